This design comes from an exercise in tuning for a short achievable clock period and few clock cycles on the open sky130 flow, not from production work.
In this exercise RTL edits were held to simulation tests only and were not proved equivalent to the original.
Order is by start time. A run may have started before the one above it ended, and the first run may already hold edits.
The series may have gaps, and a smaller design here may also do less where the tests do not look.

==> flow/design.v <==
package corePkg;
    localparam logic [5:0] opSpecial = 6'h00;
    localparam logic [5:0] opJ       = 6'h02;
    localparam logic [5:0] opBeq     = 6'h04;
    localparam logic [5:0] opOri     = 6'h0d;
    localparam logic [5:0] opLui     = 6'h0f;
    localparam logic [5:0] opLw      = 6'h23;
    localparam logic [5:0] opSw      = 6'h2b;
    localparam logic [5:0] fnAddu = 6'h21;
    localparam logic [5:0] fnSubu = 6'h23;
    localparam logic [1:0] fwdNone = 2'd0;
    localparam logic [1:0] fwdMem  = 2'd1;
    localparam logic [1:0] fwdWb   = 2'd2;
    localparam int dmemWords    = 64;
    localparam int dmemAddrBits = $clog2(dmemWords);
    typedef struct packed {
        logic [5:0] opcode;
        logic [4:0] rs;
        logic [4:0] rt;
        logic [4:0] rd;
        logic [4:0] shamt;
        logic [5:0] funct;
    } rFormatT;
    typedef struct packed {
        logic [5:0]  opcode;
        logic [4:0]  rs;
        logic [4:0]  rt;
        logic [15:0] imm16;
    } iFormatT;
    typedef union packed {
        rFormatT r;
        iFormatT i;
    } instrT;
    function automatic logic [31:0] fwdMux(
        input logic [1:0]  sel,
        input logic [31:0] regVal,
        input logic [31:0] memVal,
        input logic [31:0] wbVal
    );
        case (sel)
            fwdMem:  fwdMux = memVal;
            fwdWb:   fwdMux = wbVal;
            default: fwdMux = regVal;
        endcase
    endfunction
endpackage
module fetchStage (
    input  logic           clk,
    input  logic           rst,
    input  logic           stall,
    input  logic           redirect,
    input  logic [31:0]    target,
    input  logic [31:0]    imemData,
    output logic [31:0]    imemAddr,
    output corePkg::instrT instrD,
    output logic [31:0]    pcPlus4D
);
    logic [31:0] pc;
    logic [31:0] pcPlus4;
    logic [31:0] pcNext;
    assign imemAddr = pc;
    assign pcPlus4  = pc + 32'd4;
    always_comb begin
        if (stall) begin
            pcNext = pc;
        end else if (redirect) begin
            pcNext = target;
        end else begin
            pcNext = pcPlus4;
        end
    end
    always_ff @(posedge clk) begin
        if (rst) begin
            pc <= '0;
        end else begin
            pc <= pcNext;
        end
    end
    always_ff @(posedge clk) begin
        if (rst) begin
            instrD <= '0;
        end else if (!stall) begin
            instrD <= imemData;
        end
    end
    always_ff @(posedge clk) begin
        if (!stall) begin
            pcPlus4D <= pcPlus4;
        end
    end
endmodule
module decodeStage (
    input  logic           clk,
    input  logic           rst,
    input  logic           stall,
    input  corePkg::instrT instrD,
    input  logic [31:0]    pcPlus4D,
    input  logic           wbWe,
    input  logic [4:0]     wbReg,
    input  logic [31:0]    wbData,
    input  logic [31:0]    aluM,
    input  logic [1:0]     cmpASel,
    input  logic [1:0]     cmpBSel,
    output logic           redirect,
    output logic [31:0]    target,
    output corePkg::instrT instrE,
    output logic [31:0]    aE,
    output logic [31:0]    bE,
    output logic [31:0]    immE,
    output logic [4:0]     destE,
    output logic [31:0]    pcE
);
    logic [31:0] regFile [32];
    logic [4:0]  rs;
    logic [4:0]  rt;
    logic [31:0] rdA;
    logic [31:0] rdB;
    logic [31:0] cmpA;
    logic [31:0] cmpB;
    logic [31:0] imm;
    logic [31:0] branchOff;
    logic [4:0]  dest;
    logic        isBeq;
    logic        isJ;
    assign rs = instrD.r.rs;
    assign rt = instrD.r.rt;
    always_ff @(posedge clk) begin
        if (wbWe) begin
            regFile[wbReg] <= wbData;
        end
    end
    assign rdA = (rs == 5'd0) ? '0 : (wbWe && wbReg == rs) ? wbData : regFile[rs];
    assign rdB = (rt == 5'd0) ? '0 : (wbWe && wbReg == rt) ? wbData : regFile[rt];
    assign cmpA = corePkg::fwdMux(cmpASel, rdA, aluM, wbData);
    assign cmpB = corePkg::fwdMux(cmpBSel, rdB, aluM, wbData);
    assign isBeq     = instrD.i.opcode == corePkg::opBeq;
    assign isJ       = instrD.i.opcode == corePkg::opJ;
    assign branchOff = {{14{instrD.i.imm16[15]}}, instrD.i.imm16, 2'b00};
    assign target = isJ ? {pcPlus4D[31:28], instrD.i.rs, instrD.i.rt, instrD.i.imm16, 2'b00}
                        : pcPlus4D + branchOff;
    assign redirect = !stall && (isJ || (isBeq && cmpA == cmpB));
    always_comb begin
        case (instrD.i.opcode)
            corePkg::opOri: imm = {16'h0000, instrD.i.imm16};
            corePkg::opLui: imm = {instrD.i.imm16, 16'h0000};
            default:        imm = {{16{instrD.i.imm16[15]}}, instrD.i.imm16};
        endcase
    end
    always_comb begin
        case (instrD.i.opcode)
            corePkg::opSpecial: begin
                if (instrD.r.funct == corePkg::fnAddu || instrD.r.funct == corePkg::fnSubu) begin
                    dest = instrD.r.rd;
                end else begin
                    dest = 5'd0;
                end
            end
            corePkg::opOri, corePkg::opLui, corePkg::opLw: dest = rt;
            default: dest = 5'd0;
        endcase
    end
    always_ff @(posedge clk) begin
        if (rst || stall) begin
            instrE <= '0;
            destE  <= '0;
        end else begin
            instrE <= instrD;
            destE  <= dest;
        end
    end
    always_ff @(posedge clk) begin
        aE   <= rdA;
        bE   <= rdB;
        immE <= imm;
        pcE  <= pcPlus4D - 32'd4;
    end
endmodule
module executeStage (
    input  logic           clk,
    input  logic           rst,
    input  corePkg::instrT instrE,
    input  logic [31:0]    aE,
    input  logic [31:0]    bE,
    input  logic [31:0]    immE,
    input  logic [4:0]     destE,
    input  logic [31:0]    pcE,
    input  logic [31:0]    wbData,
    input  logic [1:0]     aluASel,
    input  logic [1:0]     aluBSel,
    output corePkg::instrT instrM,
    output logic [31:0]    aluM,
    output logic [31:0]    storeM,
    output logic [4:0]     destM,
    output logic [31:0]    pcM
);
    logic [31:0] opA;
    logic [31:0] fwdB;
    logic [31:0] opB;
    logic [31:0] aluOut;
    assign opA  = corePkg::fwdMux(aluASel, aE, aluM, wbData);
    assign fwdB = corePkg::fwdMux(aluBSel, bE, aluM, wbData);
    assign opB  = (instrE.r.opcode == corePkg::opSpecial) ? fwdB : immE;
    always_comb begin
        case (instrE.r.opcode)
            corePkg::opSpecial: begin
                case (instrE.r.funct)
                    corePkg::fnAddu: aluOut = opA + opB;
                    corePkg::fnSubu: aluOut = opA - opB;
                    default:         aluOut = '0;
                endcase
            end
            corePkg::opOri:              aluOut = opA | opB;
            corePkg::opLui:              aluOut = opB;
            corePkg::opLw, corePkg::opSw: aluOut = opA + opB;
            default:                     aluOut = '0;
        endcase
    end
    always_ff @(posedge clk) begin
        if (rst) begin
            instrM <= '0;
            destM  <= '0;
        end else begin
            instrM <= instrE;
            destM  <= destE;
        end
    end
    always_ff @(posedge clk) begin
        aluM   <= aluOut;
        storeM <= fwdB;
        pcM    <= pcE;
    end
endmodule
module memoryStage (
    input  logic           clk,
    input  logic           rst,
    input  corePkg::instrT instrM,
    input  logic [31:0]    aluM,
    input  logic [31:0]    storeM,
    input  logic [4:0]     destM,
    input  logic [31:0]    pcM,
    output logic           wbWe,
    output logic [4:0]     wbReg,
    output logic [31:0]    wbData,
    output logic [31:0]    wbPc
);
    logic [31:0]                     dmem [corePkg::dmemWords];
    logic [corePkg::dmemAddrBits-1:0] wordAddr;
    logic [31:0]                     storeData;
    logic                            isLw;
    logic                            isSw;
    assign wordAddr = aluM[corePkg::dmemAddrBits+1:2];
    assign isLw     = instrM.i.opcode == corePkg::opLw;
    assign isSw     = instrM.i.opcode == corePkg::opSw;
    assign storeData = (wbWe && wbReg == instrM.i.rt) ? wbData : storeM;
    always_ff @(posedge clk) begin
        if (isSw) begin
            dmem[wordAddr] <= storeData;
        end
    end
    always_ff @(posedge clk) begin
        if (rst) begin
            wbWe  <= 1'b0;
            wbReg <= '0;
        end else begin
            wbWe  <= destM != 5'd0;
            wbReg <= destM;
        end
    end
    always_ff @(posedge clk) begin
        wbData <= isLw ? dmem[wordAddr] : aluM;
        wbPc   <= pcM;
    end
endmodule
module hazardUnit (
    input  corePkg::instrT instrD,
    input  corePkg::instrT instrE,
    input  logic [4:0]     destE,
    input  logic [4:0]     destM,
    input  logic [4:0]     wbReg,
    input  logic           wbWe,
    input  logic           loadInE,
    input  logic           loadInM,
    output logic           stall,
    output logic [1:0]     cmpASel,
    output logic [1:0]     cmpBSel,
    output logic [1:0]     aluASel,
    output logic [1:0]     aluBSel
);
    logic [4:0] rsD;
    logic [4:0] rtD;
    logic       useRsD;
    logic       useRtD;
    logic       isBeqD;
    logic       hitE;
    logic       hitM;
    logic       loadUse;
    logic       branchWait;
    function automatic logic [1:0] pickSrc(input logic [4:0] src, input logic [4:0] memDest,
                                           input logic [4:0] wbDest, input logic wbValid);
        if (src != 5'd0 && src == memDest) begin
            pickSrc = corePkg::fwdMem;
        end else if (wbValid && src == wbDest) begin
            pickSrc = corePkg::fwdWb;
        end else begin
            pickSrc = corePkg::fwdNone;
        end
    endfunction
    assign rsD    = instrD.r.rs;
    assign rtD    = instrD.r.rt;
    assign isBeqD = instrD.i.opcode == corePkg::opBeq;
    assign useRsD = instrD.i.opcode == corePkg::opSpecial || instrD.i.opcode == corePkg::opOri ||
                    instrD.i.opcode == corePkg::opLw || instrD.i.opcode == corePkg::opSw ||
                    instrD.i.opcode == corePkg::opBeq;
    assign useRtD = instrD.i.opcode == corePkg::opSpecial || instrD.i.opcode == corePkg::opBeq;
    assign hitE = destE != 5'd0 && ((useRsD && rsD == destE) || (useRtD && rtD == destE));
    assign hitM = destM != 5'd0 && (rsD == destM || rtD == destM);
    assign loadUse    = loadInE && hitE;
    assign branchWait = isBeqD && (hitE || (loadInM && hitM));
    assign stall      = loadUse || branchWait;
    assign cmpASel = pickSrc(rsD, destM, wbReg, wbWe);
    assign cmpBSel = pickSrc(rtD, destM, wbReg, wbWe);
    assign aluASel = pickSrc(instrE.r.rs, destM, wbReg, wbWe);
    assign aluBSel = pickSrc(instrE.r.rt, destM, wbReg, wbWe);
endmodule
module pipelineCore (
    input  logic        clk,
    input  logic        rst,
    input  logic [31:0] imemData,
    output logic [31:0] imemAddr,
    output logic        wbWe,
    output logic [4:0]  wbReg,
    output logic [31:0] wbData,
    output logic [31:0] wbPc
);
    corePkg::instrT instrD;
    corePkg::instrT instrE;
    corePkg::instrT instrM;
    logic [31:0]    pcPlus4D;
    logic [31:0]    target;
    logic           redirect;
    logic           stall;
    logic [31:0]    aE;
    logic [31:0]    bE;
    logic [31:0]    immE;
    logic [4:0]     destE;
    logic [31:0]    pcE;
    logic [31:0]    aluM;
    logic [31:0]    storeM;
    logic [4:0]     destM;
    logic [31:0]    pcM;
    logic [1:0]     cmpASel;
    logic [1:0]     cmpBSel;
    logic [1:0]     aluASel;
    logic [1:0]     aluBSel;
    logic           loadInE;
    logic           loadInM;
    assign loadInE = instrE.i.opcode == corePkg::opLw;
    assign loadInM = instrM.i.opcode == corePkg::opLw;
    fetchStage fetch (
        .clk(clk), .rst(rst), .stall(stall), .redirect(redirect), .target(target),
        .imemData(imemData), .imemAddr(imemAddr), .instrD(instrD), .pcPlus4D(pcPlus4D)
    );
    decodeStage decode (
        .clk(clk), .rst(rst), .stall(stall), .instrD(instrD), .pcPlus4D(pcPlus4D),
        .wbWe(wbWe), .wbReg(wbReg), .wbData(wbData), .aluM(aluM),
        .cmpASel(cmpASel), .cmpBSel(cmpBSel), .redirect(redirect), .target(target),
        .instrE(instrE), .aE(aE), .bE(bE), .immE(immE), .destE(destE), .pcE(pcE)
    );
    executeStage execute (
        .clk(clk), .rst(rst), .instrE(instrE), .aE(aE), .bE(bE), .immE(immE),
        .destE(destE), .pcE(pcE), .wbData(wbData), .aluASel(aluASel), .aluBSel(aluBSel),
        .instrM(instrM), .aluM(aluM), .storeM(storeM), .destM(destM), .pcM(pcM)
    );
    memoryStage memory (
        .clk(clk), .rst(rst), .instrM(instrM), .aluM(aluM), .storeM(storeM),
        .destM(destM), .pcM(pcM), .wbWe(wbWe), .wbReg(wbReg), .wbData(wbData), .wbPc(wbPc)
    );
    hazardUnit hazard (
        .instrD(instrD), .instrE(instrE), .destE(destE), .destM(destM),
        .wbReg(wbReg), .wbWe(wbWe), .loadInE(loadInE), .loadInM(loadInM),
        .stall(stall), .cmpASel(cmpASel), .cmpBSel(cmpBSel),
        .aluASel(aluASel), .aluBSel(aluBSel)
    );
endmodule
==> flow/run.sh <==
#!/bin/bash
# synth_recipe.tcl (not shown) runs the flow's synth.tcl, then flattens the netlist and writes it again
# the make line also repeats each setting of config.mk as NAME=value (left out here)
make -C /OpenROAD-flow-scripts/flow DESIGN_CONFIG=/design/flow/config.mk WORK_HOME=/design/flow/orfs CLKGATE_MAP_FILE= SYNTH_SCRIPT=/design/flow/synth_recipe.tcl finish
==> flow/config.mk <==
export PLATFORM = sky130hd
export DESIGN_NAME = pipelineCore
export DESIGN_NICKNAME = pipelineCore
export VERILOG_FILES = /design/flow/design.v
export SDC_FILE = /design/flow/constraint.sdc
export NUM_CORES = 4
export LEC_CHECK = 0
export CAP_MARGIN = 20
export CORE_MARGIN = 2
export CORE_UTILIZATION = 30
export PLACE_DENSITY = 0.5
export SLEW_MARGIN = 20
==> flow/constraint.sdc <==
create_clock -name core_clock -period 7.0 [get_ports {clk}]
set_input_delay 1.4000 -clock core_clock [delete_from_list [all_inputs] [get_ports {clk}]]
set_output_delay 1.4000 -clock core_clock [all_outputs]
set_load 0.01 [all_outputs]
==> reports/qor.yml, run 1 <==
status:
  outcome: "finished clean"
clock_network:
  cts_buffers: 362
  path_clk_slew_ns: 0.06
  cts_resized: 0
  cts_tree: "done"
  cts_hold_buf: 0
  cts_buffer_depth: 4
  insertion_delay_ns: 1.02
  clkSinkCount: 3515
  root_buffer: "clkbuf_16"
  cts_setup_buffers: 0
  h-tree-depth: 5
worst_setup_path:
  r2r_setup_slack_ns: 0.39
  crit_fanout: 34
  regToRegEndpoint: "fetch.pc[14]"
  end_kind: "flop"
  startpoint_type: "flop"
  critPathRequiredTime_ns: 7.84
  cp.arrival_ns: 7.46
  reg2reg_depth: 16
  critPathKind: "reg2reg"
placed_design:
  placed_area_mm2: 0.157
  dp_hpwl_um: 320000
  io_buffers: 135
  gp_congestion: 0.872
synthesis:
  synthCells: 9453
  synth_common_cells: "edfxtp_1 (3104), a22oi_1 (968), mux2i_1 (539)"
  syn-cell-area_mm2: 0.146
  synth_edf_count: 3104
  synth.most_common_cell: "edfxtp_1"
  yosys.area.top_type: "edfxtp_1"
  ys_ff_latch: 3515
  yosys_warnings: 5
  ys_async_sr_fraction: 0
  ys.flop_type: "edfxtp_1"
  yosys.area.top_type_share: 0.637
  yosysSeqAreaShare: 0.693
  synth_area_leaders: "edfxtp_1 (64%), dfxtp_1 (5.6%), a22oi_1 (5.0%), mux4_2 (4.3%), mux2i_1 (3.7%)"
  avgSynthCellArea_um2: 15.5
  yosysUniqueCellTypes: 108
routing:
  drt_iter0_drc: 11984
  vias: 93113
  detail-route-antenna-nets: 0
  vias_per_cell: 5.65
  avgRoutedWirePerCell_um: 32.0
  drc_errors: 0
  wl_um: 528000
  drt_pre_antenna_iters: 6
floorplan:
  placementRows: 256
  die_w_um: 703
  io_pins: 136
  die-area_mm2: 0.494
  die_h_um: 703
  core_area_mm2: 0.486
  start_util: 0.301
sta:
  fin_crit_sh: 0.945
  skew_ns: 0.0839
  setup_tns_ns: 0
  max-slew-margin-rel: 0.174
  hold_viol: 0
  max_freq_ghz: 0.151
  worst_slew_pin_slew_ns: 1.24
  grt_setup_unrepaired: "no"
  finalSetupViolCount: 0
  drv_slew: 0
  period_needed_ns: 6.61
grt:
  antenna_found_initial: 30
  grt_max_degree: 105
  grt_overflow_total: 0
  grt_pass1_vias: 90995
  grt_pass1_wl_um: 729000
  grt_usage: 0.207
cells_and_area:
  final_area_mm2: 0.169
  final_nets: 9894
  layout-area-overhead-vs-synth_pct: 15.3
  drive_gt1_frac: 0.153
min_path:
  hp-start: "execute.pcM[12]"
  worstHoldEndpoint: "memory.wbPc[12]"
  min_delay_path_depth: 0
  worstHoldPathType: "reg2reg"
job:
  cap_violations: 0
## through the flow
step	utilization	hold WS, ns	worst slack (ns)	cells
after CTS	0.347	0.326	0.544	16477
after detailed placement	0.323	0.312	0.573	15817
after global placement	0.323	0.313	0.613	15812
after global routing	0.347	0.330	0.294	16480
after floorplan	-	0.310	1.44	9453
final	0.347	0.324	0.387	16490
## worst max-delay path: stages (launching register included)
cell and delay (ns):
dfxtp_4 0.87, buf_4 0.52, mux2i_1 0.33, o22ai_1 0.10
nor4_1 0.75, nand3_1 0.43, o21ai_1 0.36, xnor2_1 0.17
o21ai_0 0.18, o22ai_1 0.19, or4_1 0.51, or4_1 0.64
nor2_4 0.42, buf_4 0.32, a21oi_1 0.12, a21o_1 0.19
a22o_1 0.22
## logic make-up (layout without fill, tap and decap cells)
kind of cell    count (synthesis)  after routing  synth area share
other cells                     0             12                 0
flops                        3515           3515             0.693
mux                           909            909            0.0904
compound gates               2393           2393             0.117
buf+inv                       769           1344            0.0262
xor+xnor                      164            164           0.00981
fa+ha+maj                     128            128            0.0111
simple gates                 1575           1575            0.0526
## worst max path at each step
stage	end	depth (start not counted)	slack, ns	start
after floorplan	execute.aluM[30]	25	1.44	memory.wbReg[3]
after global placement	fetch.pc[14]	16	0.61	flop
after detailed placement	fetch.pc[14]	16	0.57	flop
after CTS	fetch.pc[14]	16	0.54	flop
after global routing	fetch.pc[14]	16	0.29	flop
final	fetch.pc[14]	16	0.39	flop
## flip-flops by register name, indices dropped and copies added (netlist names), 11 cells and up, named ones only
name / cells
execute.storeM: 32
decode.immE: 32
memory.wbPc: 32
decode.instrE: 22
execute.pcM: 32
decode.regFile: 1024
fetch.instrD: 32
fetch.pc: 32
fetch.pcPlus4D: 32
decode.aE: 32
execute.instrM: 11
memory.dmem: 2048
decode.pcE: 32
memory.wbData: 32
execute.aluM: 32
decode.bE: 32
## cells in the final DEF, fill, tap and decap left out, drive strengths merged, types with 93 or more instances in the layout
| cell type | Yosys | routed |
|---|---|---|
| clkinv | 1 | 158 |
| a221oi | 207 | 207 |
| inv | 116 | 137 |
| xnor2 | 93 | 93 |
| o21ai | 157 | 157 |
| mux4 | 315 | 315 |
| clkbuf | 362 | 447 |
| nand3 | 128 | 128 |
| a22oi | 972 | 972 |
| a21oi | 378 | 378 |
| mux2i | 539 | 539 |
| edfxtp | 3104 | 3104 |
| a22o | 162 | 162 |
| ha | 125 | 125 |
| clkdlybuf4s50 | 0 | 134 |
| nand2 | 394 | 394 |
| nor2 | 454 | 454 |
| nand4 | 220 | 220 |
| a31oi | 94 | 94 |
| buf | 290 | 432 |
| dfxtp | 411 | 411 |
## final cells by class
type | count | area (um^2)
multi-input cells | 5169 | 42100
fillers | 46254 | 317000
flip-flops and latches | 3515 | 102000
inverters | 117 | 439
repair buffers | 567 | 5050
clock inverters | 214 | 1910
clock buffers | 446 | 9670
diodes | 12 | 30.0
well taps | 6450 | 8070
## routing by layer
| layer | track usage | part of all wire |
|---|---|---|
| met1 | 0.280 | 0.41 |
| met2 | 0.335 | 0.47 |
| met3 | 0.0326 | 0.079 |
| met4 | 0.0768 | 0.041 |
| met5 | 0 | 0.000025 |
Testbench counts, summed over its fixed seeds: cycles 43,806.
Power of run 1 is not shown: the default activity estimate is doubtful for this run.
==> inputs of run 2 (changes only) <==
==> flow/design.v (replaced) <==
package corePkg;
    localparam logic [5:0] opSpecial = 6'h00;
    localparam logic [5:0] opJ       = 6'h02;
    localparam logic [5:0] opBeq     = 6'h04;
    localparam logic [5:0] opOri     = 6'h0d;
    localparam logic [5:0] opLui     = 6'h0f;
    localparam logic [5:0] opLw      = 6'h23;
    localparam logic [5:0] opSw      = 6'h2b;
    localparam logic [5:0] fnAddu = 6'h21;
    localparam logic [5:0] fnSubu = 6'h23;
    localparam logic [1:0] fwdNone = 2'd0;
    localparam logic [1:0] fwdMem  = 2'd1;
    localparam logic [1:0] fwdWb   = 2'd2;
    localparam int dmemWords    = 64;
    localparam int dmemAddrBits = $clog2(dmemWords);
    typedef struct packed {
        logic [5:0] opcode;
        logic [4:0] rs;
        logic [4:0] rt;
        logic [4:0] rd;
        logic [4:0] shamt;
        logic [5:0] funct;
    } rFormatT;
    typedef struct packed {
        logic [5:0]  opcode;
        logic [4:0]  rs;
        logic [4:0]  rt;
        logic [15:0] imm16;
    } iFormatT;
    typedef union packed {
        rFormatT r;
        iFormatT i;
    } instrT;
    function automatic logic [31:0] fwdMux(
        input logic [1:0]  sel,
        input logic [31:0] regVal,
        input logic [31:0] memVal,
        input logic [31:0] wbVal
    );
        case (sel)
            fwdMem:  fwdMux = memVal;
            fwdWb:   fwdMux = wbVal;
            default: fwdMux = regVal;
        endcase
    endfunction
endpackage
module pipelineCore (
    input  logic        clk,
    input  logic        rst,
    input  logic [31:0] imemData,
    output logic [31:0] imemAddr,
    output logic        wbWe,
    output logic [4:0]  wbReg,
    output logic [31:0] wbData,
    output logic [31:0] wbPc
);
    logic [31:0] fpc;
    logic        ovrV;           
    logic [31:0] ovrT;
    logic        vD;
    logic [31:0] irD;
    logic [31:0] pcD;
    logic [31:0] pc4D;
    logic [4:0]  destE;          
    logic        subE;
    logic        oriE;
    logic        lwE;
    logic        swE;
    logic        beqE;           
    logic        deferE;         
    logic [31:0] aE;
    logic [31:0] bE;             
    logic [31:0] sE;             
    logic        fwdAE;          
    logic        fwdBE;
    logic        fwdSE;
    logic        sFromWE;        
    logic [31:0] pcE;
    logic [31:0] brTgtE;
    logic [4:0]  destM;
    logic        lwM;
    logic        swM;
    logic [31:0] aluM;
    logic [31:0] storeM;
    logic        sFromWM;
    logic [63:0] idxM;           
    logic [31:0] pcM;
    logic [31:0] rf   [32];
    logic [31:0] dmem [64];
    logic [5:0]  opD;
    logic [4:0]  rsD;
    logic [4:0]  rtD;
    logic [4:0]  rdD;
    logic [5:0]  fnD;
    logic [15:0] immD;
    logic        adduD;
    logic        subuD;
    logic        oriD;
    logic        luiD;
    logic        lwD;
    logic        swD;
    logic        beqD;
    logic        jD;
    logic        beqSameD;
    logic        beqChkD;
    logic        predTkD;
    logic [31:0] predTgtD;
    logic [31:0] brTgtD;
    logic [4:0]  destD;
    logic        useRsD;
    logic        useRtD;
    logic        useImmD;
    logic [31:0] immValD;
    assign opD  = irD[31:26];
    assign rsD  = irD[25:21];
    assign rtD  = irD[20:16];
    assign rdD  = irD[15:11];
    assign fnD  = irD[5:0];
    assign immD = irD[15:0];
    assign adduD = vD && opD == 6'h00 && fnD == 6'h21;
    assign subuD = vD && opD == 6'h00 && fnD == 6'h23;
    assign oriD  = vD && opD == 6'h0d;
    assign luiD  = vD && opD == 6'h0f;
    assign lwD   = vD && opD == 6'h23;
    assign swD   = vD && opD == 6'h2b;
    assign beqD  = vD && opD == 6'h04;
    assign jD    = vD && opD == 6'h02;
    assign beqSameD = beqD && rsD == rtD;
    assign beqChkD  = beqD && rsD != rtD;
    assign brTgtD   = pc4D + {{14{immD[15]}}, immD, 2'b00};
    assign predTkD  = jD || beqSameD;
    assign predTgtD = jD ? {pc4D[31:28], irD[25:0], 2'b00} : brTgtD;
    always_comb begin
        if (adduD || subuD) destD = rdD;
        else if (oriD || luiD || lwD) destD = rtD;
        else destD = 5'd0;
    end
    assign useRsD  = adduD || subuD || oriD || lwD || swD || beqChkD;
    assign useRtD  = adduD || subuD || beqChkD;
    assign useImmD = oriD || luiD || lwD || swD;
    always_comb begin
        if (oriD) immValD = {16'h0000, immD};
        else if (luiD) immValD = {immD, 16'h0000};
        else immValD = {{16{immD[15]}}, immD};
    end
    logic [31:0] mRes;
    logic        hitEA;
    logic        hitEB;
    logic        hitMA;
    logic        hitMB;
    logic [31:0] rsVal;
    logic [31:0] rtVal;
    logic        stall;
    assign hitEA = destE != 5'd0 && destE == rsD;
    assign hitEB = destE != 5'd0 && destE == rtD;
    assign hitMA = destM != 5'd0 && destM == rsD;
    assign hitMB = destM != 5'd0 && destM == rtD;
    assign rsVal = (rsD == 5'd0) ? 32'd0 : hitMA ? mRes : rf[rsD];
    assign rtVal = (rtD == 5'd0) ? 32'd0 : hitMB ? mRes : rf[rtD];
    assign stall = lwE && ((useRsD && hitEA) || (useRtD && hitEB));
    logic [31:0] opA;
    logic [31:0] opB;
    logic [31:0] sumE;
    logic [31:0] resE;
    logic        mispE;
    logic [7:0]  addrE;
    assign opA = fwdAE ? aluM : aE;
    assign opB = fwdBE ? (aluM ^ {32{subE}}) : bE;
    logic [32:0] sum33;
    assign sum33 = {opA, 1'b1} + {opB, subE};
    assign sumE  = sum33[32:1];
    assign resE  = oriE ? (opA | opB) : sumE;
    assign mispE = beqE && opA == opB;
    assign addrE = opA[7:0] + bE[7:0];
    logic [31:0] fpc4;
    logic [31:0] fpcN;
    logic        killF;
    assign imemAddr = fpc;
    assign fpc4     = {fpc[31:2] + 30'd1, 2'b00};
    assign killF    = mispE && !deferE;
    always_comb begin
        if (mispE) fpcN = brTgtE;
        else if (stall) fpcN = fpc;
        else if (ovrV) fpcN = ovrT;
        else if (predTkD) fpcN = predTgtD;
        else fpcN = fpc4;
    end
    always_ff @(posedge clk) begin
        if (rst) begin
            fpc    <= 32'd0;
            ovrV   <= 1'b0;
            vD     <= 1'b0;
            deferE <= 1'b0;
        end else begin
            fpc    <= fpcN;
            ovrV   <= killF && predTkD;
            deferE <= killF;
            if (!stall) vD <= !killF;
        end
    end
    always_ff @(posedge clk) begin
        ovrT <= predTgtD;
        if (!stall) begin
            irD  <= imemData;
            pcD  <= fpc;
            pc4D <= fpc4;
        end
    end
    always_ff @(posedge clk) begin
        if (rst || stall) begin
            destE <= 5'd0;
            subE  <= 1'b0;
            oriE  <= 1'b0;
            lwE   <= 1'b0;
            swE   <= 1'b0;
            beqE  <= 1'b0;
            fwdAE <= 1'b0;
            fwdBE <= 1'b0;
            fwdSE <= 1'b0;
            sFromWE <= 1'b0;
        end else begin
            destE <= destD;
            subE  <= subuD;
            oriE  <= oriD;
            lwE   <= lwD;
            swE   <= swD;
            beqE  <= beqChkD;
            fwdAE <= useRsD && hitEA;
            fwdBE <= useRtD && hitEB;
            fwdSE <= swD && hitEB && !lwE;
            sFromWE <= swD && hitEB && lwE;
        end
    end
    always_ff @(posedge clk) begin
        aE     <= luiD ? 32'd0 : rsVal;
        bE     <= useImmD ? immValD : (subuD ? ~rtVal : rtVal);
        sE     <= rtVal;
        pcE    <= pcD;
        brTgtE <= brTgtD;
    end
    always_ff @(posedge clk) begin
        if (rst) begin
            destM <= 5'd0;
            lwM   <= 1'b0;
            swM   <= 1'b0;
        end else begin
            destM <= destE;
            lwM   <= lwE;
            swM   <= swE;
        end
    end
    always_ff @(posedge clk) begin
        aluM    <= resE;
        storeM  <= fwdSE ? aluM : sE;
        sFromWM <= sFromWE;
        idxM    <= 64'd1 << addrE[7:2];
        pcM     <= pcE;
    end
    logic [31:0] loadData;
    logic [31:0] storeData;
    always_comb begin
        loadData = 32'd0;
        for (int i = 0; i < 64; i++) begin
            loadData = loadData | (dmem[i] & {32{idxM[i]}});
        end
    end
    assign mRes      = lwM ? loadData : aluM;
    assign storeData = sFromWM ? wbData : storeM;
    always_ff @(posedge clk) begin
        for (int i = 0; i < 64; i++) begin
            if (swM && idxM[i]) dmem[i] <= storeData;
        end
    end
    always_ff @(posedge clk) begin
        if (destM != 5'd0) rf[destM] <= mRes;
    end
    always_ff @(posedge clk) begin
        if (rst) begin
            wbWe  <= 1'b0;
            wbReg <= 5'd0;
        end else begin
            wbWe  <= destM != 5'd0;
            wbReg <= destM;
        end
    end
    always_ff @(posedge clk) begin
        wbData <= mRes;
        wbPc   <= pcM;
    end
endmodule
==> run 2 against run 1 <==
Global-route usage grew 3.1 points. Worst setup slack better by 1.7 ns. Worst hold slack got worse by 0.070 ns. Area after synthesis shrank 1.8%. Clock-buffer cell count up 63. Non-clock buffer count down 89. First-iteration DRC count is 33% higher. Critical path depth fell by 9. Register-to-register slack improved by 1.7 ns. Maximum frequency is 34% higher. Clock skew up 0.017 ns.
==> reports/qor.yml, run 2 <==
status:
  outcome: "finished clean"
synthesis:
  avgSynthCellArea_um2: 17.4  # +12%
  ys_ff_latch: 3636  # +3.4%
  yosys.area.top_type_share: 0.661  # +0.0244
  synth_edf_count: 3164  # +1.9%
  syn-cell-area_mm2: 0.144  # -1.8%
  yosys.area.top_type: "edfxtp_1"
  synth_area_leaders: "edfxtp_1 (66%), mux4_2 (8.5%), dfxtp_1 (6.6%), a22oi_1 (3.3%), a221oi_1 (1.6%)"
  ys_async_sr_fraction: 0  # unchanged
  yosysSeqAreaShare: 0.727  # +0.0339
  yosysUniqueCellTypes: 87  # -19%
  synthCells: 8284  # -12%
  yosys_warnings: 2  # -3
  synth_common_cells: "edfxtp_1 (3164), a22oi_1 (637), mux4_2 (541)"
  synth.most_common_cell: "edfxtp_1"
  ys.flop_type: "edfxtp_1"
sta:
  period_needed_ns: 4.92  # -1.69 ns
  finalSetupViolCount: 0  # unchanged
  worst_slew_pin_slew_ns: 1.25  # +0.00965 ns
  worst_slack_ns: 2.08  # +1.69 ns
  fin_crit_sh: 0.703  # -0.242
  max_freq_ghz: 0.203  # +34%
  grt_setup_unrepaired: "no"
  fin_hold_ws_ns: 0.254  # -0.0698 ns
  skew_ns: 0.101  # +0.0168 ns
  max-slew-margin-rel: 0.161  # -0.0134
  drv_slew: 0  # unchanged
  setup_tns_ns: 0  # unchanged
  hold_viol: 0  # unchanged
routing:
  wl_um: 595000  # +13%
  avgRoutedWirePerCell_um: 38.6  # +21%
  routed-wl-met2_um: 266000  # +8.1%
  drc_errors: 0  # unchanged
  drt_pre_antenna_iters: 6  # unchanged
  vias_per_cell: 5.96  # +5.5%
  routed.top_layer: "met5"
  met3_length_um: 70900  # +70%
  detail-route-antenna-nets: 0  # unchanged
  drt-met1-wl_um: 226000  # +3.8%
  drt_iter0_drc: 15881  # +33%
  vias: 91774  # -1.4%
clock_network:
  insertion_delay_ns: 1.01  # about the same
  cts_buffers: 374  # +3.3%
  h-tree-depth: 5  # unchanged
  root_buffer: "clkbuf_16"
  path_clk_slew_ns: 0.06  # about the same
  cts_buffer_depth: 4  # unchanged
  cts_hold_buf: 0  # unchanged
  cts_resized: 0  # unchanged
  cts_tree: "done"
  cts_setup_buffers: 0  # unchanged
  clkSinkCount: 3636  # +3.4%
min_path:
  worstHoldEndpoint: "wbPc[25]"
  worstHoldPathType: "reg2reg"
  min_delay_path_depth: 0  # unchanged
  hp-start: "pcM[25]"
cells_and_area:
  layout-area-overhead-vs-synth_pct: 16.4
  largest_register: "dmem"
  largest_reg_flops: 2048  # unchanged
  final_common_cell: "edfxtp_1"
  drive_gt1_frac: 0.196  # +0.0424
  final_cell_mix: "edfxtp_1 (3164), a22oi_1 (637), mux4_2 (541)"
  reg.largest.list: "dmem (2048), rf (1024), idxM (64)"
  final_nets: 8798  # -11%
  finalNonFillerCells: 15406  # -6.6%
worst_setup_path:
  crit_fanout: 33  # -2.9%
  regToRegEndpoint: "rf[13][24]"
  reg2reg_depth: 7  # -9
  end_kind: "flop"
  r2r_setup_slack_ns: 2.08  # +1.69 ns
  rr_startpoint: "idxM[10]"
  critPathKind: "reg2reg"
  critPathRequiredTime_ns: 7.51  # -0.33 ns
  cp.arrival_ns: 5.43  # -2.03 ns
  startpoint_type: "flop"
floorplan:
  die_w_um: 696  # -0.91%
  io_pins: 136  # unchanged
  start_util: 0.301  # -0.000390
  core_area_mm2: 0.478  # -1.7%
  die_h_um: 696  # -0.91%
  placementRows: 254  # -0.78%
  die-area_mm2: 0.485  # -1.8%
grt:
  grt_pass1_wl_um: 789000  # +8.2%
  antenna_found_initial: 39  # +30%
  grt_overflow_total: 0  # unchanged
  grt_pass1_vias: 87417  # -3.9%
  grt_usage: 0.238  # +0.0312
  grt_max_degree: 105  # unchanged
job:
  cap_violations: 0  # unchanged
placed_design:
  dp.cells: 14681  # -7.2%
  io_buffers: 131  # -3.0%
  dp_slack_ns: 2.26  # +1.69 ns
  dp_hpwl_um: 344000  # +7.6%
  gp_congestion: 0.875  # +0.36%
run 2: worst max-delay path: stages, from the launching register on:
cell      delay (ns)
dfxtp_2         0.47
buf_4           0.47
a221oi_1        0.97
nand3_1         0.29
nor2_1          0.45
nand4_1         0.57
o22ai_1         0.60
inv_1           0.56
run 2: how the worst max path moves through the flow:
| stage | startpoint | endpoint | cells past startpoint |
|---|---|---|---|
| after global placement | subE | fpc[20] | 13 |
| final | idxM[10] | rf[13][24] | 7 |
| after floorplan | irD[19] | irD[0] | 9 |
| after detailed placement | subE | fpc[20] | 13 |
| after global routing | fwdBE | fpc[20] | 13 |
| after CTS | subE | fpc[20] | 13 |
run 2: routing by layer:
metal  vias up  global-route usage
met1     48656               0.319
met3      1425              0.0570
met5         -                   0
met4         2               0.106
li1      34855                   -
met2      6836               0.368
run 2: stage by stage:
stage | instance area, um^2 | utilization
2_1_floorplan | 144000 | -
3_3_place_gp | 154000 | 0.323
3_5_place_dp | 154000 | 0.323
4_1_cts | 167000 | 0.350
5_1_grt | 167000 | 0.350
6_report | 167000 | 0.350
run 2: logic make-up after synthesis:
group | count (synthesis) | synth area share
buffers and inverters | 644 | 0.0185
AO/OA/AOI/OAI | 1699 | 0.0885
XOR/XNOR | 158 | 0.00963
other | 1 | 0.0000261
flip-flops | 3636 | 0.727
multiplexers | 844 | 0.107
AND/OR/NAND/NOR | 1201 | 0.0411
adder cells (fa/ha/maj) | 101 | 0.00890
run 2: layout make-up:
cell class / instances / area (um^2)
Clock buffer: 509 / 10400
Inverter: 134 / 508
Clock inverter: 187 / 2370
Fill cell: 44926 / 311000
Multi-Input combinational cell: 4039 / 37200
Tap cell: 6400 / 8010
Timing Repair Buffer: 478 / 4220
Sequential cell: 3636 / 105000
Antenna cell: 23 / 57.6
Testbench counts for the RTL of run 2, summed over its fixed seeds: cycles 42,359.
Power of run 2 is not shown: the default activity estimate is doubtful for this run.
==> inputs of run 3 (changes only) <==
==> flow/design.v (replaced) <==
package corePkg;
    localparam logic [5:0] opSpecial = 6'h00;
    localparam logic [5:0] opJ       = 6'h02;
    localparam logic [5:0] opBeq     = 6'h04;
    localparam logic [5:0] opOri     = 6'h0d;
    localparam logic [5:0] opLui     = 6'h0f;
    localparam logic [5:0] opLw      = 6'h23;
    localparam logic [5:0] opSw      = 6'h2b;
    localparam logic [5:0] fnAddu = 6'h21;
    localparam logic [5:0] fnSubu = 6'h23;
    localparam logic [1:0] fwdNone = 2'd0;
    localparam logic [1:0] fwdMem  = 2'd1;
    localparam logic [1:0] fwdWb   = 2'd2;
    localparam int dmemWords    = 64;
    localparam int dmemAddrBits = $clog2(dmemWords);
    typedef struct packed {
        logic [5:0] opcode;
        logic [4:0] rs;
        logic [4:0] rt;
        logic [4:0] rd;
        logic [4:0] shamt;
        logic [5:0] funct;
    } rFormatT;
    typedef struct packed {
        logic [5:0]  opcode;
        logic [4:0]  rs;
        logic [4:0]  rt;
        logic [15:0] imm16;
    } iFormatT;
    typedef union packed {
        rFormatT r;
        iFormatT i;
    } instrT;
    function automatic logic [31:0] fwdMux(
        input logic [1:0]  sel,
        input logic [31:0] regVal,
        input logic [31:0] memVal,
        input logic [31:0] wbVal
    );
        case (sel)
            fwdMem:  fwdMux = memVal;
            fwdWb:   fwdMux = wbVal;
            default: fwdMux = regVal;
        endcase
    endfunction
endpackage
module pipelineCore (
    input  logic        clk,
    input  logic        rst,
    input  logic [31:0] imemData,
    output logic [31:0] imemAddr,
    output logic        wbWe,
    output logic [4:0]  wbReg,
    output logic [31:0] wbData,
    output logic [31:0] wbPc
);
    logic [31:0] fpc;
    logic        ovrV;           
    logic [31:0] ovrT;
    logic        killD;          
    logic        stall;          
    logic [31:0] irD;
    logic [31:0] pcD;
    logic [16:0] tgtLoD;         
    logic        negD;           
    logic [13:0] upD;            
    logic [13:0] upPD;
    logic [13:0] upMD;
    logic [3:0]  pc4HiD;
    logic        jD;
    logic        subuD;
    logic        oriD;
    logic        lwD;
    logic        swD;
    logic        beqChkD;        
    logic        predTkD;        
    logic        useRsD;
    logic        useRtD;         
    logic        useImmD;
    logic [4:0]  destD;
    logic        weD;
    logic [31:0] rsOHD;          
    logic [31:0] rtOHD;
    logic [31:0] immD32;
    logic [4:0]  destE;
    logic        weE;
    logic        subE;
    logic        oriE;
    logic        lwE;
    logic        swE;
    logic        beqE;           
    logic        deferE;         
    logic [31:0] aE;
    logic [31:0] bE;             
    logic [31:0] sE;             
    logic        sFromWE;        
    logic [31:0] pcE;
    logic [31:0] brTgtE;
    logic [4:0]  destM;
    logic        weM;
    logic        lwM;
    logic        swM;
    logic [31:0] aluM;
    logic [31:0] storeM;
    logic        sFromWM;
    logic [63:0] idxM;           
    logic [31:0] pcM;
    logic [31:0] weOHW;
    logic [31:0] rf   [32];
    logic [31:0] dmem [64];
    logic [5:0]  opF;
    logic [4:0]  rsF;
    logic [4:0]  rtF;
    logic [5:0]  fnF;
    logic        adduF;
    logic        subuF;
    logic        oriF;
    logic        luiF;
    logic        lwF;
    logic        swF;
    logic        beqF;
    logic        jF;
    logic        useRsF;
    logic        useRtF;
    logic [4:0]  destF;
    logic [31:0] immF32;
    logic [31:0] fpc4;
    assign opF = imemData[31:26];
    assign rsF = imemData[25:21];
    assign rtF = imemData[20:16];
    assign fnF = imemData[5:0];
    assign adduF = opF == 6'h00 && fnF == 6'h21;
    assign subuF = opF == 6'h00 && fnF == 6'h23;
    assign oriF  = opF == 6'h0d;
    assign luiF  = opF == 6'h0f;
    assign lwF   = opF == 6'h23;
    assign swF   = opF == 6'h2b;
    assign beqF  = opF == 6'h04;
    assign jF    = opF == 6'h02;
    assign useRsF = adduF || subuF || oriF || lwF || swF || (beqF && rsF != rtF);
    assign useRtF = adduF || subuF || (beqF && rsF != rtF);
    always_comb begin
        if (adduF || subuF) destF = imemData[15:11];
        else if (oriF || luiF || lwF) destF = rtF;
        else destF = 5'd0;
    end
    always_comb begin
        if (oriF) immF32 = {16'h0000, imemData[15:0]};
        else if (luiF) immF32 = {imemData[15:0], 16'h0000};
        else immF32 = {{16{imemData[15]}}, imemData[15:0]};
    end
    logic [16:0] tgtLoF;
    assign fpc4   = {fpc[31:2] + 30'd1, 2'b00};
    assign tgtLoF = {1'b0, fpc4[17:2]} + {1'b0, imemData[15:0]};
    logic [4:0]  rsD;
    logic [4:0]  rtD;
    logic [31:0] resE;
    logic [31:0] mRes;
    logic        hitEA;
    logic        hitEB;
    logic        hitMA;
    logic        hitMB;
    logic        hitWA;
    logic        hitWB;
    logic [31:0] rfA;
    logic [31:0] rfB;
    logic [31:0] rsVal;
    logic [31:0] rtVal;
    assign rsD = irD[25:21];
    assign rtD = irD[20:16];
    logic        selUpP;
    logic        selUpM;
    logic        selUp;
    logic [13:0] tgtHi;
    logic [31:0] tgtD;           
    assign selUpP = !negD && tgtLoD[16];
    assign selUpM = negD && !tgtLoD[16];
    assign selUp  = negD == tgtLoD[16];
    assign tgtHi  = (upPD & {14{selUpP}}) | (upMD & {14{selUpM}}) | (upD & {14{selUp}});
    assign tgtD   = jD ? {pc4HiD, irD[25:0], 2'b00} : {tgtHi, tgtLoD[15:0], 2'b00};
    assign hitEA = weE && destE == rsD;
    assign hitEB = weE && destE == rtD;
    assign hitMA = weM && destM == rsD;
    assign hitMB = weM && destM == rtD;
    assign hitWA = wbWe && wbReg == rsD;
    assign hitWB = wbWe && wbReg == rtD;
    always_comb begin
        rfA = 32'd0;
        rfB = 32'd0;
        for (int i = 1; i < 32; i++) begin
            rfA = rfA | (rf[i] & {32{rsOHD[i]}});
            rfB = rfB | (rf[i] & {32{rtOHD[i]}});
        end
    end
    logic [31:0] loadData;
    logic        selEA;
    logic        selMA;
    logic        selWA;
    logic        selRA;
    logic        selEB;
    logic        selMB;
    logic        selWB;
    logic        selRB;
    logic [31:0] bVal;
    assign selEA = useRsD && hitEA;
    assign selMA = useRsD && !hitEA && hitMA;
    assign selWA = useRsD && !hitEA && !hitMA && hitWA;
    assign selRA = !hitEA && !hitMA && !hitWA;
    assign selEB = hitEB;
    assign selMB = !hitEB && hitMB;
    assign selWB = !hitEB && !hitMB && hitWB;
    assign selRB = !hitEB && !hitMB && !hitWB;
    assign rsVal = (resE & {32{selEA}}) | (loadData & {32{selMA && lwM}}) |
                   (aluM & {32{selMA && !lwM}}) | (wbData & {32{selWA}}) | (rfA & {32{selRA}});
    assign rtVal = (resE & {32{selEB}}) | (loadData & {32{selMB && lwM}}) |
                   (aluM & {32{selMB && !lwM}}) | (wbData & {32{selWB}}) | (rfB & {32{selRB}});
    assign bVal  = (immD32 & {32{useImmD}}) |
                   (resE & {32{selEB && !useImmD}}) | (loadData & {32{selMB && lwM && !useImmD}}) |
                   (aluM & {32{selMB && !lwM && !useImmD}}) | (wbData & {32{selWB && !useImmD}}) |
                   (rfB & {32{selRB && !useImmD}});
    logic [32:0] sum33;
    logic        mispE;
    logic [7:0]  addrE;
    assign sum33 = {aE, 1'b1} + {bE ^ {32{subE}}, subE};
    assign resE  = oriE ? (aE | bE) : sum33[32:1];
    assign mispE = beqE && aE == bE;
    assign addrE = aE[7:0] + bE[7:0];
    logic [31:0] fpcN;
    logic        killF;
    logic        predTk;
    assign imemAddr = fpc;
    assign killF    = mispE && !deferE;
    assign predTk   = predTkD && !killD;
    always_comb begin
        if (mispE) fpcN = brTgtE;
        else if (stall) fpcN = fpc;
        else if (ovrV) fpcN = ovrT;
        else if (predTk) fpcN = tgtD;
        else fpcN = fpc4;
    end
    always_ff @(posedge clk) begin
        if (rst) begin
            fpc    <= 32'd0;
            ovrV   <= 1'b0;
            deferE <= 1'b0;
            killD  <= 1'b1;
            stall  <= 1'b0;
        end else begin
            fpc    <= fpcN;
            ovrV   <= killF && predTk;
            deferE <= killF;
            killD  <= killF;
            stall  <= !stall && !killF && !killD && lwD && weD &&
                      ((useRsF && rsF == destD) || (useRtF && rtF == destD));
        end
    end
    always_ff @(posedge clk) begin
        ovrT <= tgtD;
        if (!stall) begin
            irD     <= imemData;
            pcD     <= fpc;
            tgtLoD  <= tgtLoF;
            negD    <= imemData[15];
            upD     <= fpc4[31:18];
            upPD    <= fpc4[31:18] + 14'd1;
            upMD    <= fpc4[31:18] - 14'd1;
            pc4HiD  <= fpc4[31:28];
            jD      <= jF;
            immD32  <= immF32;
            subuD   <= subuF;
            oriD    <= oriF;
            lwD     <= lwF;
            swD     <= swF;
            beqChkD <= beqF && rsF != rtF;
            predTkD <= jF || (beqF && rsF == rtF);
            useRsD  <= useRsF;
            useRtD  <= useRtF;
            useImmD <= oriF || luiF || lwF || swF;
            destD   <= destF;
            weD     <= destF != 5'd0;
            rsOHD   <= useRsF ? (32'd1 << rsF) & ~32'd1 : 32'd0;
            rtOHD   <= (useRtF || swF) ? (32'd1 << rtF) & ~32'd1 : 32'd0;
        end
    end
    always_ff @(posedge clk) begin
        if (rst || stall || killD) begin
            destE   <= 5'd0;
            weE     <= 1'b0;
            subE    <= 1'b0;
            oriE    <= 1'b0;
            lwE     <= 1'b0;
            swE     <= 1'b0;
            beqE    <= 1'b0;
            sFromWE <= 1'b0;
        end else begin
            destE   <= destD;
            weE     <= weD;
            subE    <= subuD;
            oriE    <= oriD;
            lwE     <= lwD;
            swE     <= swD;
            beqE    <= beqChkD;
            sFromWE <= swD && hitEB && lwE;
        end
    end
    always_ff @(posedge clk) begin
        aE     <= rsVal;
        bE     <= bVal;
        sE     <= rtVal;
        pcE    <= pcD;
        brTgtE <= tgtD;
    end
    always_ff @(posedge clk) begin
        if (rst) begin
            destM <= 5'd0;
            weM   <= 1'b0;
            lwM   <= 1'b0;
            swM   <= 1'b0;
        end else begin
            destM <= destE;
            weM   <= weE;
            lwM   <= lwE;
            swM   <= swE;
        end
    end
    always_ff @(posedge clk) begin
        aluM    <= resE;
        storeM  <= sE;
        sFromWM <= sFromWE;
        idxM    <= 64'd1 << addrE[7:2];
        pcM     <= pcE;
    end
    logic [31:0] storeData;
    always_comb begin
        loadData = 32'd0;
        for (int i = 0; i < 64; i++) begin
            loadData = loadData | (dmem[i] & {32{idxM[i]}});
        end
    end
    assign mRes      = lwM ? loadData : aluM;
    assign storeData = sFromWM ? wbData : storeM;
    always_ff @(posedge clk) begin
        for (int i = 0; i < 64; i++) begin
            if (swM && idxM[i]) dmem[i] <= storeData;
        end
    end
    always_ff @(posedge clk) begin
        if (rst) begin
            wbWe  <= 1'b0;
            wbReg <= 5'd0;
            weOHW <= 32'd0;
        end else begin
            wbWe  <= weM;
            wbReg <= destM;
            weOHW <= (32'd1 << destM) & ~32'd1;
        end
    end
    always_ff @(posedge clk) begin
        wbData <= mRes;
        wbPc   <= pcM;
    end
    always_ff @(posedge clk) begin
        for (int i = 1; i < 32; i++) begin
            if (weOHW[i]) rf[i] <= wbData;
        end
    end
endmodule
--- a/flow/config.mk
+++ b/flow/config.mk
@@ -7,6 +7,7 @@
 export LEC_CHECK = 0
 export CAP_MARGIN = 20
 export CORE_MARGIN = 2
-export CORE_UTILIZATION = 30
-export PLACE_DENSITY = 0.5
+export CORE_UTILIZATION = 35
+export PLACE_DENSITY = 0.55
+export SETUP_SLACK_MARGIN = 4.0
 export SLEW_MARGIN = 20
==> run 3 against run 2 <==
Wire length rose by 12%. Worst hold slack improved by 0.043 ns. Via count rose by 12%. Synthesized cell count rose by 2.8%. Cell area rose by 2.8%. Sequential cell count rose by 95. Still clean. First-iteration DRC count rose by 34%. Utilization rose by 8.0 points. Clock skew fell by 0.024 ns.
==> reports/qor.yml, run 3 <==
status:
  outcome: "finished clean"
clock_network:
  root_buffer: "clkbuf_16"
  cts_tree: "done"
  clkSinkCount: 3731  # +2.6%
  path_clk_slew_ns: 0.06  # about the same
  insertion_delay_ns: 0.97  # -0.04 ns
  cts_hold_buf: 0  # unchanged
  cts_buffer_depth: 4  # unchanged
  cts_buffers: 372  # -0.53%
  h-tree-depth: 5  # unchanged
cells_and_area:
  drive_gt1_frac: 0.234  # +0.0386
  final_common_cell: "edfxtp_1"
  largest_register: "dmem"
  layout-area-overhead-vs-synth_pct: 22.4
  final_nets: 9480  # +7.8%
  fillers: 34955  # -22%
  largest_reg_flops: 2048  # unchanged
  final_cell_mix: "edfxtp_1 (3263), a22o_1 (694), a221oi_1 (570)"
  reg.largest.list: "dmem (2048), rf (992), idxM (64)"
sta:
  finalSetupViolCount: 0  # unchanged
  worst_slew_pin_slew_ns: 1.29  # +0.0388 ns
  skew_ns: 0.0767  # -0.0240 ns
  max-slew-margin-rel: 0.142  # -0.0189
  fin_hold_ws_ns: 0.297  # +0.0433 ns
  hold_viol: 0  # unchanged
  fin_crit_sh: 0.483  # -0.220
  drv_slew: 0  # unchanged
  period_needed_ns: 3.38  # -1.54 ns
  max_freq_ghz: 0.296  # +45%
  setup_tns_ns: 0  # unchanged
  grt_setup_unrepaired: "yes"
synthesis:
  yosysSeqAreaShare: 0.764  # +0.0370
  ys_ff_latch: 3731  # +2.6%
  ys_async_sr_fraction: 0  # unchanged
  synth_area_leaders: "edfxtp_1 (70%), dfxtp_1 (6.7%), a221oi_1 (4.4%), a22o_1 (4.3%), a22oi_1 (2.8%)"
  synth.most_common_cell: "edfxtp_1"
  yosys.area.top_type: "edfxtp_1"
  ys.flop_type: "edfxtp_1"
  avgSynthCellArea_um2: 16.5  # -4.9%
  synthCells: 8516  # +2.8%
  yosysUniqueCellTypes: 95  # +9.2%
  yosys.area.top_type_share: 0.697  # +0.0361
  syn-cell-area_mm2: 0.141  # -2.2%
  yosys_warnings: 3  # +1
  synth_edf_count: 3263  # +3.1%
  synth_common_cells: "edfxtp_1 (3263), a221oi_1 (703), a22o_1 (695)"
placed_design:
  io_buffers: 131  # unchanged
  gp_congestion: 0.939  # +7.3%
  dp_hpwl_um: 350000  # +1.7%
min_path:
  min_delay_path_depth: 0  # unchanged
  worstHoldPathType: "reg2reg"
routing:
  avgRoutedWirePerCell_um: 44.5  # +15%
  drc_errors: 0  # unchanged
  drt_iter0_drc: 21355  # +34%
  vias_per_cell: 6.86  # +15%
  detail-route-antenna-nets: 0  # unchanged
  vias: 102713  # +12%
  wl_um: 665000  # +12%
  drt_pre_antenna_iters: 9  # +3
worst_setup_path:
  crit_cells: 9  # +2
  critical_path_buf_inv_count: 2  # unchanged
  reg2reg_depth: 9  # +2
  critPathKind: "reg2reg"
  startpoint_type: "flop"
  crit_slowest_cell: "nor3_2"
  crit_chain: "buf_4, buf_6, a22o_1, a221oi_1, nand4_1, nor3_2, o21ai_0, a221o_1, mux2_2"
  end_kind: "flop"
  critPathTopFamily: "compound AO/OA/AOI/OAI gates"
  cp_slowest_stage_delay_ns: 0.69  # -0.28 ns
  crit_fanout: 20  # -39%
  critPathRequiredTime_ns: 7.79  # +0.28 ns
  cp.arrival_ns: 4.17  # -1.26 ns
  r2r_setup_slack_ns: 3.62  # +1.54 ns
job:
  cap_violations: 0  # unchanged
floorplan:
  io_pins: 136  # unchanged
  placementRows: 232  # -8.7%
  core_area_mm2: 0.400  # -16%
  start_util: 0.352  # +0.0509
  die_h_um: 638  # -8.4%
  die_w_um: 638  # -8.4%
  die-area_mm2: 0.407  # -16%
grt:
  grtUsageMet1: 0.389  # +0.0698
  grt_pass1_vias: 94685  # +8.3%
  grt_overflow_total: 0  # unchanged
  grt_usage: 0.314  # +0.0756
  antenna_found_initial: 50  # +28%
  grt_most_used_layer: "met2"
  grt_util_met2: 0.458  # +0.0905
  grt_max_degree: 83  # -21%
  met3_usage: 0.122  # +0.0648
  grt_pass1_wl_um: 863000  # +9.5%
run 3: cell count changes after synthesis, sizes merged, moves of 95 or more:
cell    previous run  this run
mux4             541         0
a22o             183       695
a221oi           257       704
mux2i            211        35
a22oi            638       522
edfxtp          3164      3263
nand4            192       287
run 3: worst reg2reg max path: stages (launching register included):
cell	delay, ns
edfxtp_1	0.37
buf_4	0.26
buf_6	0.33
a22o_1	0.29
a221oi_1	0.29
nand4_1	0.15
nor3_2	0.69
o21ai_0	0.28
a221o_1	0.34
mux2_2	0.26
run 3: layout make-up:
type / count / area (um^2) / share of cell area
repair buffers: 970 / 10700 / 0.0624
inverters: 131 / 498 / 0.00290
clock inverters: 194 / 1660 / 0.00962
well taps: 5265 / 6590 / 0.0383
clock buffers: 487 / 10200 / 0.0594
multi-input cells: 4148 / 34400 / 0.200
flip-flops and latches: 3731 / 108000 / 0.627
diodes: 43 / 108 / 0.000626
run 3: timing repair:
item | in CTS | in global routing
setup endpoints to repair | 1050 | 203
gates resized for setup | 1212 | 319
pin swaps | 185 | 156
cloned | 42 | 3
setup buffers | 296 | 94
run 3: per-stage QoR:
stage,cells,worst slack (ns),area [um^2],util
after floorplan,8519,2.43,141000,-
after global placement,13806,2.39,150000,0.376
after detailed placement,13808,2.42,150000,0.376
after CTS,14827,3.54,170000,0.424
after global routing,14931,3.59,172000,0.430
final,14969,3.62,172000,0.430
run 3: final timing paths:
check / start / to
worst max register to register: rtOHD[15] / bE[30]
worst max-delay path: rtOHD[15] / bE[30]
worst min-delay path: sE[18] / storeM[18]
worst min register to register: sE[18] / storeM[18]
run 3: layer usage:
metal  up-vias  share of wire
met1     51898           0.34
met3      2879           0.16
met2     10617           0.42
met4        40          0.082
li1      37279              -
met5         -         0.0011
run 3: kinds of logic (layout without fill, tap and decap cells):
kind of cell | after synthesis | count (layout) | synth area share
buffers and inverters | 640 | 1782 | 0.0175
AOI/OAI and AO/OA | 2456 | 2456 | 0.143
xor gates and xnor gates | 170 | 170 | 0.0106
muxes | 118 | 118 | 0.00917
and+or+nand+nor | 1308 | 1308 | 0.0482
DFF | 3731 | 3731 | 0.764
adders and majority gates | 92 | 92 | 0.00824
other | 1 | 47 | 0.0000267
Testbench counts for the RTL of run 3, summed over its fixed seeds: cycles 42,359.
Power of run 3 is not shown: the default activity estimate is doubtful for this run.
==> inputs of run 4 (changes only) <==
--- a/flow/design.v
+++ b/flow/design.v
@@ -74,6 +74,7 @@
     logic        swD;
     logic        beqChkD;        
     logic        predTkD;        
+    logic        zChkD;          
     logic        useRsD;
     logic        useRtD;         
     logic        useImmD;
@@ -94,6 +95,7 @@
     logic [31:0] bE;             
     logic [31:0] sE;             
     logic        sFromWE;        
+    logic        sFromW2E;       
     logic [31:0] pcE;
     logic [31:0] brTgtE;
     logic [4:0]  destM;
@@ -106,6 +108,7 @@
     logic [63:0] idxM;           
     logic [31:0] pcM;
     logic [31:0] weOHW;
+    logic [31:0] wData;          
     logic [31:0] rf   [32];
     logic [31:0] dmem [64];
     logic [5:0]  opF;
@@ -210,27 +213,30 @@
     assign selMB = !hitEB && hitMB;
     assign selWB = !hitEB && !hitMB && hitWB;
     assign selRB = !hitEB && !hitMB && !hitWB;
-    assign rsVal = (resE & {32{selEA}}) | (loadData & {32{selMA && lwM}}) |
-                   (aluM & {32{selMA && !lwM}}) | (wbData & {32{selWA}}) | (rfA & {32{selRA}});
-    assign rtVal = (resE & {32{selEB}}) | (loadData & {32{selMB && lwM}}) |
-                   (aluM & {32{selMB && !lwM}}) | (wbData & {32{selWB}}) | (rfB & {32{selRB}});
-    assign bVal  = (immD32 & {32{useImmD}}) |
-                   (resE & {32{selEB && !useImmD}}) | (loadData & {32{selMB && lwM && !useImmD}}) |
-                   (aluM & {32{selMB && !lwM && !useImmD}}) | (wbData & {32{selWB && !useImmD}}) |
-                   (rfB & {32{selRB && !useImmD}});
-    logic [32:0] sum33;
+    assign rsVal = (resE & {32{selEA}}) | (aluM & {32{selMA}}) |
+                   (wData & {32{selWA}}) | (rfA & {32{selRA}});
+    assign rtVal = (resE & {32{selEB}}) | (aluM & {32{selMB}}) |
+                   (wData & {32{selWB}}) | (rfB & {32{selRB}});
+    assign bVal  = useImmD ? immD32 : (subuD ? ~rtVal : rtVal);
     logic        mispE;
     logic [7:0]  addrE;
-    assign sum33 = {aE, 1'b1} + {bE ^ {32{subE}}, subE};
+    logic [32:0] sum33;
+    assign sum33 = {aE, 1'b1} + {bE, subE};
     assign resE  = oriE ? (aE | bE) : sum33[32:1];
-    assign mispE = beqE && aE == bE;
+    logic eqE;
+    logic dynD;
+    assign eqE   = aE == bE;
+    assign dynD  = zChkD && subE && weE && (destE == rsD || destE == rtD);
+    assign mispE = beqE && eqE;
+    logic subZeroE;
+    assign subZeroE = &(aE ^ bE);
     assign addrE = aE[7:0] + bE[7:0];
     logic [31:0] fpcN;
     logic        killF;
     logic        predTk;
     assign imemAddr = fpc;
-    assign killF    = mispE && !deferE;
-    assign predTk   = predTkD && !killD;
+    assign killF    = mispE && !deferE && !stall;
+    assign predTk   = (predTkD || (dynD && subZeroE)) && !killD;
     always_comb begin
         if (mispE) fpcN = brTgtE;
         else if (stall) fpcN = fpc;
@@ -250,8 +256,10 @@
             ovrV   <= killF && predTk;
             deferE <= killF;
             killD  <= killF;
-            stall  <= !stall && !killF && !killD && lwD && weD &&
-                      ((useRsF && rsF == destD) || (useRtF && rtF == destD));
+            stall  <= !killF && (stall ?
+                          lwE && weE && ((useRsD && rsD == destE) || (useRtD && rtD == destE)) :
+                          (!killD && lwD && weD && ((useRsF && rsF == destD) || (useRtF && rtF == destD))) ||
+                          (lwE && weE && ((useRsF && rsF == destE) || (useRtF && rtF == destE))));
         end
     end
     always_ff @(posedge clk) begin
@@ -273,6 +281,7 @@
             swD     <= swF;
             beqChkD <= beqF && rsF != rtF;
             predTkD <= jF || (beqF && rsF == rtF);
+            zChkD   <= beqF && rsF != rtF && (rsF == 5'd0 || rtF == 5'd0);
             useRsD  <= useRsF;
             useRtD  <= useRtF;
             useImmD <= oriF || luiF || lwF || swF;
@@ -292,6 +301,7 @@
             swE     <= 1'b0;
             beqE    <= 1'b0;
             sFromWE <= 1'b0;
+            sFromW2E <= 1'b0;
         end else begin
             destE   <= destD;
             weE     <= weD;
@@ -299,8 +309,9 @@
             oriE    <= oriD;
             lwE     <= lwD;
             swE     <= swD;
-            beqE    <= beqChkD;
+            beqE    <= beqChkD && !dynD;
             sFromWE <= swD && hitEB && lwE;
+            sFromW2E <= swD && !hitEB && hitMB && lwM;
         end
     end
     always_ff @(posedge clk) begin
@@ -325,7 +336,7 @@
     end
     always_ff @(posedge clk) begin
         aluM    <= resE;
-        storeM  <= sE;
+        storeM  <= sFromW2E ? wData : sE;
         sFromWM <= sFromWE;
         idxM    <= 64'd1 << addrE[7:2];
         pcM     <= pcE;
@@ -338,7 +349,7 @@
         end
     end
     assign mRes      = lwM ? loadData : aluM;
-    assign storeData = sFromWM ? wbData : storeM;
+    assign storeData = sFromWM ? wData : storeM;
     always_ff @(posedge clk) begin
         for (int i = 0; i < 64; i++) begin
             if (swM && idxM[i]) dmem[i] <= storeData;
@@ -357,11 +368,12 @@
     end
     always_ff @(posedge clk) begin
         wbData <= mRes;
+        if (weM) wData <= mRes;
         wbPc   <= pcM;
     end
     always_ff @(posedge clk) begin
         for (int i = 1; i < 32; i++) begin
-            if (weOHW[i]) rf[i] <= wbData;
+            if (weOHW[i]) rf[i] <= wData;
         end
     end
 endmodule
==> run 4 against run 3 <==
Sequential share of layout area increased by 2.1 points. First-iteration DRC count grew 1.0%. Area after synthesis grew 1.2%. Cell area fell by 2.4%. Final cell count increased by 0.81%. Clock-buffer cell count increased by 19. Sequential cell count grew 35. Critical endpoint is now dmem[13][16]. Worst setup slack gained 0.19 ns.
==> reports/qor.yml, run 4 <==
status:
  outcome: "finished clean"
cells_and_area:
  final_common_cell: "edfxtp_1"
  layout-area-overhead-vs-synth_pct: 18.0
  largest_register: "dmem"
  drive_gt1_frac: 0.188  # -0.0460
  fillers: 36334  # +3.9%
  final_nets: 9424  # -0.59%
  largest_reg_flops: 2048  # unchanged
  reg.largest.list: "dmem (2048), rf (992), idxM (64)"
  final_area_mm2: 0.168  # -2.4%
  final_cell_mix: "edfxtp_1 (3297), a22oi_1 (826), a221oi_1 (549)"
sta:
  max_freq_ghz: 0.313  # +6.0%
  grt_setup_unrepaired: "yes"
  skew_ns: 0.0999  # +0.0232 ns
  finalSetupViolCount: 0  # unchanged
  max-slew-margin-rel: 0.144  # +0.00162
  drv_slew: 0  # unchanged
  setup_tns_ns: 0  # unchanged
  fin_crit_sh: 0.456  # -0.0272
  period_needed_ns: 3.19  # -0.191 ns
  hold_viol: 0  # unchanged
  worst_slew_pin_slew_ns: 1.28  # -0.00717 ns
min_path:
  min_delay_path_depth: 0  # unchanged
  worstHoldEndpoint: "wbPc[9]"
  worstHoldPathType: "reg2reg"
  hp-start: "pcM[9]"
worst_setup_path:
  startpoint_type: "flop"
  end_kind: "flop"
  reg2reg_depth: 3  # -6
  cp_slowest_stage_delay_ns: 0.75  # +0.06 ns
  crit_chain: "buf_4, and2_4, buf_4"
  critPathKind: "reg2reg"
  crit_slowest_cell: "buf_4"
  regToRegEndpoint: "dmem[13][16]"
  cp.arrival_ns: 3.78  # -0.39 ns
  r2r_setup_slack_ns: 3.81  # +0.19 ns
  worstSetupStartpoint: "idxM[13]"
  crit_fanout: 21  # +5.0%
  crit_top_cell: "buf_4"
  critPathRequiredTime_ns: 7.59  # -0.20 ns
  rr_startpoint: "idxM[13]"
synthesis:
  ys.flop_type: "edfxtp_1"
  ys_async_sr_fraction: 0  # unchanged
  yosys_warnings: 3  # unchanged
  synthMuxAreaShare: 0.0106  # +0.00147
  ys_ff_latch: 3766  # +0.94%
  yosysUniqueCellTypes: 89  # -6.3%
  avgSynthCellArea_um2: 16.2  # -1.9%
  yosys.area.top_type: "edfxtp_1"
  synth_fa_ha_area_frac: 0.00767  # -0.000570
  yosysSeqAreaShare: 0.762  # -0.00148
  synth_common_cells: "edfxtp_1 (3297), a22oi_1 (826), a221oi_1 (555)"
  yosys.area_share.xor_xnor: 0.0106  # -0.0000611
  synth_comb_area_leader: "compound AO/OA/AOI/OAI gates"
  synth_area_leaders: "edfxtp_1 (70%), dfxtp_1 (6.6%), a22oi_1 (4.4%), a221oi_1 (3.4%), a22o_1 (3.2%)"
  yosys.area.top_type_share: 0.696  # -0.000855
  synthCells: 8784  # +3.1%
  synth.most_common_cell: "edfxtp_1"
  synth_compound_area_frac: 0.138  # -0.00441
  synth_edf_count: 3297  # +1.0%
  synth_simple_gate_area_frac: 0.0519  # +0.00371
  syn-cell-area_mm2: 0.142  # +1.2%
floorplan:
  placementRows: 234  # +0.86%
  die-area_mm2: 0.411  # +1.2%
  die_h_um: 641  # +0.58%
  die_w_um: 641  # +0.58%
  start_util: 0.351  # -0.000977
  io_pins: 136  # unchanged
  core_area_mm2: 0.406  # +1.4%
grt:
  grt_max_degree: 130  # +57%
  antenna_found_initial: 38  # -24%
  grt_overflow_total: 0  # unchanged
  grt_usage: 0.308  # -0.00585
  grt_pass1_wl_um: 857000  # -0.80%
  grt_pass1_vias: 95004  # +0.34%
clock_network:
  cts_buffers: 387  # +4.0%
  insertion_delay_ns: 1.02  # +0.05 ns
  root_buffer: "clkbuf_16"
  cts_tree: "done"
  h-tree-depth: 5  # unchanged
  cts_buffer_depth: 4  # unchanged
  clkSinkCount: 3766  # +0.94%
  path_clk_slew_ns: 0.06  # about the same
routing:
  wl_um: 655000  # -1.5%
  drt_pre_antenna_iters: 11  # +2
  detail-route-antenna-nets: 0  # unchanged
  vias_per_cell: 6.78  # -1.2%
  drc_errors: 0  # unchanged
  drt_iter0_drc: 21572  # +1.0%
  vias: 102277  # -0.42%
  avgRoutedWirePerCell_um: 43.4  # -2.3%
placed_design:
  gp_congestion: 0.924  # -1.6%
  dp_hpwl_um: 366000  # +4.5%
  placed_area_mm2: 0.152  # +1.1%
  io_buffers: 131  # unchanged
job:
  cap_violations: 0  # unchanged
==> run 4: cell types whose count changed after synthesis, sizes merged, moves of 34 or more <==
cell	delta
nand3	+38
xor2	-43
clkbuf	+98
nor3	+42
a221oi	-149
buf	-39
a22oi	+304
xnor2	+41
o21ai	+38
a22o	-182
edfxtp	+34
==> run 4: kinds of logic after synthesis <==
group,after synthesis
AO/OA/AOI/OAI,2476
XOR/XNOR,168
adder cells (fa/ha/maj),86
buffers and inverters,701
flip-flops,3766
multiplexers,140
other,1
AND/OR/NAND/NOR,1446
==> run 4: layout make-up <==
cell class / instances / area (um^2) / share of cell area
Clock inverter: 204 / 1900 / 0.0113
Tap cell: 5428 / 6790 / 0.0405
Multi-Input combinational cell: 4321 / 33400 / 0.199
Clock buffer: 506 / 10500 / 0.0626
Sequential cell: 3766 / 109000 / 0.648
Inverter: 133 / 509 / 0.00303
Timing Repair Buffer: 695 / 5890 / 0.0351
Antenna cell: 37 / 92.6 / 0.000552
==> run 4: per-layer routing <==
layer | routed length, um | GRT usage
met1 | 220000 | 0.381
met2 | 281000 | 0.460
met3 | 99600 | 0.104
met4 | 54100 | 0.199
met5 | 231 | 0.000827
==> run 4: worst max-delay path, delay by kind of cell (launching register included) <==
family	cells	cell delay, ns
buffers and inverters	2	1.44
AND/OR/NAND/NOR	1	0.67
flip-flops	1	0.60
==> run 4: worst max-delay path by stage <==
stage	endpoint	slack, ns	depth (start not counted)
finish	dmem[13][16]	3.81	3
global route	aE[16]	3.91	13
CTS	bE[21]	3.91	12
detailed placement	stall	2.46	10
global placement	stall	2.27	10
floorplan	fpc[30]	2.50	5
==> run 4: metrics by stage <==
step	setup slack (ns)	hold WS, ns	cells	util
2_1_floorplan	2.50	0.310	8787	-
3_3_place_gp	2.27	0.310	14191	0.374
5_1_grt	3.91	0.309	15057	0.414
3_5_place_dp	2.46	0.312	14195	0.374
4_1_cts	3.91	0.299	15004	0.410
6_report	3.81	0.301	15090	0.414
==> run 4: timing repair <==
action | CTS | global route
cloned | 1 | 0
hold buffers | 0 | 0
setup buffers | 98 | 45
pin swaps | 39 | 73
resized for setup | 732 | 213
setup endpoints to repair | 1159 | 225
Testbench counts for the RTL of run 4, summed over its fixed seeds: cycles 42,942.
Power of run 4 is not shown: the default activity estimate is doubtful for this run.
==> inputs of run 5 (changes only) <==
--- a/flow/design.v
+++ b/flow/design.v
@@ -154,6 +154,16 @@
     end
     logic [16:0] tgtLoF;
     assign fpc4   = {fpc[31:2] + 30'd1, 2'b00};
+    logic        lowOnes;
+    logic [13:0] upF;
+    logic [13:0] upP1F;
+    logic [13:0] upP2F;
+    logic [13:0] upM1F;
+    assign lowOnes = &fpc[17:2];
+    assign upF     = fpc[31:18];
+    assign upP1F   = fpc[31:18] + 14'd1;
+    assign upP2F   = fpc[31:18] + 14'd2;
+    assign upM1F   = fpc[31:18] - 14'd1;
     assign tgtLoF = {1'b0, fpc4[17:2]} + {1'b0, imemData[15:0]};
     logic [4:0]  rsD;
     logic [4:0]  rtD;
@@ -269,9 +279,9 @@
             pcD     <= fpc;
             tgtLoD  <= tgtLoF;
             negD    <= imemData[15];
-            upD     <= fpc4[31:18];
-            upPD    <= fpc4[31:18] + 14'd1;
-            upMD    <= fpc4[31:18] - 14'd1;
+            upD     <= lowOnes ? upP1F : upF;
+            upPD    <= lowOnes ? upP2F : upP1F;
+            upMD    <= lowOnes ? upF : upM1F;
             pc4HiD  <= fpc4[31:28];
             jD      <= jF;
             immD32  <= immF32;
--- a/flow/config.mk
+++ b/flow/config.mk
@@ -9,5 +9,5 @@
 export CORE_MARGIN = 2
 export CORE_UTILIZATION = 35
 export PLACE_DENSITY = 0.55
-export SETUP_SLACK_MARGIN = 4.0
+export SETUP_SLACK_MARGIN = 4.5
 export SLEW_MARGIN = 20
==> run 5 against run 4 <==
Worst setup slack better by 0.19 ns. Register-to-register slack better by 0.22 ns. Final cell count grew 2.0%. Non-clock buffer count grew 316. Area after synthesis grew 0.13%. Utilization is 2.1 points higher. First-iteration DRC count is 6.6% higher. Via count increased by 2.6%. Critical path type is now reg2out.
==> reports/qor.yml, run 5 <==
cells_and_area:
  largest_register: "dmem"
  final_common_cell: "edfxtp_1"
  fin_util: 0.435  # +0.0214
  reg.largest.list: "dmem (2048), rf (992), idxM (64)"
  final_nets: 9732  # +3.3%
  layout-area-overhead-vs-synth_pct: 24.0
  drive_gt1_frac: 0.257  # +0.0686
  final_cell_mix: "edfxtp_1 (3301), a22oi_1 (910), buf_4 (495)"
  largest_reg_flops: 2048  # unchanged
routing:
  vias_per_cell: 6.81  # +0.53%
  wl_um: 680000  # +3.8%
  drc_errors: 0  # unchanged
  drt_iter0_drc: 22986  # +6.6%
  vias: 104911  # +2.6%
  drt_pre_antenna_iters: 13  # +2
  detail-route-antenna-nets: 0  # unchanged
  avgRoutedWirePerCell_um: 44.2  # +1.8%
sta:
  setup_tns_ns: 0  # unchanged
  hold_viol: 0  # unchanged
  skew_ns: 0.0729  # -0.0270 ns
  max_freq_ghz: 0.333  # +6.2%
  max-slew-margin-rel: 0.162  # +0.0184
  drv_slew: 0  # unchanged
  finalSetupViolCount: 0  # unchanged
  period_needed_ns: 3.01  # -0.186 ns
  fin_crit_sh: 0.429  # -0.0266
  worst_slew_pin_slew_ns: 1.26  # -0.0229 ns
  grt_setup_unrepaired: "yes"
  fin_hold_ws_ns: 0.310  # +0.00890 ns
clock_network:
  cts_tree: "done"
  insertion_delay_ns: 1.03  # about the same
  clkSinkCount: 3770  # +0.11%
  root_buffer: "clkbuf_16"
  cts_buffer_depth: 4  # unchanged
  cts_buffers: 390  # +0.78%
  cts_hold_buf: 0  # unchanged
  path_clk_slew_ns: 0.06  # about the same
  h-tree-depth: 5  # unchanged
floorplan:
  die_h_um: 642  # about the same
  core_area_mm2: 0.406  # unchanged
  placementRows: 234  # unchanged
  start_util: 0.351  # +0.000444
  die_w_um: 642  # about the same
  io_pins: 136  # unchanged
  die-area_mm2: 0.412  # +0.13%
synthesis:
  yosys.area.top_type_share: 0.696  # about the same
  synth_area_leaders: "edfxtp_1 (70%), dfxtp_1 (6.6%), a22oi_1 (4.8%), a221oi_1 (3.1%), a22o_1 (2.9%)"
  synth_common_cells: "edfxtp_1 (3301), a22oi_1 (916), a221oi_1 (511)"
  synthCells: 8765  # -0.22%
  syn-cell-area_mm2: 0.142  # +0.13%
  ys_ff_latch: 3770  # +0.11%
  yosys_warnings: 3  # unchanged
  yosys.area.top_type: "edfxtp_1"
  yosysSeqAreaShare: 0.762  # about the same
  synth.most_common_cell: "edfxtp_1"
  ys.flop_type: "edfxtp_1"
  synth_edf_count: 3301  # +0.12%
  yosysUniqueCellTypes: 85  # -4.5%
  avgSynthCellArea_um2: 16.2  # +0.34%
  ys_async_sr_fraction: 0  # unchanged
worst_setup_path:
  crit_chain: "buf_8, buf_6"
  crit_slowest_cell: "dfxtp_4"
  critPathRequiredTime_ns: 5.60  # -1.99 ns
  reg2reg_depth: 14  # +11
  critPathKind: "reg2out"
  cp_slowest_stage_delay_ns: 0.35  # -0.40 ns
  cp.arrival_ns: 1.61  # -2.17 ns
  crit_fanout: 2  # -90%
  startpoint_type: "flop"
  end_kind: "output pin"
status:
  outcome: "finished clean"
min_path:
  min_delay_path_depth: 0  # unchanged
  worstHoldPathType: "reg2reg"
placed_design:
  io_buffers: 131  # unchanged
  gp_congestion: 0.939  # +1.7%
  dp_hpwl_um: 354000  # -3.1%
grt:
  grt_usage: 0.314  # +0.00594
  grt_overflow_total: 0  # unchanged
  antenna_found_initial: 44  # +16%
  grt_pass1_vias: 96759  # +1.8%
  grt_max_degree: 88  # -32%
  grt_pass1_wl_um: 881000  # +2.9%
job:
  cap_violations: 0  # unchanged
## run 5: cell count changes after synthesis, sizes merged, moves of 14 or more
cell    delta
buf       +29
xnor2     -22
a211oi    +16
clkbuf    -22
xor2      +22
o21ai     -44
a21oi     -23
nand3     +33
a22oi     +90
o211a     +15
nand2     -14
a22o      -42
a221oi    -43
## run 5: final cells by class
type                    count  area (um^2)
fillers                 35205       229000
flip-flops and latches   3770       109000
multi-input cells        4312        35500
repair buffers           1011        11700
clock buffers             474        10200
well taps                5428         6790
clock inverters           246         2730
inverters                 124          474
diodes                     32         80.1
## run 5: path summary, 6_finish.rpt
path | slack [ns] | to | startpoint
max reg2reg | 4.03 | bE[25] | bE[11]
min | 0.31 | wbPc[13] | pcM[13]
max | 3.99 | imemAddr[21] | fpc[21]
min reg2reg | 0.31 | wbPc[13] | pcM[13]
## run 5: critical path, delay by kind of cell, from the launching register on
kind / cells / cell delay (ns)
buffers and inverters: 2 / 0.25
DFF: 1 / 0.35
## run 5: per-stage QoR
stage,setup slack [ns],std cells,instance area [um^2]
6_report,3.99,15397,177000
3_3_place_gp,2.38,14128,152000
2_1_floorplan,2.73,8768,143000
5_1_grt,3.98,15368,176000
3_5_place_dp,2.58,14133,152000
4_1_cts,3.96,15190,173000
## run 5: cells by family after synthesis
kind of cell	synth area share
buffers and inverters	0.0189
and+or+nand+nor	0.0515
DFF	0.762
AOI/OAI and AO/OA	0.138
other	0.0000263
xor gates and xnor gates	0.0103
muxes	0.0116
adders and majority gates	0.00793
## run 5: routing by layer
| layer | GRT usage | part of all wire | wire, um |
|---|---|---|---|
| met1 | 0.392 | 0.33 | 227000 |
| met2 | 0.458 | 0.42 | 284000 |
| met3 | 0.117 | 0.16 | 111000 |
| met4 | 0.200 | 0.085 | 57800 |
| met5 | 0.000347 | 0.00071 | 484 |
## run 5: repair_timing
| action | in CTS | in global routing |
|---|---|---|
| gates cloned | 34 | 16 |
| setup endpoints to repair | 3096 | 730 |
| resized for setup | 1695 | 431 |
| pin swaps | 229 | 222 |
| setup buffers | 303 | 157 |
Testbench counts for the RTL of run 5, summed over its fixed seeds: cycles 42,942.
Power of run 5 is not shown: the default activity estimate is doubtful for this run.
==> inputs of run 6 (changes only) <==
--- a/flow/design.v
+++ b/flow/design.v
@@ -101,11 +101,11 @@
     logic [4:0]  destM;
     logic        weM;
     logic        lwM;
-    logic        swM;
     logic [31:0] aluM;
     logic [31:0] storeM;
     logic        sFromWM;
-    logic [63:0] idxM;           
+    logic [63:0] ldOHM;          
+    logic [63:0] stOHM;          
     logic [31:0] pcM;
     logic [31:0] weOHW;
     logic [31:0] wData;          
@@ -336,33 +336,32 @@
             destM <= 5'd0;
             weM   <= 1'b0;
             lwM   <= 1'b0;
-            swM   <= 1'b0;
         end else begin
             destM <= destE;
             weM   <= weE;
             lwM   <= lwE;
-            swM   <= swE;
         end
     end
     always_ff @(posedge clk) begin
         aluM    <= resE;
         storeM  <= sFromW2E ? wData : sE;
         sFromWM <= sFromWE;
-        idxM    <= 64'd1 << addrE[7:2];
+        ldOHM   <= 64'd1 << addrE[7:2];
+        stOHM   <= swE ? 64'd1 << addrE[7:2] : 64'd0;
         pcM     <= pcE;
     end
     logic [31:0] storeData;
     always_comb begin
         loadData = 32'd0;
         for (int i = 0; i < 64; i++) begin
-            loadData = loadData | (dmem[i] & {32{idxM[i]}});
+            loadData = loadData | (dmem[i] & {32{ldOHM[i]}});
         end
     end
     assign mRes      = lwM ? loadData : aluM;
     assign storeData = sFromWM ? wData : storeM;
     always_ff @(posedge clk) begin
         for (int i = 0; i < 64; i++) begin
-            if (swM && idxM[i]) dmem[i] <= storeData;
+            if (stOHM[i]) dmem[i] <= storeData;
         end
     end
     always_ff @(posedge clk) begin
==> run 6 against run 5 <==
Critical path depth grew 9. Non-clock buffer count grew 18. Global-route usage grew 0.68 points. Critical endpoint is now bE[6].
==> reports/qor.yml, run 6 <==
worst_setup_path:
  regToRegEndpoint: "bE[6]"
  cp_slowest_stage_delay_ns: 0.63  # +0.28 ns
  critPathTopFamily: "simple AND/OR/NAND/NOR gates"
  crit_chain: "buf_12, buf_12, a222oi_1, nand4_1, nor3_4, buf_6, nor3_4, a21oi_1, mux2i_1, xnor2_1, o21ai_1"
  critical_path_buf_inv_count: 3  # +1
  crit_slowest_cell: "nand4_1"
  r2r_setup_slack_ns: 3.78  # -0.25 ns
  rr_startpoint: "rtOHD[18]"
  end_kind: "flop"
  startpoint_type: "flop"
  critPathKind: "reg2reg"
  crit_fanout: 19  # +17
  reg2reg_depth: 11  # -3
  crit_cells: 11  # +9
  cp.arrival_ns: 4.04  # +2.43 ns
  critPathRequiredTime_ns: 7.82  # +2.22 ns
synthesis:
  synthCells: 8854  # +1.0%
  synth.most_common_cell: "edfxtp_1"
  avgSynthCellArea_um2: 16.2  # -0.17%
  yosys.area.top_type_share: 0.690  # -0.00581
  yosysUniqueCellTypes: 87  # +2.4%
  yosys_warnings: 3  # unchanged
  yosys.area.top_type: "edfxtp_1"
  ys.flop_type: "edfxtp_1"
  ys_ff_latch: 3833  # +1.7%
  synth_common_cells: "edfxtp_1 (3301), a22oi_1 (888), dfxtp_1 (532)"
  synth_edf_count: 3301  # unchanged
  syn-cell-area_mm2: 0.144  # +0.84%
  ys_async_sr_fraction: 0  # unchanged
  synth_area_leaders: "edfxtp_1 (69%), dfxtp_1 (7.4%), a22oi_1 (4.6%), a221oi_1 (3.2%), a22o_1 (3.0%)"
  yosysSeqAreaShare: 0.765  # +0.00243
floorplan:
  core_area_mm2: 0.409  # +0.86%
  die-area_mm2: 0.415  # +0.84%
  die_w_um: 644  # +0.42%
  die_h_um: 644  # +0.42%
  placementRows: 235  # +0.43%
  start_util: 0.351  # about the same
  io_pins: 136  # unchanged
min_path:
  worstHoldPathType: "reg2reg"
  min_delay_path_depth: 0  # unchanged
  hp-start: "pcM[29]"
  worstHoldEndpoint: "wbPc[29]"
sta:
  finalSetupViolCount: 0  # unchanged
  drv_slew: 0  # unchanged
  setup_tns_ns: 0  # unchanged
  max-slew-margin-rel: 0.117  # -0.0447
  hold_viol: 0  # unchanged
  period_needed_ns: 3.22  # +0.209 ns
  max_freq_ghz: 0.311  # -6.5%
  fin_crit_sh: 0.459  # +0.0298
  grt_setup_unrepaired: "yes"
  skew_ns: 0.123  # +0.0498 ns
  worst_slew_pin_slew_ns: 1.32  # +0.0671 ns
  worst_slack_ns: 3.78  # -0.209 ns
cells_and_area:
  reg.largest.list: "dmem (2048), rf (992)"
  drive_gt1_frac: 0.260  # +0.00358
  layout.area.seq_mm2: 0.110  # +1.3%
  final_cell_mix: "edfxtp_1 (3301), a22oi_1 (868), buf_4 (547)"
  layout-area-overhead-vs-synth_pct: 24.1
  fillers: 35447  # +0.69%
  largest_reg_flops: 2048  # unchanged
  largest_register: "dmem"
  final_common_cell: "edfxtp_1"
  final_nets: 9852  # +1.2%
  multi_input_area_mm2: 0.0364  # +2.6%
  finalNonFillerCells: 15532  # +0.88%
status:
  outcome: "finished clean"
clock_network:
  root_buffer: "clkbuf_16"
  cts_buffer_depth: 4  # unchanged
  cts_buffers: 389  # -0.26%
  cts_hold_buf: 0  # unchanged
  insertion_delay_ns: 1.06  # +0.03 ns
  path_clk_slew_ns: 0.06  # about the same
  clkSinkCount: 3833  # +1.7%
  cts_tree: "done"
  h-tree-depth: 5  # unchanged
routing:
  vias: 106169  # +1.2%
  avgRoutedWirePerCell_um: 45.1  # +2.0%
  vias_per_cell: 6.84  # +0.32%
  drt_iter0_drc: 22642  # -1.5%
  drc_errors: 0  # unchanged
  detail-route-antenna-nets: 0  # unchanged
  drt_pre_antenna_iters: 12  # -1
  wl_um: 700000  # +2.9%
grt:
  grt_overflow_total: 0  # unchanged
  grt_max_degree: 191  # +120%
  grt_pass1_wl_um: 901000  # +2.2%
  grt_usage: 0.321  # +0.00684
  grt_pass1_vias: 97753  # +1.0%
  antenna_found_initial: 57  # +30%
placed_design:
  dp_slack_ns: 2.83  # +0.246 ns
  dp_hpwl_um: 363000  # +2.6%
  gp_congestion: 0.940  # about the same
  io_buffers: 131  # unchanged
  dp.cells: 14259  # +0.89%
job:
  cap_violations: 0  # unchanged
==> run 6: worst max-delay path by stage <==
stage	from	end	slack, ns
2_1_floorplan	stall	fpc[10]	2.28
3_3_place_gp	imemData[4]	stall	2.81
3_5_place_dp	imemData[4]	stall	2.83
4_1_cts	rtOHD[27]	bE[6]	3.97
5_1_grt	rtOHD[15]	bE[6]	3.85
6_report	rtOHD[18]	bE[6]	3.78
==> run 6: cell type report <==
| type | count | area share |
|---|---|---|
| flip-flops and latches | 3833 | 0.620 |
| repair buffers | 1029 | 0.0648 |
| clock inverters | 191 | 0.0109 |
| inverters | 121 | 0.00258 |
| repair inverters | 1 | 0.0000281 |
| multi-input cells | 4354 | 0.204 |
| well taps | 5451 | 0.0383 |
| diodes | 31 | 0.000435 |
| clock buffers | 521 | 0.0591 |
==> run 6: metrics by stage <==
step | utilization | hold WS (ns) | cell area, um^2
2_1_floorplan | - | 0.310 | 144000
6_report | 0.436 | 0.326 | 178000
3_3_place_gp | 0.375 | 0.310 | 153000
5_1_grt | 0.436 | 0.330 | 178000
3_5_place_dp | 0.375 | 0.312 | 153000
4_1_cts | 0.424 | 0.325 | 173000
==> run 6: cell families (layout without fill, tap and decap cells) <==
group	Yosys count	after routing	synth area share
xor gates and xnor gates	171	171	0.0104
and+or+nand+nor	1509	1514	0.0523
buffers and inverters	675	1863	0.0182
adders and majority gates	89	89	0.00786
muxes	144	144	0.0109
DFF	3833	3833	0.765
other	1	35	0.0000261
AOI/OAI and AO/OA	2432	2432	0.136
==> run 6: repair_timing <==
action                      CTS  global route
cloned                       19            18
setup endpoints to repair   551           512
pin swaps                   208           334
resized for setup          1539           601
setup buffers               307           184
==> run 6: routing by layer <==
layer / vias up / part of all wire / wire length (um) / track usage
li1: 38392 / - / - / -
met1: 53747 / 0.33 / 229000 / 0.387
met2: 10884 / 0.42 / 297000 / 0.476
met3: 3108 / 0.15 / 108000 / 0.112
met4: 38 / 0.095 / 66300 / 0.233
met5: - / 0.00042 / 291 / 0.00139
Testbench counts for the RTL of run 6, summed over its fixed seeds: cycles 42,942.
Power of run 6 is not shown: the default activity estimate is doubtful for this run.
==> inputs of run 7 (changes only) <==
--- a/flow/design.v
+++ b/flow/design.v
@@ -95,7 +95,6 @@
     logic [31:0] bE;             
     logic [31:0] sE;             
     logic        sFromWE;        
-    logic        sFromW2E;       
     logic [31:0] pcE;
     logic [31:0] brTgtE;
     logic [4:0]  destM;
@@ -104,8 +103,13 @@
     logic [31:0] aluM;
     logic [31:0] storeM;
     logic        sFromWM;
-    logic [63:0] ldOHM;          
+    logic [31:0] candM [8];      
+    logic [7:0]  grpM;           
+    logic        fwdStM;         
+    logic [5:0]  idxM;           
+    logic        swM;
     logic [63:0] stOHM;          
+    logic [31:0] prevStData;     
     logic [31:0] pcM;
     logic [31:0] weOHW;
     logic [31:0] wData;          
@@ -223,11 +227,13 @@
     assign selMB = !hitEB && hitMB;
     assign selWB = !hitEB && !hitMB && hitWB;
     assign selRB = !hitEB && !hitMB && !hitWB;
-    assign rsVal = (resE & {32{selEA}}) | (aluM & {32{selMA}}) |
+    assign rsVal = (resE & {32{selEA}}) | (mRes & {32{selMA}}) |
                    (wData & {32{selWA}}) | (rfA & {32{selRA}});
-    assign rtVal = (resE & {32{selEB}}) | (aluM & {32{selMB}}) |
+    assign rtVal = (resE & {32{selEB}}) | (mRes & {32{selMB}}) |
                    (wData & {32{selWB}}) | (rfB & {32{selRB}});
     assign bVal  = useImmD ? immD32 : (subuD ? ~rtVal : rtVal);
+    logic [31:0] sVal;
+    assign sVal  = (mRes & {32{selMB}}) | (wData & {32{selWB}}) | (rfB & {32{selRB}});
     logic        mispE;
     logic [7:0]  addrE;
     logic [32:0] sum33;
@@ -266,10 +272,8 @@
             ovrV   <= killF && predTk;
             deferE <= killF;
             killD  <= killF;
-            stall  <= !killF && (stall ?
-                          lwE && weE && ((useRsD && rsD == destE) || (useRtD && rtD == destE)) :
-                          (!killD && lwD && weD && ((useRsF && rsF == destD) || (useRtF && rtF == destD))) ||
-                          (lwE && weE && ((useRsF && rsF == destE) || (useRtF && rtF == destE))));
+            stall  <= !killF && !stall && !killD && lwD && weD &&
+                      ((useRsF && rsF == destD) || (useRtF && rtF == destD));
         end
     end
     always_ff @(posedge clk) begin
@@ -311,7 +315,6 @@
             swE     <= 1'b0;
             beqE    <= 1'b0;
             sFromWE <= 1'b0;
-            sFromW2E <= 1'b0;
         end else begin
             destE   <= destD;
             weE     <= weD;
@@ -320,44 +323,61 @@
             lwE     <= lwD;
             swE     <= swD;
             beqE    <= beqChkD && !dynD;
-            sFromWE <= swD && hitEB && lwE;
-            sFromW2E <= swD && !hitEB && hitMB && lwM;
+            sFromWE <= swD && hitEB;
         end
     end
     always_ff @(posedge clk) begin
         aE     <= rsVal;
         bE     <= bVal;
-        sE     <= rtVal;
+        sE     <= sVal;
         pcE    <= pcD;
         brTgtE <= tgtD;
     end
     always_ff @(posedge clk) begin
         if (rst) begin
-            destM <= 5'd0;
-            weM   <= 1'b0;
-            lwM   <= 1'b0;
+            destM   <= 5'd0;
+            weM     <= 1'b0;
+            lwM     <= 1'b0;
+            swM     <= 1'b0;
         end else begin
-            destM <= destE;
-            weM   <= weE;
-            lwM   <= lwE;
+            destM   <= destE;
+            weM     <= weE;
+            lwM     <= lwE;
+            swM     <= swE;
+        end
+    end
+    logic [7:0]  wordE;
+    logic [31:0] candE [8];
+    assign wordE = 8'd1 << addrE[4:2];
+    logic ldHitSt;
+    assign ldHitSt = swM && idxM == addrE[7:2];
+    always_comb begin
+        for (int g = 0; g < 8; g++) begin
+            candE[g] = 32'd0;
+            for (int j = 0; j < 8; j++) begin
+                candE[g] = candE[g] | (dmem[8 * g + j] & {32{wordE[j]}});
+            end
         end
     end
     always_ff @(posedge clk) begin
         aluM    <= resE;
-        storeM  <= sFromW2E ? wData : sE;
+        storeM  <= sE;
         sFromWM <= sFromWE;
-        ldOHM   <= 64'd1 << addrE[7:2];
+        for (int g = 0; g < 8; g++) candM[g] <= candE[g];
+        grpM    <= (lwE && !ldHitSt) ? 8'd1 << addrE[7:5] : 8'd0;
+        fwdStM  <= lwE && ldHitSt;
+        idxM    <= addrE[7:2];
         stOHM   <= swE ? 64'd1 << addrE[7:2] : 64'd0;
         pcM     <= pcE;
     end
     logic [31:0] storeData;
     always_comb begin
-        loadData = 32'd0;
-        for (int i = 0; i < 64; i++) begin
-            loadData = loadData | (dmem[i] & {32{ldOHM[i]}});
+        loadData = prevStData & {32{fwdStM}};
+        for (int g = 0; g < 8; g++) begin
+            loadData = loadData | (candM[g] & {32{grpM[g]}});
         end
     end
-    assign mRes      = lwM ? loadData : aluM;
+    assign mRes      = loadData | (aluM & {32{!lwM}});
     assign storeData = sFromWM ? wData : storeM;
     always_ff @(posedge clk) begin
         for (int i = 0; i < 64; i++) begin
@@ -365,6 +385,9 @@
         end
     end
     always_ff @(posedge clk) begin
+        prevStData <= storeData;
+    end
+    always_ff @(posedge clk) begin
         if (rst) begin
             wbWe  <= 1'b0;
             wbReg <= 5'd0;
--- a/flow/config.mk
+++ b/flow/config.mk
@@ -9,5 +9,5 @@
 export CORE_MARGIN = 2
 export CORE_UTILIZATION = 35
 export PLACE_DENSITY = 0.55
-export SETUP_SLACK_MARGIN = 4.5
+export SETUP_SLACK_MARGIN = 5.0
 export SLEW_MARGIN = 20
==> run 7 against run 6 <==
Still clean on timing, DRC and antenna. Utilization up 1.8 points. Die area up 3.3%. Worst hold slack worse by 0.0077 ns. Global-route usage down 3.3 points. Maximum frequency up 2.0%.
==> reports/qor.yml, run 7 <==
cells_and_area:
  final_cell_mix: "edfxtp_1 (3300), a22oi_1 (801), buf_4 (599)"
  final_common_cell: "edfxtp_1"
  drive_gt1_frac: 0.293  # +0.0325
  largest_register: "dmem"
  layout-area-overhead-vs-synth_pct: 29.4
  reg.largest.list: "dmem (2048), rf (992), candM (256)"
  largest_reg_flops: 2048  # unchanged
  final_nets: 10435  # +5.9%
  fillers: 35921  # +1.3%
grt:
  antenna_found_initial: 39  # -32%
  grt_max_degree: 106  # -45%
  grt_pass1_vias: 97812  # +0.060%
  grt_usage: 0.288  # -0.0326
  grt_overflow_total: 0  # unchanged
  grt_pass1_wl_um: 851000  # -5.5%
synthesis:
  ys.flop_type: "edfxtp_1"
  synth_edf_count: 3300  # -0.030%
  synth_common_cells: "edfxtp_1 (3300), a22oi_1 (869), dfxtp_1 (771)"
  yosysSeqAreaShare: 0.772  # +0.00716
  synth.most_common_cell: "edfxtp_1"
  yosys.area.top_type: "edfxtp_1"
  synthCells: 9068  # +2.4%
  syn-cell-area_mm2: 0.148  # +3.4%
  avgSynthCellArea_um2: 16.4  # +0.92%
  yosys.area.top_type_share: 0.668  # -0.0227
  synth_area_leaders: "edfxtp_1 (67%), dfxtp_1 (10%), a22oi_1 (4.4%), a222oi_1 (2.3%), a221oi_1 (2.1%)"
  yosysUniqueCellTypes: 90  # +3.4%
  yosys_warnings: 5  # +2
  ys_ff_latch: 4071  # +6.2%
  ys_async_sr_fraction: 0  # unchanged
floorplan:
  die-area_mm2: 0.429  # +3.3%
  core_area_mm2: 0.423  # +3.4%
  io_pins: 136  # unchanged
  placementRows: 239  # +1.7%
  start_util: 0.351  # about the same
  die_h_um: 655  # +1.7%
  die_w_um: 655  # +1.7%
worst_setup_path:
  reg2reg_depth: 14  # +3
  cp_slowest_stage_delay_ns: 0.47  # -0.16 ns
  crit_top_cell: "buf_12"
  startpoint_type: "flop"
  critPathRequiredTime_ns: 7.85  # +0.03 ns
  crit_fanout: 5  # -14
  crit_slowest_cell: "edfxtp_1"
  end_kind: "flop"
  cp.arrival_ns: 4.00  # -0.04 ns
  critPathKind: "reg2reg"
  crit_chain: "xor2_1, nor4_2, and3_4, o211ai_1, buf_4, nor4_4, o21bai_4, buf_12, buf_12, buf_16, mux2i_1, nor2_1, a211oi_2, nor3_1"
sta:
  grt_setup_unrepaired: "yes"
  max_freq_ghz: 0.317  # +2.0%
  max-slew-margin-rel: 0.147  # +0.0300
  period_needed_ns: 3.15  # -0.0618 ns
  worst_slew_pin_slew_ns: 1.28  # -0.0450 ns
  worst_slack_ns: 3.85  # +0.0618 ns
  skew_ns: 0.117  # -0.00567 ns
  setup_tns_ns: 0  # unchanged
  finalSetupViolCount: 0  # unchanged
  hold_viol: 0  # unchanged
  fin_crit_sh: 0.450  # -0.00883
  drv_slew: 0  # unchanged
routing:
  drc_errors: 0  # unchanged
  vias: 105203  # -0.91%
  detail-route-antenna-nets: 0  # unchanged
  vias_per_cell: 6.43  # -6.0%
  drt_iter0_drc: 20680  # -8.7%
  wl_um: 644000  # -8.1%
  drt_pre_antenna_iters: 21  # +9
  avgRoutedWirePerCell_um: 39.3  # -13%
clock_network:
  cts_buffers: 411  # +5.7%
  cts_hold_buf: 0  # unchanged
  cts_buffer_depth: 4  # unchanged
  h-tree-depth: 5  # unchanged
  path_clk_slew_ns: 0.06  # about the same
  cts_tree: "done"
  clkSinkCount: 4071  # +6.2%
  root_buffer: "clkbuf_16"
  insertion_delay_ns: 1.06  # about the same
placed_design:
  dp_hpwl_um: 306000  # -16%
  io_buffers: 131  # unchanged
  gp_congestion: 0.938  # -0.26%
  dp_slack_ns: 2.43  # -0.403 ns
min_path:
  min_delay_path_depth: 0  # unchanged
  worstHoldPathType: "reg2reg"
status:
  outcome: "finished clean"
job:
  cap_violations: 0  # unchanged
run 7: cell families (layout without fill, tap and decap cells):
group | count (synthesis) | in the layout | share of synthesized area
flip-flops | 4071 | 4071 | 0.772
AO/OA/AOI/OAI | 2462 | 2463 | 0.135
AND/OR/NAND/NOR | 1425 | 1426 | 0.0472
buffers and inverters | 707 | 2304 | 0.0183
XOR/XNOR | 164 | 164 | 0.00968
multiplexers | 149 | 149 | 0.0106
adder cells (fa/ha/maj) | 89 | 89 | 0.00760
other | 1 | 38 | 0.0000253
run 7: timing repair:
action / CTS / global route
endpoints found under the setup margin: 3068 / 1109
pin swaps: 470 / 441
setup buffers: 575 / 213
resized for setup: 2088 / 560
cloned: 167 / 11
run 7: layer usage:
metal	share of wire	track usage	wire (um)	vias up
met3	0.14	0.0986	92400	2568
met2	0.43	0.429	276000	9543
met5	0.0010	0.00555	672	-
met1	0.35	0.360	222000	53128
li1	-	-	-	39924
met4	0.080	0.176	51800	40
run 7: area by class of cell:
| cell class | count | area, um^2 | area share |
|---|---|---|---|
| repair buffers | 1407 | 18800 | 0.0979 |
| clock inverters | 209 | 2180 | 0.0113 |
| clock buffers | 562 | 11500 | 0.0599 |
| flip-flops and latches | 4071 | 115000 | 0.599 |
| inverters | 126 | 495 | 0.00258 |
| multi-input cells | 4295 | 36800 | 0.192 |
| well taps | 5663 | 7090 | 0.0369 |
| diodes | 34 | 85.1 | 0.000443 |
run 7: path summary, 6_finish.rpt:
kind                              start       end  slack [ns]
worst min-delay path            pcM[30]  wbPc[30]        0.32
worst max-delay path            irD[20]   fpc[10]        3.85
worst min register to register  pcM[30]  wbPc[30]        0.32
worst max register to register  irD[20]   fpc[10]        3.85
run 7: worst max-delay path, delay by kind of cell (launching register included):
kind / cells / cell delay (ns)
muxes: 1 / 0.14
buffers and inverters: 4 / 0.60
and+or+nand+nor: 5 / 1.16
DFF: 1 / 0.47
AOI/OAI and AO/OA: 3 / 0.45
xor gates and xnor gates: 1 / 0.19
run 7: metrics by stage:
stage / util / cells / hold WS [ns] / area [um^2]
4_1_cts: 0.443 / 16108 / 0.324 / 187000
5_1_grt: 0.454 / 16335 / 0.327 / 192000
6_report: 0.454 / 16367 / 0.319 / 192000
3_5_place_dp: 0.374 / 14595 / 0.312 / 158000
3_3_place_gp: 0.374 / 14591 / 0.310 / 158000
2_1_floorplan: - / 9071 / 0.310 / 150000
Testbench counts for the RTL of run 7, summed over its fixed seeds: cycles 41,939.
Power of run 7 is not shown: the default activity estimate is doubtful for this run.
==> inputs of run 8 (changes only) <==
--- a/flow/config.mk
+++ b/flow/config.mk
@@ -9,5 +9,5 @@
 export CORE_MARGIN = 2
 export CORE_UTILIZATION = 35
 export PLACE_DENSITY = 0.55
-export SETUP_SLACK_MARGIN = 5.0
+export SETUP_SLACK_MARGIN = 4.5
 export SLEW_MARGIN = 20
==> run 8 against run 7 <==
Still clean. Final cell count fell by 0.72%. Maximum frequency rose by 1.5%. Synthesized cell count did not move. Global-route usage barely moved. Register-to-register slack improved by 0.05 ns. Worst hold slack got worse by 0.044 ns. Non-clock buffer count fell by 143. Critical path type unchanged. Critical endpoint unchanged. Largest cell class unchanged. Highest routed layer unchanged.
==> reports/qor.yml, run 8 <==
synthesis:
  ys_ff_latch: 4071  # unchanged
  syn-cell-area_mm2: 0.148  # unchanged
  synth_comb_area_leader: "compound AO/OA/AOI/OAI gates"
  yosysSeqAreaShare: 0.772  # unchanged
  yosys_warnings: 5  # unchanged
  yosys.area.top_type: "edfxtp_1"
  synth_compound_area_frac: 0.135  # unchanged
  ys_async_sr_fraction: 0  # unchanged
  synth_simple_gate_area_frac: 0.0472  # unchanged
  synth.most_common_cell: "edfxtp_1"
  synth_common_cells: "edfxtp_1 (3300), a22oi_1 (869), dfxtp_1 (771)"
  yosys.area_share.xor_xnor: 0.00968  # unchanged
  synthMuxAreaShare: 0.0106  # unchanged
  synthCells: 9068  # unchanged
  synth_area_leaders: "edfxtp_1 (67%), dfxtp_1 (10%), a22oi_1 (4.4%), a222oi_1 (2.3%), a221oi_1 (2.1%)"
  synth_edf_count: 3300  # unchanged
  yosysUniqueCellTypes: 90  # unchanged
  ys.flop_type: "edfxtp_1"
  avgSynthCellArea_um2: 16.4  # unchanged
  yosys.area.top_type_share: 0.668  # unchanged
  synth_fa_ha_area_frac: 0.00760  # unchanged
sta:
  setup_tns_ns: 0  # unchanged
  hold_viol: 0  # unchanged
  worst_slew_pin_slew_ns: 1.31  # +0.0266 ns
  period_needed_ns: 3.11  # -0.0473 ns
  fin_crit_sh: 0.444  # -0.00676
  max_freq_ghz: 0.322  # +1.5%
  finalSetupViolCount: 0  # unchanged
  drv_slew: 0  # unchanged
  max-slew-margin-rel: 0.129  # -0.0177
  grt_setup_unrepaired: "yes"
  skew_ns: 0.152  # +0.0353 ns
routing:
  drt_pre_antenna_iters: 14  # -33%
  drt_iter0_drc: 20681  # +0.0048%
  wl_um: 645000  # +0.23%
  avgRoutedWirePerCell_um: 39.7  # +0.96%
  vias_per_cell: 6.46  # +0.51%
  detail-route-antenna-nets: 0  # unchanged
  drc_errors: 0  # unchanged
  vias: 104973  # -0.22%
worst_setup_path:
  critPathRequiredTime_ns: 7.84  # about the same
  critPathKind: "reg2reg"
  critical_path_buf_inv_count: 4  # unchanged
  r2r_setup_slack_ns: 3.89  # +0.05 ns
  crit_fanout: 8  # +3
  startpoint_type: "flop"
  worstSetupStartpoint: "aE[28]"
  crit_chain: "inv_1, ha_1, and3_1, and3_1, nand2_2, nor4_4, o21bai_4, buf_12, buf_16, buf_12, mux2i_1, nor2_1, a211oi_1, nor3_1"
  critPathTopFamily: "simple AND/OR/NAND/NOR gates"
  cp.arrival_ns: 3.95  # -0.05 ns
  cp_slowest_stage_delay_ns: 0.45  # -0.02 ns
  reg2reg_depth: 14  # unchanged
  crit_slowest_cell: "ha_1"
  rr_startpoint: "aE[28]"
  end_kind: "flop"
  crit_cells: 14  # unchanged
cells_and_area:
  largest_reg_flops: 2048  # unchanged
  final_nets: 10296  # -1.3%
  largest_register: "dmem"
  layout-area-overhead-vs-synth_pct: 27.9
  final_cell_mix: "edfxtp_1 (3300), a22oi_1 (757), dfxtp_1 (563)"
  reg.largest.list: "dmem (2048), rf (992), candM (256)"
  final_common_cell: "edfxtp_1"
  drive_gt1_frac: 0.274  # -0.0191
grt:
  grt_pass1_wl_um: 849000  # -0.19%
  grt_max_degree: 72  # -32%
  grtUsageMet1: 0.354  # -0.00647
  grt_pass1_vias: 97899  # +0.089%
  grt_util_met2: 0.424  # -0.00505
  grt_overflow_total: 0  # unchanged
  grt_usage: 0.288  # about the same
  antenna_found_initial: 51  # +31%
  met3_usage: 0.104  # +0.00536
  grt_most_used_layer: "met2"
floorplan:
  start_util: 0.351  # unchanged
  placementRows: 239  # unchanged
  die_w_um: 655  # unchanged
  die_h_um: 655  # unchanged
  core_area_mm2: 0.423  # unchanged
  io_pins: 136  # unchanged
  die-area_mm2: 0.429  # unchanged
clock_network:
  root_buffer: "clkbuf_16"
  cts_hold_buf: 0  # unchanged
  insertion_delay_ns: 1.07  # about the same
  cts_buffers: 415  # +0.97%
  h-tree-depth: 5  # unchanged
  cts_buffer_depth: 4  # unchanged
  path_clk_slew_ns: 0.06  # about the same
  clkSinkCount: 4071  # unchanged
  cts_tree: "done"
min_path:
  worstHoldPathType: "reg2reg"
  hp-start: "sE[29]"
  min_delay_path_depth: 0  # unchanged
status:
  outcome: "finished clean"
job:
  cap_violations: 0  # unchanged
placed_design:
  dp_hpwl_um: 294000  # -3.8%
  io_buffers: 131  # unchanged
  gp_congestion: 0.929  # -0.96%
## run 8: changes by cell type in the layout (fill, tap and decap cells not counted), sizes merged
cell / before / now
buf: 1364 / 1205
diode: 34 / 50
clkbuf: 575 / 566
clkinv: 152 / 159
dlygate4sd2: 0 / 6
inv: 138 / 144
bufinv: 29 / 34
bufbuf: 20 / 23
clkdlybuf4s15: 0 / 3
clkdlybuf4s50: 8 / 10
clkinvlp: 16 / 17
dlymetal6s2s: 2 / 3
nor2: 362 / 363
o22ai: 3 / 2
## run 8: through the flow
step / worst slack, ns / hold WS (ns) / utilization / std cells / area, um^2
2_1_floorplan: 2.86 / 0.310 / - / 9071 / 149000
3_3_place_gp: 2.44 / 0.311 / 0.373 / 14560 / 158000
3_5_place_dp: 2.54 / 0.312 / 0.373 / 14567 / 158000
4_1_cts: 3.93 / 0.283 / 0.440 / 16017 / 186000
5_1_grt: 3.79 / 0.295 / 0.449 / 16211 / 190000
6_report: 3.89 / 0.275 / 0.449 / 16249 / 190000
## run 8: per-layer routing
layer  vias up  wire length [um]
met5         -               776
met2      9563            274000
met3      2692             92800
met4        42             56400
met1     53011            221000
li1      39665                 -
## run 8: layout make-up
class	count	area [um^2]
antenna	50	125
clock buffer	552	11500
clock inverter	228	2490
fill	35931	233000
inverter	126	493
multi-input combinational	4295	35800
sequential	4071	115000
tap	5663	7090
timing repair buffer	1264	17300
## run 8: repair_timing
item / 4_1_cts / 5_1_grt
setup endpoints to repair: 1390 / 791
setup buffers: 486 / 165
gates resized for setup: 1829 / 446
pin swaps: 507 / 396
cloned: 184 / 10
## run 8: path summary, 6_finish.rpt
kind / to
min reg2reg: storeM[29]
max reg2reg: fpc[10]
min: storeM[29]
max: fpc[10]
## run 8: cells by family (layout without fill, tap and decap cells)
family	after synthesis	count (layout)
flops	4071	4071
compound gates	2462	2462
simple gates	1425	1427
buf+inv	707	2170
xor+xnor	164	164
mux	149	149
fa+ha+maj	89	89
other cells	1	54
Power of run 8 is not shown: the default activity estimate is doubtful for this run.
==> inputs of run 9 (changes only) <==
--- a/flow/design.v
+++ b/flow/design.v
@@ -182,7 +182,6 @@
     logic [31:0] rfA;
     logic [31:0] rfB;
     logic [31:0] rsVal;
-    logic [31:0] rtVal;
     assign rsD = irD[25:21];
     assign rtD = irD[20:16];
     logic        selUpP;
@@ -227,18 +226,29 @@
     assign selMB = !hitEB && hitMB;
     assign selWB = !hitEB && !hitMB && hitWB;
     assign selRB = !hitEB && !hitMB && !hitWB;
-    assign rsVal = (resE & {32{selEA}}) | (mRes & {32{selMA}}) |
-                   (wData & {32{selWA}}) | (rfA & {32{selRA}});
-    assign rtVal = (resE & {32{selEB}}) | (mRes & {32{selMB}}) |
-                   (wData & {32{selWB}}) | (rfB & {32{selRB}});
-    assign bVal  = useImmD ? immD32 : (subuD ? ~rtVal : rtVal);
+    logic        negB;
+    logic        posB;
+    logic [31:0] sumE;
+    logic [31:0] orE;
+    assign negB = !useImmD && subuD;
+    assign posB = !useImmD && !subuD;
+    assign rsVal = (sumE & {32{selEA && !oriE}}) | (orE & {32{selEA && oriE}}) |
+                   (mRes & {32{selMA}}) | (wData & {32{selWA}}) | (rfA & {32{selRA}});
+    assign bVal  = (immD32 & {32{useImmD}}) |
+                   (sumE  & {32{selEB && !oriE && posB}}) | (~sumE  & {32{selEB && !oriE && negB}}) |
+                   (orE   & {32{selEB && oriE && posB}})  | (~orE   & {32{selEB && oriE && negB}}) |
+                   (mRes  & {32{selMB && posB}}) | (~mRes  & {32{selMB && negB}}) |
+                   (wData & {32{selWB && posB}}) | (~wData & {32{selWB && negB}}) |
+                   (rfB   & {32{selRB && posB}}) | (~rfB   & {32{selRB && negB}});
     logic [31:0] sVal;
     assign sVal  = (mRes & {32{selMB}}) | (wData & {32{selWB}}) | (rfB & {32{selRB}});
     logic        mispE;
     logic [7:0]  addrE;
     logic [32:0] sum33;
     assign sum33 = {aE, 1'b1} + {bE, subE};
-    assign resE  = oriE ? (aE | bE) : sum33[32:1];
+    assign sumE  = sum33[32:1];
+    assign orE   = aE | bE;
+    assign resE  = oriE ? orE : sumE;
     logic eqE;
     logic dynD;
     assign eqE   = aE == bE;
==> run 9 against run 8 <==
Still clean on timing, DRC and antenna. Critical path depth is 1 higher. Worst hold slack improved by 0.012 ns. Cell area up 0.55%. Worst setup slack lost 0.21 ns. First-iteration DRC count shrank 1.2%. Via count up 1.2%. Final cell count rose by 0.75%.
==> reports/qor.yml, run 9 <==
routing:
  wl_um: 668000  # +3.6%
  detail-route-antenna-nets: 0  # unchanged
  drc_errors: 0  # unchanged
  vias_per_cell: 6.49  # +0.49%
  drt_pre_antenna_iters: 15  # +1
  avgRoutedWirePerCell_um: 40.8  # +2.8%
  drt_iter0_drc: 20437  # -1.2%
  vias: 106278  # +1.2%
floorplan:
  start_util: 0.351  # about the same
  die-area_mm2: 0.434  # +1.1%
  die_h_um: 659  # +0.57%
  die_w_um: 659  # +0.57%
  placementRows: 240  # +0.42%
  core_area_mm2: 0.427  # +1.1%
  io_pins: 136  # unchanged
min_path:
  worstHoldPathType: "reg2reg"
worst_setup_path:
  r2r_setup_slack_ns: 3.69  # -0.21 ns
  startpoint_type: "flop"
  cp.arrival_ns: 4.20  # +0.25 ns
  critPathRequiredTime_ns: 7.89  # +0.05 ns
  crit_fanout: 5  # -3
  end_kind: "flop"
  critPathKind: "reg2reg"
placed_design:
  dp_slack_ns: 2.55  # +0.0145 ns
  dp_hpwl_um: 313000  # +6.3%
  gp_congestion: 0.945  # +1.8%
  io_buffers: 131  # unchanged
clock_network:
  insertion_delay_ns: 1.03  # -0.04 ns
  root_buffer: "clkbuf_16"
  path_clk_slew_ns: 0.07  # about the same
  clkSinkCount: 4071  # unchanged
  cts_tree: "done"
  cts_buffer_depth: 4  # unchanged
  cts_hold_buf: 0  # unchanged
  h-tree-depth: 5  # unchanged
  cts_buffers: 406  # -2.2%
sta:
  hold_viol: 0  # unchanged
  worst_slew_pin_slew_ns: 1.30  # -0.0101 ns
  finalSetupViolCount: 0  # unchanged
  max-slew-margin-rel: 0.136  # +0.00675
  fin_crit_sh: 0.473  # +0.0298
  grt_setup_unrepaired: "yes"
  max_freq_ghz: 0.302  # -6.3%
  worst_slack_ns: 3.69  # -0.208 ns
  period_needed_ns: 3.31  # +0.208 ns
  skew_ns: 0.0911  # -0.0611 ns
  drv_slew: 0  # unchanged
  setup_tns_ns: 0  # unchanged
synthesis:
  yosys.area.top_type_share: 0.660  # -0.00763
  syn-cell-area_mm2: 0.150  # +1.2%
  avgSynthCellArea_um2: 16.1  # -1.5%
  synth_area_leaders: "edfxtp_1 (66%), dfxtp_1 (10%), a221oi_1 (3.6%), a22o_1 (3.5%), a22oi_1 (3.2%)"
  synthCells: 9310  # +2.7%
  ys_ff_latch: 4071  # unchanged
  synth.most_common_cell: "edfxtp_1"
  yosysUniqueCellTypes: 90  # unchanged
  synth_edf_count: 3300  # unchanged
  ys.flop_type: "edfxtp_1"
  yosysSeqAreaShare: 0.763  # -0.00882
  yosys.area.top_type: "edfxtp_1"
  yosys_warnings: 5  # unchanged
  ys_async_sr_fraction: 0  # unchanged
  synth_common_cells: "edfxtp_1 (3300), dfxtp_1 (771), a22oi_1 (632)"
grt:
  antenna_found_initial: 54  # +5.9%
  grt_max_degree: 172  # +140%
  grt_pass1_vias: 98022  # +0.13%
  grt_pass1_wl_um: 849000  # about the same
  grt_usage: 0.282  # -0.00579
  grt_overflow_total: 0  # unchanged
cells_and_area:
  final_common_cell: "edfxtp_1"
  final_nets: 10429  # +1.3%
  largest_register: "dmem"
  fillers: 36741  # +2.3%
  drive_gt1_frac: 0.274  # about the same
  layout-area-overhead-vs-synth_pct: 27.1
  reg.largest.list: "dmem (2048), rf (992), candM (256)"
  largest_reg_flops: 2048  # unchanged
  final_cell_mix: "edfxtp_1 (3300), a22oi_1 (616), a22o_1 (606)"
job:
  cap_violations: 0  # unchanged
status:
  outcome: "finished clean"
[run 9: changes by cell type after synthesis, moves of 233 or more]
cell | previous run | this run
nand2_1 | 277 | 510
a222oi_1 | 334 | 82
a221o_1 | 23 | 275
a22oi_1 | 869 | 632
a22o_1 | 357 | 607
a221oi_1 | 362 | 609
[run 9: repair_timing]
action                                   CTS  global route
endpoints found under the setup margin   879           814
setup buffers                            411           170
pin swaps                                265           511
gates cloned                              94            89
resized for setup                       1637           547
[run 9: final timing paths]
| path | start | endpoint | cells after the start |
|---|---|---|---|
| worst max-delay path | bE[2] | aE[27] | 15 |
| worst min-delay path | sE[0] | storeM[0] | 0 |
| worst min register to register | sE[0] | storeM[0] | 0 |
| worst max register to register | bE[2] | aE[27] | 15 |
[run 9: logic make-up after synthesis]
group,synth area share
xor gates and xnor gates,0.0106
DFF,0.763
muxes,0.00854
adders and majority gates,0.00752
and+or+nand+nor,0.0459
buffers and inverters,0.0188
AOI/OAI and AO/OA,0.146
other,0.0000250
[run 9: through the flow]
stage	hold slack [ns]	cells	area, um^2	utilization
2_1_floorplan	0.310	9313	153000	-
3_3_place_gp	0.310	14802	161000	0.377
3_5_place_dp	0.312	14810	161000	0.377
4_1_cts	0.299	16078	185000	0.433
5_1_grt	0.300	16351	191000	0.446
6_report	0.286	16371	191000	0.447
[run 9: layer usage]
| metal | up-vias | wire (um) | GRT usage |
|---|---|---|---|
| li1 | 40270 | - | - |
| met1 | 53680 | 232000 | 0.357 |
| met2 | 9696 | 287000 | 0.428 |
| met3 | 2610 | 93000 | 0.0816 |
| met4 | 22 | 56000 | 0.173 |
| met5 | - | 135 | 0.000443 |
[run 9: cell type report]
type	instances	area (um^2)	area share
multi-input combinational	4515	38900	0.204
antenna	23	57.6	0.000302
sequential	4071	115000	0.603
clock inverter	191	1940	0.0102
clock buffer	572	11600	0.0607
tap	5687	7120	0.0373
inverter	123	478	0.00250
timing repair buffer	1189	15700	0.0824
[run 9: critical path: stages (launching register included)]
cell and delay, ns:
dfxtp_2 0.34, inv_2 0.04, ha_4 0.31, buf_6 0.11
buf_6 0.09, buf_8 0.09, a21oi_4 0.04, o32a_1 0.25
a21bo_2 0.25, a211o_4 0.37, a21o_4 0.24, buf_12 0.13
buf_6 0.11, a211oi_4 0.33, mux2_4 0.25, a221o_1 0.26
Testbench counts for the RTL of run 9, summed over its fixed seeds: cycles 41,939.
Power of run 9 is not shown: the default activity estimate is doubtful for this run.
==> inputs of run 10 (changes only) <==
--- a/flow/design.v
+++ b/flow/design.v
@@ -262,14 +262,18 @@
     logic        predTk;
     assign imemAddr = fpc;
     assign killF    = mispE && !deferE && !stall;
-    assign predTk   = (predTkD || (dynD && subZeroE)) && !killD;
+    logic        dynTk;
+    logic [31:0] fpcEarly;
+    assign dynTk  = dynD && subZeroE && !killD;
+    assign predTk = (predTkD && !killD) || dynTk;
     always_comb begin
-        if (mispE) fpcN = brTgtE;
-        else if (stall) fpcN = fpc;
-        else if (ovrV) fpcN = ovrT;
-        else if (predTk) fpcN = tgtD;
-        else fpcN = fpc4;
+        if (stall) fpcEarly = fpc;
+        else if (ovrV) fpcEarly = ovrT;
+        else if (predTkD && !killD) fpcEarly = tgtD;
+        else fpcEarly = fpc4;
     end
+    assign fpcN = (brTgtE & {32{mispE}}) | (tgtD & {32{dynTk}}) |
+                  (fpcEarly & {32{!mispE && !dynTk}});
     always_ff @(posedge clk) begin
         if (rst) begin
             fpc    <= 32'd0;
==> run 10 against run 9 <==
Maximum frequency grew 5.5%. Area after synthesis shrank 0.46%. Sequential cell count grew 10. Highest routed layer unchanged. Via count grew 1.6%. Global-route usage grew 0.60 points. Non-clock buffer count grew 242. Sequential share of layout area shrank 0.68 points. Clock skew grew 0.018 ns. Critical path depth shrank 6.
==> reports/qor.yml, run 10 <==
routing:
  drt_pre_antenna_iters: 12  # -3
  avgRoutedWirePerCell_um: 39.9  # -2.3%
  drc_errors: 0  # unchanged
  drt_iter0_drc: 22502  # +10%
  detail-route-antenna-nets: 0  # unchanged
  vias_per_cell: 6.51  # +0.35%
  wl_um: 661000  # -1.0%
  vias: 107995  # +1.6%
synthesis:
  synth.most_common_cell: "edfxtp_1"
  yosys.area.top_type_share: 0.664  # +0.00346
  yosys.area.top_type: "edfxtp_1"
  synth_edf_count: 3302  # +0.061%
  yosys_warnings: 5  # unchanged
  avgSynthCellArea_um2: 16.1  # about the same
  ys.flop_type: "edfxtp_1"
  synth_common_cells: "edfxtp_1 (3302), dfxtp_1 (779), a221oi_1 (583)"
  synth_area_leaders: "edfxtp_1 (66%), dfxtp_1 (10%), a221oi_1 (3.4%), a22o_1 (3.4%), a22oi_1 (2.4%)"
  yosysUniqueCellTypes: 82  # -8.9%
  ys_ff_latch: 4081  # +0.25%
  ys_async_sr_fraction: 0  # unchanged
  syn-cell-area_mm2: 0.149  # -0.46%
  yosysSeqAreaShare: 0.768  # +0.00501
  synthCells: 9258  # -0.56%
grt:
  grt_overflow_total: 0  # unchanged
  grt_max_degree: 134  # -22%
  antenna_found_initial: 63  # +17%
  grt_pass1_vias: 99229  # +1.2%
  grt_pass1_wl_um: 862000  # +1.5%
  grt_usage: 0.288  # +0.00600
status:
  outcome: "finished clean"
clock_network:
  h-tree-depth: 5  # unchanged
  insertion_delay_ns: 1.04  # about the same
  cts_buffers: 414  # +2.0%
  cts_buffer_depth: 4  # unchanged
  path_clk_slew_ns: 0.06  # about the same
  cts_tree: "done"
  root_buffer: "clkbuf_16"
  clkSinkCount: 4081  # +0.25%
sta:
  skew_ns: 0.109  # +0.0176 ns
  max-slew-margin-rel: 0.174  # +0.0380
  drv_slew: 0  # unchanged
  hold_viol: 0  # unchanged
  period_needed_ns: 3.14  # -0.174 ns
  grt_setup_unrepaired: "yes"
  setup_tns_ns: 0  # unchanged
  max_freq_ghz: 0.318  # +5.5%
  fin_crit_sh: 0.449  # -0.0248
  finalSetupViolCount: 0  # unchanged
  worst_slew_pin_slew_ns: 1.24  # -0.0569 ns
job:
  cap_violations: 0  # unchanged
cells_and_area:
  reg.largest.list: "dmem (2048), rf (992), candM (256)"
  final_cell_mix: "edfxtp_1 (3302), buf_4 (620), dfxtp_1 (588)"
  final_common_cell: "edfxtp_1"
  final_nets: 10634  # +2.0%
  multi_input_area_mm2: 0.0375  # -3.6%
  largest_register: "dmem"
  drive_gt1_frac: 0.288  # +0.0142
  layout.area.seq_mm2: 0.115  # +0.16%
  layout-area-overhead-vs-synth_pct: 29.4
  largest_reg_flops: 2048  # unchanged
  fillers: 35830  # -2.5%
floorplan:
  placementRows: 239  # -0.42%
  die_h_um: 657  # -0.23%
  start_util: 0.352  # +0.000834
  io_pins: 136  # unchanged
  die-area_mm2: 0.432  # -0.46%
  core_area_mm2: 0.424  # -0.70%
  die_w_um: 657  # -0.23%
placed_design:
  io_buffers: 135  # +3.1%
  dp_hpwl_um: 308000  # -1.5%
  gp_congestion: 0.952  # +0.67%
worst_setup_path:
  startpoint_type: "flop"
  crit_fanout: 11  # +6
  cp.arrival_ns: 4.05  # -0.15 ns
  critPathRequiredTime_ns: 7.91  # +0.02 ns
  r2r_setup_slack_ns: 3.86  # +0.17 ns
  reg2reg_depth: 9  # -6
  crit_end: "aE[29]"
  rr_startpoint: "irD[25]"
  worstSetupStartpoint: "irD[25]"
  critPathKind: "reg2reg"
  end_kind: "flop"
  regToRegEndpoint: "aE[29]"
min_path:
  worstHoldPathType: "reg2reg"
## run 10: kinds of logic (layout without fill, tap and decap cells)
family,after synthesis,after routing,synth area share
adders and majority gates,89,89,0.00755
DFF,4081,4081,0.768
other,0,46,0
AOI/OAI and AO/OA,2518,2518,0.139
xor gates and xnor gates,184,184,0.0109
and+or+nand+nor,1584,1586,0.0501
buffers and inverters,708,2317,0.0180
muxes,94,94,0.00681
## run 10: layout make-up
class                           instances  area share
Clock buffer                          568      0.0602
Sequential cell                      4081       0.596
Tap cell                             5663      0.0367
Inverter                              112     0.00238
Multi-Input combinational cell       4471       0.194
Clock inverter                        206      0.0105
Antenna cell                           46    0.000595
Timing Repair Buffer                 1431      0.0997
## run 10: timing repair
action,in CTS,in global routing
setup buffers,573,181
pin swaps,557,415
gates resized for setup,2194,465
endpoints found under the setup margin,1185,908
endpoints found under the hold margin,0,0
hold buffers,0,0
gates cloned,154,43
## run 10: worst min-delay path by stage
stage,start,endpoint,cells after the start
2_1_floorplan,pcE[0],pcM[0],0
3_3_place_gp,pcM[21],wbPc[21],0
3_5_place_dp,sE[23],storeM[23],0
4_1_cts,pcM[11],wbPc[11],0
5_1_grt,pcE[18],pcM[18],0
6_report,pcE[18],pcM[18],0
## run 10: worst max-delay path, cell delays in order, from the launching register on
cell and delay [ns]:
edfxtp_1 0.44, buf_4 0.17, xor2_1 0.17, nor4_2 0.08
and3_4 0.21, nor3_4 0.52, buf_4 0.55, o31a_1 0.66
a211oi_1 0.15, o21ai_2 0.09
## run 10: per-layer routing
layer | routed length [um] | track usage
met5 | 559 | 0
met4 | 58000 | 0.193
met3 | 98100 | 0.0954
met2 | 281000 | 0.426
met1 | 224000 | 0.360
## run 10: through the flow
step | setup slack, ns | instances | utilization | area, um^2 | hold slack (ns)
after CTS | 3.96 | 16297 | 0.444 | 189000 | 0.325
after global placement | 2.66 | 14794 | 0.375 | 159000 | 0.310
after global routing | 3.85 | 16542 | 0.455 | 193000 | 0.327
final | 3.86 | 16578 | 0.456 | 193000 | 0.323
after detailed placement | 2.70 | 14796 | 0.375 | 159000 | 0.312
after floorplan | 3.76 | 9258 | - | 150000 | 0.310
Testbench counts for the RTL of run 10, summed over its fixed seeds: cycles 41,939.
Power of run 10 is not shown: the default activity estimate is doubtful for this run.
==> inputs of run 11 (changes only) <==
==> flow/design.v: back to that of run 5 <==
--- a/flow/config.mk
+++ b/flow/config.mk
@@ -11,3 +11,4 @@
 export PLACE_DENSITY = 0.55
 export SETUP_SLACK_MARGIN = 4.5
 export SLEW_MARGIN = 20
+export TNS_END_PERCENT = 10
==> run 11 against run 10 <==
Still clean. Final cell count decreased by 8.1%. Non-clock buffer count shrank 549. Synthesized cell count shrank 5.3%. Maximum frequency shrank 0.13%. Worst setup slack worse by 0.0041 ns. First-iteration DRC count shrank 0.16%. Wire length is 0.13% lower. Clock skew down 0.031 ns. Clock-buffer cell count fell by 62. Critical endpoint is now bE[31]. Largest cell class unchanged.
==> reports/qor.yml, run 11 <==
status:
  outcome: "finished clean"
cells_and_area:
  final_common_cell: "edfxtp_1"
  reg.largest.list: "dmem (2048), rf (992), idxM (64)"
  drive_gt1_frac: 0.223  # -0.0654
  largest_reg_flops: 2048  # unchanged
  fillers: 35750  # -0.22%
  final_cell_mix: "edfxtp_1 (3301), a22oi_1 (912), buf_4 (507)"
  layout-area-overhead-vs-synth_pct: 20.9
  largest_register: "dmem"
  final_nets: 9584  # -9.9%
worst_setup_path:
  crit_fanout: 19  # +8
  critPathRequiredTime_ns: 7.89  # -0.02 ns
  cp_slowest_stage_delay_ns: 0.52  # -0.14 ns
  end_kind: "flop"
  critPathKind: "reg2reg"
  critPathTopFamily: "compound AO/OA/AOI/OAI gates"
  crit_chain: "buf_6, a22o_1, a221oi_1, nand4_1, nor3_4, a21oi_2, mux2i_4, mux2i_1, o21ai_0, a311oi_1"
  crit_slowest_cell: "nor3_4"
  startpoint_type: "flop"
  r2r_setup_slack_ns: 3.86  # about the same
  cp.arrival_ns: 4.03  # -0.02 ns
  critical_path_buf_inv_count: 1  # -1
floorplan:
  io_pins: 136  # unchanged
  start_util: 0.351  # -0.00103
  core_area_mm2: 0.406  # -4.4%
  placementRows: 234  # -2.1%
  die_w_um: 642  # -2.4%
  die-area_mm2: 0.412  # -4.7%
  die_h_um: 642  # -2.4%
clock_network:
  clkSinkCount: 3770  # -7.6%
  cts_buffer_depth: 4  # unchanged
  cts_buffers: 380  # -8.2%
  cts_hold_buf: 0  # unchanged
  path_clk_slew_ns: 0.07  # about the same
  h-tree-depth: 5  # unchanged
  cts_tree: "done"
  root_buffer: "clkbuf_16"
  insertion_delay_ns: 1.02  # -0.02 ns
grt:
  grt_pass1_wl_um: 859000  # -0.30%
  antenna_found_initial: 41  # -35%
  grt_pass1_vias: 95200  # -4.1%
  grt_overflow_total: 0  # unchanged
  grt_usage: 0.304  # +0.0161
  grt_max_degree: 77  # -43%
synthesis:
  synth.most_common_cell: "edfxtp_1"
  ys_ff_latch: 3770  # -7.6%
  yosysUniqueCellTypes: 85  # +3.7%
  synth_edf_count: 3301  # -0.030%
  yosys.area.top_type_share: 0.696  # +0.0326
  syn-cell-area_mm2: 0.142  # -4.7%
  yosys.area.top_type: "edfxtp_1"
  avgSynthCellArea_um2: 16.2  # +0.64%
  ys.flop_type: "edfxtp_1"
  yosysSeqAreaShare: 0.762  # -0.00578
  synth_common_cells: "edfxtp_1 (3301), a22oi_1 (916), a221oi_1 (511)"
  synth_area_leaders: "edfxtp_1 (70%), dfxtp_1 (6.6%), a22oi_1 (4.8%), a221oi_1 (3.1%), a22o_1 (2.9%)"
  ys_async_sr_fraction: 0  # unchanged
  synthCells: 8765  # -5.3%
  yosys_warnings: 3  # -2
sta:
  max_freq_ghz: 0.318  # -0.13%
  hold_viol: 0  # unchanged
  max-slew-margin-rel: 0.186  # +0.0120
  worst_slack_ns: 3.86  # -0.00410 ns
  drv_slew: 0  # unchanged
  fin_hold_ws_ns: 0.321  # -0.00208 ns
  grt_setup_unrepaired: "yes"
  finalSetupViolCount: 0  # unchanged
  period_needed_ns: 3.14  # +0.00410 ns
  setup_tns_ns: 0  # unchanged
  worst_slew_pin_slew_ns: 1.22  # -0.0180 ns
  skew_ns: 0.0779  # -0.0308 ns
  fin_crit_sh: 0.449  # +0.000586
placed_design:
  io_buffers: 131  # -3.0%
  dp_slack_ns: 2.22  # -0.479 ns
  gp_congestion: 0.925  # -2.8%
  dp_hpwl_um: 353000  # +15%
routing:
  vias: 103184  # -4.5%
  drt_pre_antenna_iters: 10  # -2
  drc_errors: 0  # unchanged
  avgRoutedWirePerCell_um: 43.4  # +8.7%
  drt_iter0_drc: 22465  # -0.16%
  detail-route-antenna-nets: 0  # unchanged
  wl_um: 661000  # -0.13%
  vias_per_cell: 6.77  # +4.0%
min_path:
  worstHoldPathType: "reg2reg"
job:
  cap_violations: 0  # unchanged
run 11: routing by layer:
| layer | wire (um) | vias to the layer above | part of all wire | global-route usage |
|---|---|---|---|---|
| met5 | 194 | - | 0.00029 | 0 |
| met4 | 52500 | 26 | 0.079 | 0.185 |
| met3 | 105000 | 2751 | 0.16 | 0.102 |
| met2 | 281000 | 10790 | 0.43 | 0.454 |
| met1 | 222000 | 51992 | 0.34 | 0.383 |
| li1 | - | 37625 | - | - |
run 11: area by class of cell:
class / count / area, um^2 / area share
antenna: 25 / 62.6 / 0.000363
timing repair buffer: 882 / 9240 / 0.0536
sequential: 3770 / 109000 / 0.633
tap: 5428 / 6790 / 0.0394
inverter: 124 / 472 / 0.00274
clock inverter: 197 / 1900 / 0.0110
multi-input combinational: 4303 / 34300 / 0.199
clock buffer: 506 / 10400 / 0.0607
run 11: logic make-up after synthesis:
kind of cell | count (synthesis) | synth area share
adder cells (fa/ha/maj) | 89 | 0.00793
flip-flops | 3770 | 0.762
buffers and inverters | 699 | 0.0189
other | 1 | 0.0000263
multiplexers | 153 | 0.0116
AO/OA/AOI/OAI | 2451 | 0.138
AND/OR/NAND/NOR | 1434 | 0.0515
XOR/XNOR | 168 | 0.0103
run 11: path summary, 6_finish.rpt:
check            from      end  depth (start not counted)
max          rtOHD[2]   bE[31]                         10
min           pcE[17]  pcM[17]                          0
max reg2reg  rtOHD[2]   bE[31]                         10
min reg2reg   pcE[17]  pcM[17]                          0
run 11: metrics by stage:
stage	std cells	cell area, um^2	util
floorplan	8768	142000	-
global placement	14144	152000	0.374
detailed placement	14146	152000	0.374
CTS	15038	169000	0.416
global route	15212	172000	0.425
finish	15235	172000	0.425
run 11: what timing repair did:
item                                     CTS  global route
pin swaps                                133           131
setup buffers                            176           156
resized for setup                       1133           572
endpoints found under the setup margin  2235          1698
gates cloned                              13            14
Testbench counts for the RTL of run 11, summed over its fixed seeds: cycles 42,942.
Power of run 11 is not shown: the default activity estimate is doubtful for this run.
==> inputs of run 12 (changes only) <==
==> flow/design.v: back to that of run 10 <==
==> run 12 against run 11 <==
Clock-buffer cell count grew 80. Sequential cell count grew 311. Critical path depth shrank 1. Critical path type unchanged. Critical endpoint is now bE[26]. Highest routed layer unchanged.
==> reports/qor.yml, run 12 <==
cells_and_area:
  final_cell_mix: "edfxtp_1 (3302), dfxtp_1 (616), a22o_1 (570)"
  layout.area.seq_mm2: 0.115  # +5.7%
  drive_gt1_frac: 0.228  # +0.00510
  fin_util: 0.441  # +0.0165
  final_nets: 10261  # +7.1%
  layout-area-overhead-vs-synth_pct: 25.3
  reg.largest.list: "dmem (2048), rf (992), candM (256)"
  finalNonFillerCells: 16216  # +6.4%
  fillers: 36445  # +1.9%
  largest_register: "dmem"
  largest_reg_flops: 2048  # unchanged
  multi_input_area_mm2: 0.0357  # +4.1%
  final_common_cell: "edfxtp_1"
routing:
  avgRoutedWirePerCell_um: 39.7  # -8.5%
  vias: 104763  # +1.5%
  drt_iter0_drc: 21077  # -6.2%
  vias_per_cell: 6.46  # -4.6%
  drc_errors: 0  # unchanged
  drt_pre_antenna_iters: 13  # +3
  wl_um: 643000  # -2.6%
  detail-route-antenna-nets: 0  # unchanged
synthesis:
  ys_async_sr_fraction: 0  # unchanged
  synth_edf_count: 3302  # +0.030%
  yosysUniqueCellTypes: 82  # -3.5%
  yosys_warnings: 5  # +2
  yosysSeqAreaShare: 0.768  # +0.00578
  ys.flop_type: "edfxtp_1"
  synthCells: 9258  # +5.6%
  yosys.area.top_type_share: 0.664  # -0.0326
  syn-cell-area_mm2: 0.149  # +5.0%
  ys_ff_latch: 4081  # +8.2%
  synth.most_common_cell: "edfxtp_1"
  yosys.area.top_type: "edfxtp_1"
  synth_common_cells: "edfxtp_1 (3302), dfxtp_1 (779), a221oi_1 (583)"
  synth_area_leaders: "edfxtp_1 (66%), dfxtp_1 (10%), a221oi_1 (3.4%), a22o_1 (3.4%), a22oi_1 (2.4%)"
  avgSynthCellArea_um2: 16.1  # -0.64%
sta:
  fin_crit_sh: 0.445  # -0.00468
  skew_ns: 0.111  # +0.0331 ns
  finalSetupViolCount: 0  # unchanged
  period_needed_ns: 3.11  # -0.0327 ns
  max-slew-margin-rel: 0.177  # -0.00966
  worst_slew_pin_slew_ns: 1.24  # +0.0145 ns
  setup_tns_ns: 0  # unchanged
  max_freq_ghz: 0.321  # +1.1%
  drv_slew: 0  # unchanged
  hold_viol: 0  # unchanged
  worst_slack_ns: 3.89  # +0.0327 ns
  grt_setup_unrepaired: "yes"
worst_setup_path:
  startpoint_type: "flop"
  critPathRequiredTime_ns: 7.87  # -0.02 ns
  crit_top_cell: "a21oi_1"
  crit_fanout: 7  # -12
  critPathKind: "reg2reg"
  crit_chain: "buf_12, a22o_1, a221oi_1, nand4_1, nor3_4, a21oi_1, xor2_1, a221oi_2, a21oi_1"
  cp.arrival_ns: 3.98  # -0.05 ns
  crit_slowest_cell: "edfxtp_1"
  critical_path_buf_inv_count: 1  # unchanged
  reg2reg_depth: 9  # -1
  end_kind: "flop"
  crit_cells: 9  # -1
  cp_slowest_stage_delay_ns: 0.56  # +0.04 ns
  critPathTopFamily: "compound AO/OA/AOI/OAI gates"
floorplan:
  die-area_mm2: 0.432  # +4.9%
  start_util: 0.352  # +0.00103
  io_pins: 136  # unchanged
  die_h_um: 657  # +2.4%
  die_w_um: 657  # +2.4%
  placementRows: 239  # +2.1%
  core_area_mm2: 0.424  # +4.6%
clock_network:
  root_buffer: "clkbuf_16"
  cts_buffer_depth: 4  # unchanged
  cts_tree: "done"
  h-tree-depth: 5  # unchanged
  clkSinkCount: 4081  # +8.2%
  cts_hold_buf: 0  # unchanged
  path_clk_slew_ns: 0.07  # about the same
  insertion_delay_ns: 1.04  # +0.02 ns
  cts_buffers: 416  # +9.5%
placed_design:
  dp.cells: 14800  # +4.6%
  gp_congestion: 0.936  # +1.2%
  io_buffers: 135  # +3.1%
  dp_hpwl_um: 306000  # -13%
  dp_slack_ns: 2.48  # +0.264 ns
grt:
  grt_pass1_wl_um: 844000  # -1.8%
  grt_overflow_total: 0  # unchanged
  grt_pass1_vias: 96493  # +1.4%
  grt_max_degree: 118  # +53%
  antenna_found_initial: 62  # +51%
  grt_usage: 0.282  # -0.0221
status:
  outcome: "finished clean"
min_path:
  min_delay_path_depth: 0  # unchanged
  worstHoldPathType: "reg2reg"
job:
  cap_violations: 0  # unchanged
[run 12: cells by family (layout without fill, tap and decap cells)]
family / count (synthesis) / after routing / synth area share
AO/OA/AOI/OAI: 2518 / 2518 / 0.139
other: 0 / 50 / 0
multiplexers: 94 / 94 / 0.00681
adder cells (fa/ha/maj): 89 / 89 / 0.00755
flip-flops: 4081 / 4081 / 0.768
AND/OR/NAND/NOR: 1584 / 1587 / 0.0501
buffers and inverters: 708 / 1950 / 0.0180
XOR/XNOR: 184 / 184 / 0.0109
[run 12: layout make-up]
class,instances,area share
antenna,50,0.000668
clock inverter,197,0.0124
inverter,112,0.00239
clock buffer,586,0.0634
multi-input combinational,4472,0.191
tap,5663,0.0378
timing repair buffer,1055,0.0776
sequential,4081,0.615
[run 12: path summary, 6_finish.rpt]
check / start / to / slack, ns
max: rtOHD[18] / bE[26] / 3.89
min: pcM[26] / wbPc[26] / 0.28
max reg2reg: rtOHD[18] / bE[26] / 3.89
min reg2reg: pcM[26] / wbPc[26] / 0.28
[run 12: routing by layer]
layer  GRT usage  vias to the layer above  part of all wire  wire (um)
met5           0                        -           0.00069        447
met4       0.180                       33             0.080      51700
met3      0.0804                     2385              0.14      88500
met2       0.423                     9353              0.43     277000
met1       0.360                    52980              0.35     225000
li1            -                    40012                 -          -
[run 12: what timing repair did]
action,CTS,global route
cloned,148,17
setup buffers,242,160
resized for setup,948,645
pin swaps,192,211
setup endpoints to repair,1154,1304
[run 12: through the flow]
| step | cell area (um^2) | hold slack [ns] |
|---|---|---|
| floorplan | 149000 | 0.310 |
| global placement | 159000 | 0.311 |
| detailed placement | 159000 | 0.312 |
| CTS | 182000 | 0.276 |
| global route | 187000 | 0.301 |
| finish | 187000 | 0.280 |
Testbench counts for the RTL of run 12, summed over its fixed seeds: cycles 41,939.
Power of run 12 is not shown: the default activity estimate is doubtful for this run.
==> inputs of run 13 (changes only) <==
--- a/flow/design.v
+++ b/flow/design.v
@@ -95,21 +95,17 @@
     logic [31:0] bE;             
     logic [31:0] sE;             
     logic        sFromWE;        
+    logic        sFromW2E;       
     logic [31:0] pcE;
     logic [31:0] brTgtE;
     logic [4:0]  destM;
     logic        weM;
     logic        lwM;
+    logic        swM;
     logic [31:0] aluM;
     logic [31:0] storeM;
     logic        sFromWM;
-    logic [31:0] candM [8];      
-    logic [7:0]  grpM;           
-    logic        fwdStM;         
-    logic [5:0]  idxM;           
-    logic        swM;
-    logic [63:0] stOHM;          
-    logic [31:0] prevStData;     
+    logic [63:0] idxM;           
     logic [31:0] pcM;
     logic [31:0] weOHW;
     logic [31:0] wData;          
@@ -182,6 +178,7 @@
     logic [31:0] rfA;
     logic [31:0] rfB;
     logic [31:0] rsVal;
+    logic [31:0] rtVal;
     assign rsD = irD[25:21];
     assign rtD = irD[20:16];
     logic        selUpP;
@@ -226,29 +223,18 @@
     assign selMB = !hitEB && hitMB;
     assign selWB = !hitEB && !hitMB && hitWB;
     assign selRB = !hitEB && !hitMB && !hitWB;
-    logic        negB;
-    logic        posB;
-    logic [31:0] sumE;
-    logic [31:0] orE;
-    assign negB = !useImmD && subuD;
-    assign posB = !useImmD && !subuD;
-    assign rsVal = (sumE & {32{selEA && !oriE}}) | (orE & {32{selEA && oriE}}) |
-                   (mRes & {32{selMA}}) | (wData & {32{selWA}}) | (rfA & {32{selRA}});
-    assign bVal  = (immD32 & {32{useImmD}}) |
-                   (sumE  & {32{selEB && !oriE && posB}}) | (~sumE  & {32{selEB && !oriE && negB}}) |
-                   (orE   & {32{selEB && oriE && posB}})  | (~orE   & {32{selEB && oriE && negB}}) |
-                   (mRes  & {32{selMB && posB}}) | (~mRes  & {32{selMB && negB}}) |
-                   (wData & {32{selWB && posB}}) | (~wData & {32{selWB && negB}}) |
-                   (rfB   & {32{selRB && posB}}) | (~rfB   & {32{selRB && negB}});
+    assign rsVal = (resE & {32{selEA}}) | (aluM & {32{selMA}}) |
+                   (wData & {32{selWA}}) | (rfA & {32{selRA}});
+    assign rtVal = (resE & {32{selEB}}) | (aluM & {32{selMB}}) |
+                   (wData & {32{selWB}}) | (rfB & {32{selRB}});
+    assign bVal  = useImmD ? immD32 : (subuD ? ~rtVal : rtVal);
     logic [31:0] sVal;
-    assign sVal  = (mRes & {32{selMB}}) | (wData & {32{selWB}}) | (rfB & {32{selRB}});
+    assign sVal  = (aluM & {32{selMB}}) | (wData & {32{selWB}}) | (rfB & {32{selRB}});
     logic        mispE;
     logic [7:0]  addrE;
     logic [32:0] sum33;
     assign sum33 = {aE, 1'b1} + {bE, subE};
-    assign sumE  = sum33[32:1];
-    assign orE   = aE | bE;
-    assign resE  = oriE ? orE : sumE;
+    assign resE  = oriE ? (aE | bE) : sum33[32:1];
     logic eqE;
     logic dynD;
     assign eqE   = aE == bE;
@@ -264,7 +250,7 @@
     assign killF    = mispE && !deferE && !stall;
     logic        dynTk;
     logic [31:0] fpcEarly;
-    assign dynTk  = dynD && subZeroE && !killD;
+    assign dynTk  = dynD && subZeroE && !killD && !stall;
     assign predTk = (predTkD && !killD) || dynTk;
     always_comb begin
         if (stall) fpcEarly = fpc;
@@ -286,8 +272,10 @@
             ovrV   <= killF && predTk;
             deferE <= killF;
             killD  <= killF;
-            stall  <= !killF && !stall && !killD && lwD && weD &&
-                      ((useRsF && rsF == destD) || (useRtF && rtF == destD));
+            stall  <= !killF && (stall ?
+                          lwE && weE && ((useRsD && rsD == destE) || (useRtD && rtD == destE)) :
+                          (!killD && lwD && weD && ((useRsF && rsF == destD) || (useRtF && rtF == destD))) ||
+                          (lwE && weE && ((useRsF && rsF == destE) || (useRtF && rtF == destE))));
         end
     end
     always_ff @(posedge clk) begin
@@ -329,6 +317,7 @@
             swE     <= 1'b0;
             beqE    <= 1'b0;
             sFromWE <= 1'b0;
+            sFromW2E <= 1'b0;
         end else begin
             destE   <= destD;
             weE     <= weD;
@@ -338,6 +327,7 @@
             swE     <= swD;
             beqE    <= beqChkD && !dynD;
             sFromWE <= swD && hitEB;
+            sFromW2E <= swD && !hitEB && hitMB && lwM;
         end
     end
     always_ff @(posedge clk) begin
@@ -349,59 +339,39 @@
     end
     always_ff @(posedge clk) begin
         if (rst) begin
-            destM   <= 5'd0;
-            weM     <= 1'b0;
-            lwM     <= 1'b0;
-            swM     <= 1'b0;
+            destM <= 5'd0;
+            weM   <= 1'b0;
+            lwM   <= 1'b0;
+            swM   <= 1'b0;
         end else begin
-            destM   <= destE;
-            weM     <= weE;
-            lwM     <= lwE;
-            swM     <= swE;
-        end
-    end
-    logic [7:0]  wordE;
-    logic [31:0] candE [8];
-    assign wordE = 8'd1 << addrE[4:2];
-    logic ldHitSt;
-    assign ldHitSt = swM && idxM == addrE[7:2];
-    always_comb begin
-        for (int g = 0; g < 8; g++) begin
-            candE[g] = 32'd0;
-            for (int j = 0; j < 8; j++) begin
-                candE[g] = candE[g] | (dmem[8 * g + j] & {32{wordE[j]}});
-            end
+            destM <= destE;
+            weM   <= weE;
+            lwM   <= lwE;
+            swM   <= swE;
         end
     end
     always_ff @(posedge clk) begin
         aluM    <= resE;
-        storeM  <= sE;
+        storeM  <= sFromW2E ? wData : sE;
         sFromWM <= sFromWE;
-        for (int g = 0; g < 8; g++) candM[g] <= candE[g];
-        grpM    <= (lwE && !ldHitSt) ? 8'd1 << addrE[7:5] : 8'd0;
-        fwdStM  <= lwE && ldHitSt;
-        idxM    <= addrE[7:2];
-        stOHM   <= swE ? 64'd1 << addrE[7:2] : 64'd0;
+        idxM    <= 64'd1 << addrE[7:2];
         pcM     <= pcE;
     end
     logic [31:0] storeData;
     always_comb begin
-        loadData = prevStData & {32{fwdStM}};
-        for (int g = 0; g < 8; g++) begin
-            loadData = loadData | (candM[g] & {32{grpM[g]}});
+        loadData = 32'd0;
+        for (int i = 0; i < 64; i++) begin
+            loadData = loadData | (dmem[i] & {32{idxM[i]}});
         end
     end
-    assign mRes      = loadData | (aluM & {32{!lwM}});
+    assign mRes      = lwM ? loadData : aluM;
     assign storeData = sFromWM ? wData : storeM;
     always_ff @(posedge clk) begin
         for (int i = 0; i < 64; i++) begin
-            if (stOHM[i]) dmem[i] <= storeData;
+            if (swM && idxM[i]) dmem[i] <= storeData;
         end
     end
     always_ff @(posedge clk) begin
-        prevStData <= storeData;
-    end
-    always_ff @(posedge clk) begin
         if (rst) begin
             wbWe  <= 1'b0;
             wbReg <= 5'd0;
--- a/flow/config.mk
+++ b/flow/config.mk
@@ -11,4 +11,3 @@
 export PLACE_DENSITY = 0.55
 export SETUP_SLACK_MARGIN = 4.5
 export SLEW_MARGIN = 20
-export TNS_END_PERCENT = 10
==> run 13 against run 12 <==
Die area decreased by 4.5%. Highest routed layer unchanged. Final cell count decreased by 3.3%. Clock-buffer cell count down 69. Global-route usage up 3.6 points. Worst hold slack gained 0.037 ns.
==> reports/qor.yml, run 13 <==
placed_design:
  dp_hpwl_um: 360000  # +18%
  placed_area_mm2: 0.153  # -4.0%
  gp_congestion: 0.927  # -0.98%
  dp_slack_ns: 2.10  # -0.381 ns
  io_buffers: 135  # unchanged
routing:
  wl_um: 694000  # +7.8%
  detail-route-antenna-nets: 0  # unchanged
  drc_errors: 0  # unchanged
  avgRoutedWirePerCell_um: 44.2  # +11%
  drt_iter0_drc: 22893  # +8.6%
  vias_per_cell: 6.80  # +5.2%
  drt_pre_antenna_iters: 13  # unchanged
  vias: 106632  # +1.8%
cells_and_area:
  multi_input_area_mm2: 0.0365  # +2.3%
  fillers: 35044  # -3.8%
  final_nets: 10005  # -2.5%
  drive_gt1_frac: 0.278  # +0.0507
  largest_reg_flops: 2048  # unchanged
  layout-area-overhead-vs-synth_pct: 26.1
  final_area_mm2: 0.180  # -3.9%
  final_common_cell: "edfxtp_1"
  largest_register: "dmem"
  final_cell_mix: "edfxtp_1 (3303), a22oi_1 (1026), buf_4 (587)"
  layout.area.seq_mm2: 0.109  # -5.2%
  reg.largest.list: "dmem (2048), rf (992), idxM (64)"
synthesis:
  synthCells: 8870  # -4.2%
  synth.most_common_cell: "edfxtp_1"
  ys_async_sr_fraction: 0  # unchanged
  synth_common_cells: "edfxtp_1 (3303), a22oi_1 (1046), dfxtp_1 (477)"
  yosys_warnings: 3  # -2
  synth_edf_count: 3303  # +0.030%
  synth_area_leaders: "edfxtp_1 (70%), dfxtp_1 (6.7%), a22oi_1 (5.5%), a221oi_1 (2.8%), a22o_1 (2.5%)"
  yosysUniqueCellTypes: 73  # -11%
  ys_ff_latch: 3780  # -7.4%
  yosysSeqAreaShare: 0.762  # -0.00595
  yosys.area.top_type_share: 0.695  # +0.0315
  avgSynthCellArea_um2: 16.1  # -0.32%
  syn-cell-area_mm2: 0.143  # -4.5%
  ys.flop_type: "edfxtp_1"
  yosys.area.top_type: "edfxtp_1"
worst_setup_path:
  worstSetupStartpoint: "aE[10]"
  cp.arrival_ns: 4.03  # +0.05 ns
  crit_end: "bE[29]"
  crit_slowest_cell: "a311o_2"
  reg2reg_depth: 12  # +3
  crit_chain: "inv_2, ha_4, and4_4, and4_1, o211ai_1, a311o_2, and3_4, o31a_1, o31a_1, a21oi_2, mux2i_1, nand2_1"
  critPathRequiredTime_ns: 7.86  # about the same
  critPathKind: "reg2reg"
  crit_fanout: 5  # -2
  startpoint_type: "flop"
  regToRegEndpoint: "bE[29]"
  cp_slowest_stage_delay_ns: 0.50  # -0.06 ns
  r2r_setup_slack_ns: 3.83  # -0.06 ns
  crit_top_cell: "o31a_1"
  end_kind: "flop"
  rr_startpoint: "aE[10]"
floorplan:
  die-area_mm2: 0.413  # -4.5%
  placementRows: 234  # -2.1%
  die_w_um: 643  # -2.3%
  io_pins: 136  # unchanged
  start_util: 0.351  # -0.000744
  core_area_mm2: 0.406  # -4.3%
  die_h_um: 643  # -2.3%
clock_network:
  h-tree-depth: 5  # unchanged
  cts_buffers: 392  # -5.8%
  insertion_delay_ns: 1.06  # +0.02 ns
  path_clk_slew_ns: 0.07  # about the same
  cts_tree: "done"
  clkSinkCount: 3780  # -7.4%
  root_buffer: "clkbuf_16"
  cts_buffer_depth: 4  # unchanged
job:
  cap_violations: 0  # unchanged
grt:
  grt_usage: 0.318  # +0.0361
  antenna_found_initial: 48  # -23%
  grt_pass1_vias: 98017  # +1.6%
  grt_pass1_wl_um: 894000  # +6.0%
  grt_overflow_total: 0  # unchanged
  grt_max_degree: 125  # +5.9%
sta:
  max_freq_ghz: 0.315  # -1.9%
  worst_slack_ns: 3.83  # -0.0596 ns
  fin_crit_sh: 0.453  # +0.00851
  setup_tns_ns: 0  # unchanged
  finalSetupViolCount: 0  # unchanged
  drv_slew: 0  # unchanged
  max-slew-margin-rel: 0.132  # -0.0446
  hold_viol: 0  # unchanged
  grt_setup_unrepaired: "yes"
  skew_ns: 0.103  # -0.00807 ns
  worst_slew_pin_slew_ns: 1.30  # +0.0670 ns
  period_needed_ns: 3.17  # +0.0596 ns
  fin_hold_ws_ns: 0.317  # +0.0371 ns
status:
  outcome: "finished clean"
min_path:
  worstHoldPathType: "reg2reg"
run 13: cell count changes after synthesis, sizes merged, moves of 31 or more:
cell	change
a21boi	-61
a221oi	-134
a222oi	-227
a22o	-163
a22oi	+566
and2	+64
dfxtp	-302
mux2	+44
nand2	-254
nand4	+70
nor3	+59
o21ai	-31
run 13: routing by layer:
metal	part of all wire	vias up	track usage
li1	-	38666	-
met1	0.33	53536	0.390
met2	0.42	11182	0.473
met3	0.16	3194	0.111
met4	0.091	54	0.217
met5	0.00072	-	0.000694
run 13: how the worst min path moves through the flow:
stage / slack [ns] / depth (start not counted) / startpoint / endpoint
floorplan: 0.31 / 0 / pcE[0] / pcM[0]
global placement: 0.31 / 0 / pcE[23] / pcM[23]
detailed placement: 0.31 / 0 / pcE[11] / pcM[11]
CTS: 0.32 / 0 / pcM[12] / wbPc[12]
global route: 0.32 / 0 / pcM[12] / wbPc[12]
finish: 0.32 / 0 / pcM[12] / wbPc[12]
run 13: cells by family (layout without fill, tap and decap cells):
family	after synthesis	in the layout	share of synthesized area
mux	146	146	0.0112
xor+xnor	173	173	0.0106
fa+ha+maj	89	89	0.00791
other cells	0	37	0
flops	3780	3780	0.762
compound gates	2464	2464	0.136
simple gates	1530	1539	0.0536
buf+inv	688	2031	0.0182
run 13: through the flow:
| stage | utilization | cells |
|---|---|---|
| finish | 0.443 | 15687 |
| global route | 0.443 | 15661 |
| CTS | 0.430 | 15402 |
| detailed placement | 0.376 | 14268 |
| global placement | 0.376 | 14267 |
| floorplan | - | 8870 |
run 13: cell type report:
| class | count | area share |
|---|---|---|
| Timing Repair Buffer | 1178 | 0.0778 |
| Clock buffer | 517 | 0.0595 |
| Multi-Input combinational cell | 4411 | 0.203 |
| Clock inverter | 217 | 0.0122 |
| Sequential cell | 3780 | 0.607 |
| Inverter | 119 | 0.00259 |
| Tap cell | 5428 | 0.0377 |
| Antenna cell | 37 | 0.000514 |
run 13: repair_timing:
| item | 4_1_cts | 5_1_grt |
|---|---|---|
| resized for setup | 1770 | 598 |
| hold buffers | 0 | 0 |
| cloned | 42 | 22 |
| endpoints found under the setup margin | 2268 | 432 |
| setup buffers | 358 | 223 |
| pin swaps | 255 | 274 |
run 13: critical path, delay by kind of cell, from the launching register on:
kind	cells	cell delay, ns
compound gates	5	1.33
simple gates	4	0.76
fa+ha+maj	1	0.31
buf+inv	1	0.05
mux	1	0.21
flops	1	0.35
Testbench counts for the RTL of run 13, summed over its fixed seeds: cycles 42,942.
Power of run 13 is not shown: the default activity estimate is doubtful for this run.
==> inputs of run 14 (changes only) <==
--- a/flow/config.mk
+++ b/flow/config.mk
@@ -11,3 +11,4 @@
 export PLACE_DENSITY = 0.55
 export SETUP_SLACK_MARGIN = 4.5
 export SLEW_MARGIN = 20
+export TNS_END_PERCENT = 10
==> run 14 against run 13 <==
Still clean on timing, DRC and antenna. Clock skew fell by 0.037 ns. Maximum frequency shrank 1.8%. Area after synthesis is the same. Cell area decreased by 2.3%. Synthesized cell count unchanged.
==> reports/qor.yml, run 14 <==
floorplan:
  die-area_mm2: 0.413  # unchanged
  start_util: 0.351  # unchanged
  placementRows: 234  # unchanged
  die_w_um: 643  # unchanged
  core_area_mm2: 0.406  # unchanged
  die_h_um: 643  # unchanged
  io_pins: 136  # unchanged
placed_design:
  dp_hpwl_um: 363000  # +0.96%
  gp_congestion: 0.937  # +1.2%
  io_buffers: 135  # unchanged
  placed_area_mm2: 0.152  # -0.25%
routing:
  drc_errors: 0  # unchanged
  vias: 105310  # -1.2%
  drt_iter0_drc: 22882  # -0.048%
  detail-route-antenna-nets: 0  # unchanged
  vias_per_cell: 6.79  # about the same
  wl_um: 687000  # -0.92%
  drt_pre_antenna_iters: 12  # -1
  avgRoutedWirePerCell_um: 44.3  # +0.26%
status:
  outcome: "finished clean"
cells_and_area:
  final_nets: 9826  # -1.8%
  largest_reg_flops: 2048  # unchanged
  final_common_cell: "edfxtp_1"
  layout-area-overhead-vs-synth_pct: 23.2
  largest_register: "dmem"
  final_area_mm2: 0.176  # -2.3%
  final_cell_mix: "edfxtp_1 (3303), a22oi_1 (1043), buf_4 (548)"
  drive_gt1_frac: 0.246  # -0.0325
  reg.largest.list: "dmem (2048), rf (992), idxM (64)"
clock_network:
  cts_buffer_depth: 4  # unchanged
  root_buffer: "clkbuf_16"
  path_clk_slew_ns: 0.06  # about the same
  insertion_delay_ns: 1.04  # -0.02 ns
  clkSinkCount: 3780  # unchanged
  cts_buffers: 393  # +0.26%
  h-tree-depth: 5  # unchanged
  cts_tree: "done"
worst_setup_path:
  crit_fanout: 3  # -2
  startpoint_type: "flop"
  rr_startpoint: "subE"
  crit_end: "bE[29]"
  end_kind: "flop"
  reg2reg_depth: 12  # unchanged
  regToRegEndpoint: "bE[29]"
  r2r_setup_slack_ns: 3.77  # -0.06 ns
  critPathRequiredTime_ns: 7.89  # +0.03 ns
  cp.arrival_ns: 4.12  # +0.09 ns
  critPathKind: "reg2reg"
  worstSetupStartpoint: "subE"
sta:
  setup_tns_ns: 0  # unchanged
  max-slew-margin-rel: 0.163  # +0.0315
  fin_hold_ws_ns: 0.317  # +0.000278 ns
  worst_slew_pin_slew_ns: 1.25  # -0.0472 ns
  skew_ns: 0.0662  # -0.0368 ns
  grt_setup_unrepaired: "yes"
  period_needed_ns: 3.23  # +0.0575 ns
  hold_viol: 0  # unchanged
  finalSetupViolCount: 0  # unchanged
  max_freq_ghz: 0.310  # -1.8%
  drv_slew: 0  # unchanged
  fin_crit_sh: 0.461  # +0.00821
synthesis:
  ys.flop_type: "edfxtp_1"
  yosys.area.top_type: "edfxtp_1"
  synth_area_leaders: "edfxtp_1 (70%), dfxtp_1 (6.7%), a22oi_1 (5.5%), a221oi_1 (2.8%), a22o_1 (2.5%)"
  yosysUniqueCellTypes: 73  # unchanged
  synthCells: 8870  # unchanged
  synth.most_common_cell: "edfxtp_1"
  syn-cell-area_mm2: 0.143  # unchanged
  avgSynthCellArea_um2: 16.1  # unchanged
  yosys.area.top_type_share: 0.695  # unchanged
  yosysSeqAreaShare: 0.762  # unchanged
  synth_common_cells: "edfxtp_1 (3303), a22oi_1 (1046), dfxtp_1 (477)"
  ys_ff_latch: 3780  # unchanged
  synth_edf_count: 3303  # unchanged
  yosys_warnings: 3  # unchanged
  ys_async_sr_fraction: 0  # unchanged
grt:
  grt_pass1_wl_um: 882000  # -1.3%
  grt_max_degree: 164  # +31%
  grt_overflow_total: 0  # unchanged
  grt_usage: 0.314  # -0.00416
  antenna_found_initial: 46  # -4.2%
  grt_pass1_vias: 97348  # -0.68%
min_path:
  worstHoldPathType: "reg2reg"
job:
  cap_violations: 0  # unchanged
-- run 14: cell counts after synthesis --
No cell type changed its count.
-- run 14: repair_timing --
item                                    4_1_cts  5_1_grt
pin swaps                                   147      219
gates resized for setup                    1169      806
hold buffers                                  0        0
endpoints found under the setup margin     2231     1653
gates cloned                                 20       24
setup buffers                               251      164
-- run 14: cell type report --
class / instances / area, um^2
diodes: 32 / 80.1
clock buffers: 497 / 10500
clock inverters: 238 / 2420
fillers: 35682 / 230000
inverters: 119 / 459
multi-input cells: 4407 / 35000
flip-flops and latches: 3780 / 109000
well taps: 5428 / 6790
repair buffers: 1002 / 11300
-- run 14: cells by family (layout without fill, tap and decap cells) --
logic type / after synthesis / after routing / share of synthesized area
buf+inv: 688 / 1856 / 0.0182
mux: 146 / 146 / 0.0112
flops: 3780 / 3780 / 0.762
fa+ha+maj: 89 / 89 / 0.00791
compound gates: 2464 / 2464 / 0.136
simple gates: 1530 / 1535 / 0.0536
other cells: 0 / 32 / 0
xor+xnor: 173 / 173 / 0.0106
-- run 14: metrics by stage --
step / instances / utilization / worst slack [ns]
3_3_place_gp: 14271 / 0.375 / 1.95
5_1_grt: 15479 / 0.433 / 3.70
6_report: 15503 / 0.433 / 3.77
3_5_place_dp: 14273 / 0.375 / 2.05
2_1_floorplan: 8870 / - / 3.10
4_1_cts: 15279 / 0.422 / 3.85
-- run 14: routing by layer --
| layer | GRT usage | wire [um] |
|---|---|---|
| met4 | 0.214 | 61700 |
| met2 | 0.474 | 294000 |
| met3 | 0.0983 | 104000 |
| met5 | 0.00127 | 539 |
| met1 | 0.386 | 226000 |
-- run 14: worst max-delay path: stages (launching register included) --
cell	delay (ns)
dfxtp_4	0.39
inv_2	0.05
fa_2	0.39
nand2b_4	0.16
a211oi_4	0.22
o211ai_1	0.18
a311o_2	0.46
and3_4	0.18
o31a_1	0.24
o31a_1	0.31
a21oi_2	0.23
mux2i_1	0.23
nand2_1	0.07
-- run 14: worst min path at each step --
stage             from       to  slack, ns  cells after the start
2_1_floorplan   pcE[0]   pcM[0]       0.31                      0
3_3_place_gp   pcE[16]  pcM[16]       0.31                      0
3_5_place_dp   pcE[17]  pcM[17]       0.31                      0
4_1_cts         pcE[1]   pcM[1]       0.32                      0
5_1_grt        sFromWE  sFromWM       0.33                      0
6_report        pcE[1]   pcM[1]       0.32                      0
Power of run 14 is not shown: the default activity estimate is doubtful for this run.

-- separate check: timing with driven ports --
In the flow no input, the clock included, has a driving cell. The finished layouts below were timed again as built, in two steps.
Step 1, drivers: a clkbuf_16 drives clk and a buf_2 each remaining input, both assumed.
Step 2 times the ports against the registers' clock, not the clock port: input delays grow and output delays shrink by t, the midpoint of the rising clock arrivals with the driver on.
a / b / c = no drivers / after step 1 / after step 2; a / b = the first two.
run	t, ns	setup WS [ns]	hold WS [ns]	cell pins on the clock port's net
run 1	1.084	0.387 / 0.387 / 0.387	0.324 / 0.324 / 0.324	1
run 2	1.072	2.080 / 2.080 / 2.080	0.254 / 0.254 / 0.254	1
run 3	1.042	3.617 / 3.617 / 2.835	0.297 / 0.297 / 0.297	1
run 4	1.093	3.808 / 3.808 / 3.069	0.301 / 0.301 / 0.301	1
run 5	1.108	3.994 / 3.886 / 3.141	0.310 / 0.310 / 0.310	1
run 6	1.111	3.785 / 3.785 / 3.203	0.326 / 0.326 / 0.326	1
run 7	1.115	3.847 / 3.847 / 2.954	0.319 / 0.319 / 0.319	1
run 8	1.130	3.894 / 3.883 / 3.053	0.275 / 0.275 / 0.275	1
run 9	1.095	3.686 / 3.686 / 3.125	0.286 / 0.286 / 0.286	1
run 10	1.093	3.859 / 3.859 / 3.123	0.323 / 0.323 / 0.323	1
run 11	1.087	3.855 / 3.855 / 3.144	0.321 / 0.321 / 0.321	1
run 12	1.094	3.888 / 3.871 / 3.190	0.280 / 0.280 / 0.280	1
run 13	1.116	3.829 / 3.829 / 2.798	0.317 / 0.317 / 0.317	1
run 14	1.117	3.771 / 3.771 / 2.898	0.317 / 0.317 / 0.317	1
After both steps setup and hold are still met in every run listed. For run 13, which loses most, drivers alone change the setup slack by 0.000 ns; drivers and shift together by -1.031 ns.
